From an optimization exercise on the open Yosys and OpenROAD flow, aimed at small area; shortcuts taken in it are not production practice. RTL that was checked went through simulation tests only; none was proved equivalent to the original. Order is by start time. A run may have started before the one above it ended, and the first run may already hold edits. Some runs may be left out. An edit can pass the tests and still lose a function that they never use. No functional check of the RTL was part of runs 1 to 5. Power and IR drop assume default switching activity.

[flow/config.mk]
export PLATFORM = sky130hd
export DESIGN_NAME = axi_split_top
export DESIGN_NICKNAME = axi_split_top
export VERILOG_FILES = /design/flow/design.v
export SDC_FILE = /design/flow/constraint.sdc
export NUM_CORES = 4
export LEC_CHECK = 0
export CAP_MARGIN = 20
export CORE_MARGIN = 2
export CORE_UTILIZATION = 40
export SLEW_MARGIN = 20
[flow/design.v]
package axi_split_pkg;
   localparam int ADDR_W     = 32;
   localparam int LEN_W      = 8;
   localparam int DATA_W     = 64;
   localparam int HALF_W     = DATA_W / 2;
   localparam int AX_DEPTH   = 4;
   localparam int DATA_DEPTH = 8;
   localparam int CREDIT_W   = 8;
   typedef logic [ADDR_W-1:0] addr_t;
   typedef logic [LEN_W-1:0]  len_t;
   typedef logic [DATA_W-1:0] wide_data_t;
   typedef logic [HALF_W-1:0] half_data_t;
   localparam addr_t BASE_ADDR0 = 32'h0000_0000;
   localparam addr_t BASE_ADDR1 = 32'h4000_0000;
   typedef struct packed {
      addr_t addr;
      len_t  len;
   } ax_req_t;
   typedef struct packed {
      half_data_t data;
      logic       last;
   } half_beat_t;
endpackage
module axi_split_fifo #(
   parameter int WIDTH = 8,
   parameter int DEPTH = 4
) (
   input  logic     clk,
   input  logic     resetn,
   input  logic [WIDTH-1:0] in_data,
   input  logic     in_valid,
   output logic     in_ready,
   output logic [WIDTH-1:0] out_data,
   output logic     out_valid,
   input  logic     out_ready
);
   localparam int PTR_W = (DEPTH > 1) ? $clog2(DEPTH) : 1;
   localparam int CNT_W = $clog2(DEPTH + 1);
   logic [WIDTH-1:0] mem [DEPTH];
   logic [PTR_W-1:0] wr_ptr;
   logic [PTR_W-1:0] rd_ptr;
   logic [CNT_W-1:0] count;
   logic             push;
   logic             pop;
   function automatic logic [PTR_W-1:0] next_ptr(input logic [PTR_W-1:0] ptr);
      if (ptr == PTR_W'(DEPTH - 1)) begin
         next_ptr = '0;
      end else begin
         next_ptr = ptr + 1'b1;
      end
   endfunction
   assign in_ready  = resetn && (count != CNT_W'(DEPTH));
   assign out_valid = (count != '0);
   assign out_data  = mem[rd_ptr];
   assign push = in_valid && in_ready;
   assign pop  = out_valid && out_ready;
   always_ff @(posedge clk) begin
      if (push) begin
         mem[wr_ptr] <= in_data;
      end
   end
   always_ff @(posedge clk) begin
      if (!resetn) begin
         wr_ptr <= '0;
         rd_ptr <= '0;
         count  <= '0;
      end else begin
         if (push) begin
            wr_ptr <= next_ptr(wr_ptr);
         end
         if (pop) begin
            rd_ptr <= next_ptr(rd_ptr);
         end
         case ({push, pop})
            2'b10:   count <= count + 1'b1;
            2'b01:   count <= count - 1'b1;
            default: count <= count;
         endcase
      end
   end
endmodule
import axi_split_pkg::*;
module axi_split_addr_fanout
(
   input  logic    clk,
   input  logic    resetn,
   input  axi_split_pkg::addr_t   s_addr,
   input  axi_split_pkg::len_t    s_len,
   input  logic    s_valid,
   output logic    s_ready,
   output axi_split_pkg::ax_req_t m0_req,
   output axi_split_pkg::ax_req_t m1_req,
   output logic    m0_valid,
   output logic    m1_valid,
   input  logic    m0_ready,
   input  logic    m1_ready
);
   axi_split_pkg::ax_req_t req0;
   axi_split_pkg::ax_req_t req1;
   logic    fifo0_ready;
   logic    fifo1_ready;
   logic    push;
   assign req0 = {(s_addr >> 1) + BASE_ADDR0, s_len};
   assign req1 = {(s_addr >> 1) + BASE_ADDR1, s_len};
   assign s_ready = resetn && fifo0_ready && fifo1_ready;
   assign push    = s_valid && s_ready;
   axi_split_fifo #(.WIDTH(ADDR_W + LEN_W), .DEPTH(AX_DEPTH)) fifo0 (
      .clk      (clk),
      .resetn   (resetn),
      .in_data  (req0),
      .in_valid (push),
      .in_ready (fifo0_ready),
      .out_data (m0_req),
      .out_valid(m0_valid),
      .out_ready(m0_ready)
   );
   axi_split_fifo #(.WIDTH(ADDR_W + LEN_W), .DEPTH(AX_DEPTH)) fifo1 (
      .clk      (clk),
      .resetn   (resetn),
      .in_data  (req1),
      .in_valid (push),
      .in_ready (fifo1_ready),
      .out_data (m1_req),
      .out_valid(m1_valid),
      .out_ready(m1_ready)
   );
endmodule
import axi_split_pkg::*;
module axi_split_wdata_fanout
(
   input  logic       clk,
   input  logic       resetn,
   input  axi_split_pkg::wide_data_t s_data,
   input  logic       s_last,
   input  logic       s_valid,
   output logic       s_ready,
   output axi_split_pkg::half_beat_t m0_beat,
   output axi_split_pkg::half_beat_t m1_beat,
   output logic       m0_valid,
   output logic       m1_valid,
   input  logic       m0_ready,
   input  logic       m1_ready
);
   axi_split_pkg::half_beat_t beat0;
   axi_split_pkg::half_beat_t beat1;
   logic       fifo0_ready;
   logic       fifo1_ready;
   logic       push;
   assign beat0 = {s_data[HALF_W-1:0], s_last};
   assign beat1 = {s_data[DATA_W-1:HALF_W], s_last};
   assign s_ready = resetn && fifo0_ready && fifo1_ready;
   assign push    = s_valid && s_ready;
   axi_split_fifo #(.WIDTH(HALF_W + 1), .DEPTH(DATA_DEPTH)) fifo0 (
      .clk      (clk),
      .resetn   (resetn),
      .in_data  (beat0),
      .in_valid (push),
      .in_ready (fifo0_ready),
      .out_data (m0_beat),
      .out_valid(m0_valid),
      .out_ready(m0_ready)
   );
   axi_split_fifo #(.WIDTH(HALF_W + 1), .DEPTH(DATA_DEPTH)) fifo1 (
      .clk      (clk),
      .resetn   (resetn),
      .in_data  (beat1),
      .in_valid (push),
      .in_ready (fifo1_ready),
      .out_data (m1_beat),
      .out_valid(m1_valid),
      .out_ready(m1_ready)
   );
endmodule
import axi_split_pkg::*;
module axi_split_bresp_merge
(
   input  logic clk,
   input  logic resetn,
   input  logic m0_b_valid,
   input  logic m1_b_valid,
   input  logic s_b_ready,
   output logic m0_b_ready,
   output logic m1_b_ready,
   output logic s_b_valid
);
   logic [CREDIT_W-1:0] credit [2];
   logic [1:0]          add;
   logic                sub;
   assign m0_b_ready = s_b_ready;
   assign m1_b_ready = s_b_ready;
   assign add[0] = m0_b_valid && m0_b_ready;
   assign add[1] = m1_b_valid && m1_b_ready;
   assign s_b_valid = (credit[0] != '0) && (credit[1] != '0);
   assign sub       = s_b_valid && s_b_ready;
   always_ff @(posedge clk) begin
      if (!resetn) begin
         credit[0] <= '0;
         credit[1] <= '0;
      end else begin
         for (int i = 0; i < 2; i++) begin
            if (add[i] && !sub) begin
               credit[i] <= credit[i] + 1'b1;
            end else if (!add[i] && sub) begin
               credit[i] <= credit[i] - 1'b1;
            end
         end
      end
   end
endmodule
import axi_split_pkg::*;
module axi_split_rdata_join
(
   input  logic       clk,
   input  logic       resetn,
   input  axi_split_pkg::half_beat_t m0_beat,
   input  axi_split_pkg::half_beat_t m1_beat,
   input  logic       m0_valid,
   input  logic       m1_valid,
   output logic       m0_ready,
   output logic       m1_ready,
   output axi_split_pkg::wide_data_t s_data,
   output logic       s_last,
   output logic       s_valid,
   input  logic       s_ready
);
   axi_split_pkg::half_beat_t head0;
   axi_split_pkg::half_beat_t head1;
   logic       head0_valid;
   logic       head1_valid;
   logic       pop;
   axi_split_fifo #(.WIDTH(HALF_W + 1), .DEPTH(DATA_DEPTH)) fifo0 (
      .clk      (clk),
      .resetn   (resetn),
      .in_data  (m0_beat),
      .in_valid (m0_valid),
      .in_ready (m0_ready),
      .out_data (head0),
      .out_valid(head0_valid),
      .out_ready(pop)
   );
   axi_split_fifo #(.WIDTH(HALF_W + 1), .DEPTH(DATA_DEPTH)) fifo1 (
      .clk      (clk),
      .resetn   (resetn),
      .in_data  (m1_beat),
      .in_valid (m1_valid),
      .in_ready (m1_ready),
      .out_data (head1),
      .out_valid(head1_valid),
      .out_ready(pop)
   );
   assign s_valid = head0_valid && head1_valid;
   assign s_data  = {head1.data, head0.data};
   assign s_last  = head0.last;
   assign pop = s_valid && s_ready;
endmodule
import axi_split_pkg::*;
module axi_split_top
(
   input  logic       clk,
   input  logic       resetn,
   input  axi_split_pkg::addr_t      s_aw_addr,
   input  axi_split_pkg::len_t       s_aw_len,
   input  logic       s_aw_valid,
   output logic       s_aw_ready,
   input  axi_split_pkg::wide_data_t s_w_data,
   input  logic       s_w_last,
   input  logic       s_w_valid,
   output logic       s_w_ready,
   output logic       s_b_valid,
   input  logic       s_b_ready,
   input  axi_split_pkg::addr_t      s_ar_addr,
   input  axi_split_pkg::len_t       s_ar_len,
   input  logic       s_ar_valid,
   output logic       s_ar_ready,
   output axi_split_pkg::wide_data_t s_r_data,
   output logic       s_r_last,
   output logic       s_r_valid,
   input  logic       s_r_ready,
   output axi_split_pkg::addr_t      m0_aw_addr,
   output axi_split_pkg::len_t       m0_aw_len,
   output logic       m0_aw_valid,
   input  logic       m0_aw_ready,
   output axi_split_pkg::half_data_t m0_w_data,
   output logic       m0_w_last,
   output logic       m0_w_valid,
   input  logic       m0_w_ready,
   input  logic       m0_b_valid,
   output logic       m0_b_ready,
   output axi_split_pkg::addr_t      m0_ar_addr,
   output axi_split_pkg::len_t       m0_ar_len,
   output logic       m0_ar_valid,
   input  logic       m0_ar_ready,
   input  axi_split_pkg::half_data_t m0_r_data,
   input  logic       m0_r_last,
   input  logic       m0_r_valid,
   output logic       m0_r_ready,
   output axi_split_pkg::addr_t      m1_aw_addr,
   output axi_split_pkg::len_t       m1_aw_len,
   output logic       m1_aw_valid,
   input  logic       m1_aw_ready,
   output axi_split_pkg::half_data_t m1_w_data,
   output logic       m1_w_last,
   output logic       m1_w_valid,
   input  logic       m1_w_ready,
   input  logic       m1_b_valid,
   output logic       m1_b_ready,
   output axi_split_pkg::addr_t      m1_ar_addr,
   output axi_split_pkg::len_t       m1_ar_len,
   output logic       m1_ar_valid,
   input  logic       m1_ar_ready,
   input  axi_split_pkg::half_data_t m1_r_data,
   input  logic       m1_r_last,
   input  logic       m1_r_valid,
   output logic       m1_r_ready
);
   axi_split_addr_fanout aw_fanout (
      .clk     (clk),          .resetn  (resetn),
      .s_addr  (s_aw_addr),    .s_len   (s_aw_len),
      .s_valid (s_aw_valid),   .s_ready (s_aw_ready),
      .m0_req  ({m0_aw_addr, m0_aw_len}),
      .m1_req  ({m1_aw_addr, m1_aw_len}),
      .m0_valid(m0_aw_valid),  .m1_valid(m1_aw_valid),
      .m0_ready(m0_aw_ready),  .m1_ready(m1_aw_ready)
   );
   axi_split_addr_fanout ar_fanout (
      .clk     (clk),          .resetn  (resetn),
      .s_addr  (s_ar_addr),    .s_len   (s_ar_len),
      .s_valid (s_ar_valid),   .s_ready (s_ar_ready),
      .m0_req  ({m0_ar_addr, m0_ar_len}),
      .m1_req  ({m1_ar_addr, m1_ar_len}),
      .m0_valid(m0_ar_valid),  .m1_valid(m1_ar_valid),
      .m0_ready(m0_ar_ready),  .m1_ready(m1_ar_ready)
   );
   axi_split_wdata_fanout w_fanout (
      .clk     (clk),          .resetn  (resetn),
      .s_data  (s_w_data),     .s_last  (s_w_last),
      .s_valid (s_w_valid),    .s_ready (s_w_ready),
      .m0_beat ({m0_w_data, m0_w_last}),
      .m1_beat ({m1_w_data, m1_w_last}),
      .m0_valid(m0_w_valid),   .m1_valid(m1_w_valid),
      .m0_ready(m0_w_ready),   .m1_ready(m1_w_ready)
   );
   axi_split_bresp_merge b_merge (
      .clk       (clk),        .resetn    (resetn),
      .m0_b_valid(m0_b_valid), .m1_b_valid(m1_b_valid),
      .s_b_ready (s_b_ready),
      .m0_b_ready(m0_b_ready), .m1_b_ready(m1_b_ready),
      .s_b_valid (s_b_valid)
   );
   axi_split_rdata_join r_join (
      .clk     (clk),          .resetn  (resetn),
      .m0_beat ({m0_r_data, m0_r_last}),
      .m1_beat ({m1_r_data, m1_r_last}),
      .m0_valid(m0_r_valid),   .m1_valid(m1_r_valid),
      .m0_ready(m0_r_ready),   .m1_ready(m1_r_ready),
      .s_data  (s_r_data),     .s_last  (s_r_last),
      .s_valid (s_r_valid),    .s_ready (s_r_ready)
   );
endmodule
[flow/run.sh]
#!/bin/bash
# synth_recipe.tcl (not shown) runs the flow's synth.tcl, then flattens the netlist and writes it again
# the make line also repeats each setting of config.mk as NAME=value (left out here)
make -C /OpenROAD-flow-scripts/flow DESIGN_CONFIG=/design/flow/config.mk WORK_HOME=/design/flow/orfs CLKGATE_MAP_FILE= SYNTH_SCRIPT=/design/flow/synth_recipe.tcl finish
[flow/constraint.sdc]
create_clock -name core_clock -period 5.0 [get_ports {clk}]
set_input_delay 1.0000 -clock core_clock [delete_from_list [all_inputs] [get_ports {clk}]]
set_output_delay 1.0000 -clock core_clock [all_outputs]
set_load 0.01 [all_outputs]
==> summary.txt, run 1 <==
Clock transition at path regs=approximately 0.06 ns; CP Capture Type=output port; post-route setup TNS=0 ns; post-detailed-placement half-perimeter wirelength=~88000 µm; Tmin final=4.52 ns; Placer Congestion=just over 0.7; Place WS=0.304 ns; Cell variety after synth=51; root buffer cell=clkbuf_16; Syn Inst Count=3000; vias in the first global route=between 30000 and 40000; Hold Vio Cnt, Final=0; Reg power frac=a little under half; Worst Path Required=4.00 ns; initial core utilization=40.4%; Final Slew Violations=0; Iter 0 DRT Violations=2123; WS Path Type=primary input to output port; antenna-violating nets left=0; global-route wire length before repair=approximately 220000 µm; combinational power share=17.8%; DR WL/cell=24.1 µm; vias after detailed routing=31227; crit path launch type=primary input; Int Pwr=roughly 28 mW; DRC errors left=0; Top FF cell, synth=edfxtp_1; Core Area=167000 µm²; H-tree lvl count=4; post-synth top area cell=edfxtp_1; R2R Setup Slk=1.91 ns; sw frac=between 20% and 30%; Avg Synthesized Cell Area=22.5 µm²; CP Max Fanout=25; total of max-cap violations=0; Routed Wire Length=about 150000 µm; P_sw=9.25 mW; clock skew=0.0292 ns; commonest cells in the netlist=edfxtp_1 (1680), mux4_2 (420), mux2_2 (131); clock share of power=a little over a third; Slew @ Worst Pin=roughly 1.0 ns; Chip Width=415 µm; Boundary Pins=534; #FFs+latches synth=1784; Final Instance Count excl. Fillers=6046; area delta synth->final=21.5%; largest net degree at the start of global routing=between 40 and 50; RSZ-0062 raised after global routing=no; setup repair bufs after CTS=0; Num CTS Buffers=about 190; fin nets=3986; Pwr Density=456 nW/µm²; status=no timing/DRC/antenna violations; initial antenna violation count=25; asr flop ratio synth=0%; Post-synth EDFFs=1680; max_slew headroom=30.2%; slack of the critical path=0.475 ns; CTS tree=built; Worst VDD drop=0.369 mV; Yosys warning total=4; Via density=5.16; dominant cell by count in the synthesized netlist=edfxtp_1; Fmax achieved=roughly 220 MHz; smallest hold slack=roughly 0.48 ns; Area contributors post-synth=edfxtp_1 (75%), mux4_2 (14%), dfxtp_1 (3.1%); register area share after synthesis=77.7%; global route total overflow=0; Die Height=slightly above 400 µm; post_cts resized=0; hold_buf cts=0; post-synth top area share=74.7%; GRT Overall Usage=16.9%; post-synthesis instance area=67600 µm²; row cnt=150; CTS Buffer Depth=3; CTS Sinks=1784; dpl cells=between 5000 and 6000; Clock Latency Late Sink=between 0.8 and 0.9 ns; Leakage=25.8 nW; TritonRoute pass-1 iters=7; layout cell share with drive strength beyond 1=between 20% and 30%; IO Port Bufs=around 530; worst hold path type=flip-flop to flip-flop; fillers=roughly 14000; Final setup viols=0; Final Cycle Share=90.5%; CP Data Arrival Time=3.52 ns; total die area=172000 µm²
-- per-layer routing --
layer	up-vias	global-route usage (%)	routed length, µm
li1	13866	-	-
met1	16426	21.3	59500
met2	698	28.5	74200
met3	213	4.61	8610
met4	24	5.51	3440
met5	-	0	150
-- power groups by stage --
stage               Combinational (mW)  Clock (mW)  Sequential (mW)
detailed placement                6.81           0             17.9
global placement                  6.77           0             17.9
global route                      7.21        14.1             17.7
finish                            6.68        13.2             17.6
CTS                               6.84        13.6             17.6
floorplan                         4.19           0             17.4
-- registers in the layout (all words and copies together), names as in the netlist, 156 cells and up, named ones only --
signal and count:
ar_fanout.fifo1.mem 160, aw_fanout.fifo0.mem 156, ar_fanout.fifo0.mem 156, w_fanout.fifo0.mem 264, r_join.fifo0.mem 264, r_join.fifo1.mem 256
w_fanout.fifo1.mem 264, aw_fanout.fifo1.mem 160
-- kinds of logic (layout without fill, tap and decap cells) --
| family | after synthesis | count (layout) | synth area share [%] |
|---|---|---|---|
| buffers and inverters | 173 | 1005 | 1.08 |
| AO/OA/AOI/OAI | 112 | 112 | 0.985 |
| XOR/XNOR | 32 | 32 | 0.415 |
| multiplexers | 560 | 560 | 16.3 |
| flip-flops | 1784 | 1784 | 77.7 |
| other | 1 | 11 | 0.00555 |
| AND/OR/NAND/NOR | 264 | 264 | 1.99 |
| adder cells (fa/ha/maj) | 74 | 74 | 1.46 |
-- per-stage QoR --
| stage | power, mW | utilization, % | area [µm²] |
|---|---|---|---|
| after floorplan | 21.6 | - | 67600 |
| after global placement | 24.7 | 45.5 | 76200 |
| after detailed placement | 24.8 | 45.5 | 76200 |
| after CTS | 38.0 | 49.0 | 82100 |
| after global routing | 39.1 | 49.0 | 82100 |
| final | 37.5 | 49.0 | 82100 |
-- cell usage in the layout, fill, tap and decap left out, drive strengths merged, types with 11 or more instances in the layout --
master         count
edfxtp          1680
clkdlybuf4s50    528
mux4             420
clkbuf           240
mux2             131
dfxtp            104
buf               94
clkinv            72
a21oi             71
nor2              67
ha                66
nand2             63
inv               54
nor3              30
xor2              23
or3               20
o21ai             19
and3              17
nand3             15
nand2b            14
bufinv            11
-- final cells by class --
type	instances	area, µm²	area share (%)
antenna	9	22.5	0.0274
tap	2204	2760	3.36
clock inverter	96	898	1.09
multi-input combinational	1044	14500	17.7
inverter	47	183	0.223
timing repair buffer	622	6180	7.53
clock buffer	240	4960	6.04
sequential	1784	52600	64.0
-- critical path, cell delays in order --
cell             delay [ns]
clkdlybuf4s50_1        0.59
clkinv_2               0.48
buf_4                  0.41
a21oi_2                0.25
clkdlybuf4s50_1        0.75
-- worst paths after layout --
path | cells after the start | to | start
hold reg to reg | 2 | flip-flop | w_fanout.fifo1.rd_ptr[2]
setup / recovery | 5 | m1_r_ready | resetn
hold / removal | 2 | flip-flop | w_fanout.fifo1.rd_ptr[2]
setup reg to reg | 12 | b_merge.credit[0][6] | b_merge.credit[1][4]
==> run 2: changes to the inputs <==
--- a/flow/design.v
+++ b/flow/design.v
@@ -12,4 +12,2 @@
    typedef logic [HALF_W-1:0] half_data_t;
-   localparam addr_t BASE_ADDR0 = 32'h0000_0000;
-   localparam addr_t BASE_ADDR1 = 32'h4000_0000;
    typedef struct packed {
@@ -23,57 +21,30 @@
 endpackage
-module axi_split_fifo #(
-   parameter int WIDTH = 8,
+module axi_split_ptr #(
    parameter int DEPTH = 4
 ) (
-   input  logic     clk,
-   input  logic     resetn,
-   input  logic [WIDTH-1:0] in_data,
-   input  logic     in_valid,
-   output logic     in_ready,
-   output logic [WIDTH-1:0] out_data,
-   output logic     out_valid,
-   input  logic     out_ready
-);
-   localparam int PTR_W = (DEPTH > 1) ? $clog2(DEPTH) : 1;
-   localparam int CNT_W = $clog2(DEPTH + 1);
-   logic [WIDTH-1:0] mem [DEPTH];
-   logic [PTR_W-1:0] wr_ptr;
-   logic [PTR_W-1:0] rd_ptr;
-   logic [CNT_W-1:0] count;
-   logic             push;
-   logic             pop;
-   function automatic logic [PTR_W-1:0] next_ptr(input logic [PTR_W-1:0] ptr);
-      if (ptr == PTR_W'(DEPTH - 1)) begin
-         next_ptr = '0;
-      end else begin
-         next_ptr = ptr + 1'b1;
-      end
-   endfunction
-   assign in_ready  = resetn && (count != CNT_W'(DEPTH));
-   assign out_valid = (count != '0);
-   assign out_data  = mem[rd_ptr];
-   assign push = in_valid && in_ready;
-   assign pop  = out_valid && out_ready;
+   input  logic                       clk,
+   input  logic                       resetn,
+   input  logic                       step,
+   output logic [$clog2(DEPTH):0]     ptr
+);
    always_ff @(posedge clk) begin
-      if (push) begin
-         mem[wr_ptr] <= in_data;
+      if (!resetn) begin
+         ptr <= '0;
+      end else if (step) begin
+         ptr <= ptr + 1'b1;
       end
    end
-   always_ff @(posedge clk) begin
-      if (!resetn) begin
-         wr_ptr <= '0;
-         rd_ptr <= '0;
-         count  <= '0;
-      end else begin
-         if (push) begin
-            wr_ptr <= next_ptr(wr_ptr);
-         end
-         if (pop) begin
-            rd_ptr <= next_ptr(rd_ptr);
-         end
-         case ({push, pop})
-            2'b10:   count <= count + 1'b1;
-            2'b01:   count <= count - 1'b1;
-            default: count <= count;
-         endcase
+endmodule
+module axi_split_rmux #(
+   parameter int W = 8,
+   parameter int N = 4
+) (
+   input  logic [N*W-1:0]       d,
+   input  logic [$clog2(N)-1:0] sel,
+   output logic [W-1:0]         q
+);
+   always_comb begin
+      q = '0;
+      for (int i = 0; i < N; i++) begin
+         q = q | (d[i*W +: W] & {W{sel == i}});
       end
@@ -97,31 +68,26 @@
 );
-   axi_split_pkg::ax_req_t req0;
-   axi_split_pkg::ax_req_t req1;
-   logic    fifo0_ready;
-   logic    fifo1_ready;
-   logic    push;
-   assign req0 = {(s_addr >> 1) + BASE_ADDR0, s_len};
-   assign req1 = {(s_addr >> 1) + BASE_ADDR1, s_len};
-   assign s_ready = resetn && fifo0_ready && fifo1_ready;
+   localparam int PW = $clog2(AX_DEPTH);
+   localparam int EW = ADDR_W - 1 + LEN_W;
+   logic [AX_DEPTH-1:0][EW-1:0] mem;
+   logic [PW:0]   wr, rd0, rd1;
+   logic [EW-1:0] e0, e1;
+   logic          full0, full1, push;
+   assign full0   = (wr ^ rd0) == {1'b1, {PW{1'b0}}};
+   assign full1   = (wr ^ rd1) == {1'b1, {PW{1'b0}}};
+   assign s_ready = resetn && !full0 && !full1;
    assign push    = s_valid && s_ready;
-   axi_split_fifo #(.WIDTH(ADDR_W + LEN_W), .DEPTH(AX_DEPTH)) fifo0 (
-      .clk      (clk),
-      .resetn   (resetn),
-      .in_data  (req0),
-      .in_valid (push),
-      .in_ready (fifo0_ready),
-      .out_data (m0_req),
-      .out_valid(m0_valid),
-      .out_ready(m0_ready)
-   );
-   axi_split_fifo #(.WIDTH(ADDR_W + LEN_W), .DEPTH(AX_DEPTH)) fifo1 (
-      .clk      (clk),
-      .resetn   (resetn),
-      .in_data  (req1),
-      .in_valid (push),
-      .in_ready (fifo1_ready),
-      .out_data (m1_req),
-      .out_valid(m1_valid),
-      .out_ready(m1_ready)
-   );
+   assign m0_valid = (wr != rd0);
+   assign m1_valid = (wr != rd1);
+   always_ff @(posedge clk) begin
+      if (push) begin
+         for (int i = 0; i < AX_DEPTH; i++) if (wr[PW-1:0] == i) mem[i] <= {s_addr[ADDR_W-1:1], s_len};
+      end
+   end
+   axi_split_ptr #(.DEPTH(AX_DEPTH)) wr_p  (.clk(clk), .resetn(resetn), .step(push), .ptr(wr));
+   axi_split_ptr #(.DEPTH(AX_DEPTH)) rd0_p (.clk(clk), .resetn(resetn), .step(m0_valid && m0_ready), .ptr(rd0));
+   axi_split_ptr #(.DEPTH(AX_DEPTH)) rd1_p (.clk(clk), .resetn(resetn), .step(m1_valid && m1_ready), .ptr(rd1));
+   axi_split_rmux #(.W(EW), .N(AX_DEPTH)) rm0 (.d(mem), .sel(rd0[PW-1:0]), .q(e0));
+   axi_split_rmux #(.W(EW), .N(AX_DEPTH)) rm1 (.d(mem), .sel(rd1[PW-1:0]), .q(e1));
+   assign m0_req = {1'b0, e0};
+   assign m1_req = {e1[EW-1], ~e1[EW-1], e1[EW-2:0]};
 endmodule
@@ -143,31 +109,25 @@
 );
-   axi_split_pkg::half_beat_t beat0;
-   axi_split_pkg::half_beat_t beat1;
-   logic       fifo0_ready;
-   logic       fifo1_ready;
-   logic       push;
-   assign beat0 = {s_data[HALF_W-1:0], s_last};
-   assign beat1 = {s_data[DATA_W-1:HALF_W], s_last};
-   assign s_ready = resetn && fifo0_ready && fifo1_ready;
+   localparam int PW = $clog2(DATA_DEPTH);
+   logic [DATA_DEPTH-1:0][DATA_W:0] mem;
+   logic [PW:0]     wr, rd0, rd1;
+   logic [DATA_W:0] e0, e1;
+   logic            full0, full1, push;
+   assign full0   = (wr ^ rd0) == {1'b1, {PW{1'b0}}};
+   assign full1   = (wr ^ rd1) == {1'b1, {PW{1'b0}}};
+   assign s_ready = resetn && !full0 && !full1;
    assign push    = s_valid && s_ready;
-   axi_split_fifo #(.WIDTH(HALF_W + 1), .DEPTH(DATA_DEPTH)) fifo0 (
-      .clk      (clk),
-      .resetn   (resetn),
-      .in_data  (beat0),
-      .in_valid (push),
-      .in_ready (fifo0_ready),
-      .out_data (m0_beat),
-      .out_valid(m0_valid),
-      .out_ready(m0_ready)
-   );
-   axi_split_fifo #(.WIDTH(HALF_W + 1), .DEPTH(DATA_DEPTH)) fifo1 (
-      .clk      (clk),
-      .resetn   (resetn),
-      .in_data  (beat1),
-      .in_valid (push),
-      .in_ready (fifo1_ready),
-      .out_data (m1_beat),
-      .out_valid(m1_valid),
-      .out_ready(m1_ready)
-   );
+   assign m0_valid = (wr != rd0);
+   assign m1_valid = (wr != rd1);
+   always_ff @(posedge clk) begin
+      if (push) begin
+         for (int i = 0; i < DATA_DEPTH; i++) if (wr[PW-1:0] == i) mem[i] <= {s_data, s_last};
+      end
+   end
+   axi_split_ptr #(.DEPTH(DATA_DEPTH)) wr_p  (.clk(clk), .resetn(resetn), .step(push), .ptr(wr));
+   axi_split_ptr #(.DEPTH(DATA_DEPTH)) rd0_p (.clk(clk), .resetn(resetn), .step(m0_valid && m0_ready), .ptr(rd0));
+   axi_split_ptr #(.DEPTH(DATA_DEPTH)) rd1_p (.clk(clk), .resetn(resetn), .step(m1_valid && m1_ready), .ptr(rd1));
+   axi_split_rmux #(.W(DATA_W+1), .N(DATA_DEPTH)) rm0 (.d(mem), .sel(rd0[PW-1:0]), .q(e0));
+   axi_split_rmux #(.W(DATA_W+1), .N(DATA_DEPTH)) rm1 (.d(mem), .sel(rd1[PW-1:0]), .q(e1));
+   assign m0_beat = {e0[HALF_W:1], e0[0]};
+   assign m1_beat = {e1[DATA_W:HALF_W+1], e1[0]};
 endmodule
@@ -225,31 +185,30 @@
 );
-   axi_split_pkg::half_beat_t head0;
-   axi_split_pkg::half_beat_t head1;
-   logic       head0_valid;
-   logic       head1_valid;
-   logic       pop;
-   axi_split_fifo #(.WIDTH(HALF_W + 1), .DEPTH(DATA_DEPTH)) fifo0 (
-      .clk      (clk),
-      .resetn   (resetn),
-      .in_data  (m0_beat),
-      .in_valid (m0_valid),
-      .in_ready (m0_ready),
-      .out_data (head0),
-      .out_valid(head0_valid),
-      .out_ready(pop)
-   );
-   axi_split_fifo #(.WIDTH(HALF_W + 1), .DEPTH(DATA_DEPTH)) fifo1 (
-      .clk      (clk),
-      .resetn   (resetn),
-      .in_data  (m1_beat),
-      .in_valid (m1_valid),
-      .in_ready (m1_ready),
-      .out_data (head1),
-      .out_valid(head1_valid),
-      .out_ready(pop)
-   );
-   assign s_valid = head0_valid && head1_valid;
-   assign s_data  = {head1.data, head0.data};
-   assign s_last  = head0.last;
-   assign pop = s_valid && s_ready;
+   localparam int PW = $clog2(DATA_DEPTH);
+   logic [DATA_DEPTH-1:0][HALF_W:0] mem0;
+   logic [DATA_DEPTH-1:0][HALF_W-1:0] mem1;
+   logic [PW:0]       wr0, wr1, rd;
+   logic [HALF_W:0]   h0;
+   logic [HALF_W-1:0] h1;
+   logic              push0, push1, pop;
+   assign m0_ready = resetn && ((wr0 ^ rd) != {1'b1, {PW{1'b0}}});
+   assign m1_ready = resetn && ((wr1 ^ rd) != {1'b1, {PW{1'b0}}});
+   assign push0    = m0_valid && m0_ready;
+   assign push1    = m1_valid && m1_ready;
+   always_ff @(posedge clk) begin
+      if (push0) begin
+         for (int i = 0; i < DATA_DEPTH; i++) if (wr0[PW-1:0] == i) mem0[i] <= m0_beat;
+      end
+      if (push1) begin
+         for (int i = 0; i < DATA_DEPTH; i++) if (wr1[PW-1:0] == i) mem1[i] <= m1_beat.data;
+      end
+   end
+   assign s_valid = (wr0 != rd) && (wr1 != rd);
+   assign pop     = s_valid && s_ready;
+   axi_split_ptr #(.DEPTH(DATA_DEPTH)) wr0_p (.clk(clk), .resetn(resetn), .step(push0), .ptr(wr0));
+   axi_split_ptr #(.DEPTH(DATA_DEPTH)) wr1_p (.clk(clk), .resetn(resetn), .step(push1), .ptr(wr1));
+   axi_split_ptr #(.DEPTH(DATA_DEPTH)) rd_p  (.clk(clk), .resetn(resetn), .step(pop),   .ptr(rd));
+   axi_split_rmux #(.W(HALF_W+1), .N(DATA_DEPTH)) rm0 (.d(mem0), .sel(rd[PW-1:0]), .q(h0));
+   axi_split_rmux #(.W(HALF_W), .N(DATA_DEPTH)) rm1 (.d(mem1), .sel(rd[PW-1:0]), .q(h1));
+   assign s_data = {h1, h0[HALF_W:1]};
+   assign s_last = h0[0];
 endmodule
==> run 2 against run 1 <==
Against the previous run:
- sequential share of layout area decreased by 0.90 points
- via count increased by 0.34%
- final area decreased by 19%
- fmax decreased by 2.6%
- sequential cell count decreased by 374
- critical endpoint is now s_r_data[23]
- register-to-register slack improved by 0.10 ns
- critical path depth increased by 2
- area after synthesis decreased by 20%
- critical path type is now flip-flop to output port
- sequential power decreased by 23%
- hold slack got worse by 0.0023 ns
==> summary.txt, run 2 <==
Leakage=22.4 nW (-13%); post-synthesis instance area=54000 µm² (-20%); worst hold path type=flip-flop to flip-flop; CTS Sinks=1410 (-21%); total of max-cap violations=0 (unchanged); vias in the first global route=31030 (-4.9%); Hold Vio Cnt, Final=0 (unchanged); GRT Overall Usage=19.4% (+2.4 points); fillers=11120 (-18%); commonest cells in the netlist=edfxtp_1 (1352), a22oi_1 (312), a222oi_1 (262); Routed Wire Length=138000 µm (-5.4%); CTS Buffer Depth=3 (unchanged); vias after detailed routing=31333 (+0.34%); Post-synth EDFFs=1352 (-20%); Largest register FFs=520; Yosys warning total=11 (+7); DR WL/cell=25.2 µm (+4.4%); Clock transition at path regs=0.06 ns (about the same); Num CTS Buffers=148 (-20%); max_slew headroom=24.6% (-5.6 points); #FFs+latches synth=1410 (-21%); Boundary Pins=534 (unchanged); Final setup viols=0 (unchanged); WS Path Type=flip-flop to output port; Tmin final=4.64 ns (+0.120 ns); antenna-violating nets left=0 (unchanged); Final Core Density=49.4% (+0.40 points); Chip Width=371 µm (-11%); Placer Congestion=0.768 (+6.7%); asr flop ratio synth=0% (unchanged); H-tree lvl count=4 (unchanged); largest registers=w_fanout.mem x520, r_join.mem0 x264, r_join.mem1 x256; Final Slew Violations=0 (unchanged); Syn Inst Count=3038 (+1.3%); most frequent cells in the layout=edfxtp_1 (1352), clkdlybuf4s50_1 (527), a22oi_1 (312); CP Max Fanout=130 (+420%); root buffer cell=clkbuf_16; global-route wire length before repair=200000 µm (-7.6%); fin nets=3880 (-2.7%); crit path launch type=flip-flop; total die area=138000 µm² (-20%); initial core utilization=40.4% (about the same); Hold Path Origin=b_merge.credit[1][7]; RSZ-0062 raised after global routing=no; CTS tree=built; Avg Synthesized Cell Area=17.8 µm² (-21%); layout cell share with drive strength beyond 1=8.94% (-17 points); area delta synth->final=22.5%; TritonRoute pass-1 iters=8 (+1); Core Area=134000 µm² (-20%); Clock Latency Late Sink=0.78 ns (-0.04 ns); setup repair bufs after CTS=0 (unchanged); slack of the critical path=0.355 ns (-0.120 ns); Slew @ Worst Pin=1.13 ns (+0.0837 ns); post-synth top area cell=edfxtp_1; Cell variety after synth=54 (+5.9%); post-synth top area share=75.2% (+0.53 points); row cnt=134 (-11%); Pwr Density=469 nW/µm² (+2.8%); clock skew=0.0363 ns (+0.00704 ns); post-route cell area=66100 µm² (-19%); Via density=5.72 (+11%); Worst VDD drop=0.351 mV (-4.9%); status=no timing/DRC/antenna violations; Die Height=371 µm (-11%); post_cts resized=0 (unchanged); Worst Path Required=4.00 ns (about the same); CP Capture Type=output port; DRC errors left=0 (unchanged); Top FF cell, synth=edfxtp_1; Final Cycle Share=92.9% (+2.4 points); Fmax achieved=215 MHz (-2.6%); post-route setup TNS=0 ns (unchanged); dominant cell by count in the synthesized netlist=edfxtp_1; IO Port Bufs=528 (unchanged); Crit. Startpoint=r_join.rd_p.ptr[0]; leading cell type in the layout, fill and taps excluded=edfxtp_1; Iter 0 DRT Violations=3519 (+66%); register area share after synthesis=77.4% (-0.40 points); reg2reg start=b_merge.credit[1][3]; total power=31.0 mW (-17%); hold_buf cts=0 (unchanged); CP Data Arrival Time=3.64 ns (+0.12 ns); Place WS=1.16 ns (+0.855 ns); largest net degree at the start of global routing=131 (+200%); global route total overflow=0 (unchanged); most flop-heavy register=w_fanout.mem; initial antenna violation count=39 (+56%); Area contributors post-synth=edfxtp_1 (75%), a222oi_1 (4.9%), a22oi_1 (4.3%); post-detailed-placement half-perimeter wirelength=77800 µm (-11%); post-place instance area=61500 µm² (-19%)
[run 2: cell count changes in the layout (fill, tap and decap cells not counted), moves of 27 or more]
cell and change:
clkbuf_16 -37, a222oi_1 +262, nand2_1 +147, mux2_2 -131, a221o_1 +131, dfxtp_1 -28
xnor2_1 +27, a22oi_1 +312, mux2i_1 +142, mux4_2 -420, edfxtp_1 -328, nor2_1 -48
a21oi_1 -62
[run 2: cell type report]
type,instances,area (µm²),share of cell area (%)
tap,1768,2210,3.34
timing repair buffer,600,5970,9.03
inverter,38,145,0.219
multi-input combinational,1378,11400,17.2
antenna,18,45.0,0.0681
clock inverter,74,651,0.984
clock buffer,193,3970,6.00
sequential,1410,41800,63.1
[run 2: power breakdown]
group,internal [mW],switching (mW)
clock,5.94,4.51
sequential,13.3,0.197
combinational,3.26,3.81
[run 2: stage by stage]
step | std cells | hold slack (ns)
6_report | 5479 | 0.475
3_3_place_gp | 5194 | 0.458
3_5_place_dp | 5194 | 0.470
5_1_grt | 5475 | 0.497
4_1_cts | 5461 | 0.479
2_1_floorplan | 3039 | 0.441
[run 2: path summary, 6_finish.rpt]
kind              cells past startpoint                   end  slack, ns
hold reg to reg                       2  b_merge.credit[1][7]       0.47
hold / removal                        2  b_merge.credit[1][7]       0.47
setup reg to reg                     12  b_merge.credit[0][7]       2.01
setup / recovery                      7          s_r_data[23]       0.36
[run 2: routing by layer]
metal / track usage [%] / part of all wire, %
met2: 30.7 / 48
met4: 7.81 / 3.3
met5: 0 / 0.17
met3: 5.73 / 8.1
met1: 24.9 / 40
[run 2: cell families after synthesis]
| logic type | synth area share, % |
|---|---|
| flip-flops | 77.4 |
| multiplexers | 2.80 |
| XOR/XNOR | 0.890 |
| AND/OR/NAND/NOR | 2.81 |
| adder cells (fa/ha/maj) | 1.79 |
| AO/OA/AOI/OAI | 12.5 |
| buffers and inverters | 1.83 |
| other | 0.00695 |
[run 2: critical path, stage by stage (launching register included)]
cell and delay, ns:
dfxtp_1 0.54, inv_1 0.21, ha_4 0.21, buf_12 0.23, a222oi_1 0.50, mux2i_1 0.15, a221o_1 0.31, clkdlybuf4s50_1 0.56
==> run 3: changes to the inputs <==
--- a/flow/config.mk
+++ b/flow/config.mk
@@ -9,3 +9,5 @@
 export CORE_MARGIN = 2
-export CORE_UTILIZATION = 40
+export CORE_UTILIZATION = 65
+export CTS_BUF_LIST = sky130_fd_sc_hd__clkbuf_4 sky130_fd_sc_hd__clkbuf_8
+export PLACE_DENSITY = 0.75
 export SLEW_MARGIN = 20
==> run 3 against run 2 <==
Against the previous run:
- global-route usage up 11 points
- via count up 4.7%
- clock-buffer cell count is 105 higher
- hold slack improved by 0.0020 ns
- first-iteration DRC count grew 17%
- power is 4.9% lower
- still clean
- largest cell class unchanged
- non-clock buffer count stayed put
==> summary.txt, run 3 <==
Via density=6.69 (+17%); Worst VDD drop=0.392 mV (+12%); CTS Buffer Depth=3 (unchanged); RSZ-0062 raised after global routing=no; Fmax achieved=212 MHz (-1.3%); Avg Synthesized Cell Area=17.8 µm² (unchanged); area delta synth->final=19.9%; Routed Wire Length=135000 µm (-2.1%); row cnt=105 (-22%); Clock transition at path regs=0.06 ns (about the same); WS Path Type=flip-flop to output port; Hold Vio Cnt, Final=0 (unchanged); Slew @ Worst Pin=1.05 ns (-0.0819 ns); max_slew headroom=30.0% (+5.5 points); Top FF cell, synth=edfxtp_1; Syn Inst Count=3038 (unchanged); commonest cells in the netlist=edfxtp_1 (1352), a22oi_1 (312), a222oi_1 (262); #FFs+latches synth=1410 (unchanged); CP Capture Type=output port; hold_buf cts=0 (unchanged); most flop-heavy register=w_fanout.mem; global-route wire length before repair=197000 µm (-1.4%); Area contributors post-synth=edfxtp_1 (75%), a222oi_1 (4.9%), a22oi_1 (4.3%); layout cell share with drive strength beyond 1=11.9% (+3.0 points); Reg power frac=45.8% (+2.3 points); dominant cell by count in the synthesized netlist=edfxtp_1; post-synthesis instance area=54000 µm² (unchanged); total die area=85400 µm² (-38%); DR WL/cell=27.6 µm (+9.4%); smallest hold slack=0.477 ns (+0.00203 ns); clock share of power=30.5% (-3.2 points); asr flop ratio synth=0% (unchanged); largest registers=w_fanout.mem x520, r_join.mem0 x264, r_join.mem1 x256; P_sw=8.22 mW (-3.6%); Final Cycle Share=94.2% (+1.3 points); post-synth top area share=75.2% (unchanged); Boundary Pins=534 (unchanged); crit path launch type=flip-flop; Post-synth EDFFs=1352 (unchanged); total of max-cap violations=0 (unchanged); post-detailed-placement half-perimeter wirelength=75700 µm (-2.7%); CP Max Fanout=42 (-68%); Int Pwr=21.3 mW (-5.4%); Clock Latency Late Sink=0.86 ns (+0.08 ns); DRC errors left=0 (unchanged); Leakage=22.3 nW (-0.37%); Iter 0 DRT Violations=4124 (+17%); Num CTS Buffers=210 (+42%); Yosys warning total=11 (unchanged); Pwr Density=456 nW/µm² (-2.8%); Final setup viols=0 (unchanged); fin nets=3942 (+1.6%); sw frac=27.8% (+0.38 points); Tmin final=4.71 ns (+0.0634 ns); vias after detailed routing=32800 (+4.7%); H-tree lvl count=4 (unchanged); Core Area=82100 µm² (-39%); Placer Congestion=0.798 (+3.9%); initial antenna violation count=35 (-10%); Cell variety after synth=54 (unchanged); leading cell type in the layout, fill and taps excluded=edfxtp_1; register area share after synthesis=77.4% (unchanged); root buffer cell=clkbuf_8; CTS Sinks=1410 (unchanged); antenna-violating nets left=0 (unchanged); TritonRoute pass-1 iters=10 (+2); post-route setup TNS=0 ns (unchanged); vias in the first global route=32736 (+5.5%); Worst Path Required=4.00 ns (about the same); hold-critical path depth=2 (unchanged); global route total overflow=0 (unchanged); CP Data Arrival Time=3.71 ns (+0.07 ns); clock skew=0.0359 ns (-0.000310 ns); GRT Overall Usage=30.8% (+11 points); Largest register FFs=520 (unchanged); initial core utilization=65.8% (+25 points); worst hold path type=flip-flop to flip-flop; status=no timing/DRC/antenna violations; largest net degree at the start of global routing=75 (-43%); combinational power share=23.7% (+0.9 points); post-synth top area cell=edfxtp_1; IO Port Bufs=528 (unchanged); Final Slew Violations=0 (unchanged); reg2reg path depth=6 (-6); Die Height=292 µm (-21%); most frequent cells in the layout=edfxtp_1 (1352), clkdlybuf4s50_1 (527), a22oi_1 (312); CTS tree=built; Chip Width=292 µm (-21%); post_cts resized=0 (unchanged)
-- run 3: cells by family (layout without fill, tap and decap cells) --
logic type / count (synthesis) / in the layout / synth area share, %
flops: 1410 / 1410 / 77.4
compound gates: 768 / 768 / 12.5
buf+inv: 251 / 1026 / 1.83
fa+ha+maj: 76 / 76 / 1.79
simple gates: 327 / 327 / 2.81
xor+xnor: 54 / 54 / 0.890
mux: 151 / 151 / 2.80
other cells: 1 / 20 / 0.00695
-- run 3: repair_timing --
action,CTS,global route
endpoints found under the hold margin,0,0
setup buffers,2,3
endpoints found under the setup margin,21,16
pin swaps,1,1
-- run 3: worst paths after layout --
path	from	to	slack (ns)
worst min-delay path	b_merge.credit[1][7]	b_merge.credit[1][7]	0.48
worst min register to register	b_merge.credit[1][7]	b_merge.credit[1][7]	0.48
worst max register to register	w_fanout.wr_p.ptr[0]	w_fanout.mem[171]	1.94
worst max-delay path	r_join.rd_p.ptr[0]	s_r_data[43]	0.29
-- run 3: routing by layer --
layer / track usage [%] / part of all wire [%] / wire length, µm / up-vias
li1: - / - / - / 14118
met1: 38.9 / 36 / 48900 / 16482
met2: 50.6 / 50 / 67500 / 1849
met3: 8.05 / 10 / 13600 / 317
met4: 13.7 / 3.6 / 4850 / 34
met5: 0 / 0.16 / 212 / -
-- run 3: power groups by stage --
| stage | registers (mW) | logic, mW | clock network, mW |
|---|---|---|---|
| floorplan | 13.7 | 3.62 | 0 |
| global route | 13.5 | 7.43 | 9.62 |
| finish | 13.5 | 7.00 | 8.99 |
| detailed placement | 13.8 | 6.90 | 0 |
| global placement | 13.7 | 6.74 | 0 |
| CTS | 13.5 | 6.95 | 9.13 |
-- run 3: layout make-up --
cell class                      instances  area, µm²
Antenna cell                           18       45.0
Clock buffer                          298       3560
Clock inverter                         90        526
Fill cell                            4431      17400
Inverter                               38        144
Multi-Input combinational cell       1378      11400
Sequential cell                      1410      41800
Tap cell                             1070       1340
Timing Repair Buffer                  600       5990
-- run 3: per-stage QoR --
| step | setup slack (ns) | cell area, µm² | cells | power, mW | util [%] |
|---|---|---|---|---|---|
| finish | 0.292 | 64700 | 4902 | 29.5 | 78.8 |
| global route | 0.130 | 64700 | 4899 | 30.6 | 78.8 |
| CTS | 0.0277 | 64600 | 4881 | 29.6 | 78.7 |
| detailed placement | 0.647 | 60500 | 4491 | 20.7 | 73.7 |
| global placement | 0.750 | 60500 | 4491 | 20.5 | 73.7 |
| floorplan | 1.33 | 54000 | 3039 | 17.3 | - |
-- run 3: critical path, stage by stage, from the launching register on --
cell and delay [ns]:
dfxtp_1 0.54, inv_1 0.20, ha_4 0.35, buf_4 0.36
a222oi_1 0.44, mux2i_1 0.16, a221o_1 0.30, clkdlybuf4s50_1 0.49
==> run 4: changes to the inputs <==
--- a/flow/config.mk
+++ b/flow/config.mk
@@ -11,2 +11,4 @@
 export CTS_BUF_LIST = sky130_fd_sc_hd__clkbuf_4 sky130_fd_sc_hd__clkbuf_8
+export CTS_CLUSTER_DIAMETER = 60
+export CTS_CLUSTER_SIZE = 20
 export PLACE_DENSITY = 0.75
==> run 4 against run 3 <==
Against the previous run:
- first-iteration DRC count is 3.8% higher
- worst setup slack worse by 0.11 ns
- synthesized cell count stayed put
- clock-buffer cell count is 191 lower
- register-to-register slack hardly changed
- sequential cell count stayed put
- clock power is 32% lower
- cell count is 4.7% lower
- sequential power hardly changed
- wire length is 1.9% lower
- largest power group unchanged
==> summary.txt, run 4 <==
hold_buf cts=0 (unchanged); Iter 0 DRT Violations=4281 (+3.8%); DR WL/cell=28.4 µm (+2.9%); Hold Vio Cnt, Final=0 (unchanged); Place WS=0.647 ns (unchanged); Placer Congestion=0.798 (unchanged); Avg Synthesized Cell Area=17.8 µm² (unchanged); Post-synth EDFFs=1352 (unchanged); largest net degree at the start of global routing=75 (unchanged); dominant cell by count in the synthesized netlist=edfxtp_1; CP Max Fanout=46 (+9.5%); Via density=6.82 (+1.9%); IO Port Bufs=528 (unchanged); asr flop ratio synth=0% (unchanged); most frequent cells in the layout=edfxtp_1 (1352), clkdlybuf4s50_1 (527), a22oi_1 (312); TritonRoute pass-1 iters=10 (unchanged); total power=26.6 mW (-9.9%); Slew @ Worst Pin=1.06 ns (+0.0102 ns); fillers=4655 (+5.1%); Clock Latency Late Sink=0.78 ns (-0.08 ns); Top FF cell, synth=edfxtp_1; Cell variety after synth=54 (unchanged); post-route cell area=62600 µm² (-3.3%); CP Capture Type=output port; global route total overflow=0 (unchanged); CTS tree=built; Yosys warning total=11 (unchanged); post-detailed-placement half-perimeter wirelength=75700 µm (unchanged); post-place instance area=60500 µm² (unchanged); Final setup viols=0 (unchanged); Leakage=21.2 nW (-5.2%); Die Height=292 µm (unchanged); antenna-violating nets left=0 (unchanged); Syn Inst Count=3038 (unchanged); row cnt=105 (unchanged); Worst Path Required=4.00 ns (about the same); GRT Overall Usage=30.2% (-0.54 points); Final Slew Violations=0 (unchanged); Area contributors post-synth=edfxtp_1 (75%), a222oi_1 (4.9%), a22oi_1 (4.3%); post-synth top area cell=edfxtp_1; Final Cycle Share=96.4% (+2.3 points); post-synthesis instance area=54000 µm² (unchanged); Pwr Density=425 nW/µm² (-6.9%); initial antenna violation count=37 (+5.7%); vias in the first global route=31677 (-3.2%); Chip Width=292 µm (unchanged); DRC errors left=0 (unchanged); global-route wire length before repair=194000 µm (-1.5%); Boundary Pins=534 (unchanged); H-tree lvl count=3 (-1); WS Path Type=flip-flop to output port; CTS Sinks=1410 (unchanged); worst hold path type=flip-flop to flip-flop; Num CTS Buffers=95 (-55%); slack of the critical path=0.178 ns (-0.114 ns); area delta synth->final=16.0%; leading cell type in the layout, fill and taps excluded=edfxtp_1; status=no timing/DRC/antenna violations; #FFs+latches synth=1410 (unchanged); max_slew headroom=29.4% (-0.68 points); Worst VDD drop=0.341 mV (-13%); Fmax achieved=207 MHz (-2.4%); vias after detailed routing=31875 (-2.8%); initial core utilization=65.8% (unchanged); post-synth top area share=75.2% (unchanged); Largest register FFs=520 (unchanged); register area share after synthesis=77.4% (unchanged); Routed Wire Length=132000 µm (-1.9%); crit-path max cell delay=0.62 ns (+0.08 ns); Tmin final=4.82 ns (+0.114 ns); commonest cells in the netlist=edfxtp_1 (1352), a22oi_1 (312), a222oi_1 (262); crit path launch type=flip-flop; CP Data Arrival Time=3.82 ns (+0.11 ns); CTS Buffer Depth=3 (unchanged); root buffer cell=clkbuf_8; largest registers=w_fanout.mem x520, r_join.mem0 x264, r_join.mem1 x256; Core Area=82100 µm² (unchanged); slowest library cell on the worst path=ha_4; clock skew=0.0496 ns (+0.0136 ns); CP cell instances=inv_1 -> ha_4 -> buf_4 -> a222oi_1 -> mux2i_1 -> a221o_1 -> clkdlybuf4s50_1; total of max-cap violations=0 (unchanged); most flop-heavy register=w_fanout.mem; layout cell share with drive strength beyond 1=7.76% (-4.2 points); total die area=85400 µm² (unchanged); fin nets=3824 (-3.0%); Clock transition at path regs=0.11 ns (+0.05 ns)
==> run 4: changes by cell type in the layout (fill, tap and decap cells not counted), moves of 2 or more <==
cell        before  now
clkbuf_8       211   96
clkbuf_4        87   11
clkinv_1        59    3
clkinv_2        16    8
inv_6            4   11
inv_8            5   11
bufinv_16        3    7
diode_2         18   22
buf_12          12    9
clkinvlp_4       2    5
clkinv_4         0    2
==> run 4: worst max-delay path: cells and delay by family, from the launching register on <==
family | cells | cell delay (ns)
multiplexers | 1 | 0.21
buffers and inverters | 3 | 1.39
flip-flops | 1 | 0.44
AO/OA/AOI/OAI | 2 | 0.35
adder cells (fa/ha/maj) | 1 | 0.62
==> run 4: final timing paths <==
kind	startpoint	to	slack, ns	depth (start not counted)
worst max-delay path	r_join.rd_p.ptr[0]	s_r_data[63]	0.18	7
worst min-delay path	b_merge.credit[1][7]	b_merge.credit[1][7]	0.48	2
worst max register to register	w_fanout.wr_p.ptr[0]	w_fanout.mem[171]	1.93	6
worst min register to register	b_merge.credit[1][7]	b_merge.credit[1][7]	0.48	2
==> run 4: cells by family (layout without fill, tap and decap cells) <==
kind of cell,after synthesis,in the layout,synth area share [%]
DFF,1410,1410,77.4
AOI/OAI and AO/OA,768,768,12.5
buffers and inverters,251,793,1.83
other,1,24,0.00695
xor gates and xnor gates,54,54,0.890
and+or+nand+nor,327,327,2.81
muxes,151,151,2.80
adders and majority gates,76,76,1.79
==> run 4: layout make-up <==
cell class              instances  area, µm²  area share, %
flip-flops and latches       1410      41800           66.7
diodes                         22       55.1         0.0879
clock inverters                51        617          0.985
clock buffers                 107       1400           2.24
well taps                    1070       1340           2.14
inverters                      38        144          0.230
multi-input cells            1378      11400           18.1
repair buffers                597       5930           9.47
==> run 4: power by group <==
part / leakage, nW / switching (mW) / internal [mW] / total [mW]
Sequential: 12.7 / 0.211 / 13.3 / 13.5
Combinational: 7.43 / 3.75 / 3.23 / 6.98
Clock: 1.04 / 3.73 / 2.38 / 6.11
==> run 4: what timing repair did <==
action                     in CTS  in global routing
setup buffers                   2                  0
gates resized for setup         0                  0
setup endpoints to repair      21                  0
==> run 4: routing by layer <==
layer | up-vias | part of all wire (%) | GRT usage (%)
li1 | 13747 | - | -
met1 | 16099 | 36 | 39.0
met2 | 1693 | 50 | 50.4
met3 | 302 | 10 | 7.08
met4 | 34 | 3.6 | 11.6
met5 | - | 0.16 | 0
==> run 4: metrics by stage <==
step	utilization [%]	cells	TNS [ns]	hold WS, ns
5_1_grt	76.2	4670	-0.00102	0.526
2_1_floorplan	-	3039	0	0.441
3_3_place_gp	73.7	4491	0	0.459
6_report	76.3	4673	0	0.484
4_1_cts	76.2	4651	0	0.490
3_5_place_dp	73.7	4491	0	0.472
==> run 5: changes to the inputs <==
--- a/flow/config.mk
+++ b/flow/config.mk
@@ -10,5 +10,5 @@
 export CORE_UTILIZATION = 65
-export CTS_BUF_LIST = sky130_fd_sc_hd__clkbuf_4 sky130_fd_sc_hd__clkbuf_8
+export CTS_BUF_LIST = sky130_fd_sc_hd__clkbuf_16
 export CTS_CLUSTER_DIAMETER = 60
-export CTS_CLUSTER_SIZE = 20
+export CTS_CLUSTER_SIZE = 30
 export PLACE_DENSITY = 0.75
==> run 5 against run 4 <==
Against the previous run:
- largest cell class unchanged
- clock skew fell by 0.013 ns
- core utilization rose by 1.6 points
- register-to-register slack got worse by 0.05 ns
- critical path depth did not move
- die area did not move
- area after synthesis did not move
==> summary.txt, run 5 <==
status=no timing/DRC/antenna violations; largest registers=w_fanout.mem x520, r_join.mem0 x264, r_join.mem1 x256; root buffer cell=clkbuf_16; vias after detailed routing=31878 (+0.0094%); register area share after synthesis=77.4% (unchanged); Yosys warning total=11 (unchanged); Post-synth EDFFs=1352 (unchanged); crit path launch type=flip-flop; area delta synth->final=18.4%; Final Slew Violations=0 (unchanged); initial core utilization=65.8% (unchanged); Setup crit end=s_r_last; total of max-cap violations=0 (unchanged); post-route setup TNS=0 ns (unchanged); clock skew=0.0361 ns (-0.0135 ns); Largest register FFs=520 (unchanged); Top delay family on crit path=buffers and inverters; RSZ-0062 raised after global routing=no; total power=28.7 mW (+8.1%); CP cell instances=inv_1 -> ha_4 -> buf_4 -> a222oi_1 -> mux2i_1 -> a221o_1 -> clkdlybuf4s50_1; CP Data Arrival Time=3.72 ns (-0.10 ns); Slew @ Worst Pin=1.08 ns (+0.0176 ns); Cell variety after synth=54 (unchanged); Routed Wire Length=132000 µm (about the same); fillers=4510 (-3.1%); Fmax achieved=212 MHz (+2.1%); reg2reg start=w_fanout.wr_p.ptr[0]; CTS tree=built; most flop-heavy register=w_fanout.mem; post-detailed-placement half-perimeter wirelength=75700 µm (unchanged); Clock Latency Late Sink=0.68 ns (-0.10 ns); Final Cycle Share=94.5% (-1.9 points); leading cell type in the layout, fill and taps excluded=edfxtp_1; TritonRoute pass-1 iters=9 (-1); slowest library cell on the worst path=ha_4; Syn Inst Count=3038 (unchanged); smallest hold slack=0.481 ns (-0.00302 ns); Boundary Pins=534 (unchanged); asr flop ratio synth=0% (unchanged); CTS Sinks=1410 (unchanged); vias in the first global route=31643 (-0.11%); H-tree lvl count=3 (unchanged); Placer Congestion=0.798 (unchanged); commonest cells in the netlist=edfxtp_1 (1352), a22oi_1 (312), a222oi_1 (262); fin nets=3817 (-0.18%); hold_buf cts=0 (unchanged); Via density=6.81 (-0.12%); CP Capture Type=output port; IO Port Bufs=528 (unchanged); reg2reg path depth=6 (unchanged); R2R Setup Slk=1.88 ns (-0.05 ns); Core Area=82100 µm² (unchanged); Leakage=21.7 nW (+2.7%); CTS Buffer Depth=3 (unchanged); Worst Path Required=4.00 ns (about the same); Num CTS Buffers=88 (-7.4%); row cnt=105 (unchanged); DR WL/cell=28.3 µm (-0.20%); largest net degree at the start of global routing=75 (unchanged); global route total overflow=0 (unchanged); antenna-violating nets left=0 (unchanged); most frequent cells in the layout=edfxtp_1 (1352), clkdlybuf4s50_1 (527), a22oi_1 (312); Crit. Startpoint=r_join.rd_p.ptr[1]; total stage count of the critical path=7 (unchanged); Chip Width=292 µm (unchanged); global-route wire length before repair=195000 µm (+0.37%); dominant cell by count in the synthesized netlist=edfxtp_1; Top FF cell, synth=edfxtp_1; Final Core Density=77.8% (+1.6 points); GRT Overall Usage=30.3% (+0.080 points); layout cell share with drive strength beyond 1=7.92% (+0.15 points); DRC errors left=0 (unchanged); max_slew headroom=28.2% (-1.2 points); Final setup viols=0 (unchanged); Pwr Density=450 nW/µm² (+5.9%); post-synth top area cell=edfxtp_1; Area contributors post-synth=edfxtp_1 (75%), a222oi_1 (4.9%), a22oi_1 (4.3%); crit-path max cell delay=0.80 ns (+0.18 ns); Worst VDD drop=0.334 mV (-1.9%); post-synthesis instance area=54000 µm² (unchanged); Clock transition at path regs=0.09 ns (-0.02 ns); #FFs+latches synth=1410 (unchanged); FF-to-FF End=w_fanout.mem[171]; worst hold path type=flip-flop to flip-flop; Hold Vio Cnt, Final=0 (unchanged); CP Max Fanout=74 (+61%); initial antenna violation count=35 (-5.4%); post-synth top area share=75.2% (unchanged); Tmin final=4.72 ns (-0.0970 ns); Crit path buffers/inverters=3 (unchanged); Iter 0 DRT Violations=4558 (+6.5%); Die Height=292 µm (unchanged); total die area=85400 µm² (unchanged); Avg Synthesized Cell Area=17.8 µm² (unchanged); WS Path Type=flip-flop to output port
-- run 5: cell counts after synthesis --
Identical to the previous run, type by type.
-- run 5: worst min-delay path: stages, from the launching register on --
cell     delay, ns
dfxtp_1       0.33
nand2_1       0.05
mux2i_1       0.05
-- run 5: what timing repair did --
item	in CTS	in global routing
setup buffers	2	0
endpoints found under the setup margin	6	0
gates resized for setup	0	0
-- run 5: worst min path at each step --
stage	startpoint	slack, ns	depth (start not counted)	endpoint
3_3_place_gp	b_merge.credit[1][7]	0.46	2	b_merge.credit[1][7]
6_report	b_merge.credit[1][7]	0.48	2	b_merge.credit[1][7]
2_1_floorplan	b_merge.credit[1][7]	0.44	2	b_merge.credit[1][7]
4_1_cts	b_merge.credit[1][7]	0.49	2	b_merge.credit[1][7]
5_1_grt	b_merge.credit[0][7]	0.52	2	b_merge.credit[0][7]
3_5_place_dp	b_merge.credit[1][7]	0.47	2	b_merge.credit[1][7]
-- run 5: cell type report --
class | count | area (µm²) | area share (%)
timing repair buffer | 597 | 5930 | 9.28
clock buffer | 89 | 2230 | 3.49
multi-input combinational | 1378 | 11400 | 17.8
inverter | 38 | 144 | 0.225
antenna | 22 | 55.1 | 0.0861
tap | 1070 | 1340 | 2.09
sequential | 1410 | 41800 | 65.3
clock inverter | 75 | 1090 | 1.70
-- run 5: cell families after synthesis --
| family | synth area share (%) |
|---|---|
| flops | 77.4 |
| compound gates | 12.5 |
| simple gates | 2.81 |
| buf+inv | 1.83 |
| mux | 2.80 |
| fa+ha+maj | 1.79 |
| xor+xnor | 0.890 |
| other cells | 0.00695 |
-- run 5: report_power, final --
part	total (mW)	internal [mW]	switching, mW
combinational	6.99	3.23	3.76
sequential	13.5	13.3	0.211
clock	8.25	3.80	4.45
total	28.7	20.3	8.42
-- run 5: layer usage --
layer | track usage, % | part of all wire, % | up-vias
met5 | 0 | 0.13 | -
met3 | 6.63 | 9.6 | 287
met2 | 50.1 | 50 | 1660
met4 | 12.7 | 3.8 | 28
li1 | - | - | 13795
met1 | 39.3 | 36 | 16108
-- run 5: per-stage QoR --
step           std cells  setup WS [ns]  cell area [µm²]
4_1_cts             4657          0.242            63900
3_5_place_dp        4491          0.647            60500
2_1_floorplan       3039           1.33            54000
3_3_place_gp        4491          0.750            60500
6_report            4679          0.275            63900
5_1_grt             4674          0.100            63900
==> run 6: changes to the inputs <==
--- a/flow/design.v
+++ b/flow/design.v
@@ -24,6 +24,6 @@
 ) (
-   input  logic                       clk,
-   input  logic                       resetn,
-   input  logic                       step,
-   output logic [$clog2(DEPTH):0]     ptr
+   input  logic                   clk,
+   input  logic                   resetn,
+   input  logic                   step,
+   output logic [$clog2(DEPTH):0] ptr
 );
@@ -37,3 +37,22 @@
 endmodule
-module axi_split_rmux #(
+module axi_split_ohptr #(
+   parameter int DEPTH = 4
+) (
+   input  logic             clk,
+   input  logic             resetn,
+   input  logic             step,
+   output logic [DEPTH-1:0] oh,
+   output logic             wrap
+);
+   always_ff @(posedge clk) begin
+      if (!resetn) begin
+         oh   <= DEPTH'(1);
+         wrap <= 1'b0;
+      end else if (step) begin
+         oh   <= {oh[DEPTH-2:0], oh[DEPTH-1]};
+         wrap <= wrap ^ oh[DEPTH-1];
+      end
+   end
+endmodule
+module axi_split_ohmux #(
    parameter int W = 8,
@@ -41,5 +60,5 @@
 ) (
-   input  logic [N*W-1:0]       d,
-   input  logic [$clog2(N)-1:0] sel,
-   output logic [W-1:0]         q
+   input  logic [N*W-1:0] d,
+   input  logic [N-1:0]   sel,
+   output logic [W-1:0]   q
 );
@@ -48,3 +67,3 @@
       for (int i = 0; i < N; i++) begin
-         q = q | (d[i*W +: W] & {W{sel == i}});
+         q = q | (d[i*W +: W] & {W{sel[i]}});
       end
@@ -71,21 +90,26 @@
    logic [AX_DEPTH-1:0][EW-1:0] mem;
-   logic [PW:0]   wr, rd0, rd1;
-   logic [EW-1:0] e0, e1;
-   logic          full0, full1, push;
-   assign full0   = (wr ^ rd0) == {1'b1, {PW{1'b0}}};
-   assign full1   = (wr ^ rd1) == {1'b1, {PW{1'b0}}};
-   assign s_ready = resetn && !full0 && !full1;
-   assign push    = s_valid && s_ready;
-   assign m0_valid = (wr != rd0);
-   assign m1_valid = (wr != rd1);
+   logic [PW:0]          wr;
+   logic [AX_DEPTH-1:0]  rd0, rd1;
+   logic                 rw0, rw1;
+   logic                 same0, same1;
+   logic [EW-1:0]        e0, e1;
+   logic                 push;
+   axi_split_ptr   #(.DEPTH(AX_DEPTH)) wr_p  (.clk(clk), .resetn(resetn), .step(push), .ptr(wr));
+   axi_split_ohptr #(.DEPTH(AX_DEPTH)) rd0_p (.clk(clk), .resetn(resetn), .step(m0_valid && m0_ready), .oh(rd0), .wrap(rw0));
+   axi_split_ohptr #(.DEPTH(AX_DEPTH)) rd1_p (.clk(clk), .resetn(resetn), .step(m1_valid && m1_ready), .oh(rd1), .wrap(rw1));
+   assign same0    = rd0[wr[PW-1:0]];
+   assign same1    = rd1[wr[PW-1:0]];
+   assign m0_valid = !(same0 && (wr[PW] == rw0));
+   assign m1_valid = !(same1 && (wr[PW] == rw1));
+   assign s_ready  = resetn && !(same0 && (wr[PW] != rw0)) && !(same1 && (wr[PW] != rw1));
+   assign push     = s_valid && s_ready;
    always_ff @(posedge clk) begin
       if (push) begin
-         for (int i = 0; i < AX_DEPTH; i++) if (wr[PW-1:0] == i) mem[i] <= {s_addr[ADDR_W-1:1], s_len};
+         for (int i = 0; i < AX_DEPTH; i++) begin
+            if (wr[PW-1:0] == i) mem[i] <= {s_addr[ADDR_W-1:1], s_len};
+         end
       end
    end
-   axi_split_ptr #(.DEPTH(AX_DEPTH)) wr_p  (.clk(clk), .resetn(resetn), .step(push), .ptr(wr));
-   axi_split_ptr #(.DEPTH(AX_DEPTH)) rd0_p (.clk(clk), .resetn(resetn), .step(m0_valid && m0_ready), .ptr(rd0));
-   axi_split_ptr #(.DEPTH(AX_DEPTH)) rd1_p (.clk(clk), .resetn(resetn), .step(m1_valid && m1_ready), .ptr(rd1));
-   axi_split_rmux #(.W(EW), .N(AX_DEPTH)) rm0 (.d(mem), .sel(rd0[PW-1:0]), .q(e0));
-   axi_split_rmux #(.W(EW), .N(AX_DEPTH)) rm1 (.d(mem), .sel(rd1[PW-1:0]), .q(e1));
+   axi_split_ohmux #(.W(EW), .N(AX_DEPTH)) rm0 (.d(mem), .sel(rd0), .q(e0));
+   axi_split_ohmux #(.W(EW), .N(AX_DEPTH)) rm1 (.d(mem), .sel(rd1), .q(e1));
    assign m0_req = {1'b0, e0};
@@ -110,24 +134,38 @@
    localparam int PW = $clog2(DATA_DEPTH);
-   logic [DATA_DEPTH-1:0][DATA_W:0] mem;
-   logic [PW:0]     wr, rd0, rd1;
-   logic [DATA_W:0] e0, e1;
-   logic            full0, full1, push;
-   assign full0   = (wr ^ rd0) == {1'b1, {PW{1'b0}}};
-   assign full1   = (wr ^ rd1) == {1'b1, {PW{1'b0}}};
-   assign s_ready = resetn && !full0 && !full1;
-   assign push    = s_valid && s_ready;
-   assign m0_valid = (wr != rd0);
-   assign m1_valid = (wr != rd1);
+   logic [DATA_DEPTH-1:0][HALF_W-1:0] lo, hi;
+   logic [DATA_DEPTH-1:0]             last;
+   logic [DATA_DEPTH-1:0][HALF_W:0]   q0, q1;
+   logic [PW:0]                       wr;
+   logic [DATA_DEPTH-1:0]             rd0, rd1;
+   logic                              rw0, rw1;
+   logic                              same0, same1;
+   logic                              push;
+   axi_split_ptr   #(.DEPTH(DATA_DEPTH)) wr_p  (.clk(clk), .resetn(resetn), .step(push), .ptr(wr));
+   axi_split_ohptr #(.DEPTH(DATA_DEPTH)) rd0_p (.clk(clk), .resetn(resetn), .step(m0_valid && m0_ready), .oh(rd0), .wrap(rw0));
+   axi_split_ohptr #(.DEPTH(DATA_DEPTH)) rd1_p (.clk(clk), .resetn(resetn), .step(m1_valid && m1_ready), .oh(rd1), .wrap(rw1));
+   assign same0    = rd0[wr[PW-1:0]];
+   assign same1    = rd1[wr[PW-1:0]];
+   assign m0_valid = !(same0 && (wr[PW] == rw0));
+   assign m1_valid = !(same1 && (wr[PW] == rw1));
+   assign s_ready  = resetn && !(same0 && (wr[PW] != rw0)) && !(same1 && (wr[PW] != rw1));
+   assign push     = s_valid && s_ready;
    always_ff @(posedge clk) begin
       if (push) begin
-         for (int i = 0; i < DATA_DEPTH; i++) if (wr[PW-1:0] == i) mem[i] <= {s_data, s_last};
+         for (int i = 0; i < DATA_DEPTH; i++) begin
+            if (wr[PW-1:0] == i) begin
+               lo[i]   <= s_data[HALF_W-1:0];
+               hi[i]   <= s_data[DATA_W-1:HALF_W];
+               last[i] <= s_last;
+            end
+         end
+      end
+   end
+   always_comb begin
+      for (int i = 0; i < DATA_DEPTH; i++) begin
+         q0[i] = {lo[i], last[i]};
+         q1[i] = {hi[i], last[i]};
       end
    end
-   axi_split_ptr #(.DEPTH(DATA_DEPTH)) wr_p  (.clk(clk), .resetn(resetn), .step(push), .ptr(wr));
-   axi_split_ptr #(.DEPTH(DATA_DEPTH)) rd0_p (.clk(clk), .resetn(resetn), .step(m0_valid && m0_ready), .ptr(rd0));
-   axi_split_ptr #(.DEPTH(DATA_DEPTH)) rd1_p (.clk(clk), .resetn(resetn), .step(m1_valid && m1_ready), .ptr(rd1));
-   axi_split_rmux #(.W(DATA_W+1), .N(DATA_DEPTH)) rm0 (.d(mem), .sel(rd0[PW-1:0]), .q(e0));
-   axi_split_rmux #(.W(DATA_W+1), .N(DATA_DEPTH)) rm1 (.d(mem), .sel(rd1[PW-1:0]), .q(e1));
-   assign m0_beat = {e0[HALF_W:1], e0[0]};
-   assign m1_beat = {e1[DATA_W:HALF_W+1], e1[0]};
+   axi_split_ohmux #(.W(HALF_W + 1), .N(DATA_DEPTH)) rm0 (.d(q0), .sel(rd0), .q(m0_beat));
+   axi_split_ohmux #(.W(HALF_W + 1), .N(DATA_DEPTH)) rm1 (.d(q1), .sel(rd1), .q(m1_beat));
 endmodule
@@ -186,10 +224,18 @@
    localparam int PW = $clog2(DATA_DEPTH);
-   logic [DATA_DEPTH-1:0][HALF_W:0] mem0;
+   logic [DATA_DEPTH-1:0][HALF_W:0]   mem0;
    logic [DATA_DEPTH-1:0][HALF_W-1:0] mem1;
-   logic [PW:0]       wr0, wr1, rd;
-   logic [HALF_W:0]   h0;
-   logic [HALF_W-1:0] h1;
-   logic              push0, push1, pop;
-   assign m0_ready = resetn && ((wr0 ^ rd) != {1'b1, {PW{1'b0}}});
-   assign m1_ready = resetn && ((wr1 ^ rd) != {1'b1, {PW{1'b0}}});
+   logic [PW:0]                       wr0, wr1;
+   logic [DATA_DEPTH-1:0]             rd;
+   logic                              rw;
+   logic                              same0, same1;
+   logic                              push0, push1, pop;
+   logic [HALF_W:0]                   h0;
+   logic [HALF_W-1:0]                 h1;
+   axi_split_ptr   #(.DEPTH(DATA_DEPTH)) wr0_p (.clk(clk), .resetn(resetn), .step(push0), .ptr(wr0));
+   axi_split_ptr   #(.DEPTH(DATA_DEPTH)) wr1_p (.clk(clk), .resetn(resetn), .step(push1), .ptr(wr1));
+   axi_split_ohptr #(.DEPTH(DATA_DEPTH)) rd_p  (.clk(clk), .resetn(resetn), .step(pop), .oh(rd), .wrap(rw));
+   assign same0    = rd[wr0[PW-1:0]];
+   assign same1    = rd[wr1[PW-1:0]];
+   assign m0_ready = resetn && !(same0 && (wr0[PW] != rw));
+   assign m1_ready = resetn && !(same1 && (wr1[PW] != rw));
    assign push0    = m0_valid && m0_ready;
@@ -198,15 +244,16 @@
       if (push0) begin
-         for (int i = 0; i < DATA_DEPTH; i++) if (wr0[PW-1:0] == i) mem0[i] <= m0_beat;
+         for (int i = 0; i < DATA_DEPTH; i++) begin
+            if (wr0[PW-1:0] == i) mem0[i] <= m0_beat;
+         end
       end
       if (push1) begin
-         for (int i = 0; i < DATA_DEPTH; i++) if (wr1[PW-1:0] == i) mem1[i] <= m1_beat.data;
+         for (int i = 0; i < DATA_DEPTH; i++) begin
+            if (wr1[PW-1:0] == i) mem1[i] <= m1_beat.data;
+         end
       end
    end
-   assign s_valid = (wr0 != rd) && (wr1 != rd);
+   assign s_valid = !(same0 && (wr0[PW] == rw)) && !(same1 && (wr1[PW] == rw));
    assign pop     = s_valid && s_ready;
-   axi_split_ptr #(.DEPTH(DATA_DEPTH)) wr0_p (.clk(clk), .resetn(resetn), .step(push0), .ptr(wr0));
-   axi_split_ptr #(.DEPTH(DATA_DEPTH)) wr1_p (.clk(clk), .resetn(resetn), .step(push1), .ptr(wr1));
-   axi_split_ptr #(.DEPTH(DATA_DEPTH)) rd_p  (.clk(clk), .resetn(resetn), .step(pop),   .ptr(rd));
-   axi_split_rmux #(.W(HALF_W+1), .N(DATA_DEPTH)) rm0 (.d(mem0), .sel(rd[PW-1:0]), .q(h0));
-   axi_split_rmux #(.W(HALF_W), .N(DATA_DEPTH)) rm1 (.d(mem1), .sel(rd[PW-1:0]), .q(h1));
+   axi_split_ohmux #(.W(HALF_W + 1), .N(DATA_DEPTH)) rm0 (.d(mem0), .sel(rd), .q(h0));
+   axi_split_ohmux #(.W(HALF_W),     .N(DATA_DEPTH)) rm1 (.d(mem1), .sel(rd), .q(h1));
    assign s_data = {h1, h0[HALF_W:1]};
==> flow/flow/run.sh (new file) <==
#!/bin/bash
# Standard layout, with the port buffers made from the smallest buffer cell
set -euo pipefail
export BUFFER_PORTS_ARGS="-buffer_cell sky130_fd_sc_hd__buf_1"
bash standard.sh finish > standard_flow.log 2>&1
==> flow/standard.sh (new file) <==
#!/bin/bash
# synth_recipe.tcl (not shown) runs the flow's synth.tcl, then flattens the netlist and writes it again
# the make line also repeats each setting of config.mk as NAME=value (left out here)
make -C /OpenROAD-flow-scripts/flow DESIGN_CONFIG=/design/flow/config.mk WORK_HOME=/design/flow/orfs CLKGATE_MAP_FILE= SYNTH_SCRIPT=/design/flow/synth_recipe.tcl "${@:-finish}"
--- a/flow/config.mk
+++ b/flow/config.mk
@@ -10,5 +10,5 @@
 export CORE_UTILIZATION = 65
-export CTS_BUF_LIST = sky130_fd_sc_hd__clkbuf_16
-export CTS_CLUSTER_DIAMETER = 60
-export CTS_CLUSTER_SIZE = 30
+export CTS_BUF_LIST = sky130_fd_sc_hd__clkbuf_4 sky130_fd_sc_hd__clkbuf_8
+export CTS_CLUSTER_DIAMETER = 45
+export CTS_CLUSTER_SIZE = 16
 export PLACE_DENSITY = 0.75
removed: flow/run.sh
==> run 6 against run 5 <==
Against the previous run:
- via count grew 2.4%
- wire length is 0.62% lower
- area after synthesis down 0.36%
- largest cell class unchanged
- cell count is 4.8% higher
==> summary.txt, run 6 <==
status=no timing/DRC/antenna violations; Yosys warning total=12 (+1); global-route wire length before repair=195000 µm (about the same); vias in the first global route=32535 (+2.8%); dominant cell by count in the synthesized netlist=edfxtp_1; total die area=85100 µm² (-0.36%); Worst Path Required=4.00 ns (about the same); Via density=6.66 (-2.3%); CTS Sinks=1433 (+1.6%); CTS tree=built; CP Data Arrival Time=3.04 ns (-0.68 ns); Final Cycle Share=80.8% (-14 points); antenna-violating nets left=0 (unchanged); Final Slew Violations=0 (unchanged); post-synthesis compound-gate area fraction=12.4% (-0.13 points); post-detailed-placement half-perimeter wirelength=72900 µm (-3.7%); simple logic cell fraction of the synthesized area=4.38% (+1.6 points); Placer Congestion=0.788 (-1.3%); Syn Inst Count=3204 (+5.5%); post-synthesis instance area=53800 µm² (-0.36%); total of max-cap violations=0 (unchanged); Clock transition at path regs=0.09 ns (about the same); post-synthesis mux area share=1.29% (-1.5 points); Final Core Density=73.0% (-4.8 points); vias after detailed routing=32632 (+2.4%); Fmax achieved=248 MHz (+17%); global route total overflow=0 (unchanged); most flop-heavy register=r_join.mem0; IO Port Bufs=528 (unchanged); Slew @ Worst Pin=1.10 ns (+0.0225 ns); #FFs+latches synth=1433 (+1.6%); Routed Wire Length=132000 µm (-0.62%); initial core utilization=65.6% (-0.13 points); Pwr Density=396 nW/µm² (-12%); Avg Synthesized Cell Area=16.8 µm² (-5.5%); commonest cells in the netlist=edfxtp_1 (1352), a22oi_1 (836), clkbuf_1 (209); max_slew headroom=26.7% (-1.5 points); Adder-Cell Fraction of Synth Area=1.00% (-0.78 points); row cnt=105 (unchanged); worst hold path type=primary input to flip-flop; layout cell share with drive strength beyond 1=9.28% (+1.4 points); Largest register FFs=264 (-49%); Hold Vio Cnt, Final=0 (unchanged); setup repair bufs after CTS=0 (-2); TritonRoute pass-1 iters=6 (-3); Die Height=292 µm (-0.18%); post-synth top area cell=edfxtp_1; Top delay family on crit path=flip-flops; hold_buf cts=0 (unchanged); DRC errors left=0 (unchanged); CP Capture Type=output port; post-synth top area share=75.5% (+0.27 points); asr flop ratio synth=0% (unchanged); Final setup viols=0 (unchanged); Tmin final=4.04 ns (-0.685 ns); Boundary Pins=534 (unchanged); slowest library cell on the worst path=dfxtp_2; register area share after synthesis=78.5% (+1.1 points); smallest hold slack=0.416 ns (-0.0646 ns); CP cell instances=buf_4 -> a22oi_1 -> nand4_1 -> buf_1; root buffer cell=clkbuf_8; post-place instance area=56800 µm² (-6.2%); most frequent cells in the layout=edfxtp_1 (1352), a22oi_1 (836), buf_1 (527); xor/xnor share of the synthesized area=0.521% (-0.37 points); DR WL/cell=26.8 µm (-5.2%); area delta synth->final=11.3%; RSZ-0062 raised after global routing=no; fillers=4910 (+8.9%); largest net degree at the start of global routing=68 (-9.3%); combinational family with the most area after synthesis=compound AO/OA/AOI/OAI gates; post_cts resized=0 (unchanged); clock skew=0.0497 ns (+0.0136 ns); fin nets=3970 (+4.0%); GRT Overall Usage=30.4% (+0.041 points); Crit path buffers/inverters=2 (-1); Post-synth EDFFs=1352 (unchanged); Core Area=82000 µm² (-0.16%); Chip Width=292 µm (-0.18%); Area contributors post-synth=edfxtp_1 (75%), a22oi_1 (12%), dfxtp_1 (3.0%); leading cell type in the layout, fill and taps excluded=edfxtp_1; CP Max Fanout=38 (-49%); Leakage=18.8 nW (-13%); initial antenna violation count=31 (-11%); Clock Latency Late Sink=0.83 ns (+0.15 ns); Top FF cell, synth=edfxtp_1; Iter 0 DRT Violations=3463 (-24%); Num CTS Buffers=136 (+55%); Worst VDD drop=0.299 mV (-10%); crit path launch type=flip-flop; WS Path Type=flip-flop to output port; crit-path max cell delay=0.97 ns (+0.17 ns); post-route cell area=59900 µm² (-6.3%); Cell variety after synth=50 (-7.4%); H-tree lvl count=4 (+1); CTS Buffer Depth=3 (unchanged)
## run 6: stage by stage
stage               setup WS (ns)  setup TNS, ns  std cells  power [mW]
CTS                         0.953              0       4873        23.8
global route                0.892              0       4889        24.5
finish                      0.960              0       4903        23.7
floorplan                   -1.79        -697.71       3205        15.3
global placement             1.18              0       4631        16.2
detailed placement           1.14              0       4631        16.3
## run 6: final timing paths
path | start | endpoint | slack (ns) | cells past startpoint
setup / recovery | r_join.rd_p.oh[4] | s_r_data[27] | 0.96 | 4
hold / removal | s_aw_addr[23] | aw_fanout.mem[147] | 0.42 | 1
setup reg to reg | w_fanout.wr_p.ptr[0] | w_fanout.hi[59] | 1.62 | 7
hold reg to reg | b_merge.credit[0][7] | b_merge.credit[0][7] | 0.49 | 2
## run 6: report_power, final
| group | switching [mW] | leakage, nW | internal, mW |
|---|---|---|---|
| clock | 4.09 | 1.51 | 3.55 |
| combinational | 1.70 | 4.44 | 0.826 |
| sequential | 0.154 | 12.9 | 13.4 |
| total | 5.95 | 18.8 | 17.8 |
## run 6: cells by family after synthesis
logic type | count (synthesis)
xor+xnor | 32
buf+inv | 267
other cells | 1
compound gates | 893
flops | 1433
fa+ha+maj | 42
mux | 54
simple gates | 482
## run 6: area by class of cell
| type | instances | area, µm² | share of cell area, % |
|---|---|---|---|
| Tap cell | 1070 | 1340 | 2.24 |
| Inverter | 29 | 109 | 0.182 |
| Multi-Input combinational cell | 1505 | 10600 | 17.7 |
| Clock buffer | 155 | 2040 | 3.41 |
| Timing Repair Buffer | 595 | 2510 | 4.19 |
| Sequential cell | 1433 | 42200 | 70.5 |
| Clock inverter | 87 | 962 | 1.61 |
| Antenna cell | 29 | 72.6 | 0.121 |
## run 6: layer usage
layer	wire length (µm)	GRT usage [%]	vias to the layer above
met1	47100	38.9	16328
met3	13300	7.27	330
met5	140	0	-
li1	-	-	14083
met2	65800	49.8	1869
met4	5240	13.8	22
## run 6: worst reg2reg max path, delay by kind of cell, from the launching register on
family | cells | cell delay (ns)
and+or+nand+nor | 4 | 0.80
DFF | 1 | 0.59
buffers and inverters | 1 | 0.73
muxes | 2 | 0.85
==> run 7: changes to the inputs <==
--- a/flow/config.mk
+++ b/flow/config.mk
@@ -11,4 +11,4 @@
 export CTS_BUF_LIST = sky130_fd_sc_hd__clkbuf_4 sky130_fd_sc_hd__clkbuf_8
-export CTS_CLUSTER_DIAMETER = 45
-export CTS_CLUSTER_SIZE = 16
+export CTS_CLUSTER_DIAMETER = 60
+export CTS_CLUSTER_SIZE = 12
 export PLACE_DENSITY = 0.75
==> run 7 against run 6 <==
Against the previous run:
- still clean on timing, DRC and antenna
- fmax grew 0.40%
- die area is the same
- critical path depth is the same
- sequential cell count is the same
- combinational power is essentially flat
- core utilization shrank 0.67 points
- first-iteration DRC count shrank 1.3%
- final area shrank 0.92%
- via count shrank 0.31%
- critical endpoint is now s_r_last
==> summary.txt, run 7 <==
status=no timing/DRC/antenna violations; CTS Sinks=1433 (unchanged); Pwr Density=386 nW/µm² (-2.6%); Reg power frac=59.2% (+2.0 points); reg2reg path depth=7 (unchanged); CP Capture Type=output port; Leakage=18.6 nW (-1.1%); largest net degree at the start of global routing=68 (unchanged); Hold Path Origin=s_aw_addr[23]; total die area=85100 µm² (unchanged); initial antenna violation count=28 (-9.7%); hold-critical path depth=1 (unchanged); Final Core Density=72.4% (-0.67 points); Worst VDD drop=0.335 mV (+12%); CP cell instances=buf_4 -> a22oi_1 -> nand4_1 -> buf_1; dominant cell by count in the synthesized netlist=edfxtp_1; most frequent cells in the layout=edfxtp_1 (1352), a22oi_1 (836), buf_1 (527); slowest library cell on the worst path=dfxtp_2; Area contributors post-synth=edfxtp_1 (75%), a22oi_1 (12%), dfxtp_1 (3.0%); #FFs+latches synth=1433 (unchanged); CP Max Fanout=35 (-7.9%); Slew @ Worst Pin=1.12 ns (+0.0199 ns); sw frac=24.4% (-0.69 points); CP Data Arrival Time=3.02 ns (-0.02 ns); CTS Buffer Depth=3 (unchanged); reg2reg start=w_fanout.wr_p.ptr[0]; Int Pwr=17.3 mW (-2.6%); WS Path Type=flip-flop to output port; initial core utilization=65.6% (unchanged); Largest register FFs=264 (unchanged); FF-to-FF End=w_fanout.hi[60]; smallest hold slack=0.441 ns (+0.0248 ns); Final Cycle Share=80.5% (-0.32 points); asr flop ratio synth=0% (unchanged); P_sw=5.58 mW (-6.2%); Final setup viols=0 (unchanged); Fmax achieved=248 MHz (+0.40%); fin nets=3971 (+0.025%); DR WL/cell=27.0 µm (+0.78%); post-detailed-placement half-perimeter wirelength=72900 µm (unchanged); vias in the first global route=32535 (unchanged); Top FF cell, synth=edfxtp_1; total of max-cap violations=0 (unchanged); Tmin final=4.02 ns (-0.0159 ns); crit-path max cell delay=1.00 ns (+0.03 ns); combinational power share=11.1% (+0.4 points); leading cell type in the layout, fill and taps excluded=edfxtp_1; hold endpoint=aw_fanout.mem[108]; Final Slew Violations=0 (unchanged); crit path launch type=flip-flop; post-route cell area=59300 µm² (-0.92%); Core Area=82000 µm² (unchanged); Syn Inst Count=3204 (unchanged); Avg Synthesized Cell Area=16.8 µm² (unchanged); antenna-violating nets left=0 (unchanged); TritonRoute pass-1 iters=6 (unchanged); Cell variety after synth=50 (unchanged); post-synth top area share=75.5% (unchanged); Worst Path Required=4.00 ns (about the same); worst hold path type=primary input to flip-flop; clock skew=0.0497 ns (-0.0000267 ns); Die Height=292 µm (unchanged); Via density=6.69 (+0.59%); post_cts resized=0 (unchanged); row cnt=105 (unchanged); Post-synth EDFFs=1352 (unchanged); CTS tree=built; vias after detailed routing=32531 (-0.31%); clock share of power=29.7% (-2.5 points); area delta synth->final=10.3%; layout cell share with drive strength beyond 1=8.48% (-0.80 points); Placer Congestion=0.788 (unchanged); root buffer cell=clkbuf_8; DRC errors left=0 (unchanged); Routed Wire Length=131000 µm (-0.13%); GRT Overall Usage=30.3% (-0.065 points); global route total overflow=0 (unchanged); R2R Setup Slk=1.59 ns (-0.03 ns); Clock transition at path regs=0.08 ns (about the same); post-place instance area=56800 µm² (unchanged); Chip Width=292 µm (unchanged); Num CTS Buffers=138 (+1.5%); max_slew headroom=25.4% (-1.3 points); Clock Latency Late Sink=0.81 ns (-0.02 ns); commonest cells in the netlist=edfxtp_1 (1352), a22oi_1 (836), clkbuf_1 (209); Iter 0 DRT Violations=3418 (-1.3%); H-tree lvl count=4 (unchanged); hold_buf cts=0 (unchanged); post-synthesis instance area=53800 µm² (unchanged); IO Port Bufs=528 (unchanged); post-synth top area cell=edfxtp_1; register area share after synthesis=78.5% (unchanged); setup repair bufs after CTS=0 (unchanged); Boundary Pins=534 (unchanged); Yosys warning total=12 (unchanged); Hold Vio Cnt, Final=0 (unchanged); RSZ-0062 raised after global routing=no; global-route wire length before repair=195000 µm (-0.13%); most flop-heavy register=r_join.mem0
run 7: cell types whose count changed in the layout (fill, tap and decap cells not counted), moves of 3 or more:
cell,previous run,this run
bufinv_16,13,3
clkbuf_4,15,43
clkinv_1,9,0
clkinv_2,15,2
clkinv_4,5,0
clkinvlp_4,16,4
inv_6,19,2
inv_8,6,3
run 7: layer usage:
metal	share of wire (%)	up-vias	global-route usage (%)	wire, µm
li1	-	14026	-	-
met1	36	16363	39.1	47500
met2	49	1796	49.5	65000
met3	10	324	7.14	13500
met4	4.0	22	13.8	5300
met5	0.11	-	0	141
run 7: worst max-delay path by stage:
stage	start	cells past startpoint	slack, ns	endpoint
2_1_floorplan	w_fanout.wr_p.ptr[0]	8	-1.79	w_fanout.hi[0]
3_3_place_gp	resetn	6	1.18	ar_fanout.wr_p.ptr[2]
3_5_place_dp	resetn	5	1.14	r_join.mem0[77]
4_1_cts	r_join.rd_p.oh[7]	4	0.97	s_r_last
5_1_grt	r_join.rd_p.oh[7]	4	0.91	s_r_last
6_report	r_join.rd_p.oh[7]	4	0.98	s_r_last
run 7: through the flow:
| stage | power (mW) | worst slack (ns) | std cells | TNS, ns |
|---|---|---|---|---|
| after floorplan | 15.3 | -1.79 | 3205 | -697.71 |
| after CTS | 23.0 | 0.972 | 4831 | 0 |
| after global routing | 23.6 | 0.912 | 4844 | 0 |
| after detailed placement | 16.3 | 1.14 | 4631 | 0 |
| final | 22.9 | 0.976 | 4859 | 0 |
| after global placement | 16.2 | 1.18 | 4631 | 0 |
run 7: layout make-up:
type	instances	area, µm²
diodes	28	70.1
clock buffers	184	2260
clock inverters	16	214
fillers	4966	22700
inverters	29	109
multi-input cells	1505	10600
flip-flops and latches	1433	42200
well taps	1070	1340
repair buffers	594	2480
run 7: worst max-delay path, delay by kind of cell (launching register included):
| family | cells | cell delay [ns] |
|---|---|---|
| AO/OA/AOI/OAI | 1 | 0.16 |
| buffers and inverters | 2 | 0.87 |
| flip-flops | 1 | 1.00 |
| AND/OR/NAND/NOR | 1 | 0.18 |
run 7: power groups by stage:
stage                     registers, mW  logic (mW)  clock network, mW
after CTS                          13.6        2.52               6.87
after floorplan                    13.8        1.53                  0
final                              13.6        2.53               6.80
after global placement             13.8        2.43                  0
after detailed placement           13.8        2.51                  0
after global routing               13.6        2.73               7.30
run 7: kinds of logic (layout without fill, tap and decap cells):
kind of cell	count (synthesis)	in the layout	share of synthesized area, %
flops	1433	1433	78.5
buf+inv	267	823	1.91
compound gates	893	893	12.4
xor+xnor	32	32	0.521
other cells	1	30	0.00697
fa+ha+maj	42	42	1.00
simple gates	482	482	4.38
mux	54	54	1.29
==> run 8: changes to the inputs <==
--- a/flow/config.mk
+++ b/flow/config.mk
@@ -10,5 +10,5 @@
 export CORE_UTILIZATION = 65
-export CTS_BUF_LIST = sky130_fd_sc_hd__clkbuf_4 sky130_fd_sc_hd__clkbuf_8
-export CTS_CLUSTER_DIAMETER = 60
-export CTS_CLUSTER_SIZE = 12
+export CTS_BUF_LIST = sky130_fd_sc_hd__clkbuf_4
+export CTS_CLUSTER_DIAMETER = 50
+export CTS_CLUSTER_SIZE = 10
 export PLACE_DENSITY = 0.75
==> run 8 against run 7 <==
Against the previous run:
- register-to-register slack barely moved
- critical path depth did not move
- combinational power barely moved
- critical endpoint unchanged
==> summary.txt, run 8 <==
status=no timing/DRC/antenna violations; global route total overflow=0 (unchanged); initial core utilization=65.6% (unchanged); Yosys warning total=12 (unchanged); slowest library cell on the worst path=dfxtp_2; R2R Setup Slk=1.59 ns (about the same); Fmax achieved=234 MHz (-5.9%); Hold Vio Cnt, Final=0 (unchanged); CP Capture Type=output port; antenna-violating nets left=0 (unchanged); Final Instance Count excl. Fillers=4904 (+0.93%); reg2reg path depth=7 (unchanged); Num CTS Buffers=164 (+19%); Final Core Density=71.6% (-0.72 points); worst hold path type=primary input to flip-flop; RSZ-0062 raised after global routing=no; clock skew=0.119 ns (+0.0696 ns); GRT Overall Usage=30.4% (+0.14 points); Boundary Pins=534 (unchanged); slack of the critical path=0.725 ns (-0.251 ns); CTS tree=built; total die area=85100 µm² (unchanged); Place WS=1.14 ns (unchanged); commonest cells in the netlist=edfxtp_1 (1352), a22oi_1 (836), clkbuf_1 (209); Iter 0 DRT Violations=3408 (-0.29%); Final Slew Violations=0 (unchanged); Hold Path Origin=s_ar_addr[8]; hold endpoint=ar_fanout.mem[54]; Top FF cell, synth=edfxtp_1; global-route wire length before repair=196000 µm (+0.53%); Die Height=292 µm (unchanged); crit path launch type=flip-flop; fin nets=3997 (+0.65%); post-synth top area share=75.5% (unchanged); layout cell share with drive strength beyond 1=9.43% (+0.95 points); Final Cycle Share=85.5% (+5.0 points); CP Data Arrival Time=3.28 ns (+0.26 ns); total of max-cap violations=0 (unchanged); Clock transition at path regs=0.11 ns (+0.03 ns); Crit path buffers/inverters=2 (unchanged); Worst VDD drop=0.268 mV (-20%); FF-to-FF End=w_fanout.hi[47]; DR WL/cell=26.9 µm (-0.64%); root buffer cell=clkbuf_4; Placer Congestion=0.788 (unchanged); dpl cells=4631 (unchanged); initial antenna violation count=30 (+7.1%); reg2reg start=w_fanout.wr_p.ptr[0]; Avg Synthesized Cell Area=16.8 µm² (unchanged); Clock Latency Late Sink=1.11 ns (+0.30 ns); Largest register FFs=264 (unchanged); Leakage=18.4 nW (-0.97%); Worst Path Required=4.00 ns (about the same); WS Path Type=flip-flop to output port; most frequent cells in the layout=edfxtp_1 (1352), a22oi_1 (836), buf_1 (527); hold-critical path depth=1 (unchanged); TritonRoute pass-1 iters=8 (+2); Via density=6.69 (-0.11%); Post-synth EDFFs=1352 (unchanged); row cnt=105 (unchanged); CTS Sinks=1433 (unchanged); CTS Buffer Depth=3 (unchanged); hold_buf cts=0 (unchanged); Cell variety after synth=50 (unchanged); Final setup viols=0 (unchanged); vias after detailed routing=32796 (+0.81%); CP cell instances=buf_4 -> a22oi_1 -> nand4_1 -> buf_1; Chip Width=292 µm (unchanged); post-detailed-placement half-perimeter wirelength=72900 µm (unchanged); post_cts resized=0 (unchanged); most flop-heavy register=r_join.mem0; H-tree lvl count=4 (unchanged); CP Max Fanout=35 (unchanged); #FFs+latches synth=1433 (unchanged); DRC errors left=0 (unchanged); crit-path max cell delay=1.01 ns (about the same); Core Area=82000 µm² (unchanged); post-synth top area cell=edfxtp_1; area delta synth->final=9.16%; register area share after synthesis=78.5% (unchanged); Top delay family on crit path=flip-flops; vias in the first global route=32727 (+0.59%); post-synthesis instance area=53800 µm² (unchanged); max_slew headroom=25.6% (+0.27 points); dominant cell by count in the synthesized netlist=edfxtp_1; Slew @ Worst Pin=1.12 ns (-0.00405 ns); IO Port Bufs=528 (unchanged); largest net degree at the start of global routing=68 (unchanged); Pwr Density=373 nW/µm² (-3.3%); leading cell type in the layout, fill and taps excluded=edfxtp_1; setup repair bufs after CTS=0 (unchanged); Syn Inst Count=3204 (unchanged); Tmin final=4.28 ns (+0.251 ns); Area contributors post-synth=edfxtp_1 (75%), a22oi_1 (12%), dfxtp_1 (3.0%); Routed Wire Length=132000 µm (+0.28%); asr flop ratio synth=0% (unchanged)
-- run 8: cell families after synthesis --
logic type               count (synthesis)  synth area share [%]
AO/OA/AOI/OAI                          893                  12.4
XOR/XNOR                                32                 0.521
adder cells (fa/ha/maj)                 42                  1.00
buffers and inverters                  267                  1.91
flip-flops                            1433                  78.5
multiplexers                            54                  1.29
other                                    1               0.00697
AND/OR/NAND/NOR                        482                  4.38
-- run 8: worst max-delay path by stage --
stage	endpoint	startpoint	slack [ns]	depth (start not counted)
finish	s_r_last	r_join.rd_p.oh[7]	0.72	4
floorplan	w_fanout.hi[0]	w_fanout.wr_p.ptr[0]	-1.79	8
CTS	s_r_last	r_join.rd_p.oh[7]	0.67	4
detailed placement	r_join.mem0[77]	resetn	1.14	5
global route	s_r_last	r_join.rd_p.oh[7]	0.60	4
global placement	ar_fanout.wr_p.ptr[2]	resetn	1.18	6
-- run 8: routing by layer --
| layer | global-route usage (%) | up-vias | routed length, µm |
|---|---|---|---|
| li1 | - | 14162 | - |
| met1 | 39.2 | 16394 | 47500 |
| met2 | 49.4 | 1884 | 65300 |
| met3 | 7.47 | 334 | 13400 |
| met4 | 14.3 | 22 | 5480 |
| met5 | 0 | - | 143 |
-- run 8: per-stage QoR --
stage               instance area [µm²]  setup TNS [ns]  hold slack (ns)  total power, mW
finish                            58700               0            0.145             21.9
global route                      58700               0           0.0912             22.7
CTS                               58600               0           0.0449             22.0
detailed placement                56800               0            0.470             16.3
global placement                  56800               0            0.460             16.2
floorplan                         53800         -697.71            0.441             15.3
-- run 8: cell type report --
cell class	instances	area [µm²]
Clock buffer	221	1660
Timing Repair Buffer	594	2480
Inverter	29	109
Fill cell	5134	23300
Sequential cell	1433	42200
Clock inverter	23	221
Antenna cell	29	72.6
Multi-Input combinational cell	1505	10600
Tap cell	1070	1340
-- run 8: worst register-to-register path, stage by stage, from the launching register on --
cell      delay, ns
dfxtp_1        0.60
mux4_2         0.56
mux2_2         0.29
nand2b_1       0.08
and3_1         0.28
nand2_2        0.23
nor3_2         0.20
buf_4          0.75
-- run 8: power breakdown --
group / internal, mW / total (mW) / switching [mW]
clock: 2.20 / 5.82 / 3.63
combinational: 0.826 / 2.53 / 1.71
sequential: 13.4 / 13.6 / 0.152
==> run 9: changes to the inputs <==
--- a/flow/config.mk
+++ b/flow/config.mk
@@ -7,3 +7,3 @@
 export LEC_CHECK = 0
-export CAP_MARGIN = 20
+export CAP_MARGIN = 5
 export CORE_MARGIN = 2
@@ -13,3 +13,4 @@
 export CTS_CLUSTER_SIZE = 10
+export GPL_TIMING_DRIVEN = 0
 export PLACE_DENSITY = 0.75
-export SLEW_MARGIN = 20
+export SLEW_MARGIN = 5
==> run 9 against run 8 <==
Against the previous run:
- power rose by 1.8%
- sequential power barely moved
- clock power rose by 4.1%
- sequential cell count did not move
- largest cell class unchanged
- largest power group unchanged
- register-to-register slack got worse by 0.43 ns
- first-iteration DRC count rose by 31%
- synthesized cell count did not move
- combinational power rose by 7%
- non-clock buffer count rose by 249
==> summary.txt, run 9 <==
status=no timing/DRC/antenna violations; Syn Inst Count=3204 (unchanged); fin nets=4246 (+6.2%); WS Path Type=flip-flop to output port; dominant cell by count in the synthesized netlist=edfxtp_1; Routed Wire Length=145000 µm (+10%); max_slew headroom=28.2% (+2.5 points); Yosys warning total=12 (unchanged); Hold Path Origin=s_aw_addr[5]; post-synthesis instance area=53800 µm² (unchanged); Pwr Density=370 nW/µm² (-0.86%); slowest library cell on the worst path=clkbuf_1; Hold Vio Cnt, Final=0 (unchanged); R2R Setup Slk=1.16 ns (-0.43 ns); Placer Congestion=0.816 (+3.6%); CP Max Fanout=10 (-71%); Final Cycle Share=95.1% (+9.6 points); Final Slew Violations=0 (unchanged); RSZ-0062 raised after global routing=no; Core Area=82000 µm² (unchanged); area delta synth->final=12.0%; Int Pwr=16.7 mW (+1.3%); Fmax achieved=210 MHz (-10%); Num CTS Buffers=164 (unchanged); most common cell type on the critical path=clkbuf_1; total die area=85100 µm² (unchanged); TritonRoute pass-1 iters=8 (unchanged); Worst VDD drop=0.283 mV (+5.5%); Clock Latency Late Sink=1.08 ns (-0.03 ns); fillers=5107 (-0.53%); Boundary Pins=534 (unchanged); CTS Sinks=1433 (unchanged); most frequent cells in the layout=edfxtp_1 (1352), a22oi_1 (836), buf_1 (547); asr flop ratio synth=0% (unchanged); Top FF cell, synth=edfxtp_1; CTS Buffer Depth=3 (unchanged); Chip Width=292 µm (unchanged); hold endpoint=aw_fanout.mem[12]; H-tree lvl count=4 (unchanged); Leakage=19.0 nW (+2.8%); combinational power share=12.1% (+0.5 points); row cnt=105 (unchanged); Tmin final=4.75 ns (+0.480 ns); slack of the critical path=0.245 ns (-0.480 ns); post_cts resized=0 (unchanged); clock share of power=27.2% (+0.6 points); Iter 0 DRT Violations=4468 (+31%); antenna-violating nets left=0 (unchanged); IO Port Bufs=527 (-0.19%); root buffer cell=clkbuf_4; hold_buf cts=0 (unchanged); Slew @ Worst Pin=1.08 ns (-0.0381 ns); Final setup viols=0 (unchanged); reg2reg start=w_fanout.rd1_p.oh[4]; Final Instance Count excl. Fillers=5149 (+5.0%); setup repair bufs after CTS=0 (unchanged); smallest hold slack=0.182 ns (+0.0370 ns); DRC errors left=0 (unchanged); global-route wire length before repair=212000 µm (+8.4%); Avg Synthesized Cell Area=16.8 µm² (unchanged); CP Capture Type=output port; total of max-cap violations=0 (unchanged); Clock transition at path regs=0.12 ns (about the same); Die Height=292 µm (unchanged); initial core utilization=65.6% (unchanged); vias after detailed routing=34718 (+5.9%); most flop-heavy register=r_join.mem0; hold-critical path depth=1 (unchanged); post-synth top area share=75.5% (unchanged); Worst Path Required=4.00 ns (about the same); FF-to-FF End=w_fanout.hi[73]; reg2reg path depth=12 (+5); DR WL/cell=28.2 µm (+4.9%); CTS tree=built; CP cell instances=clkbuf_1 -> clkbuf_1 -> clkbuf_1 -> a22oi_1 -> nand4_1 -> buf_1; P_sw=5.65 mW (+3.0%); Post-synth EDFFs=1352 (unchanged); layout cell share with drive strength beyond 1=9.26% (-0.18 points); #FFs+latches synth=1433 (unchanged); global route total overflow=0 (unchanged); largest net degree at the start of global routing=49 (-28%); GRT Overall Usage=33.6% (+3.1 points); vias in the first global route=34599 (+5.7%); Cell variety after synth=50 (unchanged); Area contributors post-synth=edfxtp_1 (75%), a22oi_1 (12%), dfxtp_1 (3.0%); CP Data Arrival Time=3.75 ns (+0.47 ns); initial antenna violation count=36 (+20%); dpl cells=4880 (+5.4%); crit path launch type=flip-flop; leading cell type in the layout, fill and taps excluded=edfxtp_1; worst hold path type=primary input to flip-flop; clock skew=0.0829 ns (-0.0365 ns); sw frac=25.3% (+0.30 points); Reg power frac=60.7% (-1.2 points); Via density=6.74 (+0.82%); Place WS=0.973 ns (-0.162 ns); crit-path max cell delay=0.83 ns (-0.18 ns); Largest register FFs=264 (unchanged); commonest cells in the netlist=edfxtp_1 (1352), a22oi_1 (836), clkbuf_1 (209); post-synth top area cell=edfxtp_1; register area share after synthesis=78.5% (unchanged); post-detailed-placement half-perimeter wirelength=95100 µm (+31%)
## run 9: stage by stage
step                      utilization (%)  TNS (ns)  cell area, µm²  power [mW]
after floorplan                         -   -697.71           53800        15.3
after global placement               69.7  -2562.42           57100        16.3
after detailed placement             71.1         0           58300        16.5
after CTS                            73.4         0           60200        22.3
after global routing                 73.5         0           60200        23.0
final                                73.5         0           60300        22.3
## run 9: how the worst max path moves through the flow
stage / startpoint / cells after the start / endpoint / slack, ns
floorplan: w_fanout.wr_p.ptr[0] / 8 / w_fanout.hi[0] / -1.79
global placement: w_fanout.rd1_p.oh[4] / 8 / w_fanout.hi[174] / -6.58
detailed placement: resetn / 5 / s_aw_ready / 0.97
CTS: r_join.rd_p.oh[0] / 6 / s_r_data[19] / 0.26
global route: r_join.rd_p.oh[0] / 6 / s_r_data[11] / 0.14
finish: r_join.rd_p.oh[0] / 6 / s_r_data[15] / 0.25
## run 9: cell families after synthesis
kind of cell,synth area share [%]
DFF,78.5
AOI/OAI and AO/OA,12.4
and+or+nand+nor,4.38
buffers and inverters,1.91
muxes,1.29
adders and majority gates,1.00
xor gates and xnor gates,0.521
other,0.00697
## run 9: worst max-delay path, delay by kind of cell, from the launching register on
family | cells | cell delay [ns]
flip-flops | 1 | 0.32
AND/OR/NAND/NOR | 1 | 0.17
buffers and inverters | 4 | 1.97
AO/OA/AOI/OAI | 1 | 0.25
## run 9: routing by layer
| layer | track usage (%) | part of all wire (%) |
|---|---|---|
| met1 | 43.0 | 35 |
| met2 | 54.5 | 49 |
| met3 | 8.05 | 11 |
| met4 | 16.7 | 4.7 |
| met5 | 0 | 0.13 |
## run 9: cell type report
type	instances	area [µm²]	area share (%)
well taps	1070	1340	2.22
clock buffers	217	1630	2.70
clock inverters	23	315	0.523
multi-input cells	1505	10600	17.6
inverters	29	109	0.181
diodes	29	72.6	0.120
repair buffers	605	3050	5.06
flip-flops and latches	1433	42200	70.1
plain buffers	238	920	1.53
## run 9: power groups by stage
stage	Combinational, mW	Clock (mW)	Sequential (mW)
floorplan	1.53	0	13.8
global placement	2.52	0	13.8
detailed placement	2.67	0	13.8
CTS	2.68	6.08	13.5
global route	2.91	6.56	13.6
finish	2.71	6.06	13.5
==> run 10: changes to the inputs <==
==> flow/config.mk (replaced) <==
export PLATFORM = sky130hd
export DESIGN_NAME = axi_split_top
export DESIGN_NICKNAME = axi_split_top
export VERILOG_FILES = /design/flow/design.v
export SDC_FILE = /design/flow/constraint.sdc
export NUM_CORES = 4
export LEC_CHECK = 0
export CAP_MARGIN = 20
export CORE_MARGIN = 2
export CORE_UTILIZATION = 75
export CTS_BUF_LIST = sky130_fd_sc_hd__clkbuf_4
export CTS_CLUSTER_DIAMETER = 40
export CTS_CLUSTER_SIZE = 10
export PLACE_DENSITY = 0.82
export SLEW_MARGIN = 20
==> run 10 against run 9 <==
Against the previous run:
- via count down 3.9%
- fmax up 17%
- sequential power about the same
- critical endpoint is now s_w_ready
- largest power group unchanged
==> summary.txt, run 10 <==
Top FF cell, synth=edfxtp_1; largest net degree at the start of global routing=68 (+39%); RSZ-0062 raised after global routing=no; antenna-violating nets left=0 (unchanged); Pwr Density=375 nW/µm² (+1.3%); Iter 0 DRT Violations=4024 (-9.9%); WS Path Type=flip-flop to output port; vias after detailed routing=33364 (-3.9%); total of max-cap violations=0 (unchanged); Post-synth EDFFs=1352 (unchanged); total power=22.0 mW (-1.4%); Worst VDD drop=0.315 mV (+11%); IO Port Bufs=528 (+0.19%); Tmin final=4.07 ns (-0.680 ns); Boundary Pins=534 (unchanged); CP Max Fanout=10 (unchanged); GRT Overall Usage=35.1% (+1.5 points); Placer Congestion=0.802 (-1.7%); commonest cells in the netlist=edfxtp_1 (1352), a22oi_1 (836), clkbuf_1 (209); Area contributors post-synth=edfxtp_1 (75%), a22oi_1 (12%), dfxtp_1 (3.0%); vias in the first global route=33676 (-2.7%); initial antenna violation count=39 (+8.3%); root buffer cell=clkbuf_4; dpl cells=4510 (-7.6%); most frequent cells in the layout=edfxtp_1 (1352), a22oi_1 (836), buf_1 (527); Leakage=18.5 nW (-2.5%); Crit. Startpoint=w_fanout.wr_p.ptr[0]; Worst Path Required=4.00 ns (about the same); dominant cell by count in the synthesized netlist=edfxtp_1; reg2reg start=r_join.rd_p.oh[1]; CP Data Arrival Time=3.07 ns (-0.68 ns); layout cell share with drive strength beyond 1=9.55% (+0.29 points); total die area=73900 µm² (-13%); register area share after synthesis=78.5% (unchanged); Die Height=272 µm (-6.8%); fin nets=4001 (-5.8%); area delta synth->final=9.06%; CTS Buffer Depth=3 (unchanged); worst hold path type=primary input to flip-flop; initial core utilization=75.5% (+9.9 points); Final Instance Count excl. Fillers=4790 (-7.0%); Clock transition at path regs=0.10 ns (-0.02 ns); max_slew headroom=25.6% (-2.5 points); Yosys warning total=12 (unchanged); row cnt=98 (-6.7%); status=no timing/DRC/antenna violations; post-synth top area share=75.5% (unchanged); crit path launch type=flip-flop; Final Core Density=82.4% (+8.8 points); Via density=6.97 (+3.3%); Avg Synthesized Cell Area=16.8 µm² (unchanged); post-synth top area cell=edfxtp_1; post-detailed-placement half-perimeter wirelength=72100 µm (-24%); DRC errors left=0 (unchanged); Syn Inst Count=3204 (unchanged); global route total overflow=0 (unchanged); Final Slew Violations=0 (unchanged); Slew @ Worst Pin=1.12 ns (+0.0382 ns); Final setup viols=0 (unchanged); post-synthesis instance area=53800 µm² (unchanged); Place WS=1.60 ns (+0.623 ns); leading cell type in the layout, fill and taps excluded=edfxtp_1; CTS tree=built; hold_buf cts=0 (unchanged); Final Cycle Share=81.5% (-14 points); Chip Width=272 µm (-6.8%); TritonRoute pass-1 iters=7 (-1); CP Capture Type=output port; Num CTS Buffers=169 (+3.0%); Fmax achieved=245 MHz (+17%); clock skew=0.0927 ns (+0.00985 ns); Clock Latency Late Sink=1.08 ns (about the same); slack of the critical path=0.925 ns (+0.680 ns); asr flop ratio synth=0% (unchanged); Largest register FFs=264 (unchanged); Hold Path Origin=s_aw_addr[3]; setup repair bufs after CTS=0 (unchanged); Hold Vio Cnt, Final=0 (unchanged); most flop-heavy register=r_join.mem0; Cell variety after synth=50 (unchanged); CTS Sinks=1433 (unchanged); global-route wire length before repair=194000 µm (-8.5%); #FFs+latches synth=1433 (unchanged); post_cts resized=0 (unchanged); smallest hold slack=0.184 ns (+0.00176 ns); Routed Wire Length=131000 µm (-9.9%); Core Area=71200 µm² (-13%); H-tree lvl count=4 (unchanged); DR WL/cell=27.3 µm (-3.1%)
run 10: metrics by stage:
step           TNS [ns]  area, µm²
4_1_cts               0      58600
5_1_grt               0      58700
2_1_floorplan   -697.71      53800
3_3_place_gp          0      56600
3_5_place_dp          0      56600
6_report              0      58700
run 10: kinds of logic after synthesis:
family                     Yosys count  share of synthesized area, %
buffers and inverters              267                          1.91
DFF                               1433                          78.5
other                                1                       0.00697
adders and majority gates           42                          1.00
AOI/OAI and AO/OA                  893                          12.4
xor gates and xnor gates            32                         0.521
muxes                               54                          1.29
and+or+nand+nor                    482                          4.38
run 10: layer usage:
metal  wire [µm]  vias up  share of wire, %  track usage (%)
li1            -    14178                 -                -
met5         192        -              0.15                0
met3       14600      429                11             9.33
met4        6650       32               5.1             18.5
met2       64900     2241                50             56.5
met1       44400    16484                34             44.5
run 10: area by class of cell:
type	count	area [µm²]
Clock inverter	35	329
Inverter	29	109
Sequential cell	1433	42200
Antenna cell	28	70.1
Fill cell	3576	12600
Clock buffer	217	1630
Multi-Input combinational cell	1505	10600
Timing Repair Buffer	593	2500
Tap cell	950	1190
run 10: critical path, stage by stage (launching register included):
cell and delay, ns:
dfxtp_1 0.62, mux4_2 0.55, mux2_2 0.28, nand2b_1 0.07
and3_1 0.25, buf_1 0.30
run 10: worst paths after layout:
kind / end / cells past startpoint / slack [ns]
setup / recovery: s_w_ready / 5 / 0.93
hold / removal: aw_fanout.mem[88] / 1 / 0.18
setup reg to reg: r_join.mem0[84] / 6 / 1.70
hold reg to reg: b_merge.credit[1][7] / 2 / 0.48
run 10: where the power goes:
part / total (mW) / switching (mW) / internal, mW
Sequential: 13.5 / 0.139 / 13.4
Clock: 5.88 / 3.60 / 2.29
Combinational: 2.56 / 1.73 / 0.829
Total: 22.0 / 5.47 / 16.5
==> run 11: changes to the inputs <==
--- a/flow/config.mk
+++ b/flow/config.mk
@@ -9,7 +9,7 @@
 export CORE_MARGIN = 2
-export CORE_UTILIZATION = 75
-export CTS_BUF_LIST = sky130_fd_sc_hd__clkbuf_4
-export CTS_CLUSTER_DIAMETER = 40
-export CTS_CLUSTER_SIZE = 10
-export PLACE_DENSITY = 0.82
+export CORE_UTILIZATION = 70
+export CTS_BUF_LIST = sky130_fd_sc_hd__clkbuf_8
+export CTS_CLUSTER_DIAMETER = 45
+export CTS_CLUSTER_SIZE = 24
+export PLACE_DENSITY = 0.78
 export SLEW_MARGIN = 20
==> run 11 against run 10 <==
Against the previous run:
- still clean on timing, DRC and antenna
- synthesized cell count did not move
- power up 7.6%
- cell count rose by 1.4%
- sequential power is essentially flat
- hold slack better by 0.25 ns
- core utilization fell by 3.6 points
- fmax is 3.9% higher
- clock-buffer cell count down 78
- largest cell class unchanged
- largest power group unchanged
==> summary.txt, run 11 <==
status=no timing/DRC/antenna violations; post-synth top area share=75.5% (unchanged); GRT Overall Usage=32.1% (-3.0 points); most flop-heavy register=r_join.mem0; Worst Path Required=4.00 ns (about the same); Place WS=1.56 ns (-0.0329 ns); P_sw=6.04 mW (+10%); IO Port Bufs=528 (unchanged); WS Path Type=flip-flop to output port; Setup crit end=s_r_data[17]; Clock transition at path regs=0.10 ns (about the same); Yosys warning total=12 (unchanged); post-synthesis instance area=53800 µm² (unchanged); CP Capture Type=output port; global route total overflow=0 (unchanged); Tmin final=3.92 ns (-0.153 ns); CTS Sinks=1433 (unchanged); register area share after synthesis=78.5% (unchanged); Avg Synthesized Cell Area=16.8 µm² (unchanged); Routed Wire Length=129000 µm (-1.1%); max_slew headroom=26.2% (+0.60 points); Syn Inst Count=3204 (unchanged); Hold Vio Cnt, Final=0 (unchanged); reg2reg start=b_merge.credit[0][3]; Boundary Pins=534 (unchanged); clock share of power=32.0% (+5.3 points); hold-critical path depth=1 (unchanged); CP cell instances=buf_4 -> a22oi_1 -> nand4_1 -> buf_1; slack of the critical path=1.08 ns (+0.153 ns); vias in the first global route=32193 (-4.4%); Largest register FFs=264 (unchanged); CP Max Fanout=48 (+38); crit-path max cell delay=0.73 ns (+0.11 ns); area delta synth->final=11.1%; crit path launch type=flip-flop; Iter 0 DRT Violations=3706 (-7.9%); CP Data Arrival Time=2.92 ns (-0.15 ns); fillers=4034 (+13%); global-route wire length before repair=189000 µm (-2.6%); asr flop ratio synth=0% (unchanged); #FFs+latches synth=1433 (unchanged); DRC errors left=0 (unchanged); Slew @ Worst Pin=1.11 ns (-0.00906 ns); Placer Congestion=0.809 (+0.84%); leading cell type in the layout, fill and taps excluded=edfxtp_1; vias after detailed routing=32767 (-1.8%); Via density=6.74 (-3.2%); Final Core Density=78.7% (-3.6 points); root buffer cell=clkbuf_8; CTS Buffer Depth=3 (unchanged); Reg power frac=57.3% (-4.3 points); Top FF cell, synth=edfxtp_1; Post-synth EDFFs=1352 (unchanged); post_cts resized=0 (unchanged); commonest cells in the netlist=edfxtp_1 (1352), a22oi_1 (836), clkbuf_1 (209); post-synth top area cell=edfxtp_1; worst hold path type=primary input to flip-flop; combinational power share=10.7% (-1.0 points); post-detailed-placement half-perimeter wirelength=69900 µm (-3.1%); CTS tree=built; dominant cell by count in the synthesized netlist=edfxtp_1; Cell variety after synth=50 (unchanged); largest net degree at the start of global routing=68 (unchanged); setup repair bufs after CTS=0 (unchanged); Crit. Startpoint=r_join.rd_p.oh[0]; reg2reg path depth=13 (+7); Core Area=75900 µm² (+6.6%); Worst VDD drop=0.299 mV (-5.0%); fin nets=3966 (-0.87%); clock skew=0.0440 ns (-0.0487 ns); grt peak-use layer=met2; Leakage=18.9 nW (+2.0%); Final Slew Violations=0 (unchanged); Final setup viols=0 (unchanged); Chip Width=281 µm (+3.5%); slowest library cell on the worst path=dfxtp_2; Area contributors post-synth=edfxtp_1 (75%), a22oi_1 (12%), dfxtp_1 (3.0%); initial antenna violation count=28 (-28%); DR WL/cell=26.6 µm (-2.5%); TritonRoute pass-1 iters=6 (-1); Pwr Density=396 nW/µm² (+5.6%); Die Height=281 µm (+3.5%); total of max-cap violations=0 (unchanged); GRT met3 Usage=7.37% (-2.0 points); Final Cycle Share=78.4% (-3.1 points); Fmax achieved=255 MHz (+3.9%); post-route setup TNS=0 ns (unchanged); most frequent cells in the layout=edfxtp_1 (1352), a22oi_1 (836), buf_1 (527); initial core utilization=70.8% (-4.7 points); Num CTS Buffers=136 (-20%); RSZ-0062 raised after global routing=no; met2 usage in global routing=52.6% (-4.0 points); hold_buf cts=0 (unchanged); Int Pwr=17.6 mW (+6.7%); R2R Setup Slk=1.72 ns (+0.02 ns); row cnt=101 (+3.1%); H-tree lvl count=4 (unchanged); layout cell share with drive strength beyond 1=8.99% (-0.56 points); antenna-violating nets left=0 (unchanged); FF-to-FF End=b_merge.credit[0][6]; Clock Latency Late Sink=0.80 ns (-0.28 ns); sw frac=25.5% (+0.64 points); total die area=79100 µm² (+7.0%); GR Layer Usage met1=41.5% (-3.0 points)
[run 11: cell counts after synthesis]
No cell type changed its count.
[run 11: power groups by stage]
stage          clock, mW  sequential, mW  combinational (mW)
2_1_floorplan          0            13.8                1.53
3_3_place_gp           0            13.8                2.42
3_5_place_dp           0            13.8                2.50
4_1_cts             7.64            13.5                2.52
5_1_grt             8.08            13.6                2.73
6_report            7.58            13.6                2.54
[run 11: worst min-delay path by stage]
stage	slack, ns	start	to
2_1_floorplan	0.44	b_merge.credit[0][7]	b_merge.credit[0][7]
3_3_place_gp	0.46	b_merge.credit[0][7]	b_merge.credit[0][7]
3_5_place_dp	0.46	b_merge.credit[0][7]	b_merge.credit[0][7]
4_1_cts	0.37	s_aw_addr[3]	aw_fanout.mem[88]
5_1_grt	0.41	s_aw_addr[11]	aw_fanout.mem[135]
6_report	0.44	s_aw_addr[11]	aw_fanout.mem[57]
[run 11: layout make-up]
cell class              count  area, µm²  share of cell area [%]
flip-flops and latches   1433      42200                    70.6
multi-input cells        1505      10600                    17.8
repair buffers            591       2490                    4.17
clock buffers             139       1910                    3.20
well taps                1030       1290                    2.16
clock inverters           109       1080                    1.81
inverters                  29        109                   0.182
diodes                     22       55.1                  0.0921
[run 11: routing by layer]
metal | vias up | routed length (µm)
li1 | 14068 | -
met4 | 26 | 5060
met5 | - | 169
met2 | 1985 | 64500
met1 | 16365 | 45900
met3 | 323 | 13800
[run 11: logic make-up after synthesis]
kind of cell    after synthesis  share of synthesized area [%]
flops                      1433                           78.5
compound gates              893                           12.4
simple gates                482                           4.38
buf+inv                     267                           1.91
mux                          54                           1.29
fa+ha+maj                    42                           1.00
xor+xnor                     32                          0.521
other cells                   1                        0.00697
[run 11: through the flow]
step / total power [mW] / area [µm²] / std cells / hold WS, ns
2_1_floorplan: 15.3 / 53800 / 3205 / 0.441
5_1_grt: 24.4 / 59800 / 4848 / 0.414
4_1_cts: 23.7 / 59700 / 4836 / 0.374
3_3_place_gp: 16.2 / 56700 / 4588 / 0.458
3_5_place_dp: 16.3 / 56700 / 4588 / 0.464
6_report: 23.7 / 59800 / 4858 / 0.437
[run 11: worst max-delay path, delay by kind of cell (launching register included)]
family / cells / cell delay [ns]
buffers and inverters: 2 / 1.00
DFF: 1 / 0.73
AOI/OAI and AO/OA: 1 / 0.21
and+or+nand+nor: 1 / 0.15
==> run 12: changes to the inputs <==
--- a/flow/config.mk
+++ b/flow/config.mk
@@ -10,5 +10,5 @@
 export CORE_UTILIZATION = 70
-export CTS_BUF_LIST = sky130_fd_sc_hd__clkbuf_8
-export CTS_CLUSTER_DIAMETER = 45
-export CTS_CLUSTER_SIZE = 24
+export CTS_BUF_LIST = sky130_fd_sc_hd__clkbuf_4
+export CTS_CLUSTER_DIAMETER = 40
+export CTS_CLUSTER_SIZE = 8
 export PLACE_DENSITY = 0.78
==> run 12 against run 11 <==
Against the previous run:
- clock-buffer cell count rose by 138
- critical path type unchanged
- sequential cell count unchanged
- clock power is 11% lower
- worst setup slack worse by 0.22 ns
- first-iteration DRC count is 8.7% lower
- via count rose by 1.1%
- still clean
- hold slack got worse by 0.25 ns
- largest cell class unchanged
- global-route usage is 0.10 points higher
- critical path depth unchanged
- cell count rose by 1.1%
- synthesized cell count unchanged
==> summary.txt, run 12 <==
status=no timing/DRC/antenna violations; post-detailed-placement half-perimeter wirelength=69900 µm (unchanged); Routed Wire Length=130000 µm (+0.38%); clock share of power=29.6% (-2.4 points); Worst Path Required=4.00 ns (about the same); crit path launch type=flip-flop; #FFs+latches synth=1433 (unchanged); root buffer cell=clkbuf_4; max_slew headroom=25.6% (-0.61 points); Leakage=18.8 nW (-0.42%); slowest library cell on the worst path=dfxtp_2; total of max-cap violations=0 (unchanged); vias after detailed routing=33125 (+1.1%); DR WL met3=14600 µm (+6.2%); vias in the first global route=32856 (+2.1%); Place WS=1.56 ns (unchanged); post-synth top area share=75.5% (unchanged); DR WL/cell=26.4 µm (-0.75%); CP cell instances=buf_4 -> a22oi_1 -> nand4_1 -> buf_1; post-place instance area=56700 µm² (unchanged); top layer used by detailed routing=met5; Placer Congestion=0.809 (unchanged); Final setup viols=0 (unchanged); WS Path Type=flip-flop to output port; total die area=79100 µm² (unchanged); Avg Synthesized Cell Area=16.8 µm² (unchanged); most frequent cells in the layout=edfxtp_1 (1352), a22oi_1 (836), buf_1 (527); Tmin final=4.14 ns (+0.223 ns); leading cell type in the layout, fill and taps excluded=edfxtp_1; setup repair bufs after CTS=0 (unchanged); post-route cell area=59300 µm² (-0.84%); RSZ-0062 raised after global routing=no; row cnt=101 (unchanged); post_cts resized=0 (unchanged); Int Pwr=17.2 mW (-2.2%); total power=22.8 mW (-3.6%); Post-synth EDFFs=1352 (unchanged); Final Slew Violations=0 (unchanged); dominant cell by count in the synthesized netlist=edfxtp_1; sw frac=24.5% (-1.0 points); H-tree lvl count=4 (unchanged); CTS Buffer Depth=3 (unchanged); commonest cells in the netlist=edfxtp_1 (1352), a22oi_1 (836), clkbuf_1 (209); Reg power frac=59.4% (+2.1 points); register area share after synthesis=78.5% (unchanged); CP Capture Type=output port; Num CTS Buffers=203 (+49%); largest net degree at the start of global routing=68 (unchanged); Iter 0 DRT Violations=3382 (-8.7%); Boundary Pins=534 (unchanged); clock skew=0.0922 ns (+0.0482 ns); CP Data Arrival Time=3.14 ns (+0.22 ns); initial core utilization=70.8% (unchanged); DRT met1 WL=45600 µm (-0.61%); Syn Inst Count=3204 (unchanged); CP Max Fanout=48 (unchanged); Core Area=75900 µm² (unchanged); P_sw=5.59 mW (-7.4%); Largest register FFs=264 (unchanged); slack of the critical path=0.856 ns (-0.223 ns); Chip Width=281 µm (unchanged); area delta synth->final=10.2%; worst hold path type=primary input to flip-flop; initial antenna violation count=27 (-3.6%); Hold Vio Cnt, Final=0 (unchanged); global route total overflow=0 (unchanged); smallest hold slack=0.184 ns (-0.253 ns); GRT Overall Usage=32.2% (+0.10 points); Fmax achieved=241 MHz (-5.4%); CTS tree=built; Clock Latency Late Sink=1.07 ns (+0.27 ns); fin nets=4034 (+1.7%); Cell variety after synth=50 (unchanged); Yosys warning total=12 (unchanged); post-synth top area cell=edfxtp_1; hold_buf cts=0 (unchanged); CTS Sinks=1433 (unchanged); global-route wire length before repair=189000 µm (+0.22%); most flop-heavy register=r_join.mem0; IO Port Bufs=528 (unchanged); Clock transition at path regs=0.09 ns (about the same); Slew @ Worst Pin=1.12 ns (+0.00918 ns); routed wire length on met2=64300 µm (-0.26%); combinational power share=11.1% (+0.4 points); TritonRoute pass-1 iters=6 (unchanged); crit-path max cell delay=0.72 ns (about the same); Die Height=281 µm (unchanged); Final Cycle Share=82.9% (+4.5 points); Top FF cell, synth=edfxtp_1; fillers=4209 (+4.3%); Worst VDD drop=0.274 mV (-8.4%); layout cell share with drive strength beyond 1=10.8% (+1.8 points); Area contributors post-synth=edfxtp_1 (75%), a22oi_1 (12%), dfxtp_1 (3.0%); post-synthesis instance area=53800 µm² (unchanged); Via density=6.74 (about the same); Pwr Density=385 nW/µm² (-2.7%); antenna-violating nets left=0 (unchanged); DRC errors left=0 (unchanged); asr flop ratio synth=0% (unchanged)
run 12: cell counts after synthesis:
Identical to the previous run, type by type.
run 12: cells by family after synthesis:
group / synth area share (%)
compound gates: 12.4
mux: 1.29
xor+xnor: 0.521
simple gates: 4.38
buf+inv: 1.91
fa+ha+maj: 1.00
flops: 78.5
other cells: 0.00697
run 12: worst max-delay path: cells and delay by family (launching register included):
family	cells	cell delay (ns)
AOI/OAI and AO/OA	1	0.21
buffers and inverters	2	0.98
DFF	1	0.72
and+or+nand+nor	1	0.15
run 12: power by group through the flow:
stage,Clock [mW],Combinational (mW),Sequential [mW]
6_report,6.75,2.53,13.5
4_1_cts,6.83,2.51,13.5
3_5_place_dp,0,2.50,13.8
5_1_grt,7.30,2.73,13.6
2_1_floorplan,0,1.53,13.8
3_3_place_gp,0,2.42,13.8
run 12: metal layers:
metal,track usage (%),up-vias
li1,-,14259
met1,40.8,16378
met2,52.8,2094
met3,8.50,362
met4,14.4,32
met5,0,-
run 12: final timing paths:
check,depth (start not counted),to,start,slack [ns]
max reg2reg,13,b_merge.credit[0][6],b_merge.credit[0][3],1.71
min reg2reg,2,b_merge.credit[0][7],b_merge.credit[0][7],0.47
max,4,s_r_data[17],r_join.rd_p.oh[0],0.86
min,1,ar_fanout.mem[10],s_ar_addr[3],0.18
run 12: layout make-up:
type,instances,area [µm²],share of cell area [%]
inverter,29,109,0.184
sequential,1433,42200,71.2
timing repair buffer,592,2510,4.24
clock buffer,277,2080,3.51
multi-input combinational,1505,10600,17.9
tap,1030,1290,2.17
antenna,18,45.0,0.0760
clock inverter,29,400,0.675
run 12: through the flow:
stage | instances | TNS, ns | util (%)
after floorplan | 3205 | -697.71 | -
after global placement | 4588 | 0 | 74.7
after detailed placement | 4588 | 0 | 74.7
after CTS | 4894 | 0 | 78.0
after global routing | 4904 | 0 | 78.0
final | 4913 | 0 | 78.1
==> run 13: changes to the inputs <==
--- a/flow/config.mk
+++ b/flow/config.mk
@@ -10,5 +10,5 @@
 export CORE_UTILIZATION = 70
-export CTS_BUF_LIST = sky130_fd_sc_hd__clkbuf_4
+export CTS_BUF_LIST = sky130_fd_sc_hd__clkbuf_2 sky130_fd_sc_hd__clkbuf_4
 export CTS_CLUSTER_DIAMETER = 40
-export CTS_CLUSTER_SIZE = 8
+export CTS_CLUSTER_SIZE = 10
 export PLACE_DENSITY = 0.78
==> run 13 against run 12 <==
Against the previous run:
- non-clock buffer count shrank 1
- register-to-register slack about the same
- combinational power barely moved
- clock power shrank 11%
- clock skew is 0.027 ns lower
- final area shrank 0.77%
- first-iteration DRC count is 6.4% higher
==> summary.txt, run 13 <==
status=no timing/DRC/antenna violations; Routed Wire Length=129000 µm (-0.72%); Top FF cell, synth=edfxtp_1; Final Cycle Share=82.4% (-0.50 points); post-synthesis mux area share=1.29% (unchanged); global route total overflow=0 (unchanged); total die area=79100 µm² (unchanged); Final Instance Count excl. Fillers=4874 (-0.79%); root buffer cell=clkbuf_4; commonest cells in the netlist=edfxtp_1 (1352), a22oi_1 (836), clkbuf_1 (209); CTS tree=built; Placer Congestion=0.809 (unchanged); Num CTS Buffers=173 (-15%); Area contributors post-synth=edfxtp_1 (75%), a22oi_1 (12%), dfxtp_1 (3.0%); crit-path max cell delay=0.73 ns (about the same); Post-synth EDFFs=1352 (unchanged); Setup crit end=s_r_data[17]; R2R Setup Slk=1.70 ns (about the same); worst hold path type=primary input to flip-flop; Yosys warning total=12 (unchanged); CP Max Fanout=48 (unchanged); simple logic cell fraction of the synthesized area=4.38% (unchanged); CP cell instances=buf_4 -> a22oi_1 -> nand4_1 -> buf_1; vias in the first global route=32520 (-1.0%); Iter 0 DRT Violations=3600 (+6.4%); CP Data Arrival Time=3.12 ns (-0.02 ns); CP Capture Type=output port; post-synth top area share=75.5% (unchanged); H-tree lvl count=4 (unchanged); Largest register FFs=264 (unchanged); Final Core Density=77.5% (-0.60 points); row cnt=101 (unchanged); Chip Width=281 µm (unchanged); crit path launch type=flip-flop; post-detailed-placement half-perimeter wirelength=69900 µm (unchanged); Leakage=18.5 nW (-1.5%); max_slew headroom=25.0% (-0.64 points); DR WL/cell=26.4 µm (about the same); most frequent cells in the layout=edfxtp_1 (1352), a22oi_1 (836), buf_1 (527); IO Port Bufs=528 (unchanged); WS Path Type=flip-flop to output port; Clock Latency Late Sink=1.05 ns (-0.02 ns); most flop-heavy register=r_join.mem0; Core Area=75900 µm² (unchanged); initial antenna violation count=25 (-7.4%); initial core utilization=70.8% (unchanged); total of max-cap violations=0 (unchanged); asr flop ratio synth=0% (unchanged); Syn Inst Count=3204 (unchanged); TritonRoute pass-1 iters=8 (+2); reg2reg path depth=13 (unchanged); CTS Sinks=1433 (unchanged); CTS Buffer Depth=3 (unchanged); Crit path buffers/inverters=2 (unchanged); Final Slew Violations=0 (unchanged); GRT Overall Usage=32.0% (-0.18 points); total stage count of the critical path=4 (unchanged); combinational family with the most area after synthesis=compound AO/OA/AOI/OAI gates; xor/xnor share of the synthesized area=0.521% (unchanged); Adder-Cell Fraction of Synth Area=1.00% (unchanged); Worst VDD drop=0.313 mV (+14%); reg2reg start=b_merge.credit[0][3]; Final setup viols=0 (unchanged); Crit. Startpoint=r_join.rd_p.oh[0]; Worst Path Required=4.00 ns (about the same); fin nets=4003 (-0.77%); Die Height=281 µm (unchanged); slowest library cell on the worst path=dfxtp_2; Hold Vio Cnt, Final=0 (unchanged); Slew @ Worst Pin=1.13 ns (+0.00961 ns); area delta synth->final=9.36%; post-route setup TNS=0 ns (unchanged); post-synthesis compound-gate area fraction=12.4% (unchanged); antenna-violating nets left=0 (unchanged); RSZ-0062 raised after global routing=no; Pwr Density=375 nW/µm² (-2.6%); Cell variety after synth=50 (unchanged); Boundary Pins=534 (unchanged); Clock transition at path regs=0.11 ns (+0.02 ns); DRC errors left=0 (unchanged); Tmin final=4.12 ns (-0.0248 ns); layout cell share with drive strength beyond 1=9.80% (-1.0 points); dominant cell by count in the synthesized netlist=edfxtp_1; dpl cells=4588 (unchanged); post_cts resized=0 (unchanged); register area share after synthesis=78.5% (unchanged); Fmax achieved=243 MHz (+0.60%); global-route wire length before repair=188000 µm (-0.66%); hold-critical path depth=1 (unchanged); Top delay family on crit path=buffers and inverters; Via density=6.75 (+0.16%); clock skew=0.0656 ns (-0.0266 ns); post-synthesis instance area=53800 µm² (unchanged); #FFs+latches synth=1433 (unchanged); leading cell type in the layout, fill and taps excluded=edfxtp_1; hold_buf cts=0 (unchanged); Avg Synthesized Cell Area=16.8 µm² (unchanged); largest net degree at the start of global routing=68 (unchanged); vias after detailed routing=32914 (-0.64%); setup repair bufs after CTS=0 (unchanged); FF-to-FF End=b_merge.credit[0][6]; post-synth top area cell=edfxtp_1
==> run 13: cell types whose count changed in the layout (fill, tap and decap cells not counted), sizes merged <==
cell,delta
clkinvlp,+6
bufinv,-5
buf,-1
inv,+1
diode,-2
clkbuf,-48
clkinv,+10
==> run 13: cell families (layout without fill, tap and decap cells) <==
| family | Yosys count | after routing |
|---|---|---|
| flip-flops | 1433 | 1433 |
| buffers and inverters | 267 | 890 |
| other | 1 | 18 |
| AND/OR/NAND/NOR | 482 | 482 |
| adder cells (fa/ha/maj) | 42 | 42 |
| multiplexers | 54 | 54 |
| XOR/XNOR | 32 | 32 |
| AO/OA/AOI/OAI | 893 | 893 |
==> run 13: metrics by stage <==
step	worst slack [ns]	power [mW]	hold slack [ns]	instance area, µm²
final	0.880	22.1	0.217	58800
after global routing	0.743	22.8	0.132	58800
after CTS	0.767	22.1	0.0832	58800
after detailed placement	1.56	16.3	0.464	56700
after global placement	1.63	16.2	0.458	56700
after floorplan	-1.79	15.3	0.441	53800
==> run 13: routing by layer <==
| metal | wire length (µm) | vias to the layer above | track usage, % |
|---|---|---|---|
| met5 | 195 | - | 0 |
| met2 | 63700 | 2054 | 52.1 |
| met3 | 14600 | 356 | 8.14 |
| li1 | - | 14192 | - |
| met4 | 5280 | 30 | 14.6 |
| met1 | 45200 | 16282 | 41.0 |
==> run 13: how the worst min path moves through the flow <==
stage | startpoint | to | slack [ns]
final | s_ar_addr[3] | ar_fanout.mem[10] | 0.22
after detailed placement | b_merge.credit[0][7] | b_merge.credit[0][7] | 0.46
after global routing | s_ar_len[6] | ar_fanout.mem[123] | 0.13
after floorplan | b_merge.credit[0][7] | b_merge.credit[0][7] | 0.44
after CTS | s_ar_addr[8] | ar_fanout.mem[132] | 0.08
after global placement | b_merge.credit[0][7] | b_merge.credit[0][7] | 0.46
==> run 13: cell type report <==
cell class,count,area [µm²]
tap,1030,1290
fill,4237,17100
multi-input combinational,1505,10600
timing repair buffer,591,2490
clock inverter,41,328
inverter,29,109
sequential,1433,42200
antenna,16,40.0
clock buffer,229,1720
==> run 13: where the power goes <==
group / leakage [nW] / internal, mW / switching, mW / total (mW)
clock network: 1.20 / 2.34 / 3.65 / 5.99
registers: 12.9 / 13.4 / 0.141 / 13.5
logic: 4.41 / 0.828 / 1.70 / 2.53
total: 18.5 / 16.6 / 5.49 / 22.1
==> run 14: changes to the inputs <==
==> flow/flow/run.sh (replaced) <==
#!/bin/bash
# Standard layout, with the port buffers made from the smallest buffer cell
# and a clock tree without dummy balancing loads
set -euo pipefail
export BUFFER_PORTS_ARGS="-buffer_cell sky130_fd_sc_hd__buf_1"
export CTS_ARGS="-sink_clustering_enable -repair_clock_nets -dont_use_dummy_load -sink_clustering_size 10 -sink_clustering_max_diameter 50 -buf_list sky130_fd_sc_hd__clkbuf_4"
bash standard.sh finish > standard_flow.log 2>&1
==> flow/config.mk (replaced) <==
export PLATFORM = sky130hd
export DESIGN_NAME = axi_split_top
export DESIGN_NICKNAME = axi_split_top
export VERILOG_FILES = /design/flow/design.v
export SDC_FILE = /design/flow/constraint.sdc
export NUM_CORES = 4
export LEC_CHECK = 0
export CAP_MARGIN = 20
export CORE_MARGIN = 2
export CORE_UTILIZATION = 65
export PLACE_DENSITY = 0.75
export SLEW_MARGIN = 20
==> run 14 against run 13 <==
Against the previous run:
- cell count fell by 0.98%
- first-iteration DRC count fell by 9.2%
- clock-buffer cell count fell by 65
- core utilization fell by 6.6 points
- non-clock buffer count rose by 3
- synthesized cell count did not move
- sequential cell count did not move
- fmax fell by 2.6%
- critical endpoint is now s_r_last
- still clean on timing, DRC and antenna
- hold slack got worse by 0.049 ns
- sequential power barely moved
- global-route usage fell by 1.6 points
- via count fell by 0.64%
==> summary.txt, run 14 <==
Boundary Pins=534 (unchanged); initial core utilization=65.6% (-5.2 points); total die area=85100 µm² (+7.6%); TritonRoute pass-1 iters=6 (-2); Placer Congestion=0.788 (-2.7%); CTS Buffer Depth=3 (unchanged); Final Cycle Share=84.6% (+2.2 points); Clock transition at path regs=0.10 ns (about the same); clock share of power=23.3% (-3.9 points); Num CTS Buffers=164 (-5.2%); Die Height=292 µm (+3.7%); antenna-violating nets left=0 (unchanged); dominant cell by count in the synthesized netlist=edfxtp_1; global route total overflow=0 (unchanged); Reg power frac=64.6% (+3.2 points); Area contributors post-synth=edfxtp_1 (75%), a22oi_1 (12%), dfxtp_1 (3.0%); largest net degree at the start of global routing=68 (unchanged); Leakage=18.1 nW (-2.3%); Worst VDD drop=0.277 mV (-12%); Fmax achieved=236 MHz (-2.6%); Final Core Density=70.8% (-6.6 points); CP Capture Type=output port; Pwr Density=361 nW/µm² (-3.7%); crit-path max cell delay=1.02 ns (+0.29 ns); Core Area=82000 µm² (+7.9%); total of max-cap violations=0 (unchanged); Largest register FFs=264 (unchanged); WS Path Type=flip-flop to output port; post-synth top area cell=edfxtp_1; Crit path buffers/inverters=2 (unchanged); post-detailed-placement half-perimeter wirelength=72900 µm (+4.3%); Routed Wire Length=132000 µm (+2.1%); Avg Synthesized Cell Area=16.8 µm² (unchanged); row cnt=105 (+4.0%); commonest cells in the netlist=edfxtp_1 (1352), a22oi_1 (836), clkbuf_1 (209); IO Port Bufs=528 (unchanged); DR WL/cell=27.3 µm (+3.2%); Iter 0 DRT Violations=3269 (-9.2%); setup repair bufs after CTS=0 (unchanged); Syn Inst Count=3204 (unchanged); Place WS=1.14 ns (-0.428 ns); RSZ-0062 raised after global routing=no; area delta synth->final=7.96%; CP Max Fanout=35 (-27%); slowest library cell on the worst path=dfxtp_2; worst hold path type=primary input to flip-flop; post-route setup TNS=0 ns (unchanged); GRT Overall Usage=30.3% (-1.6 points); Tmin final=4.23 ns (+0.109 ns); status=no timing/DRC/antenna violations; Worst Path Required=4.00 ns (about the same); global-route wire length before repair=195000 µm (+3.6%); layout cell share with drive strength beyond 1=7.60% (-2.2 points); most flop-heavy register=r_join.mem0; vias after detailed routing=32703 (-0.64%); H-tree lvl count=4 (unchanged); initial antenna violation count=30 (+20%); Cell variety after synth=50 (unchanged); Slew @ Worst Pin=1.12 ns (-0.00756 ns); sw frac=25.0% (+0.11 points); Final Slew Violations=0 (unchanged); smallest hold slack=0.168 ns (-0.0488 ns); Final Instance Count excl. Fillers=4826 (-0.98%); P_sw=5.25 mW (-4.5%); post-route cell area=58100 µm² (-1.3%); CP cell instances=buf_4 -> a22oi_1 -> nand4_1 -> buf_1; Top delay family on crit path=flip-flops; hold_buf cts=0 (unchanged); Post-synth EDFFs=1352 (unchanged); Clock Latency Late Sink=1.09 ns (+0.04 ns); register area share after synthesis=78.5% (unchanged); Final setup viols=0 (unchanged); fillers=5206 (+23%); slack of the critical path=0.771 ns (-0.109 ns); dpl cells=4631 (+0.94%); most frequent cells in the layout=edfxtp_1 (1352), a22oi_1 (836), buf_1 (527); post-synthesis instance area=53800 µm² (unchanged); Top FF cell, synth=edfxtp_1; post-synth top area share=75.5% (unchanged); DRC errors left=0 (unchanged); fin nets=3997 (-0.15%); CTS tree=built; asr flop ratio synth=0% (unchanged); Int Pwr=15.7 mW (-5.0%); multi-input combinational cell area=10600 µm² (about the same); CTS Sinks=1433 (unchanged); CP Data Arrival Time=3.23 ns (+0.11 ns); post_cts resized=0 (unchanged); max_slew headroom=25.5% (+0.50 points); total power=21.0 mW (-4.9%); Yosys warning total=12 (unchanged); area occupied by registers=42200 µm² (unchanged); crit path launch type=flip-flop; #FFs+latches synth=1433 (unchanged); leading cell type in the layout, fill and taps excluded=edfxtp_1; Chip Width=292 µm (+3.7%); vias in the first global route=32582 (+0.19%); combinational power share=12.1% (+0.6 points); root buffer cell=clkbuf_4; post-place instance area=56800 µm² (about the same); clock skew=0.154 ns (+0.0886 ns); Hold Vio Cnt, Final=0 (unchanged); Via density=6.78 (+0.35%)
[run 14: cell counts after synthesis]
No cell type changed its count.
[run 14: area by class of cell]
type                       instances  area share [%]
clock buffer                     164            2.12
multi-input combinational       1505            18.3
sequential                      1433            72.7
timing repair buffer             594            4.27
antenna                           31           0.134
inverter                          29           0.187
tap                             1070            2.31
[run 14: kinds of logic (layout without fill, tap and decap cells)]
group / Yosys count / count (layout) / synth area share, %
adders and majority gates: 42 / 42 / 1.00
DFF: 1433 / 1433 / 78.5
buffers and inverters: 267 / 787 / 1.91
AOI/OAI and AO/OA: 893 / 893 / 12.4
and+or+nand+nor: 482 / 482 / 4.38
other: 1 / 33 / 0.00697
muxes: 54 / 54 / 1.29
xor gates and xnor gates: 32 / 32 / 0.521
[run 14: power by group through the flow]
stage | Clock (mW) | Combinational, mW | Sequential [mW]
2_1_floorplan | 0 | 1.53 | 13.8
3_3_place_gp | 0 | 2.43 | 13.8
3_5_place_dp | 0 | 2.51 | 13.8
4_1_cts | 4.97 | 2.52 | 13.6
5_1_grt | 5.41 | 2.74 | 13.6
6_report | 4.90 | 2.53 | 13.6
[run 14: final timing paths]
check	start	end	slack [ns]	cells past startpoint
worst max-delay path	r_join.rd_p.oh[7]	s_r_last	0.77	4
worst min-delay path	s_ar_addr[8]	ar_fanout.mem[93]	0.17	1
worst max register to register	w_fanout.wr_p.ptr[0]	w_fanout.hi[47]	1.56	7
worst min register to register	b_merge.credit[0][7]	b_merge.credit[0][7]	0.49	2
[run 14: routing by layer]
layer / routed length, µm / global-route usage (%) / up-vias
met5: 142 / 0 / -
met4: 6050 / 14.0 / 22
met3: 13200 / 7.68 / 380
met2: 64600 / 49.4 / 1871
met1: 47600 / 38.9 / 16345
li1: - / - / 14085
==> run 15: changes to the inputs <==
==> flow/flow/run.sh (replaced) <==
#!/bin/bash
# Standard layout, with the port buffers made from the smallest buffer cell
# and a clock tree without dummy balancing loads
set -euo pipefail
export BUFFER_PORTS_ARGS="-buffer_cell sky130_fd_sc_hd__buf_1"
export CTS_ARGS="-sink_clustering_enable -repair_clock_nets -dont_use_dummy_load -sink_clustering_size 10 -sink_clustering_max_diameter 40 -buf_list {sky130_fd_sc_hd__clkbuf_2 sky130_fd_sc_hd__clkbuf_4}"
bash standard.sh finish > standard_flow.log 2>&1
--- a/flow/config.mk
+++ b/flow/config.mk
@@ -9,4 +9,4 @@
 export CORE_MARGIN = 2
-export CORE_UTILIZATION = 65
-export PLACE_DENSITY = 0.75
+export CORE_UTILIZATION = 70
+export PLACE_DENSITY = 0.78
 export SLEW_MARGIN = 20
==> run 15 against run 14 <==
Against the previous run:
- combinational power barely moved
- global-route usage is 1.5 points higher
- final area is essentially flat
- largest cell class unchanged
- largest power group unchanged
==> summary.txt, run 15 <==
post_cts resized=0 (unchanged); leading cell type in the layout, fill and taps excluded=edfxtp_1; CTS Sinks=1433 (unchanged); Fmax achieved=243 MHz (+2.9%); Worst VDD drop=0.303 mV (+9.5%); crit path launch type=flip-flop; layout cell share with drive strength beyond 1=7.77% (+0.17 points); CP Max Fanout=48 (+37%); global-route wire length before repair=188000 µm (-3.8%); Routed Wire Length=128000 µm (-2.5%); fin nets=4004 (+0.18%); Syn Inst Count=3204 (unchanged); area occupied by registers=42200 µm² (unchanged); Final Slew Violations=0 (unchanged); Post-synth EDFFs=1352 (unchanged); post-synth top area share=75.5% (unchanged); commonest cells in the netlist=edfxtp_1 (1352), a22oi_1 (836), clkbuf_1 (209); post-synth top area cell=edfxtp_1; H-tree lvl count=4 (unchanged); Worst Path Required=4.00 ns (about the same); dpl cells=4588 (-0.93%); post-synthesis instance area=53800 µm² (unchanged); Final setup viols=0 (unchanged); DRC errors left=0 (unchanged); CP Capture Type=output port; register area share after synthesis=78.5% (unchanged); Final Core Density=76.5% (+5.7 points); WS Path Type=flip-flop to output port; CP Data Arrival Time=3.11 ns (-0.12 ns); Placer Congestion=0.809 (+2.7%); fillers=4348 (-16%); Via density=6.83 (+0.83%); initial core utilization=70.8% (+5.2 points); post-detailed-placement half-perimeter wirelength=69900 µm (-4.1%); worst hold path type=primary input to flip-flop; Hold Vio Cnt, Final=0 (unchanged); asr flop ratio synth=0% (unchanged); #FFs+latches synth=1433 (unchanged); Core Area=75900 µm² (-7.4%); total die area=79100 µm² (-7.0%); Area contributors post-synth=edfxtp_1 (75%), a22oi_1 (12%), dfxtp_1 (3.0%); Yosys warning total=12 (unchanged); vias after detailed routing=32634 (-0.21%); area delta synth->final=8.00% (about the same); Die Height=281 µm (-3.6%); multi-input combinational cell area=10600 µm² (about the same); Chip Width=281 µm (-3.6%); Leakage=18.1 nW (+0.24%); antenna-violating nets left=0 (unchanged); RSZ-0062 raised after global routing=no; dominant cell by count in the synthesized netlist=edfxtp_1; row cnt=101 (-3.8%); Cell variety after synth=50 (unchanged); reg2reg path depth=13 (+6); CTS Buffer Depth=3 (unchanged); Top FF cell, synth=edfxtp_1; Boundary Pins=534 (unchanged); GRT Overall Usage=31.9% (+1.5 points); Clock transition at path regs=0.10 ns (about the same); Place WS=1.56 ns (+0.428 ns); TritonRoute pass-1 iters=5 (-1); most frequent cells in the layout=edfxtp_1 (1352), a22oi_1 (836), buf_1 (527); hold-critical path depth=1 (unchanged); CTS tree=built; largest net degree at the start of global routing=68 (unchanged); Iter 0 DRT Violations=3497 (+7.0%); IO Port Bufs=528 (unchanged); Tmin final=4.11 ns (-0.119 ns); Avg Synthesized Cell Area=16.8 µm² (unchanged); Pwr Density=362 nW/µm² (+0.14%); clock skew=0.126 ns (-0.0277 ns); setup repair bufs after CTS=0 (unchanged); DR WL/cell=26.9 µm (-1.5%); hold_buf cts=0 (unchanged); Num CTS Buffers=173 (+5.5%); slack of the critical path=0.890 ns (+0.119 ns); initial antenna violation count=26 (-13%); root buffer cell=clkbuf_4; Slew @ Worst Pin=1.11 ns (-0.0101 ns); vias in the first global route=32349 (-0.72%); total power=21.0 mW (+0.17%); global route total overflow=0 (unchanged); status=no timing/DRC/antenna violations; Final Instance Count excl. Fillers=4776 (-1.0%); Clock Latency Late Sink=1.06 ns (-0.03 ns); total of max-cap violations=0 (unchanged); max_slew headroom=26.1% (+0.67 points); Final Cycle Share=82.2% (-2.4 points); most flop-heavy register=r_join.mem0; Largest register FFs=264 (unchanged)
[run 15: cell counts after synthesis]
Identical to the previous run, type by type.
[run 15: final cells by class]
class | count | share of cell area, %
Inverter | 29 | 0.187
Tap cell | 1030 | 2.22
Multi-Input combinational cell | 1505 | 18.3
Timing Repair Buffer | 592 | 4.34
Antenna cell | 14 | 0.0603
Sequential cell | 1433 | 72.7
Clock buffer | 173 | 2.24
[run 15: logic make-up (layout without fill, tap and decap cells)]
group | count (synthesis) | after routing | synth area share, %
AOI/OAI and AO/OA | 893 | 893 | 12.4
adders and majority gates | 42 | 42 | 1.00
other | 1 | 16 | 0.00697
DFF | 1433 | 1433 | 78.5
muxes | 54 | 54 | 1.29
xor gates and xnor gates | 32 | 32 | 0.521
and+or+nand+nor | 482 | 482 | 4.38
buffers and inverters | 267 | 794 | 1.91
[run 15: metal layers]
| metal | up-vias | share of wire, % | GRT usage [%] |
|---|---|---|---|
| met2 | 1989 | 50 | 51.9 |
| met4 | 30 | 4.1 | 14.7 |
| met3 | 374 | 11 | 8.04 |
| met5 | - | 0.15 | 0 |
| met1 | 16160 | 35 | 40.9 |
| li1 | 14081 | - | - |
[run 15: power by group]
part	switching (mW)	total (mW)	leakage, nW	internal (mW)
Clock	3.36	4.95	0.796	1.59
Combinational	1.70	2.53	4.42	0.829
Sequential	0.141	13.6	12.9	13.4
Total	5.20	21.0	18.1	15.8
[run 15: final timing paths]
path / start / end / slack, ns
max: r_join.rd_p.oh[0] / s_r_data[17] / 0.89
min: s_ar_addr[13] / ar_fanout.mem[59] / 0.23
max reg2reg: b_merge.credit[0][0] / b_merge.credit[0][6] / 1.73
min reg2reg: b_merge.credit[0][7] / b_merge.credit[0][7] / 0.47
[run 15: critical path, cell delays in order, from the launching register on]
cell,delay [ns]
dfxtp_2,0.73
buf_4,0.70
a22oi_1,0.21
nand4_1,0.16
buf_1,0.29
[run 15: per-stage QoR]
stage | hold WS, ns | cell area [µm²] | setup TNS, ns
floorplan | 0.441 | 53800 | -697.71
global placement | 0.458 | 56700 | 0
detailed placement | 0.464 | 56700 | 0
CTS | 0.109 | 58000 | 0
global route | 0.169 | 58100 | 0
finish | 0.228 | 58100 | 0
==> run 16: changes to the inputs <==
==> flow/flow/run.sh (replaced) <==
#!/bin/bash
# Standard layout, with the port buffers made from the smallest buffer cell
# and a clock tree without dummy balancing loads
set -euo pipefail
export BUFFER_PORTS_ARGS="-buffer_cell sky130_fd_sc_hd__buf_1"
export CTS_ARGS="-sink_clustering_enable -repair_clock_nets -dont_use_dummy_load -sink_clustering_size 10 -sink_clustering_max_diameter 40 -buf_list sky130_fd_sc_hd__clkbuf_4"
bash standard.sh finish > standard_flow.log 2>&1
--- a/flow/config.mk
+++ b/flow/config.mk
@@ -9,4 +9,4 @@
 export CORE_MARGIN = 2
-export CORE_UTILIZATION = 70
-export PLACE_DENSITY = 0.78
+export CORE_UTILIZATION = 80
+export PLACE_DENSITY = 0.86
 export SLEW_MARGIN = 20
==> run 16 against run 15 <==
Against the previous run:
- highest routed layer unchanged
- combinational power up 2%
- final area decreased by 0.39%
- register-to-register slack got worse by 0.15 ns
- worst setup slack got worse by 0.35 ns
- critical path type unchanged
- still clean
- clock power decreased by 1%
- via count grew 3.9%
- sequential cell count unchanged
==> summary.txt, run 16 <==
Largest register FFs=264 (unchanged); Leakage=18.1 nW (-0.25%); post-synth top area share=75.5% (unchanged); hold-critical path depth=1 (unchanged); total power=21.0 mW (about the same); most flop-heavy register=r_join.mem0; TritonRoute pass-1 iters=6 (+1); post-synthesis compound-gate area fraction=12.4% (unchanged); WS Path Type=flip-flop to output port; Clock transition at path regs=0.10 ns (about the same); Hold Vio Cnt, Final=0 (unchanged); slowest library cell on the worst path=dfxtp_2; Avg Synthesized Cell Area=16.8 µm² (unchanged); post_cts resized=0 (unchanged); H-tree lvl count=4 (unchanged); vias in the first global route=33704 (+4.2%); register area share after synthesis=78.5% (unchanged); reg2reg path depth=7 (-6); Routed Wire Length=133000 µm (+3.3%); initial antenna violation count=34 (+31%); DRC errors left=0 (unchanged); Slew @ Worst Pin=1.11 ns (+0.00418 ns); root buffer cell=clkbuf_4; crit path launch type=flip-flop; clock skew=0.123 ns (-0.00383 ns); asr flop ratio synth=0% (unchanged); vias after detailed routing=33919 (+3.9%); worst hold path type=primary input to flip-flop; Via density=7.34 (+7.4%); max_slew headroom=25.9% (-0.28 points); Pwr Density=363 nW/µm² (+0.35%); CTS tree=built; Hold Path Origin=s_aw_addr[10]; Chip Width=263 µm (-6.4%); post-synthesis mux area share=1.29% (unchanged); DR WL/cell=28.7 µm (+6.8%); CTS Sinks=1433 (unchanged); Final setup viols=0 (unchanged); Clock Latency Late Sink=1.07 ns (about the same); Iter 0 DRT Violations=5149 (+47%); Adder-Cell Fraction of Synth Area=1.00% (unchanged); CP cell instances=buf_4 -> mux4_2 -> mux2_2 -> a22oi_2 -> buf_1; dominant cell by count in the synthesized netlist=edfxtp_1; Final Cycle Share=89.1% (+6.9 points); Die Height=263 µm (-6.4%); hold_buf cts=0 (unchanged); xor/xnor share of the synthesized area=0.521% (unchanged); IO Port Bufs=528 (unchanged); post-synth top area cell=edfxtp_1; fin nets=3993 (-0.27%); Cell variety after synth=50 (unchanged); Final Slew Violations=0 (unchanged); Top delay family on crit path=multiplexers; leading cell type in the layout, fill and taps excluded=edfxtp_1; global route total overflow=0 (unchanged); Top FF cell, synth=edfxtp_1; Fmax achieved=224 MHz (-7.8%); status=no timing/DRC/antenna violations; GRT Overall Usage=37.9% (+6.0 points); Core Area=66900 µm² (-12%); global-route wire length before repair=196000 µm (+4.5%); commonest cells in the netlist=edfxtp_1 (1352), a22oi_1 (836), clkbuf_1 (209); Yosys warning total=12 (unchanged); CP Max Fanout=45 (-6.3%); post-detailed-placement half-perimeter wirelength=72500 µm (+3.8%); setup repair bufs after CTS=0 (unchanged); Num CTS Buffers=164 (-5.2%); Boundary Pins=534 (unchanged); row cnt=95 (-5.9%); hold endpoint=aw_fanout.mem[95]; most frequent cells in the layout=edfxtp_1 (1352), a22oi_1 (836), buf_1 (527); R2R Setup Slk=1.58 ns (-0.15 ns); dpl cells=4429 (-3.5%); largest net degree at the start of global routing=68 (unchanged); total of max-cap violations=0 (unchanged); post-synthesis instance area=53800 µm² (unchanged); simple logic cell fraction of the synthesized area=4.38% (unchanged); total die area=69300 µm² (-12%); #FFs+latches synth=1433 (unchanged); RSZ-0062 raised after global routing=no; Final Instance Count excl. Fillers=4621 (-3.2%); Tmin final=4.46 ns (+0.346 ns); reg2reg start=r_join.rd_p.oh[0]; layout cell share with drive strength beyond 1=7.50% (-0.27 points); Crit path buffers/inverters=2 (unchanged); Area contributors post-synth=edfxtp_1 (75%), a22oi_1 (12%), dfxtp_1 (3.0%); CP Capture Type=output port; area delta synth->final=7.59%; Worst VDD drop=0.426 mV (+41%); Post-synth EDFFs=1352 (unchanged); Worst Path Required=4.00 ns (about the same); CTS Buffer Depth=3 (unchanged); crit-path max cell delay=0.57 ns (-0.16 ns); antenna-violating nets left=0 (unchanged); combinational family with the most area after synthesis=compound AO/OA/AOI/OAI gates; initial core utilization=80.4% (+9.6 points); CP Data Arrival Time=3.46 ns (+0.35 ns); Syn Inst Count=3204 (unchanged); FF-to-FF End=r_join.mem1[9]; Placer Congestion=0.789 (-2.5%)
[run 16: how the worst max path moves through the flow]
stage                              start                    to  slack, ns  cells after the start
finish                 r_join.rd_p.oh[0]             s_r_valid       0.54                      5
global route           r_join.rd_p.oh[0]             s_r_valid       0.43                      5
global placement               s_b_ready  b_merge.credit[0][7]       1.65                     11
CTS                    r_join.rd_p.oh[0]             s_r_valid       0.53                      5
detailed placement             s_b_ready  b_merge.credit[1][7]       1.60                     11
floorplan           w_fanout.wr_p.ptr[0]        w_fanout.hi[0]      -1.79                      8
[run 16: final cells by class]
type | count | area (µm²)
Timing Repair Buffer | 590 | 2540
Clock buffer | 164 | 1230
Antenna cell | 27 | 67.6
Sequential cell | 1433 | 42200
Fill cell | 2851 | 9040
Inverter | 29 | 109
Tap cell | 873 | 1090
Multi-Input combinational cell | 1505 | 10600
[run 16: kinds of logic after synthesis]
group | Yosys count
muxes | 54
buffers and inverters | 267
adders and majority gates | 42
xor gates and xnor gates | 32
DFF | 1433
and+or+nand+nor | 482
AOI/OAI and AO/OA | 893
other | 1
[run 16: worst register-to-register path, stage by stage, from the launching register on]
cell and delay, ns:
dfxtp_2 0.57, buf_4 0.46, mux4_2 0.53, mux2_2 0.32, a21oi_4 0.20, and2_1 0.30
and3_1 0.19, buf_4 0.47
[run 16: stage by stage]
step | hold slack, ns | worst slack [ns] | setup TNS [ns] | instance area, µm² | util [%]
6_report | 0.206 | 0.545 | 0 | 57900 | 86.5
2_1_floorplan | 0.441 | -1.79 | -697.71 | 53800 | -
4_1_cts | 0.113 | 0.525 | 0 | 57800 | 86.4
5_1_grt | 0.139 | 0.430 | 0 | 57900 | 86.5
3_3_place_gp | 0.457 | 1.65 | 0 | 56600 | 84.5
3_5_place_dp | 0.465 | 1.60 | 0 | 56600 | 84.5
[run 16: per-layer routing]
layer	wire [µm]	vias to the layer above	GRT usage, %
li1	-	14050	-
met1	43200	16482	48.8
met2	65900	2913	60.5
met3	17100	448	10.1
met4	6280	26	19.8
met5	169	-	0
[run 16: power by group]
part	switching (mW)	internal [mW]
Combinational	1.74	0.832
Clock	3.37	1.51
Sequential	0.157	13.4
==> run 17: changes to the inputs <==
--- a/flow/config.mk
+++ b/flow/config.mk
@@ -7,6 +7,6 @@
 export LEC_CHECK = 0
-export CAP_MARGIN = 20
+export CAP_MARGIN = 10
 export CORE_MARGIN = 2
-export CORE_UTILIZATION = 80
-export PLACE_DENSITY = 0.86
-export SLEW_MARGIN = 20
+export CORE_UTILIZATION = 75
+export PLACE_DENSITY = 0.82
+export SLEW_MARGIN = 10
==> run 17 against run 16 <==
Against the previous run:
- still clean
- fmax is 11% higher
- power is 0.17% lower
- sequential share of layout area is 0.11 points lower
- critical path depth stayed put
- cell count is 1.8% higher
- worst setup slack better by 0.44 ns
- sequential power hardly changed
- synthesized cell count stayed put
- largest cell class unchanged
==> summary.txt, run 17 <==
status=no timing/DRC/antenna violations; area delta synth->final=7.75%; WS Path Type=flip-flop to output port; Fmax achieved=249 MHz (+11%); GRT Overall Usage=34.8% (-3.1 points); DRC errors left=0 (unchanged); leading cell type in the layout, fill and taps excluded=edfxtp_1; crit-path max cell delay=0.56 ns (about the same); post-synth top area share=75.5% (unchanged); Crit path buffers/inverters=2 (unchanged); total die area=73900 µm² (+6.6%); Final Instance Count excl. Fillers=4703 (+1.8%); most flop-heavy register=r_join.mem0; Yosys warning total=12 (unchanged); reg2reg path depth=6 (-1); layout cell share with drive strength beyond 1=7.70% (+0.20 points); slowest library cell on the worst path=mux4_1; vias after detailed routing=33161 (-2.2%); Top FF cell, synth=edfxtp_1; RSZ-0062 raised after global routing=no; smallest hold slack=0.222 ns (+0.0156 ns); #FFs+latches synth=1433 (unchanged); clock skew=0.154 ns (+0.0315 ns); Worst VDD drop=0.309 mV (-27%); post-synthesis instance area=53800 µm² (unchanged); Slew @ Worst Pin=1.15 ns (+0.0377 ns); CTS tree=built; Post-synth EDFFs=1352 (unchanged); reg2reg start=r_join.rd_p.oh[1]; hold-critical path depth=1 (unchanged); commonest cells in the netlist=edfxtp_1 (1352), a22oi_1 (836), clkbuf_1 (209); Chip Width=272 µm (+3.2%); Cell variety after synth=50 (unchanged); total of max-cap violations=0 (unchanged); antenna-violating nets left=0 (unchanged); Final Cycle Share=80.3% (-8.8 points); CP Max Fanout=37 (-18%); Iter 0 DRT Violations=4256 (-17%); Area contributors post-synth=edfxtp_1 (75%), a22oi_1 (12%), dfxtp_1 (3.0%); largest net degree at the start of global routing=68 (unchanged); R2R Setup Slk=1.73 ns (+0.15 ns); Hold Path Origin=s_aw_addr[17]; DR WL/cell=27.5 µm (-4.2%); CP Data Arrival Time=3.01 ns (-0.45 ns); asr flop ratio synth=0% (unchanged); Top delay family on crit path=multiplexers; fin nets=4001 (+0.20%); register area share after synthesis=78.5% (unchanged); hold_buf cts=0 (unchanged); Final Core Density=81.4% (-5.1 points); worst hold path type=primary input to flip-flop; initial antenna violation count=37 (+8.8%); Via density=7.05 (-3.9%); CTS Buffer Depth=3 (unchanged); Worst Path Required=4.00 ns (about the same); post-route setup TNS=0 ns (unchanged); Pwr Density=362 nW/µm² (-0.32%); post_cts resized=0 (unchanged); IO Port Bufs=528 (unchanged); Boundary Pins=534 (unchanged); setup repair bufs after CTS=0 (unchanged); crit path launch type=flip-flop; Final setup viols=0 (unchanged); Hold Vio Cnt, Final=0 (unchanged); Clock Latency Late Sink=1.05 ns (-0.02 ns); Final Slew Violations=0 (unchanged); TritonRoute pass-1 iters=8 (+2); root buffer cell=clkbuf_4; Leakage=18.1 nW (+0.14%); total power=21.0 mW (-0.17%); dpl cells=4510 (+1.8%); CTS Sinks=1433 (unchanged); H-tree lvl count=4 (unchanged); post-detailed-placement half-perimeter wirelength=72100 µm (-0.60%); Die Height=272 µm (+3.2%); Placer Congestion=0.802 (+1.7%); CP cell instances=buf_4 -> mux4_1 -> mux2_4 -> a21oi_4 -> buf_1; row cnt=98 (+3.2%); dominant cell by count in the synthesized netlist=edfxtp_1; Largest register FFs=264 (unchanged); FF-to-FF End=r_join.mem0[67]; Tmin final=4.01 ns (-0.442 ns); Avg Synthesized Cell Area=16.8 µm² (unchanged); max_slew headroom=23.4% (-2.5 points); most frequent cells in the layout=edfxtp_1 (1352), a22oi_1 (836), buf_1 (527); Syn Inst Count=3204 (unchanged); fillers=3680 (+29%); post-synth top area cell=edfxtp_1; global route total overflow=0 (unchanged); vias in the first global route=33350 (-1.1%); CP Capture Type=output port; hold endpoint=aw_fanout.mem[24]; Num CTS Buffers=169 (+3.0%); global-route wire length before repair=193000 µm (-1.8%); Clock transition at path regs=0.11 ns (about the same); Core Area=71200 µm² (+6.5%); Routed Wire Length=129000 µm (-2.5%); initial core utilization=75.5% (-4.9 points)
==> run 17: worst max-delay path by stage <==
| stage | start | to | slack (ns) | cells after the start |
|---|---|---|---|---|
| after CTS | r_join.rd_p.oh[1] | m0_r_ready | 0.90 | 5 |
| after floorplan | w_fanout.wr_p.ptr[0] | w_fanout.hi[0] | -1.79 | 8 |
| final | r_join.rd_p.oh[1] | m0_r_ready | 0.99 | 5 |
| after detailed placement | s_b_ready | b_merge.credit[1][7] | 1.60 | 11 |
| after global placement | resetn | w_fanout.last[7] | 1.66 | 5 |
| after global routing | r_join.rd_p.oh[1] | m0_r_ready | 0.80 | 5 |
==> run 17: report_power, final <==
group	internal (mW)	total [mW]	switching, mW	leakage, nW
Clock	1.55	4.88	3.33	0.778
Combinational	0.829	2.55	1.72	4.42
Sequential	13.4	13.5	0.138	12.9
Total	15.8	21.0	5.19	18.1
==> run 17: metrics by stage <==
| step | worst slack, ns | instance area (µm²) |
|---|---|---|
| 2_1_floorplan | -1.79 | 53800 |
| 3_3_place_gp | 1.66 | 56600 |
| 3_5_place_dp | 1.60 | 56600 |
| 4_1_cts | 0.898 | 57900 |
| 5_1_grt | 0.797 | 58000 |
| 6_report | 0.986 | 58000 |
==> run 17: kinds of logic (layout without fill, tap and decap cells) <==
group / Yosys count / in the layout / share of synthesized area (%)
buffers and inverters: 267 / 791 / 1.91
DFF: 1433 / 1433 / 78.5
and+or+nand+nor: 482 / 482 / 4.38
adders and majority gates: 42 / 42 / 1.00
muxes: 54 / 54 / 1.29
other: 1 / 26 / 0.00697
AOI/OAI and AO/OA: 893 / 893 / 12.4
xor gates and xnor gates: 32 / 32 / 0.521
==> run 17: routing by layer <==
metal / routed length (µm) / share of wire [%] / vias up / GRT usage [%]
li1: - / - / 14083 / -
met1: 44200 / 34 / 16408 / 44.5
met2: 64000 / 50 / 2240 / 56.1
met3: 14600 / 11 / 398 / 8.84
met4: 6270 / 4.9 / 32 / 18.2
met5: 191 / 0.15 / - / 0
==> run 17: cell type report <==
class | instances | area (µm²) | share of cell area, %
tap | 950 | 1190 | 2.05
sequential | 1433 | 42200 | 72.9
antenna | 24 | 60.1 | 0.104
timing repair buffer | 593 | 2500 | 4.31
clock buffer | 169 | 1270 | 2.19
multi-input combinational | 1505 | 10600 | 18.3
inverter | 29 | 109 | 0.188
==> run 18: changes to the inputs <==
--- a/flow/config.mk
+++ b/flow/config.mk
@@ -7,3 +7,3 @@
 export LEC_CHECK = 0
-export CAP_MARGIN = 10
+export CAP_MARGIN = 20
 export CORE_MARGIN = 2
@@ -11,2 +11,2 @@
 export PLACE_DENSITY = 0.82
-export SLEW_MARGIN = 10
+export SLEW_MARGIN = 20
==> run 18 against run 17 <==
Against the previous run:
- cell count barely moved
- non-clock buffer count did not move
- wire length barely moved
- combinational power barely moved
- clock-buffer cell count did not move
- critical path depth did not move
==> summary.txt, run 18 <==
status=no timing/DRC/antenna violations; DRC errors left=0 (unchanged); Clock transition at path regs=0.10 ns (about the same); P_sw=5.20 mW (+0.14%); Hold Path Origin=s_ar_addr[10]; Worst Path Required=4.00 ns (about the same); Final Cycle Share=80.4% (+0.15 points); CP Data Arrival Time=3.02 ns (about the same); clock share of power=23.3% (about the same); post-detailed-placement half-perimeter wirelength=72100 µm (unchanged); row cnt=98 (unchanged); root buffer cell=clkbuf_4; Routed Wire Length=129000 µm (about the same); area delta synth->final=7.76% (about the same); Boundary Pins=534 (unchanged); sw frac=24.8% (+0.027 points); Syn Inst Count=3204 (unchanged); Pwr Density=362 nW/µm² (about the same); reg2reg start=r_join.rd_p.oh[1]; post-synth top area cell=edfxtp_1; Reg power frac=64.5% (about the same); total die area=73900 µm² (unchanged); antenna-violating nets left=0 (unchanged); post-synth top area share=75.5% (unchanged); commonest cells in the netlist=edfxtp_1 (1352), a22oi_1 (836), clkbuf_1 (209); smallest hold slack=0.226 ns (+0.00446 ns); total of max-cap violations=0 (unchanged); Avg Synthesized Cell Area=16.8 µm² (unchanged); crit-path max cell delay=0.56 ns (about the same); Top delay family on crit path=multiplexers; #FFs+latches synth=1433 (unchanged); CP Capture Type=output port; leading cell type in the layout, fill and taps excluded=edfxtp_1; Hold Vio Cnt, Final=0 (unchanged); Final setup viols=0 (unchanged); slowest library cell on the worst path=mux4_1; vias in the first global route=33350 (unchanged); most frequent cells in the layout=edfxtp_1 (1352), a22oi_1 (836), buf_1 (527); IO Port Bufs=528 (unchanged); RSZ-0062 raised after global routing=no; total power=21.0 mW (about the same); combinational power share=12.2% (about the same); TritonRoute pass-1 iters=8 (unchanged); worst hold path type=primary input to flip-flop; post-route setup TNS=0 ns (unchanged); global-route wire length before repair=193000 µm (unchanged); Final Slew Violations=0 (unchanged); DR WL/cell=27.5 µm (about the same); WS Path Type=flip-flop to output port; global route total overflow=0 (unchanged); Post-synth EDFFs=1352 (unchanged); Largest register FFs=264 (unchanged); most flop-heavy register=r_join.mem0; CP cell instances=buf_4 -> mux4_1 -> mux2_4 -> a21oi_4 -> buf_1; Tmin final=4.02 ns (+0.00765 ns); largest net degree at the start of global routing=68 (unchanged); Slew @ Worst Pin=1.10 ns (-0.0543 ns); Via density=7.05 (about the same); Iter 0 DRT Violations=4240 (-0.38%); GRT Overall Usage=34.8% (unchanged); CTS Buffer Depth=3 (unchanged); CTS tree=built; register area share after synthesis=78.5% (unchanged); post-synthesis instance area=53800 µm² (unchanged); Chip Width=272 µm (unchanged); initial core utilization=75.5% (unchanged); Cell variety after synth=50 (unchanged); dominant cell by count in the synthesized netlist=edfxtp_1; post-place instance area=56600 µm² (unchanged); CTS Sinks=1433 (unchanged); hold_buf cts=0 (unchanged); Num CTS Buffers=169 (unchanged); setup repair bufs after CTS=0 (unchanged); Crit. Startpoint=r_join.rd_p.oh[1]; Area contributors post-synth=edfxtp_1 (75%), a22oi_1 (12%), dfxtp_1 (3.0%); Yosys warning total=12 (unchanged); Top FF cell, synth=edfxtp_1; Leakage=18.1 nW (about the same); post-route cell area=58000 µm² (about the same); Placer Congestion=0.802 (unchanged); Crit path buffers/inverters=2 (unchanged); fin nets=4001 (unchanged); Worst VDD drop=0.309 mV (about the same); vias after detailed routing=33150 (-0.033%); initial antenna violation count=37 (unchanged); clock skew=0.155 ns (+0.000813 ns); max_slew headroom=27.0% (+3.6 points); asr flop ratio synth=0% (unchanged); Clock Latency Late Sink=1.05 ns (about the same); H-tree lvl count=4 (unchanged); Core Area=71200 µm² (unchanged); crit path launch type=flip-flop; Die Height=272 µm (unchanged); Fmax achieved=249 MHz (-0.19%); CP Max Fanout=37 (unchanged); post_cts resized=0 (unchanged); layout cell share with drive strength beyond 1=7.70% (unchanged); Int Pwr=15.8 mW (about the same); fillers=3677 (-0.082%)
==> run 18: through the flow <==
stage | utilization [%] | setup WS [ns] | std cells
after floorplan | - | -1.79 | 3205
after global placement | 79.5 | 1.66 | 4510
after detailed placement | 79.5 | 1.60 | 4510
after CTS | 81.3 | 0.898 | 4679
after global routing | 81.4 | 0.797 | 4700
final | 81.4 | 0.979 | 4702
==> run 18: layout make-up <==
type | instances | area, µm² | share of cell area, %
clock buffers | 169 | 1270 | 2.19
well taps | 950 | 1190 | 2.05
inverters | 29 | 109 | 0.188
flip-flops and latches | 1433 | 42200 | 72.9
multi-input cells | 1505 | 10600 | 18.3
diodes | 23 | 57.6 | 0.0993
repair buffers | 593 | 2500 | 4.31
==> run 18: worst paths after layout <==
check,end,slack (ns),depth (start not counted)
max,m0_r_ready,0.98,5
min,ar_fanout.mem[95],0.23,1
max reg2reg,r_join.mem0[0],1.72,6
min reg2reg,b_merge.credit[1][7],0.48,2
==> run 18: cells by family after synthesis <==
group,count (synthesis),share of synthesized area (%)
other cells,1,0.00697
buf+inv,267,1.91
mux,54,1.29
xor+xnor,32,0.521
fa+ha+maj,42,1.00
flops,1433,78.5
compound gates,893,12.4
simple gates,482,4.38
==> run 18: power groups by stage <==
| stage | Clock, mW | Combinational [mW] | Sequential, mW |
|---|---|---|---|
| after detailed placement | 0 | 2.51 | 13.8 |
| after floorplan | 0 | 1.53 | 13.8 |
| after CTS | 4.93 | 2.52 | 13.5 |
| after global placement | 0 | 2.41 | 13.8 |
| final | 4.89 | 2.55 | 13.5 |
| after global routing | 5.36 | 2.74 | 13.6 |
==> run 18: layer usage <==
metal	track usage, %	routed length (µm)
met1	44.5	43800
met2	56.1	64000
met3	8.84	14900
met4	18.2	6250
met5	0	191
==> run 19: changes to the inputs <==
--- a/flow/config.mk
+++ b/flow/config.mk
@@ -10,2 +10,3 @@
 export CORE_UTILIZATION = 75
+export GPL_TIMING_DRIVEN = 0
 export PLACE_DENSITY = 0.82
==> run 19 against run 18 <==
Against the previous run:
- register-to-register slack worse by 0.53 ns
- first-iteration DRC count is 27% higher
- sequential power hardly changed
- cell count is 5.7% higher
- global-route usage is 3.8 points higher
- critical path type unchanged
- largest cell class unchanged
- largest power group unchanged
==> summary.txt, run 19 <==
Final Core Density=83.5% (+2.1 points); Worst Path Required=4.00 ns (about the same); Via density=7.13 (+1.1%); Leakage=18.6 nW (+2.8%); Final Slew Violations=0 (unchanged); global-route wire length before repair=209000 µm (+8.6%); CP Max Fanout=10 (-73%); post_cts resized=0 (unchanged); post-route cell area=59500 µm² (+2.6%); DRC errors left=0 (unchanged); RSZ-0062 raised after global routing=no; Top FF cell, synth=edfxtp_1; Iter 0 DRT Violations=5365 (+27%); CTS tree=built; dpl cells=4764 (+5.6%); smallest hold slack=0.196 ns (-0.0305 ns); Tmin final=4.66 ns (+0.637 ns); dominant cell by count in the synthesized netlist=edfxtp_1; Area contributors post-synth=edfxtp_1 (75%), a22oi_1 (12%), dfxtp_1 (3.0%); total of max-cap violations=0 (unchanged); antenna-violating nets left=0 (unchanged); Worst VDD drop=0.341 mV (+11%); Largest register FFs=264 (unchanged); post-place instance area=58100 µm² (+2.6%); Yosys warning total=12 (unchanged); hold_buf cts=0 (unchanged); CTS Buffer Depth=3 (unchanged); Chip Width=272 µm (unchanged); root buffer cell=clkbuf_4; crit path launch type=flip-flop; clock skew=0.0999 ns (-0.0550 ns); total die area=73900 µm² (unchanged); worst hold path type=primary input to flip-flop; leading cell type in the layout, fill and taps excluded=edfxtp_1; asr flop ratio synth=0% (unchanged); DR WL/cell=29.0 µm (+5.7%); max_slew headroom=25.4% (-1.6 points); Die Height=272 µm (unchanged); post-detailed-placement half-perimeter wirelength=95200 µm (+32%); Routed Wire Length=144000 µm (+12%); vias after detailed routing=35413 (+6.8%); Boundary Pins=534 (unchanged); area delta synth->final=10.5%; Num CTS Buffers=168 (-0.59%); global route total overflow=0 (unchanged); Core Area=71200 µm² (unchanged); WS Path Type=flip-flop to output port; Final setup viols=0 (unchanged); row cnt=98 (unchanged); post-synth top area cell=edfxtp_1; GRT Overall Usage=38.6% (+3.8 points); Final Cycle Share=93.2% (+13 points); initial antenna violation count=50 (+35%); Final Instance Count excl. Fillers=4968 (+5.7%); largest net degree at the start of global routing=39 (-43%); Placer Congestion=0.858 (+6.9%); #FFs+latches synth=1433 (unchanged); post-route setup TNS=0 ns (unchanged); Hold Vio Cnt, Final=0 (unchanged); Post-synth EDFFs=1352 (unchanged); register area share after synthesis=78.5% (unchanged); commonest cells in the netlist=edfxtp_1 (1352), a22oi_1 (836), clkbuf_1 (209); initial core utilization=75.5% (unchanged); CP Data Arrival Time=3.66 ns (+0.64 ns); Cell variety after synth=50 (unchanged); most frequent cells in the layout=edfxtp_1 (1352), a22oi_1 (836), buf_1 (547); Syn Inst Count=3204 (unchanged); Pwr Density=357 nW/µm² (-1.3%); status=no timing/DRC/antenna violations; IO Port Bufs=527 (-0.19%); post-synth top area share=75.5% (unchanged); layout cell share with drive strength beyond 1=7.79% (+0.089 points); TritonRoute pass-1 iters=8 (unchanged); H-tree lvl count=4 (unchanged); most flop-heavy register=r_join.mem0; post-synthesis instance area=53800 µm² (unchanged); Fmax achieved=215 MHz (-14%); CTS Sinks=1433 (unchanged); setup repair bufs after CTS=0 (unchanged); fillers=3485 (-5.2%); fin nets=4254 (+6.3%); Clock transition at path regs=0.10 ns (about the same); vias in the first global route=34728 (+4.1%); CP Capture Type=output port; Avg Synthesized Cell Area=16.8 µm² (unchanged); Slew @ Worst Pin=1.12 ns (+0.0240 ns); Clock Latency Late Sink=1.07 ns (+0.02 ns)
==> run 19: cell type report <==
class / count / area, µm² / area share (%)
inverters: 29 / 109 / 0.183
repair buffers: 609 / 3050 / 5.13
flip-flops and latches: 1433 / 42200 / 71.0
clock buffers: 168 / 1260 / 2.12
multi-input cells: 1505 / 10600 / 17.9
diodes: 36 / 90.1 / 0.152
plain buffers: 238 / 920 / 1.55
well taps: 950 / 1190 / 2.00
==> run 19: per-stage QoR <==
stage / setup WS [ns] / total power, mW
2_1_floorplan: -1.79 / 15.3
3_3_place_gp: -6.27 / 16.3
3_5_place_dp: 1.11 / 16.5
4_1_cts: 0.380 / 21.2
5_1_grt: 0.266 / 21.9
6_report: 0.342 / 21.2
==> run 19: path summary, 6_finish.rpt <==
check                                          start                   end  slack, ns  cells past startpoint
worst min register to register  b_merge.credit[0][7]  b_merge.credit[0][7]       0.50                      2
worst min-delay path                    s_aw_addr[4]     aw_fanout.mem[89]       0.20                      1
worst max-delay path               r_join.rd_p.oh[0]          s_r_data[29]       0.34                      6
worst max register to register  w_fanout.rd0_p.oh[6]       w_fanout.lo[23]       1.19                     12
==> run 19: power breakdown <==
part | internal (mW) | total (mW) | switching [mW]
Clock | 1.55 | 4.97 | 3.42
Sequential | 13.4 | 13.5 | 0.132
Combinational | 0.888 | 2.74 | 1.85
Total | 15.8 | 21.2 | 5.40
==> run 19: routing by layer <==
layer / track usage [%] / wire, µm / vias up / part of all wire, %
li1: - / - / 14616 / -
met1: 50.0 / 47600 / 17290 / 33
met2: 60.2 / 69000 / 2915 / 48
met3: 10.9 / 18900 / 558 / 13
met4: 21.4 / 8620 / 34 / 6.0
met5: 0 / 224 / - / 0.16
==> run 19: critical path, stage by stage, from the launching register on <==
cell and delay, ns:
dfxtp_1 0.31, clkbuf_1 0.31, clkbuf_1 0.50, buf_1 0.89, a22oi_1 0.22, nand4_1 0.18
buf_1 0.26
==> run 19: cells by family (layout without fill, tap and decap cells) <==
logic type | count (synthesis) | in the layout | share of synthesized area (%)
muxes | 54 | 54 | 1.29
buffers and inverters | 267 | 1044 | 1.91
adders and majority gates | 42 | 42 | 1.00
and+or+nand+nor | 482 | 482 | 4.38
other | 1 | 38 | 0.00697
DFF | 1433 | 1433 | 78.5
AOI/OAI and AO/OA | 893 | 893 | 12.4
xor gates and xnor gates | 32 | 32 | 0.521
==> run 20: changes to the inputs <==
--- a/flow/config.mk
+++ b/flow/config.mk
@@ -10,3 +10,3 @@
 export CORE_UTILIZATION = 75
-export GPL_TIMING_DRIVEN = 0
+export GPL_ROUTABILITY_DRIVEN = 0
 export PLACE_DENSITY = 0.82
==> run 20 against run 19 <==
Against the previous run:
- via count shrank 6.4%
- clock-buffer cell count grew 1
- sequential share of layout area grew 1.8 points
- sequential power is essentially flat
- sequential cell count is the same
- worst setup slack gained 0.64 ns
- final area shrank 2.5%
- critical path depth shrank 1
- critical endpoint is now m0_r_ready
==> summary.txt, run 20 <==
status=no timing/DRC/antenna violations; CP Max Fanout=37 (+27); post-detailed-placement half-perimeter wirelength=72100 µm (-24%); smallest hold slack=0.226 ns (+0.0305 ns); total die area=73900 µm² (unchanged); Core Area=71200 µm² (unchanged); Leakage=18.1 nW (-2.8%); Boundary Pins=534 (unchanged); asr flop ratio synth=0% (unchanged); Fmax achieved=249 MHz (+16%); initial core utilization=75.5% (unchanged); Worst Path Required=4.00 ns (about the same); antenna-violating nets left=0 (unchanged); Final Cycle Share=80.4% (-13 points); Num CTS Buffers=169 (+0.60%); setup repair bufs after CTS=0 (unchanged); Chip Width=272 µm (unchanged); leading cell type in the layout, fill and taps excluded=edfxtp_1; Final Slew Violations=0 (unchanged); Syn Inst Count=3204 (unchanged); Area contributors post-synth=edfxtp_1 (75%), a22oi_1 (12%), dfxtp_1 (3.0%); Tmin final=4.02 ns (-0.637 ns); WS Path Type=flip-flop to output port; CP Data Arrival Time=3.02 ns (-0.64 ns); row cnt=98 (unchanged); Clock Latency Late Sink=1.05 ns (-0.02 ns); CTS tree=built; area delta synth->final=7.76%; dominant cell by count in the synthesized netlist=edfxtp_1; CTS Buffer Depth=3 (unchanged); DRC errors left=0 (unchanged); most frequent cells in the layout=edfxtp_1 (1352), a22oi_1 (836), buf_1 (527); DR WL/cell=27.5 µm (-5.4%); post-synthesis instance area=53800 µm² (unchanged); post-route setup TNS=0 ns (unchanged); Via density=7.05 (-1.1%); CTS Sinks=1433 (unchanged); worst hold path type=primary input to flip-flop; Place WS=1.60 ns (+0.490 ns); Cell variety after synth=50 (unchanged); GRT Overall Usage=34.8% (-3.8 points); fin nets=4001 (-5.9%); TritonRoute pass-1 iters=8 (unchanged); clock skew=0.155 ns (+0.0550 ns); RSZ-0062 raised after global routing=no; largest net degree at the start of global routing=68 (+74%); post-synth top area cell=edfxtp_1; Clock transition at path regs=0.10 ns (about the same); Post-synth EDFFs=1352 (unchanged); total of max-cap violations=0 (unchanged); Worst VDD drop=0.309 mV (-9.5%); most flop-heavy register=r_join.mem0; Top FF cell, synth=edfxtp_1; global-route wire length before repair=193000 µm (-8.0%); Largest register FFs=264 (unchanged); post-route cell area=58000 µm² (-2.5%); hold_buf cts=0 (unchanged); initial antenna violation count=37 (-26%); layout cell share with drive strength beyond 1=7.70% (-0.089 points); global route total overflow=0 (unchanged); root buffer cell=clkbuf_4; Routed Wire Length=129000 µm (-10%); slack of the critical path=0.979 ns (+0.637 ns); IO Port Bufs=528 (+0.19%); post-place instance area=56600 µm² (-2.5%); vias in the first global route=33350 (-4.0%); Final Core Density=81.4% (-2.1 points); total power=21.0 mW (-1.2%); Iter 0 DRT Violations=4240 (-21%); Avg Synthesized Cell Area=16.8 µm² (unchanged); Die Height=272 µm (unchanged); Pwr Density=362 nW/µm² (+1.4%); register area share after synthesis=78.5% (unchanged); Final setup viols=0 (unchanged); post-synth top area share=75.5% (unchanged); post_cts resized=0 (unchanged); fillers=3677 (+5.5%); crit path launch type=flip-flop; Yosys warning total=12 (unchanged); Final Instance Count excl. Fillers=4702 (-5.4%); CP Capture Type=output port; H-tree lvl count=4 (unchanged); dpl cells=4510 (-5.3%); Hold Vio Cnt, Final=0 (unchanged); commonest cells in the netlist=edfxtp_1 (1352), a22oi_1 (836), clkbuf_1 (209); max_slew headroom=27.0% (+1.6 points); vias after detailed routing=33150 (-6.4%); #FFs+latches synth=1433 (unchanged); Slew @ Worst Pin=1.10 ns (-0.0240 ns)
-- run 20: cell count changes in the layout (fill, tap and decap cells not counted), sizes merged --
cell    change
diode      -13
clkbuf    -207
buf        -46
-- run 20: cells by family (layout without fill, tap and decap cells) --
logic type               count (synthesis)  after routing  share of synthesized area [%]
adder cells (fa/ha/maj)                 42             42                           1.00
other                                    1             25                        0.00697
flip-flops                            1433           1433                           78.5
multiplexers                            54             54                           1.29
AO/OA/AOI/OAI                          893            893                           12.4
buffers and inverters                  267            791                           1.91
AND/OR/NAND/NOR                        482            482                           4.38
XOR/XNOR                                32             32                          0.521
-- run 20: metal layers --
layer	vias to the layer above	track usage [%]	wire, µm
met3	394	8.84	14900
met1	16375	44.5	43800
met4	32	18.2	6250
met2	2280	56.1	64000
li1	14069	-	-
met5	-	0	191
-- run 20: worst max-delay path, stage by stage (launching register included) --
cell	delay, ns
dfxtp_2	0.33
buf_4	0.29
mux4_1	0.56
mux2_4	0.31
a21oi_4	0.20
buf_1	0.36
-- run 20: cell type report --
| cell class | count | area, µm² | share of cell area [%] |
|---|---|---|---|
| Clock buffer | 169 | 1270 | 2.19 |
| Inverter | 29 | 109 | 0.188 |
| Sequential cell | 1433 | 42200 | 72.9 |
| Tap cell | 950 | 1190 | 2.05 |
| Multi-Input combinational cell | 1505 | 10600 | 18.3 |
| Antenna cell | 23 | 57.6 | 0.0993 |
| Timing Repair Buffer | 593 | 2500 | 4.31 |
-- run 20: final timing paths --
path	start	depth (start not counted)	to	slack [ns]
worst max-delay path	r_join.rd_p.oh[1]	5	m0_r_ready	0.98
worst min-delay path	s_ar_addr[10]	1	ar_fanout.mem[95]	0.23
worst max register to register	r_join.rd_p.oh[1]	6	r_join.mem0[0]	1.72
worst min register to register	b_merge.credit[1][7]	2	b_merge.credit[1][7]	0.48
-- run 20: power breakdown --
part           internal, mW  switching [mW]  total [mW]  leakage, nW
combinational         0.829            1.72        2.55         4.42
clock                  1.55            3.33        4.89        0.778
sequential             13.4           0.138        13.5         12.9

-- re-timing with driven ports --
How much do the figures lean on ideal ports? The routed layouts below were timed once more, with nothing changed but the port constraints.
Step 1 (the two cells are an assumption about what drives the block):
set clk [get_ports {clk}]
set_driving_cell -lib_cell sky130_fd_sc_hd__clkbuf_16 $clk
set_driving_cell -lib_cell sky130_fd_sc_hd__buf_2 [delete_from_list [all_inputs] $clk]
Step 2 moves the port delays by t, midway between the first and last clock arrival at a register: inputs arrive t later, outputs are due t later. That takes back most of the time a late clock gives input paths.
Three values: ideal, step 1, step 2; two values: the first two.
run	shift t [ns]	setup slack, ns	worst setup path at the end	worst register clock-pin slew, ns	pins driven straight from the clock port
run 1	0.881	0.475 / 0.449 / 0.348	input to register	0.06 / 0.06	1
run 2	0.831	0.355 / 0.279 / 1.110	register to output	0.06 / 0.06	1
run 3	0.915	0.292 / 0.217 / 1.133	register to output	0.07 / 0.07	1
run 4	0.820	0.178 / 0.105 / 0.924	register to output	0.12 / 0.12	1
run 5	0.742	0.275 / 0.200 / 0.942	register to output	0.11 / 0.11	1
run 6	0.867	0.960 / 0.895 / 1.082	input to register	0.10 / 0.10	1
run 7	0.855	0.976 / 0.909 / 1.070	input to register	0.09 / 0.09	1
run 8	1.112	0.725 / 0.658 / 1.038	input to register	0.12 / 0.12	1
run 9	1.110	0.245 / 0.175 / 0.942	input to output	0.12 / 0.12	1
run 10	1.096	0.925 / 0.859 / 1.530	input to register	0.12 / 0.12	1
run 11	0.847	1.078 / 1.012 / 1.504	input to register	0.11 / 0.11	1
run 12	1.094	0.856 / 0.790 / 1.467	input to register	0.10 / 0.10	1
run 13	1.080	0.880 / 0.813 / 1.500	input to register	0.11 / 0.11	1
run 14	1.060	0.771 / 0.705 / 1.032	input to register	0.12 / 0.12	1
run 15	1.060	0.890 / 0.823 / 1.494	input to register	0.11 / 0.11	1
run 16	1.079	0.545 / 0.479 / 1.491	input to register	0.12 / 0.12	1
run 17	1.035	0.986 / 0.921 / 1.495	input to register	0.11 / 0.11	1
run 18	1.038	0.979 / 0.914 / 1.496	input to register	0.11 / 0.11	1
run 19	1.084	0.342 / 0.274 / 1.046	input to register	0.12 / 0.12	1
run 20	1.038	0.979 / 0.914 / 1.496	input to register	0.11 / 0.11	1
After both steps every run listed still meets setup and hold. For run 1, which loses most, drivers alone change the setup slack by -0.026 ns; drivers and shift together by -0.127 ns.
